What follows belongs to an exercise in optimizing a design on an open flow for small area, a short achievable clock period and few clock cycles per item; a production flow would make more cautious choices.
RTL that was checked went through simulation tests only; none was proved equivalent to the original.
The runs stand in the order in which they began. Some may have run side by side, so a run need not build on the results above it, and the first need not be the original design.
Some runs may be left out. An edit can pass the tests and still lose a function that they never use.
The RTL of runs 2 to 4 was laid out without a check of its function.

[flow/design.v]
`default_nettype none
package ssc_pkg;
    localparam int DIGIT_W     = 4;      
    localparam int CARD_DIGITS = 16;
    localparam int CARD_W      = 64;     
    localparam int LUHN_SUB    = 9;      
    localparam int LUHN_MOD    = 10;     
    localparam int SNACKS      = 8;
    localparam int SLOT_W      = 32;     
    localparam int COST_W      = 8;      
    localparam int MONEY_W     = 9;
    localparam int STAGES      = 3;
endpackage
`default_nettype wire
`timescale 1ns/1ps
`default_nettype none
module card_check (
    input  wire logic [ssc_pkg::CARD_W-1:0] card_num,
    output logic                            card_ok
);
    logic [ssc_pkg::DIGIT_W+4:0] term [ssc_pkg::CARD_DIGITS];
    logic [ssc_pkg::DIGIT_W+4:0] lvl1 [ssc_pkg::CARD_DIGITS/2];
    logic [ssc_pkg::DIGIT_W+4:0] lvl2 [ssc_pkg::CARD_DIGITS/4];
    logic [ssc_pkg::DIGIT_W+4:0] lvl3 [ssc_pkg::CARD_DIGITS/8];
    logic [ssc_pkg::DIGIT_W+4:0] sum;
    always_comb begin
        logic [ssc_pkg::DIGIT_W-1:0] dig;
        for (int i = 0; i < ssc_pkg::CARD_DIGITS; i++) begin
            dig = card_num[(ssc_pkg::CARD_DIGITS-1-i)*ssc_pkg::DIGIT_W +: ssc_pkg::DIGIT_W];
            term[i] = (ssc_pkg::DIGIT_W+5)'(dig);
            if (i % 2 == 0) begin
                term[i] = term[i] << 1;      
                if (term[i] >= (ssc_pkg::DIGIT_W+5)'(ssc_pkg::LUHN_MOD))
                    term[i] = term[i] - (ssc_pkg::DIGIT_W+5)'(ssc_pkg::LUHN_SUB);
            end
        end
        for (int i = 0; i < ssc_pkg::CARD_DIGITS/2; i++)
            lvl1[i] = term[2*i] + term[2*i+1];
        for (int i = 0; i < ssc_pkg::CARD_DIGITS/4; i++)
            lvl2[i] = lvl1[2*i] + lvl1[2*i+1];
        for (int i = 0; i < ssc_pkg::CARD_DIGITS/8; i++)
            lvl3[i] = lvl2[2*i] + lvl2[2*i+1];
        sum = lvl3[0] + lvl3[1];
    end
    assign card_ok = (sum % (ssc_pkg::DIGIT_W+5)'(ssc_pkg::LUHN_MOD)) == '0;
endmodule
`default_nettype wire
`timescale 1ns/1ps
`default_nettype none
module cost_stage (
    input  wire logic                                    clk,
    input  wire logic                                    reset,
    input  wire logic                                    in_valid,
    output logic                                         in_ready,
    input  wire logic [ssc_pkg::CARD_W-1:0]              card_num,
    input  wire logic [ssc_pkg::MONEY_W-1:0]             input_money,
    input  wire logic [ssc_pkg::SLOT_W-1:0]              snack_num,
    input  wire logic [ssc_pkg::SLOT_W-1:0]              price,
    output logic                                         out_valid,
    input  wire logic                                    out_ready,
    output logic [ssc_pkg::MONEY_W-1:0]                  out_money,
    output logic                                         out_card_ok,
    output logic [ssc_pkg::SNACKS*ssc_pkg::COST_W-1:0]   out_cost
);
    logic                                       card_ok_c;
    logic [ssc_pkg::SNACKS*ssc_pkg::COST_W-1:0] cost_c;
    card_check u_card_check (
        .card_num (card_num),
        .card_ok  (card_ok_c)
    );
    always_comb begin
        for (int i = 0; i < ssc_pkg::SNACKS; i++) begin
            cost_c[i*ssc_pkg::COST_W +: ssc_pkg::COST_W] =
                  ssc_pkg::COST_W'(snack_num[(ssc_pkg::SNACKS-1-i)*ssc_pkg::DIGIT_W +:
                                             ssc_pkg::DIGIT_W])
                * ssc_pkg::COST_W'(price[(ssc_pkg::SNACKS-1-i)*ssc_pkg::DIGIT_W +:
                                         ssc_pkg::DIGIT_W]);
        end
    end
    assign in_ready = !out_valid || out_ready;
    always_ff @(posedge clk) begin
        if (reset)
            out_valid <= 1'b0;
        else if (in_ready)
            out_valid <= in_valid;
    end
    always_ff @(posedge clk) begin
        if (in_valid && in_ready) begin
            out_cost    <= cost_c;
            out_money   <= input_money;
            out_card_ok <= card_ok_c;
        end
    end
endmodule
`default_nettype wire
`timescale 1ns/1ps
`default_nettype none
module sort_stage (
    input  wire logic                                    clk,
    input  wire logic                                    reset,
    input  wire logic                                    in_valid,
    output logic                                         in_ready,
    input  wire logic [ssc_pkg::MONEY_W-1:0]             in_money,
    input  wire logic                                    in_card_ok,
    input  wire logic [ssc_pkg::SNACKS*ssc_pkg::COST_W-1:0] in_cost,
    output logic                                         out_valid,
    input  wire logic                                    out_ready,
    output logic [ssc_pkg::MONEY_W-1:0]                  out_money,
    output logic                                         out_card_ok,
    output logic [ssc_pkg::SNACKS*ssc_pkg::COST_W-1:0]   out_cost
);
    localparam int W = ssc_pkg::COST_W;
    localparam int N = ssc_pkg::SNACKS;
    logic [N*W-1:0] run1;    
    logic [N*W-1:0] run2;    
    logic [N*W-1:0] run4;    
    always_comb begin
        logic [N*W-1:0] v;
        logic [N*W-1:0] o;
        int             li;
        int             ri;
        logic           take_l;
        v = in_cost;
        o = '0;
        for (int lvl = 0; lvl < 3; lvl++) begin
            for (int base = 0; base < N; base = base + 2*(1 << lvl)) begin
                li = base;                   
                ri = base + (1 << lvl);      
                for (int k = base; k < base + 2*(1 << lvl); k++) begin
                    take_l = (ri >= base + 2*(1 << lvl)) ||
                             (li < base + (1 << lvl) && v[li*W +: W] >= v[ri*W +: W]);
                    if (take_l) begin
                        o[k*W +: W] = v[li*W +: W];
                        li = li + 1;
                    end else begin
                        o[k*W +: W] = v[ri*W +: W];
                        ri = ri + 1;
                    end
                end
            end
            if (lvl == 0) run1 = o;
            if (lvl == 1) run2 = o;
            if (lvl == 2) run4 = o;
            v = o;
        end
    end
    assign in_ready = !out_valid || out_ready;
    always_ff @(posedge clk) begin
        if (reset)
            out_valid <= 1'b0;
        else if (in_ready)
            out_valid <= in_valid;
    end
    always_ff @(posedge clk) begin
        if (in_valid && in_ready) begin
            out_cost    <= run4;
            out_money   <= in_money;
            out_card_ok <= in_card_ok;
        end
    end
endmodule
`default_nettype wire
`timescale 1ns/1ps
`default_nettype none
module change_stage (
    input  wire logic                                    clk,
    input  wire logic                                    reset,
    input  wire logic                                    in_valid,
    output logic                                         in_ready,
    input  wire logic [ssc_pkg::MONEY_W-1:0]             in_money,
    input  wire logic                                    in_card_ok,
    input  wire logic [ssc_pkg::SNACKS*ssc_pkg::COST_W-1:0] in_cost,
    output logic                                         out_valid,
    input  wire logic                                    out_ready,
    output logic                                         card_ok,
    output logic [ssc_pkg::MONEY_W-1:0]                  out_change
);
    logic [ssc_pkg::MONEY_W-1:0] rem;          
    logic                        stop;         
    logic [ssc_pkg::MONEY_W-1:0] change_c;
    always_comb begin
        logic [ssc_pkg::MONEY_W-1:0] c;
        rem  = in_money;
        stop = 1'b0;
        for (int i = 0; i < ssc_pkg::SNACKS; i++) begin
            c = ssc_pkg::MONEY_W'(in_cost[i*ssc_pkg::COST_W +: ssc_pkg::COST_W]);
            if (!stop && c <= rem)
                rem = rem - c;                 
            else
                stop = 1'b1;                   
        end
        change_c = in_card_ok ? rem : in_money;
    end
    assign in_ready = !out_valid || out_ready;
    always_ff @(posedge clk) begin
        if (reset)
            out_valid <= 1'b0;
        else if (in_ready)
            out_valid <= in_valid;
    end
    always_ff @(posedge clk) begin
        if (in_valid && in_ready) begin
            out_change <= change_c;
            card_ok    <= in_card_ok;
        end
    end
endmodule
`default_nettype wire
`timescale 1ns/1ps
`default_nettype none
module ssc (
    input  wire logic                        clk,
    input  wire logic                        reset,
    input  wire logic                        in_valid,
    output logic                             in_ready,
    input  wire logic [ssc_pkg::CARD_W-1:0]  card_num,
    input  wire logic [ssc_pkg::MONEY_W-1:0] input_money,
    input  wire logic [ssc_pkg::SLOT_W-1:0]  snack_num,
    input  wire logic [ssc_pkg::SLOT_W-1:0]  price,
    output logic                             out_valid,
    input  wire logic                        out_ready,
    output logic                             card_ok,
    output logic [ssc_pkg::MONEY_W-1:0]      out_change
);
    logic                                       s1_valid, s1_ready, s1_card_ok;
    logic [ssc_pkg::MONEY_W-1:0]                s1_money;
    logic [ssc_pkg::SNACKS*ssc_pkg::COST_W-1:0] s1_cost;
    logic                                       s2_valid, s2_ready, s2_card_ok;
    logic [ssc_pkg::MONEY_W-1:0]                s2_money;
    logic [ssc_pkg::SNACKS*ssc_pkg::COST_W-1:0] s2_cost;
    cost_stage u_cost_stage (
        .clk         (clk),
        .reset       (reset),
        .in_valid    (in_valid),
        .in_ready    (in_ready),
        .card_num    (card_num),
        .input_money (input_money),
        .snack_num   (snack_num),
        .price       (price),
        .out_valid   (s1_valid),
        .out_ready   (s1_ready),
        .out_money   (s1_money),
        .out_card_ok (s1_card_ok),
        .out_cost    (s1_cost)
    );
    sort_stage u_sort_stage (
        .clk         (clk),
        .reset       (reset),
        .in_valid    (s1_valid),
        .in_ready    (s1_ready),
        .in_money    (s1_money),
        .in_card_ok  (s1_card_ok),
        .in_cost     (s1_cost),
        .out_valid   (s2_valid),
        .out_ready   (s2_ready),
        .out_money   (s2_money),
        .out_card_ok (s2_card_ok),
        .out_cost    (s2_cost)
    );
    change_stage u_change_stage (
        .clk        (clk),
        .reset      (reset),
        .in_valid   (s2_valid),
        .in_ready   (s2_ready),
        .in_money   (s2_money),
        .in_card_ok (s2_card_ok),
        .in_cost    (s2_cost),
        .out_valid  (out_valid),
        .out_ready  (out_ready),
        .card_ok    (card_ok),
        .out_change (out_change)
    );
endmodule
`default_nettype wire
[flow/run.sh]
#!/bin/bash
# synth_recipe.tcl (not shown) runs the flow's synth.tcl, then flattens the netlist and writes it again
# the make line also repeats each setting of config.mk as NAME=value (left out here)
make -C /OpenROAD-flow-scripts/flow DESIGN_CONFIG=/design/flow/config.mk WORK_HOME=/design/flow/orfs CLKGATE_MAP_FILE= SYNTH_SCRIPT=/design/flow/synth_recipe.tcl finish
[flow/config.mk]
export PLATFORM = sky130hd
export DESIGN_NAME = ssc
export DESIGN_NICKNAME = ssc
export VERILOG_FILES = /design/flow/design.v
export SDC_FILE = /design/flow/constraint.sdc
export NUM_CORES = 4
export LEC_CHECK = 0
export CAP_MARGIN = 20
export CORE_MARGIN = 2
export CORE_UTILIZATION = 40
export SLEW_MARGIN = 20
[flow/constraint.sdc]
create_clock -name core_clock -period 27.0 [get_ports {clk}]
set_input_delay 5.4000 -clock core_clock [delete_from_list [all_inputs] [get_ports {clk}]]
set_output_delay 5.4000 -clock core_clock [all_outputs]
set_load 0.01 [all_outputs]
==> results of run 1 <==
-- repair_timing --
| action | 4_1_cts | 5_1_grt |
|---|---|---|
| endpoints found under the setup margin | 8 | 8 |
| hold buffers | 0 | 0 |
| gates resized for setup | 11 | 83 |
| pin swaps | 6 | 18 |
| setup buffers | 11 | 42 |
| gates cloned | 0 | 6 |
-- flip-flops by register name, summed over array words and instances (netlist names) --
name / count
u_sort_stage.out_money: 9
u_cost_stage.out_cost: 64
u_change_stage.out_valid: 1
u_sort_stage.out_card_ok: 1
u_sort_stage.out_cost: 64
u_sort_stage.out_valid: 1
u_cost_stage.out_card_ok: 1
u_cost_stage.out_valid: 1
u_cost_stage.out_money: 9
u_change_stage.card_ok: 1
u_change_stage.out_change: 9
-- layout make-up --
| type | count | area (µm²) | area share |
|---|---|---|---|
| Tap cell | 1030 | 1289 | 0.03560 |
| Multi-Input combinational cell | 2986 | 24470 | 0.6761 |
| Sequential cell | 161 | 4805 | 0.1327 |
| Clock inverter | 14 | 171.4 | 0.004736 |
| Clock buffer | 18 | 429.2 | 0.01186 |
| Antenna cell | 8 | 20.02 | 0.0005531 |
| Inverter | 375 | 1428 | 0.03944 |
| Timing Repair Buffer | 395 | 3583 | 0.09900 |
-- layer usage --
metal  part of all wire  routed length, µm
met4              0.057               6132
met3              0.082               8912
met1               0.41              44890
met2               0.45              48520
met5            0.00038                 41
-- logic make-up after synthesis --
| family | synth area share |
|---|---|
| buffers and inverters | 0.06826 |
| flip-flops | 0.1556 |
| adder cells (fa/ha/maj) | 0.2185 |
| AND/OR/NAND/NOR | 0.1669 |
| AO/OA/AOI/OAI | 0.1827 |
| XOR/XNOR | 0.03427 |
| multiplexers | 0.1738 |
-- stage by stage --
step | util | TNS [ps] | hold WS, ps | setup WS (ps)
after floorplan | - | 0 | 400.3 | 40.92
after global placement | 0.4541 | -1329 | 407.5 | -306.8
after detailed placement | 0.4541 | -5787 | 407.3 | -872.0
after CTS | 0.4640 | 0 | 423.6 | 39.90
after global routing | 0.4748 | -471.6 | 435.7 | -89.37
final | 0.4750 | 0 | 419.3 | 1262
-- placed cells by master, fill, tap and decap left out, types with 87 or more instances in the layout --
cell                              count
sky130_fd_sc_hd__a21oi_1            224
sky130_fd_sc_hd__and2_1              94
sky130_fd_sc_hd__buf_4              218
sky130_fd_sc_hd__clkdlybuf4s50_1    152
sky130_fd_sc_hd__edfxtp_1           158
sky130_fd_sc_hd__fa_1               110
sky130_fd_sc_hd__ha_1               360
sky130_fd_sc_hd__inv_1              355
sky130_fd_sc_hd__mux2i_1            258
sky130_fd_sc_hd__nand2_1            408
sky130_fd_sc_hd__nor2_1             285
sky130_fd_sc_hd__o211ai_1            87
sky130_fd_sc_hd__o21ai_0            176
-- worst paths after layout --
| check | slack, ps | start | end |
|---|---|---|---|
| hold / removal | 420 | u_cost_stage.out_money[0] | u_sort_stage.out_money[0] |
| setup / recovery | 1260 | u_cost_stage.out_cost[9] | u_sort_stage.out_cost[56] |
| hold reg to reg | 420 | u_cost_stage.out_money[0] | u_sort_stage.out_money[0] |
| setup reg to reg | 1260 | u_cost_stage.out_cost[9] | u_sort_stage.out_cost[56] |
-- worst max-delay path, delay by kind of cell (launching register included) --
| kind | cells | cell delay [ps] |
|---|---|---|
| compound gates | 56 | 10590 |
| fa+ha+maj | 13 | 4070 |
| buf+inv | 20 | 3450 |
| mux | 9 | 3160 |
| simple gates | 21 | 3060 |
| xor+xnor | 3 | 650 |
| flops | 1 | 480 |
==> summary.md, run 1 <==
| Metric | Value |
|---|---|
| Library cells used by synthesis | `105` |
| CTS tree | `built` |
| Root buffer cell | `sky130_fd_sc_hd__clkbuf_16` |
| Worst path max stage delay | `670 ps` |
| FF+latch count, synth | `161` |
| GR met1 Demand/Resource | `0.3436` |
| Proportion of synthesized chip area in sequential cells | `0.1556` |
| Routed length per placed instance | `21.76 µm` |
| Final count of hold timing violations | `0` |
| Ratio of final minimum period to clock period | `0.9533` |
| Worst setup skew after layout | `15.39 ps` |
| Post-Syn Nets | `4292` |
| Dominant register cell in the synthesized netlist | `sky130_fd_sc_hd__edfxtp_1` |
| Clock Path Buffers | `2` |
| Upper clock frequency limit | `38.85 MHz` |
| Dominant cell by count in the synthesized netlist | `sky130_fd_sc_hd__nand2_1` |
| Post-Layout Cell Count | `4987` |
| Top cell type by total area after synthesis | `sky130_fd_sc_hd__edfxtp_1` |
| Number of nets in the finished design | `4549` |
| Sort of element at the end of the critical path | `flop` |
| Cell Area, Synth | `0.03089 mm²` |
| Max_cap viols | `0` |
| Row count | `101` |
| Largest cells by area after synthesis | `sky130_fd_sc_hd__edfxtp_1, sky130_fd_sc_hd__ha_1, sky130_fd_sc_hd__mux2i_1` |
| Starting utilization of the core area | `0.4053` |
| Clock sink count | `161` |
| Count of mapped cells out of synthesis | `3679` |
| Vias in the first global route | `27240` |
| Total congestion overflow | `0` |
| Hold/Removal Path Class | `flop to flop` |
| Slew of the pin with the lowest slew margin | `937.1 ps` |
| Fraction of synthesis flops using an asynchronous set or reset pin | `0` |
| WS Path Type | `flop to flop` |
| Level count of the clock H-tree | `4` |
| Number of nets with antenna violations after detailed routing | `0` |
| Number of endpoints failing setup at the final stage | `0` |
| Slowest cell on the critical path | `sky130_fd_sc_hd__fa_2` |
| Leading post-synthesis cells by instance count | `sky130_fd_sc_hd__nand2_1, sky130_fd_sc_hd__ha_1, sky130_fd_sc_hd__inv_1` |
| Shortest period the worst path allows | `25740 ps` |
| Post-DP HPWL | `83400 µm` |
| Worst skew pair latency | `500 ps` |
| Pins over their slew limit | `0` |
| Syn. warnings | `8` |
| Die Height | `281.9 µm` |
| Critical Path RT | `27330 ps` |
| Clock buffers created by TritonCTS | `17` |
| Core box area | `0.07620 mm²` |
| Most numerous cell on the critical path | `sky130_fd_sc_hd__a21o_1` |
| Number of enable-type register cells in the synthesized netlist | `158` |
| Vias after detailed routing | `28980` |
| GRT Resource Usage Total | `0.2687` |
| Category of the worst setup path launch point | `flop` |
| Fraction of post-synthesis cell area in the top cell type by area | `0.1536` |
| Largest net degree at the start of global routing | `72` |
| Horizontal die dimension | `281.9 µm` |
| Global routing's busiest layer | `met2` |
| Instance count along the most critical hold path | `0` |
| Met3 demand-to-capacity share in global routing | `0.05776` |
| Number of port buffers | `152` |
| Initial detailed-routing violation count | `2814` |
| Proportion of layout cells with a drive suffix above 1 | `0.1370` |
| Initial antenna violation count | `10` |
| DRC | `0` |
| Number of top-level pins | `153` |
| Instance area at placement | `0.03460 mm²` |
| Tightest slew margin relative to the limit | `0.3687` |
| Met2 track demand over resource in global routing | `0.4278` |
| Floorplan die area | `0.07945 mm²` |
| Filler cell count | `7416` |
| Number of cell instances on the worst register-to-register path | `122` |
| Critical path fanouts, max | `25` |
| Via/cell ratio | `5.811` |
| CTS clk-pin slew, worst paths | `80 ps` |
| Global-route wire length before repair | `162200 µm` |
| Routed wire length | `108500 µm` |
| Run status | `finished clean` |
| # placed instances | `4888` |
| Growth of design area from synthesis to finish | `17.20%` |
| Critical path arrival | `26070 ps` |
| Final estimated routing congestion in global placement | `1.009` |
| Design Area, Final | `0.03620 mm²` |
| TritonRoute pass-1 iters | `8` |
| Post-synthesis average cell area | `8.395 µm²` |
Testbench counts, summed over its fixed seeds: cycles 2,072, items 2,048.
Power of run 1 is left out: the tool's default activity adds up to more than one toggle a clock period on the data nets, which glitch-free logic cannot reach.
==> run 2: changes to the inputs <==
==> flow/design.v (replaced) <==
`default_nettype none
package ssc_pkg;
    localparam int DIGIT_W     = 4;
    localparam int CARD_DIGITS = 16;
    localparam int CARD_W      = 64;
    localparam int SNACKS      = 8;
    localparam int SLOT_W      = 32;
    localparam int COST_W      = 8;
    localparam int MONEY_W     = 9;
endpackage
`default_nettype wire
`timescale 1ns/1ps
`default_nettype none
module card_check (
    input  wire logic [63:0] card_num,
    output logic             card_ok
);
    function automatic logic [1:0] fa(input logic x, input logic y, input logic z);
        fa = {(x & y) | (x & z) | (y & z), x ^ y ^ z};
    endfunction
    logic [7:0]  g;                  
    logic [133:0] t;                  
    logic [3:0]  sa, sb;             
    logic        par;
    logic [4:0]  s;
    logic [3:0]  m15;
    always_comb begin
        g[0] = card_num[63] | (card_num[62] & (card_num[61] | card_num[60]));
        g[1] = card_num[55] | (card_num[54] & (card_num[53] | card_num[52]));
        g[2] = card_num[47] | (card_num[46] & (card_num[45] | card_num[44]));
        g[3] = card_num[39] | (card_num[38] & (card_num[37] | card_num[36]));
        g[4] = card_num[31] | (card_num[30] & (card_num[29] | card_num[28]));
        g[5] = card_num[23] | (card_num[22] & (card_num[21] | card_num[20]));
        g[6] = card_num[15] | (card_num[14] & (card_num[13] | card_num[12]));
        g[7] = card_num[7] | (card_num[6] & (card_num[5] | card_num[4]));
        {t[1], t[0]} = fa(card_num[56], card_num[63], g[0]);
        {t[3], t[2]} = fa(card_num[48], card_num[55], g[1]);
        {t[5], t[4]} = fa(card_num[40], card_num[47], g[2]);
        {t[7], t[6]} = fa(card_num[32], card_num[39], g[3]);
        {t[9], t[8]} = fa(card_num[24], card_num[31], g[4]);
        {t[11], t[10]} = fa(card_num[16], card_num[23], g[5]);
        {t[13], t[12]} = fa(card_num[8], card_num[15], g[6]);
        {t[15], t[14]} = fa(card_num[0], card_num[7], g[7]);
        {t[17], t[16]} = fa(card_num[60], card_num[57], card_num[52]);
        {t[19], t[18]} = fa(card_num[49], card_num[44], card_num[41]);
        {t[21], t[20]} = fa(card_num[36], card_num[33], card_num[28]);
        {t[23], t[22]} = fa(card_num[25], card_num[20], card_num[17]);
        {t[25], t[24]} = fa(card_num[12], card_num[9], card_num[4]);
        {t[27], t[26]} = fa(card_num[61], card_num[58], card_num[53]);
        {t[29], t[28]} = fa(card_num[50], card_num[45], card_num[42]);
        {t[31], t[30]} = fa(card_num[37], card_num[34], card_num[29]);
        {t[33], t[32]} = fa(card_num[26], card_num[21], card_num[18]);
        {t[35], t[34]} = fa(card_num[13], card_num[10], card_num[5]);
        {t[37], t[36]} = fa(card_num[62], card_num[59], card_num[54]);
        {t[39], t[38]} = fa(card_num[51], card_num[46], card_num[43]);
        {t[41], t[40]} = fa(card_num[38], card_num[35], card_num[30]);
        {t[43], t[42]} = fa(card_num[27], card_num[22], card_num[19]);
        {t[45], t[44]} = fa(card_num[14], card_num[11], card_num[6]);
        {t[47], t[46]} = fa(t[0], t[2], t[4]);
        {t[49], t[48]} = fa(t[6], t[8], t[10]);
        {t[51], t[50]} = fa(t[12], t[14], t[37]);
        {t[53], t[52]} = fa(t[39], t[41], t[43]);
        {t[55], t[54]} = fa(t[1], t[3], t[5]);
        {t[57], t[56]} = fa(t[7], t[9], t[11]);
        {t[59], t[58]} = fa(t[13], t[15], t[16]);
        {t[61], t[60]} = fa(t[18], t[20], t[22]);
        {t[63], t[62]} = fa(t[17], t[19], t[21]);
        {t[65], t[64]} = fa(t[23], t[25], t[26]);
        {t[67], t[66]} = fa(t[28], t[30], t[32]);
        {t[69], t[68]} = fa(t[27], t[29], t[31]);
        {t[71], t[70]} = fa(t[33], t[35], t[36]);
        {t[73], t[72]} = fa(t[38], t[40], t[42]);
        {t[75], t[74]} = fa(t[46], t[48], t[50]);
        {t[77], t[76]} = fa(t[52], t[45], t[69]);
        {t[79], t[78]} = fa(t[47], t[49], t[51]);
        {t[81], t[80]} = fa(t[53], t[54], t[56]);
        {t[83], t[82]} = fa(t[58], t[60], t[24]);
        {t[85], t[84]} = fa(t[55], t[57], t[59]);
        {t[87], t[86]} = fa(t[61], t[62], t[64]);
        {t[89], t[88]} = fa(t[66], t[34], card_num[2]);
        {t[91], t[90]} = fa(t[63], t[65], t[67]);
        {t[93], t[92]} = fa(t[68], t[70], t[72]);
        {t[95], t[94]} = fa(t[74], t[76], t[71]);
        {t[97], t[96]} = fa(t[73], t[91], t[93]);
        {t[99], t[98]} = fa(t[75], t[77], t[78]);
        {t[101], t[100]} = fa(t[80], t[82], card_num[1]);
        {t[103], t[102]} = fa(t[79], t[81], t[83]);
        {t[105], t[104]} = fa(t[84], t[86], t[88]);
        {t[107], t[106]} = fa(t[85], t[87], t[89]);
        {t[109], t[108]} = fa(t[90], t[92], t[44]);
        {t[111], t[110]} = fa(t[94], t[96], t[107]);
        {t[113], t[112]} = fa(t[95], t[97], t[98]);
        {t[115], t[114]} = fa(t[99], t[101], t[102]);
        {t[117], t[116]} = fa(t[103], t[105], t[106]);
        {t[119], t[118]} = fa(t[110], t[109], t[117]);
        {t[121], t[120]} = fa(t[111], t[112], t[100]);
        {t[123], t[122]} = fa(t[113], t[114], t[104]);
        {t[125], t[124]} = fa(t[115], t[116], t[108]);
        {t[127], t[126]} = fa(t[123], t[124], card_num[3]);
        {t[129], t[128]} = fa(t[118], t[125], t[127]);
        {t[131], t[130]} = fa(t[129], t[119], t[120]);
        {t[133], t[132]} = fa(t[131], t[121], t[122]);
        sa = {t[133], t[132], t[130], t[128]};
        sb = {t[126], 1'b0, 1'b0, 1'b0};
    end
    assign par = card_num[56] ^ card_num[48] ^ card_num[40] ^ card_num[32] ^ card_num[24] ^ card_num[16] ^ card_num[8] ^ card_num[0] ^ g[0] ^ g[1] ^ g[2] ^ g[3] ^ g[4] ^ g[5] ^ g[6] ^ g[7];
    assign s   = {1'b0, sa} + {1'b0, sb};
    assign m15 = s[3:0] + {3'b0, s[4]};
    assign card_ok = !par && (m15 == 4'd0 || m15 == 4'd5 || m15 == 4'd10 || m15 == 4'd15);
endmodule
`default_nettype wire
`timescale 1ns/1ps
`default_nettype none
module mul4 (
    input  wire logic [3:0] a,
    input  wire logic [3:0] b,
    output logic [7:0]      p
);
    function automatic logic [1:0] fa(input logic x, input logic y, input logic z);
        fa = {(x & y) | (x & z) | (y & z), x ^ y ^ z};
    endfunction
    function automatic logic [1:0] ha(input logic x, input logic y);
        ha = {x & y, x ^ y};
    endfunction
    logic [3:0] pp [4];
    logic [1:0] r1 [4];
    logic [1:0] r2 [4];
    logic [1:0] r3 [4];
    always_comb begin
        for (int j = 0; j < 4; j++)
            pp[j] = a & {4{b[j]}};
        r1[0] = ha(pp[0][1], pp[1][0]);
        r1[1] = fa(pp[0][2], pp[1][1], r1[0][1]);
        r1[2] = fa(pp[0][3], pp[1][2], r1[1][1]);
        r1[3] = ha(pp[1][3], r1[2][1]);
        r2[0] = ha(r1[1][0], pp[2][0]);
        r2[1] = fa(r1[2][0], pp[2][1], r2[0][1]);
        r2[2] = fa(r1[3][0], pp[2][2], r2[1][1]);
        r2[3] = fa(r1[3][1], pp[2][3], r2[2][1]);
        r3[0] = ha(r2[1][0], pp[3][0]);
        r3[1] = fa(r2[2][0], pp[3][1], r3[0][1]);
        r3[2] = fa(r2[3][0], pp[3][2], r3[1][1]);
        r3[3] = fa(r2[3][1], pp[3][3], r3[2][1]);
        p = {r3[3], r3[2][0], r3[1][0], r3[0][0], r2[0][0], r1[0][0], pp[0][0]};
    end
endmodule
`default_nettype wire
`timescale 1ns/1ps
`default_nettype none
module ce8 (
    input  wire logic [7:0] a,
    input  wire logic [7:0] b,
    output logic [7:0]      hi,
    output logic [7:0]      lo
);
    logic [7:0] g1, l1;
    logic [3:0] g2, l2;
    logic [1:0] g3, l3;
    logic       a_ge;
    always_comb begin
        g1 = a & ~b;
        l1 = ~a & b;
        for (int i = 0; i < 4; i++) begin
            g2[i] = g1[2*i+1] | (~l1[2*i+1] & g1[2*i]);
            l2[i] = l1[2*i+1] | (~g1[2*i+1] & l1[2*i]);
        end
        for (int i = 0; i < 2; i++) begin
            g3[i] = g2[2*i+1] | (~l2[2*i+1] & g2[2*i]);
            l3[i] = l2[2*i+1] | (~g2[2*i+1] & l2[2*i]);
        end
        a_ge = !(l3[1] | (~g3[1] & l3[0]));
    end
    assign hi = a_ge ? a : b;
    assign lo = a_ge ? b : a;
endmodule
`default_nettype wire
`timescale 1ns/1ps
`default_nettype none
module add98 (
    input  wire logic [8:0] a,
    input  wire logic [7:0] b,
    output logic [8:0]      s,
    output logic            co
);
    logic [9:0] c;
    always_comb begin
        c[0] = 1'b0;
        for (int i = 0; i < 8; i++) begin
            s[i]   = a[i] ^ b[i] ^ c[i];
            c[i+1] = (a[i] & b[i]) | (a[i] & c[i]) | (b[i] & c[i]);
        end
        s[8] = a[8] ^ c[8];
        c[9] = a[8] & c[8];
        co   = c[9];
    end
endmodule
`default_nettype wire
`timescale 1ns/1ps
`default_nettype none
module ssc (
    input  wire logic                        clk,
    input  wire logic                        reset,
    input  wire logic                        in_valid,
    output logic                             in_ready,
    input  wire logic [ssc_pkg::CARD_W-1:0]  card_num,
    input  wire logic [ssc_pkg::MONEY_W-1:0] input_money,
    input  wire logic [ssc_pkg::SLOT_W-1:0]  snack_num,
    input  wire logic [ssc_pkg::SLOT_W-1:0]  price,
    output logic                             out_valid,
    input  wire logic                        out_ready,
    output logic                             card_ok,
    output logic [ssc_pkg::MONEY_W-1:0]      out_change
);
    logic fire_in, fire_out;
    logic [2:0] pending;          
    logic [2:0] pending_n;
    logic [2:0] vld;              
    assign fire_in  = in_valid && in_ready;
    assign fire_out = out_valid && out_ready;
    assign pending_n = pending + 3'(fire_in) - 3'(fire_out);
    always_ff @(posedge clk) begin
        if (reset) begin
            pending  <= '0;
            in_ready <= 1'b0;
            vld      <= '0;
        end else begin
            pending  <= pending_n;
            in_ready <= pending_n < 3'(5);
            vld      <= {vld[1:0], fire_in};
        end
    end
    logic [9:0] q [4];
    logic [1:0] wp, rp;
    logic [2:0] qn;                
    logic       push, to_out, q_to_out, q_push;
    logic [9:0] res;
    assign res      = {r3_cok, res_3};
    assign push     = vld[2];
    assign to_out   = !out_valid || out_ready;
    assign q_to_out = to_out && qn != '0;
    assign q_push   = push && !(to_out && qn == '0);
    always_ff @(posedge clk) begin
        if (reset) begin
            out_valid <= 1'b0;
            wp        <= '0;
            rp        <= '0;
            qn        <= '0;
        end else begin
            if (to_out) out_valid <= push || qn != 0;
            if (q_push)   wp <= wp + 1'b1;
            if (q_to_out) rp <= rp + 1'b1;
            qn <= qn + 3'(q_push) - 3'(q_to_out);
        end
    end
    always_ff @(posedge clk) begin
        if (q_push) q[wp] <= res;
        if (to_out) {card_ok, out_change} <= (qn != 0) ? q[rp] : res;
    end
    logic [63:0] r1_card;
    logic [8:0] r1_money;
    logic [3:0] r1_q0;
    logic [3:0] r1_p0;
    logic [3:0] r1_q1;
    logic [3:0] r1_p1;
    logic [3:0] r1_q2;
    logic [3:0] r1_p2;
    logic [3:0] r1_q3;
    logic [3:0] r1_p3;
    logic [3:0] r1_q4;
    logic [3:0] r1_p4;
    logic [3:0] r1_q5;
    logic [3:0] r1_p5;
    logic [3:0] r1_q6;
    logic [3:0] r1_p6;
    logic [3:0] r1_q7;
    logic [3:0] r1_p7;
    always_ff @(posedge clk) begin
        r1_card <= card_num;
        r1_money <= input_money;
        r1_q0 <= snack_num[31:28];
        r1_p0 <= price[31:28];
        r1_q1 <= snack_num[27:24];
        r1_p1 <= price[27:24];
        r1_q2 <= snack_num[23:20];
        r1_p2 <= price[23:20];
        r1_q3 <= snack_num[19:16];
        r1_p3 <= price[19:16];
        r1_q4 <= snack_num[15:12];
        r1_p4 <= price[15:12];
        r1_q5 <= snack_num[11:8];
        r1_p5 <= price[11:8];
        r1_q6 <= snack_num[7:4];
        r1_p6 <= price[7:4];
        r1_q7 <= snack_num[3:0];
        r1_p7 <= price[3:0];
    end
    logic [0:0] ok_1;
    card_check u_card_1 (.card_num(r1_card), .card_ok(ok_1));
    logic [7:0] v0_1;
    mul4 u_mul0 (.a(r1_q0), .b(r1_p0), .p(v0_1));
    logic [7:0] v1_1;
    mul4 u_mul1 (.a(r1_q1), .b(r1_p1), .p(v1_1));
    logic [7:0] v2_1;
    mul4 u_mul2 (.a(r1_q2), .b(r1_p2), .p(v2_1));
    logic [7:0] v3_1;
    mul4 u_mul3 (.a(r1_q3), .b(r1_p3), .p(v3_1));
    logic [7:0] v4_1;
    mul4 u_mul4 (.a(r1_q4), .b(r1_p4), .p(v4_1));
    logic [7:0] v5_1;
    mul4 u_mul5 (.a(r1_q5), .b(r1_p5), .p(v5_1));
    logic [7:0] v6_1;
    mul4 u_mul6 (.a(r1_q6), .b(r1_p6), .p(v6_1));
    logic [7:0] v7_1;
    mul4 u_mul7 (.a(r1_q7), .b(r1_p7), .p(v7_1));
    logic [7:0] v0_l1, v1_l1;
    ce8 u_ce1_01 (.a(v0_1), .b(v1_1), .hi(v0_l1), .lo(v1_l1));
    logic [7:0] v2_l1, v3_l1;
    ce8 u_ce1_23 (.a(v2_1), .b(v3_1), .hi(v2_l1), .lo(v3_l1));
    logic [7:0] v4_l1, v5_l1;
    ce8 u_ce1_45 (.a(v4_1), .b(v5_1), .hi(v4_l1), .lo(v5_l1));
    logic [7:0] v6_l1, v7_l1;
    ce8 u_ce1_67 (.a(v6_1), .b(v7_1), .hi(v6_l1), .lo(v7_l1));
    logic [7:0] v0_l2, v2_l2;
    ce8 u_ce2_02 (.a(v0_l1), .b(v2_l1), .hi(v0_l2), .lo(v2_l2));
    logic [7:0] v1_l2, v3_l2;
    ce8 u_ce2_13 (.a(v1_l1), .b(v3_l1), .hi(v1_l2), .lo(v3_l2));
    logic [7:0] v4_l2, v6_l2;
    ce8 u_ce2_46 (.a(v4_l1), .b(v6_l1), .hi(v4_l2), .lo(v6_l2));
    logic [7:0] v5_l2, v7_l2;
    ce8 u_ce2_57 (.a(v5_l1), .b(v7_l1), .hi(v5_l2), .lo(v7_l2));
    logic [7:0] v1_l3, v2_l3;
    ce8 u_ce3_12 (.a(v1_l2), .b(v2_l2), .hi(v1_l3), .lo(v2_l3));
    logic [7:0] v5_l3, v6_l3;
    ce8 u_ce3_56 (.a(v5_l2), .b(v6_l2), .hi(v5_l3), .lo(v6_l3));
    logic [8:0] r2_money;
    logic [0:0] r2_ok;
    logic [7:0] r2_v0;
    logic [7:0] r2_v1;
    logic [7:0] r2_v2;
    logic [7:0] r2_v3;
    logic [7:0] r2_v4;
    logic [7:0] r2_v5;
    logic [7:0] r2_v6;
    logic [7:0] r2_v7;
    always_ff @(posedge clk) begin
        r2_money <= r1_money;
        r2_ok <= ok_1;
        r2_v0 <= v0_l2;
        r2_v1 <= v1_l3;
        r2_v2 <= v2_l3;
        r2_v3 <= v3_l2;
        r2_v4 <= v4_l2;
        r2_v5 <= v5_l3;
        r2_v6 <= v6_l3;
        r2_v7 <= v7_l2;
    end
    logic [7:0] v0_l4, v4_l4;
    ce8 u_ce4_04 (.a(r2_v0), .b(r2_v4), .hi(v0_l4), .lo(v4_l4));
    logic [7:0] v1_l4, v5_l4;
    ce8 u_ce4_15 (.a(r2_v1), .b(r2_v5), .hi(v1_l4), .lo(v5_l4));
    logic [7:0] v2_l4, v6_l4;
    ce8 u_ce4_26 (.a(r2_v2), .b(r2_v6), .hi(v2_l4), .lo(v6_l4));
    logic [7:0] v3_l4, v7_l4;
    ce8 u_ce4_37 (.a(r2_v3), .b(r2_v7), .hi(v3_l4), .lo(v7_l4));
    logic [7:0] v2_l5, v4_l5;
    ce8 u_ce5_24 (.a(v2_l4), .b(v4_l4), .hi(v2_l5), .lo(v4_l5));
    logic [7:0] v3_l5, v5_l5;
    ce8 u_ce5_35 (.a(v3_l4), .b(v5_l4), .hi(v3_l5), .lo(v5_l5));
    logic [7:0] v1_l6, v2_l6;
    ce8 u_ce6_12 (.a(v1_l4), .b(v2_l5), .hi(v1_l6), .lo(v2_l6));
    logic [7:0] v3_l6, v4_l6;
    ce8 u_ce6_34 (.a(v3_l5), .b(v4_l5), .hi(v3_l6), .lo(v4_l6));
    logic [7:0] v5_l6, v6_l6;
    ce8 u_ce6_56 (.a(v5_l5), .b(v6_l4), .hi(v5_l6), .lo(v6_l6));
    logic [8:0] e0_2;
    assign e0_2 = ~r2_money;
    logic [8:0] e1_2;
    logic cy1_2;
    assign {cy1_2, e1_2} = {1'b0, e0_2} + {2'b0, v0_l4};
    logic ok1_2;
    assign ok1_2 = r2_ok & ~cy1_2;
    logic [8:0] r1_2;
    assign r1_2 = ok1_2 ? e1_2 : e0_2;
    logic [8:0] e2_2;
    logic cy2_2;
    assign {cy2_2, e2_2} = {1'b0, e1_2} + {2'b0, v1_l6};
    logic ok2_2;
    assign ok2_2 = ok1_2 & ~cy2_2;
    logic [8:0] r2_2;
    assign r2_2 = ok2_2 ? e2_2 : r1_2;
    logic [8:0] e3_2;
    logic cy3_2;
    assign {cy3_2, e3_2} = {1'b0, e2_2} + {2'b0, v2_l6};
    logic ok3_2;
    assign ok3_2 = ok2_2 & ~cy3_2;
    logic [8:0] r3_2;
    assign r3_2 = ok3_2 ? e3_2 : r2_2;
    logic [7:0] r3_v3;
    logic [7:0] r3_v4;
    logic [7:0] r3_v5;
    logic [7:0] r3_v6;
    logic [7:0] r3_v7;
    logic [0:0] r3_cok;
    logic [0:0] r3_okc;
    logic [8:0] r3_r;
    logic [8:0] r3_e3;
    always_ff @(posedge clk) begin
        r3_v3 <= v3_l6;
        r3_v4 <= v4_l6;
        r3_v5 <= v5_l6;
        r3_v6 <= v6_l6;
        r3_v7 <= v7_l4;
        r3_cok <= r2_ok;
        r3_okc <= ok3_2;
        r3_r <= r3_2;
        r3_e3 <= e3_2;
    end
    logic [8:0] e4_3;
    logic cy4_3;
    assign {cy4_3, e4_3} = {1'b0, r3_e3} + {2'b0, r3_v3};
    logic ok4_3;
    assign ok4_3 = r3_okc & ~cy4_3;
    logic [8:0] r4_3;
    assign r4_3 = ok4_3 ? e4_3 : r3_r;
    logic [8:0] e5_3;
    logic cy5_3;
    assign {cy5_3, e5_3} = {1'b0, e4_3} + {2'b0, r3_v4};
    logic ok5_3;
    assign ok5_3 = ok4_3 & ~cy5_3;
    logic [8:0] r5_3;
    assign r5_3 = ok5_3 ? e5_3 : r4_3;
    logic [8:0] e6_3;
    logic cy6_3;
    assign {cy6_3, e6_3} = {1'b0, e5_3} + {2'b0, r3_v5};
    logic ok6_3;
    assign ok6_3 = ok5_3 & ~cy6_3;
    logic [8:0] r6_3;
    assign r6_3 = ok6_3 ? e6_3 : r5_3;
    logic [8:0] e7_3;
    logic cy7_3;
    assign {cy7_3, e7_3} = {1'b0, e6_3} + {2'b0, r3_v6};
    logic ok7_3;
    assign ok7_3 = ok6_3 & ~cy7_3;
    logic [8:0] r7_3;
    assign r7_3 = ok7_3 ? e7_3 : r6_3;
    logic [8:0] e8_3;
    logic cy8_3;
    assign {cy8_3, e8_3} = {1'b0, e7_3} + {2'b0, r3_v7};
    logic ok8_3;
    assign ok8_3 = ok7_3 & ~cy8_3;
    logic [8:0] r8_3;
    assign r8_3 = ok8_3 ? e8_3 : r7_3;
    logic [8:0] res_3;
    assign res_3 = ~r8_3;
endmodule
`default_nettype wire
==> run 2 against run 1 <==
Against the previous run: still clean on timing, DRC and antenna; critical path depth decreased by 97; first-iteration DRC count decreased by 64%; flip-flop and latch count increased by 177; register-to-register slack improved by 17000 ps; worst hold slack got worse by 94 ps; die area decreased by 27%; via count decreased by 43%; utilization decreased by 0.47 points; non-clock buffer count decreased by 236; global-route usage decreased by 8.4 points; highest routed layer unchanged.
==> summary.md, run 2 <==
| Metric | Value |
|---|---|
| Initial antenna violation count | `2 (-8)` |
| Start of the worst register-to-register path | `r1_q3[1]` |
| Level count of the clock H-tree | `2 (-2)` |
| Pins over their slew limit | `0 (unchanged)` |
| Hold/Removal Path Class | `flop to flop` |
| Top register by number of flip-flops | `r1_card` |
| Count of mapped cells out of synthesis | `2245 (-39%)` |
| Starting utilization of the core area | `0.4056 (about the same)` |
| Clock Path Buffers | `3 (+1)` |
| Critical path arrival | `9260 ps (-16810 ps)` |
| Dominant cell by count in the synthesized netlist | `sky130_fd_sc_hd__dfxtp_1` |
| Number of port buffers | `152 (unchanged)` |
| Ratio of final minimum period to clock period | `0.3268 (-0.6264)` |
| Top cell type by total area after synthesis | `sky130_fd_sc_hd__dfxtp_1` |
| Proportion of synthesized chip area in sequential cells | `0.3246 (+0.1690)` |
| Vias in the first global route | `16610 (-39%)` |
| Tightest slew margin relative to the limit | `0.3363 (-0.03237)` |
| WS Path Type | `flop to flop` |
| Fraction of post-synthesis cell area in the top cell type by area | `0.2575 (+0.1039)` |
| FF+latch count, synth | `338 (+110%)` |
| Ant diodes | `0 (-8)` |
| Largest net degree at the start of global routing | `33 (-54%)` |
| Summed negative setup slack over all endpoints | `0 ps (unchanged)` |
| Root buffer cell | `sky130_fd_sc_hd__clkbuf_16` |
| Worst setup endpoint | `r2_v1[3]` |
| Worst setup skew after layout | `20.97 ps (+5.582 ps)` |
| Shortest period the worst path allows | `8825 ps (-16910 ps)` |
| Clock sink count | `338 (+110%)` |
| Number of nets in the finished design | `2785 (-39%)` |
| Critical Path Start | `r1_q3[1]` |
| Library cells used by synthesis | `94 (-10%)` |
| Via/cell ratio | `5.158 (-11%)` |
| Cell Area, Synth | `0.02239 mm² (-28%)` |
| Fraction of synthesis flops using an asynchronous set or reset pin | `0 (unchanged)` |
| CTS clk-pin slew, worst paths | `60 ps (-20 ps)` |
| Vias after detailed routing | `16380 (-43%)` |
| Die Height | `240.6 µm (-15%)` |
| Max_cap viols | `0 (unchanged)` |
| TritonRoute pass-1 iters | `8 (unchanged)` |
| Routed length per placed instance | `16.64 µm (-24%)` |
| Post-DP HPWL | `42720 µm (-49%)` |
| Largest register FFs | `64` |
| Total of hold buffers inserted after clock tree synthesis | `0 (unchanged)` |
| Worst skew pair latency | `570 ps (+70 ps)` |
| Horizontal die dimension | `240.6 µm (-15%)` |
| Dominant register cell in the synthesized netlist | `sky130_fd_sc_hd__dfxtp_1` |
| Sort of element at the end of the critical path | `flop` |
| Filler cell count | `5073 (-32%)` |
| Met2 track demand over resource in global routing | `0.3170 (-0.1108)` |
| Number of nets with antenna violations after detailed routing | `0 (unchanged)` |
| Number of endpoints failing setup at the final stage | `0 (unchanged)` |
| Largest registers ranked by flip-flop count | `r1_card: 64 flops, q: 40 flops` |
| Proportion of layout cells with a drive suffix above 1 | `0.08570 (-0.05129)` |
| Most common library cell in the layout ignoring fill and taps | `sky130_fd_sc_hd__dfxtp_1` |
| Number of cell instances on the worst register-to-register path | `25 (-80%)` |
| Clock buffers created by TritonCTS | `39 (+22)` |
| Post-Syn Nets | `2634 (-39%)` |
| Run status | `finished clean` |
| Commonest cells after routing, fill and taps aside | `sky130_fd_sc_hd__dfxtp_1, sky130_fd_sc_hd__inv_1, sky130_fd_sc_hd__mux2i_1` |
| Row count | `86 (-15%)` |
| Slew of the pin with the lowest slew margin | `992.7 ps (+55.54 ps)` |
| Setup bufs post-CTS | `0 (-11)` |
| Global routing's busiest layer | `met2` |
| CTS tree | `built` |
| Post-synthesis average cell area | `9.973 µm² (+19%)` |
| Number of enable-type register cells in the synthesized netlist | `50 (-68%)` |
| R2R Path End | `r2_v1[3]` |
| Upper clock frequency limit | `113.3 MHz (+190%)` |
| Growth of design area from synthesis to finish | `15.95%` |
| GR met1 Demand/Resource | `0.2369 (-0.1067)` |
| Final estimated routing congestion in global placement | `0.9021 (-11%)` |
| Routed wire length | `52830 µm (-51%)` |
| Setup repair after global routing missed its margin | `no` |
| DRC | `0 (unchanged)` |
| Number of top-level pins | `153 (unchanged)` |
| Global-route wire length before repair | `84700 µm (-48%)` |
| Met3 demand-to-capacity share in global routing | `0.03225 (-0.02550)` |
| Total congestion overflow | `0 (unchanged)` |
| GRT Resource Usage Total | `0.1848 (-0.08388)` |
| Critical path fanouts, max | `21 (-16%)` |
| Internal reg-to-reg setup slack | `18180 ps (+16910 ps)` |
| Core box area | `0.05520 mm² (-28%)` |
| Critical Path RT | `27440 ps (+110 ps)` |
| Largest cells by area after synthesis | `sky130_fd_sc_hd__dfxtp_1, sky130_fd_sc_hd__fa_1, sky130_fd_sc_hd__mux2i_1` |
| Final count of hold timing violations | `0 (unchanged)` |
| Floorplan die area | `0.05788 mm² (-27%)` |
| Syn. warnings | `8 (unchanged)` |
| Resized cells post-CTS | `0 (-11)` |
| Category of the worst setup path launch point | `flop` |
| Leading post-synthesis cells by instance count | `sky130_fd_sc_hd__dfxtp_1, sky130_fd_sc_hd__inv_1, sky130_fd_sc_hd__mux2i_1` |
| Initial detailed-routing violation count | `1015 (-64%)` |
==> run 2: cell count changes after synthesis, sizes merged, moves of 71 or more <==
cell    change
nand2     -291
dfxtp     +285
ha        -254
nor2      -156
inv       -139
mux2i     -112
edfxtp    -108
o21ai     -102
a21oi      -89
clkbuf     -83
o211ai     -80
mux4       -71
==> run 2: worst min path at each step <==
| stage | start | end | slack, ps | cells after the start |
|---|---|---|---|---|
| 2_1_floorplan | r1_money[0] | r2_money[0] | 310 | 0 |
| 3_3_place_gp | r1_money[0] | r2_money[0] | 310 | 0 |
| 3_5_place_dp | r1_money[0] | r2_money[0] | 310 | 0 |
| 4_1_cts | r1_money[0] | r2_money[0] | 330 | 0 |
| 5_1_grt | r1_money[0] | r2_money[0] | 330 | 0 |
| 6_report | r1_money[0] | r2_money[0] | 330 | 0 |
==> run 2: metrics by stage <==
step,cells,area (µm²),hold slack [ps],setup slack (ps),util
floorplan,2245,22390,309.6,19510,-
global placement,3103,24610,310.2,18310,0.4458
detailed placement,3103,24610,313.2,18150,0.4458
CTS,3175,25950,327.7,18130,0.4701
global route,3175,25960,332.3,17630,0.4703
finish,3175,25960,325.5,18180,0.4703
==> run 2: layout make-up <==
cell class | count | area [µm²] | area share
repair buffers | 159 | 1574 | 0.06063
clock buffers | 45 | 1050 | 0.04044
multi-input cells | 1630 | 13980 | 0.5387
well taps | 748 | 935.9 | 0.03605
flip-flops and latches | 338 | 7267 | 0.2799
clock inverters | 27 | 294.0 | 0.01133
inverters | 228 | 855.8 | 0.03297
==> run 2: worst max-delay path, stage by stage (launching register included) <==
cell                       delay (ps)
sky130_fd_sc_hd__dfxtp_1          330
sky130_fd_sc_hd__and2_1           170
sky130_fd_sc_hd__ha_1             210
sky130_fd_sc_hd__fa_1             380
sky130_fd_sc_hd__fa_1             480
sky130_fd_sc_hd__fa_1             450
sky130_fd_sc_hd__fa_1             410
sky130_fd_sc_hd__fa_1             530
sky130_fd_sc_hd__fa_1             420
sky130_fd_sc_hd__inv_1             80
sky130_fd_sc_hd__fa_1             350
sky130_fd_sc_hd__nor2b_1          140
sky130_fd_sc_hd__or4_1            490
sky130_fd_sc_hd__a211o_1          260
sky130_fd_sc_hd__o211ai_2         780
sky130_fd_sc_hd__mux2i_1          590
sky130_fd_sc_hd__and2_1           260
sky130_fd_sc_hd__nor2_1            70
sky130_fd_sc_hd__o221ai_1         220
sky130_fd_sc_hd__nand2_1          140
sky130_fd_sc_hd__nand2_1          290
sky130_fd_sc_hd__o21ai_0          290
sky130_fd_sc_hd__and2_1           250
sky130_fd_sc_hd__o211a_1          260
sky130_fd_sc_hd__a21oi_4          490
sky130_fd_sc_hd__mux2_1           380
==> run 2: cell families (layout without fill, tap and decap cells) <==
family / Yosys count / after routing / share of synthesized area
and+or+nand+nor: 520 / 520 / 0.1180
AOI/OAI and AO/OA: 487 / 487 / 0.1452
DFF: 338 / 338 / 0.3246
adders and majority gates: 279 / 279 / 0.2001
buffers and inverters: 277 / 459 / 0.05147
muxes: 264 / 264 / 0.1293
xor gates and xnor gates: 80 / 80 / 0.03130
==> run 2: per-layer routing <==
layer | share of wire | wire length (µm)
met5 | 0.00025 | 13
met4 | 0.027 | 1411
met3 | 0.054 | 2859
met2 | 0.47 | 24790
met1 | 0.45 | 23760
Power of run 2 is left out for the same reason.
==> run 3: changes to the inputs <==
--- a/flow/design.v
+++ b/flow/design.v
@@ -213,32 +213,34 @@
 );
     logic fire_in, fire_out;
     logic [2:0] pending;          
-    logic [2:0] pending_n;
+    logic       near_full, full;
     logic [2:0] vld;              
-    assign fire_in  = in_valid && in_ready;
-    assign fire_out = out_valid && out_ready;
-    assign pending_n = pending + 3'(fire_in) - 3'(fire_out);
+    assign fire_in   = in_valid && in_ready;
+    assign fire_out  = out_valid && out_ready;
+    assign near_full = pending == 3'(4);
+    assign full      = pending == 3'(5);
     always_ff @(posedge clk) begin
         if (reset) begin
             pending  <= '0;
             in_ready <= 1'b0;
             vld      <= '0;
         end else begin
-            pending  <= pending_n;
-            in_ready <= pending_n < 3'(5);
+            if (fire_in && !fire_out)      pending <= pending + 1'b1;
+            else if (!fire_in && fire_out) pending <= pending - 1'b1;
+            in_ready <= !(near_full || full) || (near_full && !(in_valid && !fire_out)) ||
+                        (full && fire_out);
             vld      <= {vld[1:0], fire_in};
         end
     end
     logic [9:0] q [4];
     logic [1:0] wp, rp;
     logic [2:0] qn;                
-    logic       push, to_out, q_to_out, q_push;
+    logic       push, to_out, take;
     logic [9:0] res;
-    assign res      = {r3_cok, res_3};
-    assign push     = vld[2];
-    assign to_out   = !out_valid || out_ready;
-    assign q_to_out = to_out && qn != '0;
-    assign q_push   = push && !(to_out && qn == '0);
+    assign res    = {r3_cok, res_3};
+    assign push   = vld[2];
+    assign to_out = !out_valid || out_ready;
+    assign take   = to_out && (qn != '0 || push);
     always_ff @(posedge clk) begin
         if (reset) begin
             out_valid <= 1'b0;
@@ -246,15 +248,16 @@
             rp        <= '0;
             qn        <= '0;
         end else begin
-            if (to_out) out_valid <= push || qn != 0;
-            if (q_push)   wp <= wp + 1'b1;
-            if (q_to_out) rp <= rp + 1'b1;
-            qn <= qn + 3'(q_push) - 3'(q_to_out);
+            if (to_out) out_valid <= qn != '0 || push;
+            if (push) wp <= wp + 1'b1;
+            if (take) rp <= rp + 1'b1;
+            if (push && !take)      qn <= qn + 1'b1;
+            else if (!push && take) qn <= qn - 1'b1;
         end
     end
     always_ff @(posedge clk) begin
-        if (q_push) q[wp] <= res;
-        if (to_out) {card_ok, out_change} <= (qn != 0) ? q[rp] : res;
+        if (push) q[wp] <= res;
+        if (to_out) {card_ok, out_change} <= (qn != '0) ? q[rp] : res;
     end
     logic [63:0] r1_card;
     logic [8:0] r1_money;
--- a/flow/config.mk
+++ b/flow/config.mk
@@ -7,5 +7,5 @@
 export LEC_CHECK = 0
 export CAP_MARGIN = 20
 export CORE_MARGIN = 2
-export CORE_UTILIZATION = 40
-export SLEW_MARGIN = 20
+export CORE_UTILIZATION = 65
+export SLEW_MARGIN = 60
==> run 3 against run 2 <==
Against the previous run: count of clock-buffer cells in the layout rose by 8; first-iteration DRC count rose by 35%; setup slack got worse by 170 ps; die area fell by 37%; via count rose by 10%; routed wire length rose by 8.9%; global-route usage rose by 14 points; sequential share of layout area fell by 0.21 points; critical path type unchanged.
==> summary.md, run 3 <==
| Metric | Value |
|---|---|
| Critical path fanouts, max | `24 (+14%)` |
| Post-Layout Cell Count | `3005 (-5.4%)` |
| Cell Area, Synth | `0.02288 mm² (+2.2%)` |
| Number of top-level pins | `153 (unchanged)` |
| Syn. warnings | `8 (unchanged)` |
| Resized cells post-CTS | `0 (unchanged)` |
| CTS clk-pin slew, worst paths | `60 ps (about the same)` |
| TritonRoute pass-1 iters | `5 (-3)` |
| Top cell type by total area after synthesis | `sky130_fd_sc_hd__dfxtp_1` |
| Worst setup skew after layout | `13.91 ps (-7.067 ps)` |
| Start of the worst register-to-register path | `r1_q4[0]` |
| Via/cell ratio | `5.993 (+16%)` |
| Slew of the pin with the lowest slew margin | `581.9 ps (-410.8 ps)` |
| Largest net degree at the start of global routing | `25 (-24%)` |
| R2R Path End | `r2_v6[1]` |
| Starting utilization of the core area | `0.6609 (+0.2553)` |
| Core box area | `0.03463 mm² (-37%)` |
| Initial antenna violation count | `0 (-2)` |
| Dominant register cell in the synthesized netlist | `sky130_fd_sc_hd__dfxtp_1` |
| Most common library cell in the layout ignoring fill and taps | `sky130_fd_sc_hd__dfxtp_1` |
| Dominant cell by count in the synthesized netlist | `sky130_fd_sc_hd__dfxtp_1` |
| Worst Hold Launch | `r1_money[2]` |
| Critical path arrival | `9430 ps (+170 ps)` |
| Leading post-synthesis cells by instance count | `sky130_fd_sc_hd__dfxtp_1, sky130_fd_sc_hd__inv_1, sky130_fd_sc_hd__nand2_1` |
| FF+latch count, synth | `338 (unchanged)` |
| Clock buffers created by TritonCTS | `37 (-5.1%)` |
| Largest cells by area after synthesis | `sky130_fd_sc_hd__dfxtp_1, sky130_fd_sc_hd__fa_1, sky130_fd_sc_hd__edfxtp_1` |
| Ant diodes | `0 (unchanged)` |
| Level count of the clock H-tree | `2 (unchanged)` |
| Instance count along the most critical hold path | `0 (unchanged)` |
| Pins over their slew limit | `0 (unchanged)` |
| Sort of element at the end of the critical path | `flop` |
| Number of enable-type register cells in the synthesized netlist | `50 (unchanged)` |
| Vias in the first global route | `18110 (+9.1%)` |
| Floorplan die area | `0.03672 mm² (-37%)` |
| Cell family contributing the most delay on the critical path | `adder cells` |
| Run status | `finished clean` |
| Shortest period the worst path allows | `8990 ps (+165.1 ps)` |
| Global-route wire length before repair | `92050 µm (+8.7%)` |
| Initial detailed-routing violation count | `1367 (+35%)` |
| Commonest cells after routing, fill and taps aside | `sky130_fd_sc_hd__dfxtp_1, sky130_fd_sc_hd__inv_1, sky130_fd_sc_hd__nand2_1` |
| Worst path max stage delay | `570 ps (-210 ps)` |
| Most numerous cell on the critical path | `sky130_fd_sc_hd__fa_1` |
| Post-synthesis average cell area | `9.644 µm² (-3.3%)` |
| Summed negative setup slack over all endpoints | `0 ps (unchanged)` |
| Growth of design area from synthesis to finish | `14.34%` |
| Routed length per placed instance | `19.15 µm (+15%)` |
| Post-Syn Nets | `2759 (+4.7%)` |
| Largest registers ranked by flip-flop count | `r1_card: 64 flops, q: 40 flops` |
| Largest register FFs | `64 (unchanged)` |
| Number of endpoints failing setup at the final stage | `0 (unchanged)` |
| Critical Path Start | `r1_q4[0]` |
| Root buffer cell | `sky130_fd_sc_hd__clkbuf_16` |
| Category of the worst setup path launch point | `flop` |
| Proportion of layout cells with a drive suffix above 1 | `0.09490 (+0.009199)` |
| Count of mapped cells out of synthesis | `2373 (+5.7%)` |
| Total congestion overflow | `0 (unchanged)` |
| GRT Resource Usage Total | `0.3199 (+0.1351)` |
| Top register by number of flip-flops | `r1_card` |
| Slowest cell on the critical path | `sky130_fd_sc_hd__fa_1` |
| Worst skew pair latency | `560 ps (about the same)` |
| Routed wire length | `57550 µm (+8.9%)` |
| Tightest slew margin relative to the limit | `0.6010 (+0.2647)` |
| Fraction of synthesis flops using an asynchronous set or reset pin | `0 (unchanged)` |
| Clock Path Buffers | `3 (unchanged)` |
| Setup repair after global routing missed its margin | `no` |
| Internal reg-to-reg setup slack | `18010 ps (-170 ps)` |
| Final estimated routing congestion in global placement | `0.9338 (+3.5%)` |
| Upper clock frequency limit | `111.2 MHz (-1.8%)` |
| Filler cell count | `2394 (-53%)` |
| CTS tree | `built` |
| Proportion of synthesized chip area in sequential cells | `0.3176 (-0.007027)` |
| Number of nets in the finished design | `2907 (+4.4%)` |
| Number of port buffers | `152 (unchanged)` |
| Row count | `68 (-21%)` |
| Library cells used by synthesis | `108 (+15%)` |
| WS Path Type | `flop to flop` |
| Number of nets with antenna violations after detailed routing | `0 (unchanged)` |
| Max_cap viols | `0 (unchanged)` |
| Ratio of final minimum period to clock period | `0.3329 (+0.006115)` |
| Fraction of post-synthesis cell area in the top cell type by area | `0.2519 (-0.005576)` |
| Critical Path RT | `27440 ps (about the same)` |
| CP Buf/Inv Count | `2 (+1)` |
| Vias after detailed routing | `18010 (+10%)` |
| Total of hold buffers inserted after clock tree synthesis | `0 (unchanged)` |
| Hold/Removal Path Class | `flop to flop` |
| Final count of hold timing violations | `0 (unchanged)` |
| Number of cell instances on the worst register-to-register path | `27 (+8.0%)` |
| Post-DP HPWL | `44690 µm (+4.6%)` |
| Endpoint of the worst hold-timing path | `r2_money[2]` |
| Die Height | `191.6 µm (-20%)` |
| Clock sink count | `338 (unchanged)` |
| # placed instances | `2931 (-5.5%)` |
| DRC | `0 (unchanged)` |
| Horizontal die dimension | `191.6 µm (-20%)` |
| Setup bufs post-CTS | `0 (unchanged)` |
[run 3: changes by cell type after synthesis, moves of 11 or more]
| cell | change |
|---|---|
| sky130_fd_sc_hd__nor2b_1 | +11 |
| sky130_fd_sc_hd__nand2_1 | +56 |
| sky130_fd_sc_hd__inv_1 | -12 |
| sky130_fd_sc_hd__mux2_2 | -12 |
| sky130_fd_sc_hd__o21ai_0 | +19 |
| sky130_fd_sc_hd__nor3_1 | +21 |
| sky130_fd_sc_hd__mux2i_1 | -25 |
[run 3: routing by layer]
metal	wire length (µm)	track usage	vias up	part of all wire
met5	0	0	-	0
met4	2106	0.1249	0	0.037
met3	3917	0.04732	155	0.068
met2	27010	0.5378	710	0.47
met1	24520	0.4172	8565	0.43
li1	-	-	8579	-
[run 3: kinds of logic after synthesis]
kind of cell,share of synthesized area
simple gates,0.1426
compound gates,0.1604
flops,0.3176
buf+inv,0.04899
fa+ha+maj,0.1916
mux,0.1082
xor+xnor,0.03062
[run 3: worst max-delay path by stage]
stage	to	slack, ps	cells past startpoint
after global placement	r2_v6[1]	17930	26
after floorplan	r2_v5[4]	19260	29
final	r2_v6[1]	18010	27
after detailed placement	r2_v6[4]	18060	26
after CTS	r2_v6[4]	18040	26
after global routing	r2_v6[1]	17470	27
[run 3: area by class of cell]
cell class,count,area [µm²],area share
Clock buffer,53,1109,0.04237
Clock inverter,15,117.6,0.004495
Inverter,218,818.3,0.03127
Multi-Input combinational cell,1762,14670,0.5605
Sequential cell,338,7268,0.2778
Tap cell,455,569.3,0.02176
Timing Repair Buffer,164,1617,0.06178
[run 3: metrics by stage]
| stage | setup WS (ps) | cell area, µm² | util | hold WS (ps) |
|---|---|---|---|---|
| finish | 18010 | 26170 | 0.7556 | 326.1 |
| global route | 17470 | 26170 | 0.7556 | 331.9 |
| CTS | 18040 | 26050 | 0.7523 | 326.8 |
| detailed placement | 18060 | 24830 | 0.7169 | 312.8 |
| global placement | 17930 | 24730 | 0.7141 | 311.4 |
| floorplan | 19260 | 22880 | - | 309.6 |
Power of run 3 is left out for the same reason.
==> run 4: changes to the inputs <==
--- a/flow/config.mk
+++ b/flow/config.mk
@@ -8,4 +8,4 @@
 export CAP_MARGIN = 20
 export CORE_MARGIN = 2
 export CORE_UTILIZATION = 65
-export SLEW_MARGIN = 60
+export SLEW_MARGIN = 20
==> run 4 against run 3 <==
Against the previous run: via count fell by 0.21%; setup slack worse by 530 ps; final cell count down 0.23%; register-to-register slack lost 530 ps; first-iteration DRC count is 12% lower; critical path depth down 1; die area did not move; routed wire length is 0.49% lower; clock skew grew 7.0 ps; synthesized cell count is the same; worst hold slack about the same.
==> summary.md, run 4 <==
| Metric | Value |
|---|---|
| Critical Path Stages | `26 (-3.7%)` |
| CTS tree | `built` |
| Total of hold buffers inserted after clock tree synthesis | `0 (unchanged)` |
| Tightest slew margin relative to the limit | `0.2552 (-0.3458)` |
| Fraction of post-synthesis cell area in the top cell type by area | `0.2519 (unchanged)` |
| DRC | `0 (unchanged)` |
| Critical path fanouts, max | `24 (unchanged)` |
| Initial detailed-routing violation count | `1202 (-12%)` |
| Internal reg-to-reg setup slack | `17480 ps (-530 ps)` |
| Worst setup endpoint | `r2_v6[4]` |
| Clock Path Buffers | `3 (unchanged)` |
| Number of nets in the finished design | `2902 (-0.17%)` |
| Growth of design area from synthesis to finish | `13.42%` |
| Setup repair after global routing missed its margin | `no` |
| GRT Resource Usage Total | `0.3188 (-0.001041)` |
| Sort of element at the end of the critical path | `flop` |
| Largest registers ranked by flip-flop count | `r1_card: 64 flops, q: 40 flops` |
| Setup bufs post-CTS | `0 (unchanged)` |
| Dominant cell by count in the synthesized netlist | `sky130_fd_sc_hd__dfxtp_1` |
| Largest cells by area after synthesis | `sky130_fd_sc_hd__dfxtp_1, sky130_fd_sc_hd__fa_1, sky130_fd_sc_hd__edfxtp_1` |
| FF+latch count, synth | `338 (unchanged)` |
| Number of top-level pins | `153 (unchanged)` |
| Cell Area, Synth | `0.02288 mm² (unchanged)` |
| Clock buffers created by TritonCTS | `37 (unchanged)` |
| Total congestion overflow | `0 (unchanged)` |
| Instance area at placement | `0.02473 mm² (-0.37%)` |
| Hold/Removal Path Class | `flop to flop` |
| Post-synthesis average cell area | `9.644 µm² (unchanged)` |
| Ratio of final minimum period to clock period | `0.3527 (+0.01979)` |
| Design Area, Final | `0.02595 mm² (-0.80%)` |
| Summed negative setup slack over all endpoints | `0 ps (unchanged)` |
| Number of endpoints failing setup at the final stage | `0 (unchanged)` |
| Most common library cell in the layout ignoring fill and taps | `sky130_fd_sc_hd__dfxtp_1` |
| Cell family contributing the most delay on the critical path | `adder cells` |
| R2R Path End | `r2_v6[4]` |
| Worst skew pair latency | `570 ps (about the same)` |
| Routed wire length | `57270 µm (-0.49%)` |
| Starting utilization of the core area | `0.6609 (unchanged)` |
| Ant diodes | `0 (unchanged)` |
| Slew of the pin with the lowest slew margin | `1111 ps (+528.6 ps)` |
| Commonest cells after routing, fill and taps aside | `sky130_fd_sc_hd__dfxtp_1, sky130_fd_sc_hd__inv_1, sky130_fd_sc_hd__nand2_1` |
| Post-DP HPWL | `44570 µm (-0.26%)` |
| Multi-input logic area | `0.01451 mm² (-1.1%)` |
| Leading post-synthesis cells by instance count | `sky130_fd_sc_hd__dfxtp_1, sky130_fd_sc_hd__inv_1, sky130_fd_sc_hd__nand2_1` |
| Upper clock frequency limit | `105.0 MHz (-5.6%)` |
| Proportion of layout cells with a drive suffix above 1 | `0.08219 (-0.01272)` |
| Row count | `68 (unchanged)` |
| Top register by number of flip-flops | `r1_card` |
| Number of enable-type register cells in the synthesized netlist | `50 (unchanged)` |
| Clock sink count | `338 (unchanged)` |
| Instance count along the most critical hold path | `0 (unchanged)` |
| Max_cap viols | `0 (unchanged)` |
| Proportion of synthesized chip area in sequential cells | `0.3176 (unchanged)` |
| Start of the worst register-to-register path | `r1_q4[0]` |
| Post-Syn Nets | `2759 (unchanged)` |
| Die Height | `191.6 µm (unchanged)` |
| Worst path max stage delay | `840 ps (+270 ps)` |
| Slowest cell on the critical path | `sky130_fd_sc_hd__a31oi_2` |
| Pins over their slew limit | `0 (unchanged)` |
| Global-route wire length before repair | `91710 µm (-0.37%)` |
| Fraction of synthesis flops using an asynchronous set or reset pin | `0 (unchanged)` |
| Via/cell ratio | `5.995 (about the same)` |
| TritonRoute pass-1 iters | `6 (+1)` |
| Critical Path RT | `27470 ps (+30 ps)` |
| Routed length per placed instance | `19.10 µm (-0.26%)` |
| Level count of the clock H-tree | `2 (unchanged)` |
| Top cell type by total area after synthesis | `sky130_fd_sc_hd__dfxtp_1` |
| Final estimated routing congestion in global placement | `0.9338 (unchanged)` |
| Most numerous cell on the critical path | `sky130_fd_sc_hd__fa_1` |
| Vias in the first global route | `18160 (+0.28%)` |
| Number of nets with antenna violations after detailed routing | `0 (unchanged)` |
| Floorplan die area | `0.03672 mm² (unchanged)` |
| Critical Path Start | `r1_q4[0]` |
| Vias after detailed routing | `17970 (-0.21%)` |
| Number of cell instances on the worst register-to-register path | `26 (-3.7%)` |
| Horizontal die dimension | `191.6 µm (unchanged)` |
| Worst setup skew after layout | `20.86 ps (+6.955 ps)` |
| Core box area | `0.03463 mm² (unchanged)` |
| Resized cells post-CTS | `0 (unchanged)` |
| Category of the worst setup path launch point | `flop` |
| Dominant register cell in the synthesized netlist | `sky130_fd_sc_hd__dfxtp_1` |
| Syn. warnings | `8 (unchanged)` |
| Count of mapped cells out of synthesis | `2373 (unchanged)` |
| CTS clk-pin slew, worst paths | `60 ps (about the same)` |
| Critical path arrival | `9990 ps (+560 ps)` |
| Number of port buffers | `152 (unchanged)` |
| Initial antenna violation count | `0 (unchanged)` |
| Library cells used by synthesis | `108 (unchanged)` |
| Largest net degree at the start of global routing | `25 (unchanged)` |
| Sequential cell area | `0.007267 mm² (about the same)` |
| CP Buf/Inv Count | `1 (-1)` |
| Run status | `finished clean` |
| Largest register FFs | `64 (unchanged)` |
| Root buffer cell | `sky130_fd_sc_hd__clkbuf_16` |
| WS Path Type | `flop to flop` |
| Final count of hold timing violations | `0 (unchanged)` |
| Filler cell count | `2433 (+1.6%)` |
| Shortest period the worst path allows | `9524 ps (+534.3 ps)` |
-- run 4: cell counts after synthesis --
No cell type changed its count.
-- run 4: layout make-up --
cell class	count	area share
Timing Repair Buffer	159	0.06055
Tap cell	455	0.02193
Multi-Input combinational cell	1762	0.5590
Clock buffer	51	0.04078
Inverter	218	0.03153
Clock inverter	15	0.006267
Sequential cell	338	0.2800
-- run 4: per-stage QoR --
stage | instances | util | setup WS [ps] | hold slack (ps)
floorplan | 2373 | - | 19260 | 309.6
global placement | 2931 | 0.7141 | 17930 | 311.4
detailed placement | 2932 | 0.7143 | 17520 | 312.8
CTS | 2998 | 0.7495 | 17530 | 326.7
global route | 2998 | 0.7495 | 16880 | 330.2
finish | 2998 | 0.7495 | 17480 | 326.2
-- run 4: worst min-delay path by stage --
| stage | from | end | slack (ps) |
|---|---|---|---|
| 3_5_place_dp | r1_money[2] | r2_money[2] | 310 |
| 6_report | r1_money[1] | r2_money[1] | 330 |
| 5_1_grt | r1_money[1] | r2_money[1] | 330 |
| 3_3_place_gp | r1_money[2] | r2_money[2] | 310 |
| 4_1_cts | r1_money[2] | r2_money[2] | 330 |
| 2_1_floorplan | r1_money[0] | r2_money[0] | 310 |
-- run 4: metal layers --
layer / part of all wire / global-route usage / vias to the layer above
li1: - / - / 8537
met1: 0.43 / 0.4121 / 8632
met2: 0.47 / 0.5383 / 666
met3: 0.065 / 0.05043 / 137
met4: 0.035 / 0.1231 / 0
met5: 0 / 0 / -
-- run 4: cells by family after synthesis --
| family | count (synthesis) | synth area share |
|---|---|---|
| AOI/OAI and AO/OA | 544 | 0.1604 |
| xor gates and xnor gates | 80 | 0.03062 |
| adders and majority gates | 270 | 0.1916 |
| buffers and inverters | 273 | 0.04899 |
| DFF | 338 | 0.3176 |
| muxes | 223 | 0.1082 |
| and+or+nand+nor | 645 | 0.1426 |
Power of run 4 is left out for the same reason.
==> run 5: changes to the inputs <==
--- a/flow/design.v
+++ b/flow/design.v
@@ -11,19 +11,16 @@
 `default_nettype wire
 `timescale 1ns/1ps
 `default_nettype none
-module card_check (
-    input  wire logic [63:0] card_num,
-    output logic             card_ok
+module card_pre (
+    input  wire logic [63:0]  card_num,
+    output logic [34:0]       z,         
+    output logic              par
 );
     function automatic logic [1:0] fa(input logic x, input logic y, input logic z);
         fa = {(x & y) | (x & z) | (y & z), x ^ y ^ z};
     endfunction
     logic [7:0]  g;                  
-    logic [133:0] t;                  
-    logic [3:0]  sa, sb;             
-    logic        par;
-    logic [4:0]  s;
-    logic [3:0]  m15;
+    logic [73:0] t;
     always_comb begin
         g[0] = card_num[63] | (card_num[62] & (card_num[61] | card_num[60]));
         g[1] = card_num[55] | (card_num[54] & (card_num[53] | card_num[52]));
@@ -33,6 +30,7 @@
         g[5] = card_num[23] | (card_num[22] & (card_num[21] | card_num[20]));
         g[6] = card_num[15] | (card_num[14] & (card_num[13] | card_num[12]));
         g[7] = card_num[7] | (card_num[6] & (card_num[5] | card_num[4]));
+        par = card_num[56] ^ card_num[48] ^ card_num[40] ^ card_num[32] ^ card_num[24] ^ card_num[16] ^ card_num[8] ^ card_num[0] ^ g[0] ^ g[1] ^ g[2] ^ g[3] ^ g[4] ^ g[5] ^ g[6] ^ g[7];
         {t[1], t[0]} = fa(card_num[56], card_num[63], g[0]);
         {t[3], t[2]} = fa(card_num[48], card_num[55], g[1]);
         {t[5], t[4]} = fa(card_num[40], card_num[47], g[2]);
@@ -70,40 +68,89 @@
         {t[69], t[68]} = fa(t[27], t[29], t[31]);
         {t[71], t[70]} = fa(t[33], t[35], t[36]);
         {t[73], t[72]} = fa(t[38], t[40], t[42]);
-        {t[75], t[74]} = fa(t[46], t[48], t[50]);
-        {t[77], t[76]} = fa(t[52], t[45], t[69]);
-        {t[79], t[78]} = fa(t[47], t[49], t[51]);
-        {t[81], t[80]} = fa(t[53], t[54], t[56]);
-        {t[83], t[82]} = fa(t[58], t[60], t[24]);
-        {t[85], t[84]} = fa(t[55], t[57], t[59]);
-        {t[87], t[86]} = fa(t[61], t[62], t[64]);
-        {t[89], t[88]} = fa(t[66], t[34], card_num[2]);
-        {t[91], t[90]} = fa(t[63], t[65], t[67]);
-        {t[93], t[92]} = fa(t[68], t[70], t[72]);
-        {t[95], t[94]} = fa(t[74], t[76], t[71]);
-        {t[97], t[96]} = fa(t[73], t[91], t[93]);
-        {t[99], t[98]} = fa(t[75], t[77], t[78]);
-        {t[101], t[100]} = fa(t[80], t[82], card_num[1]);
-        {t[103], t[102]} = fa(t[79], t[81], t[83]);
-        {t[105], t[104]} = fa(t[84], t[86], t[88]);
-        {t[107], t[106]} = fa(t[85], t[87], t[89]);
-        {t[109], t[108]} = fa(t[90], t[92], t[44]);
-        {t[111], t[110]} = fa(t[94], t[96], t[107]);
-        {t[113], t[112]} = fa(t[95], t[97], t[98]);
-        {t[115], t[114]} = fa(t[99], t[101], t[102]);
-        {t[117], t[116]} = fa(t[103], t[105], t[106]);
-        {t[119], t[118]} = fa(t[110], t[109], t[117]);
-        {t[121], t[120]} = fa(t[111], t[112], t[100]);
-        {t[123], t[122]} = fa(t[113], t[114], t[104]);
-        {t[125], t[124]} = fa(t[115], t[116], t[108]);
-        {t[127], t[126]} = fa(t[123], t[124], card_num[3]);
-        {t[129], t[128]} = fa(t[118], t[125], t[127]);
-        {t[131], t[130]} = fa(t[129], t[119], t[120]);
-        {t[133], t[132]} = fa(t[131], t[121], t[122]);
-        sa = {t[133], t[132], t[130], t[128]};
-        sb = {t[126], 1'b0, 1'b0, 1'b0};
+        z[0] = t[46];
+        z[1] = t[48];
+        z[2] = t[50];
+        z[3] = t[52];
+        z[4] = t[45];
+        z[5] = t[69];
+        z[6] = t[71];
+        z[7] = t[73];
+        z[8] = t[47];
+        z[9] = t[49];
+        z[10] = t[51];
+        z[11] = t[53];
+        z[12] = t[54];
+        z[13] = t[56];
+        z[14] = t[58];
+        z[15] = t[60];
+        z[16] = t[24];
+        z[17] = card_num[1];
+        z[18] = t[55];
+        z[19] = t[57];
+        z[20] = t[59];
+        z[21] = t[61];
+        z[22] = t[62];
+        z[23] = t[64];
+        z[24] = t[66];
+        z[25] = t[34];
+        z[26] = card_num[2];
+        z[27] = t[63];
+        z[28] = t[65];
+        z[29] = t[67];
+        z[30] = t[68];
+        z[31] = t[70];
+        z[32] = t[72];
+        z[33] = t[44];
+        z[34] = card_num[3];
+    end
+endmodule
+module card_post (
+    input  wire logic [34:0] z,
+    input  wire logic        par,
+    output logic             card_ok
+);
+    function automatic logic [1:0] fa(input logic x, input logic y, input logic z);
+        fa = {(x & y) | (x & z) | (y & z), x ^ y ^ z};
+    endfunction
+    logic [59:0] u;
+    logic [3:0]  sa, sb;
+    logic [4:0]  s;
+    logic [3:0]  m15;
+    always_comb begin
+        {u[1], u[0]} = fa(z[0], z[1], z[2]);
+        {u[3], u[2]} = fa(z[3], z[4], z[5]);
+        {u[5], u[4]} = fa(z[8], z[9], z[10]);
+        {u[7], u[6]} = fa(z[11], z[12], z[13]);
+        {u[9], u[8]} = fa(z[14], z[15], z[16]);
+        {u[11], u[10]} = fa(z[18], z[19], z[20]);
+        {u[13], u[12]} = fa(z[21], z[22], z[23]);
+        {u[15], u[14]} = fa(z[24], z[25], z[26]);
+        {u[17], u[16]} = fa(z[27], z[28], z[29]);
+        {u[19], u[18]} = fa(z[30], z[31], z[32]);
+        {u[21], u[20]} = fa(u[0], u[2], z[6]);
+        {u[23], u[22]} = fa(z[7], u[17], u[19]);
+        {u[25], u[24]} = fa(u[1], u[3], u[4]);
+        {u[27], u[26]} = fa(u[6], u[8], z[17]);
+        {u[29], u[28]} = fa(u[5], u[7], u[9]);
+        {u[31], u[30]} = fa(u[10], u[12], u[14]);
+        {u[33], u[32]} = fa(u[11], u[13], u[15]);
+        {u[35], u[34]} = fa(u[16], u[18], z[33]);
+        {u[37], u[36]} = fa(u[20], u[22], u[33]);
+        {u[39], u[38]} = fa(u[21], u[23], u[24]);
+        {u[41], u[40]} = fa(u[25], u[27], u[28]);
+        {u[43], u[42]} = fa(u[29], u[31], u[32]);
+        {u[45], u[44]} = fa(u[36], u[35], u[43]);
+        {u[47], u[46]} = fa(u[37], u[38], u[26]);
+        {u[49], u[48]} = fa(u[39], u[40], u[30]);
+        {u[51], u[50]} = fa(u[41], u[42], u[34]);
+        {u[53], u[52]} = fa(u[49], u[50], z[34]);
+        {u[55], u[54]} = fa(u[44], u[51], u[53]);
+        {u[57], u[56]} = fa(u[55], u[45], u[46]);
+        {u[59], u[58]} = fa(u[57], u[47], u[48]);
+        sa = {u[59], u[58], u[56], u[54]};
+        sb = {u[52], 1'b0, 1'b0, 1'b0};
     end
-    assign par = card_num[56] ^ card_num[48] ^ card_num[40] ^ card_num[32] ^ card_num[24] ^ card_num[16] ^ card_num[8] ^ card_num[0] ^ g[0] ^ g[1] ^ g[2] ^ g[3] ^ g[4] ^ g[5] ^ g[6] ^ g[7];
     assign s   = {1'b0, sa} + {1'b0, sb};
     assign m15 = s[3:0] + {3'b0, s[4]};
     assign card_ok = !par && (m15 == 4'd0 || m15 == 4'd5 || m15 == 4'd10 || m15 == 4'd15);
@@ -122,26 +169,35 @@
     function automatic logic [1:0] ha(input logic x, input logic y);
         ha = {x & y, x ^ y};
     endfunction
-    logic [3:0] pp [4];
-    logic [1:0] r1 [4];
-    logic [1:0] r2 [4];
-    logic [1:0] r3 [4];
+    logic [3:0] pp [4];             
+    logic [1:0] h30, h40, h21, f31, f41, f51;
+    logic [6:1] x, y;               
+    logic [6:1] g, t;               
+    logic [7:1] c;                  
     always_comb begin
         for (int j = 0; j < 4; j++)
             pp[j] = a & {4{b[j]}};
-        r1[0] = ha(pp[0][1], pp[1][0]);
-        r1[1] = fa(pp[0][2], pp[1][1], r1[0][1]);
-        r1[2] = fa(pp[0][3], pp[1][2], r1[1][1]);
-        r1[3] = ha(pp[1][3], r1[2][1]);
-        r2[0] = ha(r1[1][0], pp[2][0]);
-        r2[1] = fa(r1[2][0], pp[2][1], r2[0][1]);
-        r2[2] = fa(r1[3][0], pp[2][2], r2[1][1]);
-        r2[3] = fa(r1[3][1], pp[2][3], r2[2][1]);
-        r3[0] = ha(r2[1][0], pp[3][0]);
-        r3[1] = fa(r2[2][0], pp[3][1], r3[0][1]);
-        r3[2] = fa(r2[3][0], pp[3][2], r3[1][1]);
-        r3[3] = fa(r2[3][1], pp[3][3], r3[2][1]);
-        p = {r3[3], r3[2][0], r3[1][0], r3[0][0], r2[0][0], r1[0][0], pp[0][0]};
+        h30 = ha(pp[0][3], pp[1][2]);
+        h40 = ha(pp[1][3], pp[2][2]);
+        h21 = ha(pp[0][2], pp[1][1]);
+        f31 = fa(h30[0], pp[2][1], pp[3][0]);
+        f41 = fa(h40[0], pp[3][1], h30[1]);
+        f51 = fa(pp[2][3], pp[3][2], h40[1]);
+        x = {pp[3][3], f51[0], f41[0], f31[0], h21[0], pp[0][1]};
+        y = {f51[1],   f41[1], f31[1], h21[1], pp[2][0], pp[1][0]};
+        g = x & y;
+        t = x ^ y;
+        c[1] = 1'b0;
+        c[2] = g[1];
+        c[3] = g[2] | (t[2] & g[1]);
+        c[4] = g[3] | (t[3] & c[3]);
+        c[5] = g[4] | (t[4] & g[3]) | (t[4] & t[3] & c[3]);
+        c[6] = g[5] | (t[5] & c[5]);
+        c[7] = g[6] | (t[6] & g[5]) | (t[6] & t[5] & c[5]);
+        p[0] = pp[0][0];
+        for (int i = 1; i < 7; i++)
+            p[i] = t[i] ^ c[i];
+        p[7] = c[7];
     end
 endmodule
 `default_nettype wire
@@ -211,55 +267,73 @@
     output logic                             card_ok,
     output logic [ssc_pkg::MONEY_W-1:0]      out_change
 );
-    logic fire_in, fire_out;
-    logic [2:0] pending;          
-    logic       near_full, full;
+    logic [4:0] pend;             
     logic [2:0] vld;              
-    assign fire_in   = in_valid && in_ready;
-    assign fire_out  = out_valid && out_ready;
-    assign near_full = pending == 3'(4);
-    assign full      = pending == 3'(5);
-    always_ff @(posedge clk) begin
-        if (reset) begin
-            pending  <= '0;
-            in_ready <= 1'b0;
-            vld      <= '0;
-        end else begin
-            if (fire_in && !fire_out)      pending <= pending + 1'b1;
-            else if (!fire_in && fire_out) pending <= pending - 1'b1;
-            in_ready <= !(near_full || full) || (near_full && !(in_valid && !fire_out)) ||
-                        (full && fire_out);
-            vld      <= {vld[1:0], fire_in};
+    logic [9:0] q [4];
+    logic [3:0] wp, rp;            
+    logic [3:0] qn;                
+    logic       push, have;
+    logic [9:0] res, head, nxt;
+    logic [4:0] pend_c [4];
+    logic       rdy_c  [4];
+    logic [3:0] rp_c   [2];
+    logic [3:0] qn_c   [2];
+    logic       ov_c   [2];
+    assign res  = {r3_cok, res_3};
+    assign push = vld[2];
+    assign have = qn[0] || push;
+    assign nxt  = qn[0] ? head : res;
+    always_comb begin
+        head = '0;
+        for (int i = 0; i < 4; i++)
+            if (rp[i]) head = head | q[i];
+    end
+    always_comb begin
+        logic fi, fo, tk;
+        for (int k = 0; k < 4; k++) begin
+            fi = k[1] && in_ready;
+            fo = k[0] && out_valid;
+            pend_c[k] = pend;
+            if (fi && !fo)      pend_c[k] = {pend[3:0], 1'b1};
+            else if (!fi && fo) pend_c[k] = {1'b0, pend[4:1]};
+            rdy_c[k] = !pend_c[k][4];
+        end
+        for (int k = 0; k < 2; k++) begin
+            tk = (k[0] || !out_valid) && have;
+            ov_c[k] = (k[0] || !out_valid) ? have : out_valid;
+            rp_c[k] = tk ? {rp[2:0], rp[3]} : rp;
+            qn_c[k] = qn;
+            if (push && !tk)      qn_c[k] = {qn[2:0], 1'b1};
+            else if (!push && tk) qn_c[k] = {1'b0, qn[3:1]};
         end
     end
-    logic [9:0] q [4];
-    logic [1:0] wp, rp;
-    logic [2:0] qn;                
-    logic       push, to_out, take;
-    logic [9:0] res;
-    assign res    = {r3_cok, res_3};
-    assign push   = vld[2];
-    assign to_out = !out_valid || out_ready;
-    assign take   = to_out && (qn != '0 || push);
     always_ff @(posedge clk) begin
         if (reset) begin
+            pend      <= '0;
+            in_ready  <= 1'b1;
+            vld       <= '0;
             out_valid <= 1'b0;
-            wp        <= '0;
-            rp        <= '0;
+            wp        <= 4'd1;
+            rp        <= 4'd1;
             qn        <= '0;
         end else begin
-            if (to_out) out_valid <= qn != '0 || push;
-            if (push) wp <= wp + 1'b1;
-            if (take) rp <= rp + 1'b1;
-            if (push && !take)      qn <= qn + 1'b1;
-            else if (!push && take) qn <= qn - 1'b1;
+            pend      <= pend_c[{in_valid, out_ready}];
+            in_ready  <= rdy_c[{in_valid, out_ready}];
+            vld       <= {vld[1:0], in_valid && in_ready};
+            out_valid <= ov_c[out_ready];
+            rp        <= rp_c[out_ready];
+            qn        <= qn_c[out_ready];
+            if (push) wp <= {wp[2:0], wp[3]};
         end
     end
     always_ff @(posedge clk) begin
-        if (push) q[wp] <= res;
-        if (to_out) {card_ok, out_change} <= (qn != '0) ? q[rp] : res;
+        for (int i = 0; i < 4; i++)
+            if (push && wp[i]) q[i] <= res;
+        if (out_ready || !out_valid) {card_ok, out_change} <= nxt;
     end
-    logic [63:0] r1_card;
+    logic [34:0] lz_0;
+    logic [0:0] lp_0;
+    card_pre u_card_pre (.card_num(card_num), .z(lz_0), .par(lp_0));
     logic [8:0] r1_money;
     logic [3:0] r1_q0;
     logic [3:0] r1_p0;
@@ -277,8 +351,9 @@
     logic [3:0] r1_p6;
     logic [3:0] r1_q7;
     logic [3:0] r1_p7;
+    logic [34:0] r1_lz;
+    logic [0:0] r1_lp;
     always_ff @(posedge clk) begin
-        r1_card <= card_num;
         r1_money <= input_money;
         r1_q0 <= snack_num[31:28];
         r1_p0 <= price[31:28];
@@ -296,9 +371,11 @@
         r1_p6 <= price[7:4];
         r1_q7 <= snack_num[3:0];
         r1_p7 <= price[3:0];
+        r1_lz <= lz_0;
+        r1_lp <= lp_0;
     end
     logic [0:0] ok_1;
-    card_check u_card_1 (.card_num(r1_card), .card_ok(ok_1));
+    card_post u_card_post (.z(r1_lz), .par(r1_lp), .card_ok(ok_1));
     logic [7:0] v0_1;
     mul4 u_mul0 (.a(r1_q0), .b(r1_p0), .p(v0_1));
     logic [7:0] v1_1;
@@ -391,13 +468,7 @@
     assign ok2_2 = ok1_2 & ~cy2_2;
     logic [8:0] r2_2;
     assign r2_2 = ok2_2 ? e2_2 : r1_2;
-    logic [8:0] e3_2;
-    logic cy3_2;
-    assign {cy3_2, e3_2} = {1'b0, e2_2} + {2'b0, v2_l6};
-    logic ok3_2;
-    assign ok3_2 = ok2_2 & ~cy3_2;
-    logic [8:0] r3_2;
-    assign r3_2 = ok3_2 ? e3_2 : r2_2;
+    logic [7:0] r3_v2;
     logic [7:0] r3_v3;
     logic [7:0] r3_v4;
     logic [7:0] r3_v5;
@@ -406,25 +477,31 @@
     logic [0:0] r3_cok;
     logic [0:0] r3_okc;
     logic [8:0] r3_r;
-    logic [8:0] r3_e3;
     always_ff @(posedge clk) begin
+        r3_v2 <= v2_l6;
         r3_v3 <= v3_l6;
         r3_v4 <= v4_l6;
         r3_v5 <= v5_l6;
         r3_v6 <= v6_l6;
         r3_v7 <= v7_l4;
         r3_cok <= r2_ok;
-        r3_okc <= ok3_2;
-        r3_r <= r3_2;
-        r3_e3 <= e3_2;
+        r3_okc <= ok2_2;
+        r3_r <= r2_2;
     end
+    logic [8:0] e3_3;
+    logic cy3_3;
+    assign {cy3_3, e3_3} = {1'b0, r3_r} + {2'b0, r3_v2};
+    logic ok3_3;
+    assign ok3_3 = r3_okc & ~cy3_3;
+    logic [8:0] r3_3;
+    assign r3_3 = ok3_3 ? e3_3 : r3_r;
     logic [8:0] e4_3;
     logic cy4_3;
-    assign {cy4_3, e4_3} = {1'b0, r3_e3} + {2'b0, r3_v3};
+    assign {cy4_3, e4_3} = {1'b0, e3_3} + {2'b0, r3_v3};
     logic ok4_3;
-    assign ok4_3 = r3_okc & ~cy4_3;
+    assign ok4_3 = ok3_3 & ~cy4_3;
     logic [8:0] r4_3;
-    assign r4_3 = ok4_3 ? e4_3 : r3_r;
+    assign r4_3 = ok4_3 ? e4_3 : r3_3;
     logic [8:0] e5_3;
     logic cy5_3;
     assign {cy5_3, e5_3} = {1'b0, e4_3} + {2'b0, r3_v4};
--- a/flow/config.mk
+++ b/flow/config.mk
@@ -8,4 +8,4 @@
 export CAP_MARGIN = 20
 export CORE_MARGIN = 2
 export CORE_UTILIZATION = 65
-export SLEW_MARGIN = 20
+export SLEW_MARGIN = 60
==> run 5 against run 4 <==
Against the previous run: still clean on timing, DRC and antenna; worst hold slack worse by 1.0 ps; routed wire length rose by 4.9%; setup slack improved by 1500 ps; count of clock-buffer cells in the layout decreased by 5; synthesized area rose by 0.81%; critical path type unchanged.
==> summary.md, run 5 <==
| Metric | Value |
|---|---|
| Run status | `finished clean` |
| Clock Path Buffers | `3 (unchanged)` |
| Category of the worst setup path launch point | `flop` |
| Clock sink count | `314 (-7.1%)` |
| Final estimated routing congestion in global placement | `0.9341 (about the same)` |
| Number of enable-type register cells in the synthesized netlist | `50 (unchanged)` |
| Number of top-level pins | `153 (unchanged)` |
| Post-synthesis average cell area | `9.173 µm² (-4.9%)` |
| CTS tree | `built` |
| Level count of the clock H-tree | `2 (unchanged)` |
| Slowest cell on the critical path | `sky130_fd_sc_hd__o41ai_1` |
| Vias in the first global route | `18910 (+4.1%)` |
| Post-DP HPWL | `46460 µm (+4.2%)` |
| Via/cell ratio | `6.084 (+1.5%)` |
| Routed wire length | `60070 µm (+4.9%)` |
| Final count of hold timing violations | `0 (unchanged)` |
| Number of port buffers | `152 (unchanged)` |
| CTS clk-pin slew, worst paths | `60 ps (about the same)` |
| Growth of design area from synthesis to finish | `13.98%` |
| Max_cap viols | `0 (unchanged)` |
| XOR/XNOR share of the synthesized area | `0.03645 (+0.005829)` |
| Simple logic cell fraction of the synthesized area | `0.1414 (-0.001145)` |
| WS Path Type | `flop to flop` |
| Fraction of synthesis flops using an asynchronous set or reset pin | `0 (unchanged)` |
| Summed negative setup slack over all endpoints | `0 ps (unchanged)` |
| Shortest period the worst path allows | `7980 ps (-1544 ps)` |
| Worst skew pair latency | `530 ps (-40 ps)` |
| Tightest slew margin relative to the limit | `0.5625 (+0.3073)` |
| Dominant register cell in the synthesized netlist | `sky130_fd_sc_hd__dfxtp_1` |
| TritonRoute pass-1 iters | `8 (+2)` |
| Critical Path Start | `r2_v2[0]` |
| Syn. warnings | `12 (+4)` |
| Number of nets with antenna violations after detailed routing | `0 (unchanged)` |
| Row count | `68 (unchanged)` |
| Setup repair after global routing missed its margin | `no` |
| Number of nets in the finished design | `3055 (+5.3%)` |
| Vias after detailed routing | `19080 (+6.2%)` |
| Top register by number of flip-flops | `q` |
| Proportion of layout cells with a drive suffix above 1 | `0.07718 (-0.005005)` |
| Clock buffers created by TritonCTS | `35 (-5.4%)` |
| Critical path arrival | `8430 ps (-1560 ps)` |
| R2R Path End | `r3_r[7]` |
| Internal reg-to-reg setup slack | `19020 ps (+1540 ps)` |
| Total of hold buffers inserted after clock tree synthesis | `0 (unchanged)` |
| Critical path fanouts, max | `29 (+21%)` |
| Top cell type by total area after synthesis | `sky130_fd_sc_hd__dfxtp_1` |
| Proportion of synthesized chip area in sequential cells | `0.2942 (-0.02338)` |
| Cell Area, Synth | `0.02307 mm² (+0.81%)` |
| Ratio of final minimum period to clock period | `0.2956 (-0.05717)` |
| Resized cells post-CTS | `0 (unchanged)` |
| Commonest cells after routing, fill and taps aside | `sky130_fd_sc_hd__dfxtp_1, sky130_fd_sc_hd__inv_1, sky130_fd_sc_hd__nor2_1` |
| Ant diodes | `0 (unchanged)` |
| Worst path max stage delay | `550 ps (-290 ps)` |
| Arithmetic-cell share of the synthesized area counting full adders, half adders and majority gates | `0.1980 (+0.006380)` |
| Horizontal die dimension | `192.4 µm (+0.39%)` |
| Filler cell count | `2419 (-0.58%)` |
| FF+latch count, synth | `314 (-7.1%)` |
| Worst Hold Launch | `r1_money[1]` |
| Pins over their slew limit | `0 (unchanged)` |
| Multiplexer fraction of the synthesized cell area | `0.08569 (-0.02251)` |
| Largest registers ranked by flip-flop count | `q: 40 flops, r1_lz: 35 flops` |
| Initial detailed-routing violation count | `1414 (+18%)` |
| Starting utilization of the core area | `0.6646 (+0.003715)` |
| Die Height | `192.4 µm (+0.39%)` |
| Largest cells by area after synthesis | `sky130_fd_sc_hd__dfxtp_1, sky130_fd_sc_hd__fa_1, sky130_fd_sc_hd__ha_1` |
| Global-route wire length before repair | `95160 µm (+3.8%)` |
| Post-Syn Nets | `2914 (+5.6%)` |
| Most numerous cell on the critical path | `sky130_fd_sc_hd__a21oi_1` |
| Worst setup endpoint | `r3_r[7]` |
| Number of cell instances on the worst register-to-register path | `34 (+31%)` |
| Fraction of post-synthesis cell area in the top cell type by area | `0.2291 (-0.02285)` |
| DRC | `0 (unchanged)` |
| Largest net degree at the start of global routing | `30 (+20%)` |
| Count of mapped cells out of synthesis | `2515 (+6.0%)` |
| Critical Path Stages | `34 (+31%)` |
| Sort of element at the end of the critical path | `flop` |
| Initial antenna violation count | `0 (unchanged)` |
| Worst setup skew after layout | `14.63 ps (-6.230 ps)` |
| Slew of the pin with the lowest slew margin | `656.2 ps (-454.3 ps)` |
| Largest register FFs | `40 (-38%)` |
| Critical Path RT | `27450 ps (-20 ps)` |
| Root buffer cell | `sky130_fd_sc_hd__clkbuf_16` |
| Leading post-synthesis cells by instance count | `sky130_fd_sc_hd__dfxtp_1, sky130_fd_sc_hd__inv_1, sky130_fd_sc_hd__nor2_1` |
| Start of the worst register-to-register path | `r2_v2[0]` |
| Upper clock frequency limit | `125.3 MHz (+19%)` |
| Dominant cell by count in the synthesized netlist | `sky130_fd_sc_hd__dfxtp_1` |
| Cell family contributing the most delay on the critical path | `compound AO/OA/AOI/OAI gates` |
| Floorplan die area | `0.03701 mm² (+0.79%)` |
| Library cells used by synthesis | `103 (-4.6%)` |
| Most common library cell in the layout ignoring fill and taps | `sky130_fd_sc_hd__dfxtp_1` |
| Number of endpoints failing setup at the final stage | `0 (unchanged)` |
| Largest family of logic cells by synthesized area | `adder cells` |
| CP Buf/Inv Count | `5 (+4)` |
| Hold/Removal Path Class | `flop to flop` |
| Synthesized-area fraction occupied by ao, oa, aoi and oai cells | `0.1888 (+0.02838)` |
| Setup bufs post-CTS | `0 (unchanged)` |
| Final Core Density | `0.7575 (+0.007967)` |
| Total congestion overflow | `0 (unchanged)` |
| Core box area | `0.03471 mm² (+0.25%)` |
| GRT Resource Usage Total | `0.3236 (+0.004791)` |
| Routed length per placed instance | `19.15 µm (+0.25%)` |
==> run 5: cell type report <==
cell class | instances | area, µm² | area share
timing repair buffer | 171 | 1655 | 0.06295
multi-input combinational | 1884 | 15150 | 0.5761
clock inverter | 17 | 183.9 | 0.006995
inverter | 250 | 938.4 | 0.03569
tap | 455 | 569.3 | 0.02165
clock buffer | 46 | 1011 | 0.03845
sequential | 314 | 6788 | 0.2581
==> run 5: logic make-up after synthesis <==
group / Yosys count
AO/OA/AOI/OAI: 640
multiplexers: 190
adder cells (fa/ha/maj): 298
flip-flops: 314
AND/OR/NAND/NOR: 660
XOR/XNOR: 96
buffers and inverters: 317
==> run 5: metal layers <==
layer / part of all wire / global-route usage / vias to the layer above
met2: 0.47 / 0.5401 / 753
met4: 0.030 / 0.1042 / 0
met5: 0 / 0 / -
met1: 0.43 / 0.4307 / 9094
met3: 0.073 / 0.05165 / 145
li1: - / - / 9092
==> run 5: how the worst min path moves through the flow <==
stage          cells past startpoint          end  slack [ps]
3_5_place_dp                       0  r2_money[2]         310
6_report                           0  r2_money[1]         330
3_3_place_gp                       0  r2_money[3]         310
4_1_cts                            0  r2_money[1]         330
5_1_grt                            0  r2_money[1]         330
2_1_floorplan                      0  r2_money[0]         310
==> run 5: through the flow <==
step                      setup slack (ps)  instances  cell area (µm²)  hold WS, ps
after detailed placement             19190       3071            25020        313.5
final                                19020       3137            26300        325.1
after floorplan                      20240       2515            23070        309.6
after CTS                            19140       3134            26220        327.3
after global placement               18890       3063            24890        311.5
after global routing                 18370       3137            26300        331.4
Testbench counts for the RTL of run 5, summed over its fixed seeds: cycles 2,080, items 2,048.
Power of run 5 is left out for the same reason.
==> run 6: changes to the inputs <==
--- a/flow/config.mk
+++ b/flow/config.mk
@@ -5,7 +5,7 @@
 export SDC_FILE = /design/flow/constraint.sdc
 export NUM_CORES = 4
 export LEC_CHECK = 0
-export CAP_MARGIN = 20
+export CAP_MARGIN = 40
 export CORE_MARGIN = 2
-export CORE_UTILIZATION = 65
+export CORE_UTILIZATION = 75
 export SLEW_MARGIN = 60
==> run 6 against run 5 <==
Against the previous run: sequential share of layout area is 0.10 points higher; cell area is 0.37% lower; routed wire length is 21% higher; fmax is 2.2% lower; critical path depth is 9 lower; clock skew is 12 ps higher; die area is 13% lower; synthesized area stayed put; via count is 11% higher; final cell count is 2.1% lower; flip-flop and latch count stayed put; setup slack worse by 180 ps; critical path type unchanged; highest routed layer is now met5.
==> summary.md, run 6 <==
| Metric | Value |
|---|---|
| Run status | `finished clean` |
| DRC | `0 (unchanged)` |
| Number of enable-type register cells in the synthesized netlist | `50 (unchanged)` |
| GRT Resource Usage Total | `0.4354 (+0.1118)` |
| Hold/Removal Path Class | `flop to flop` |
| Internal reg-to-reg setup slack | `18840 ps (-180 ps)` |
| Syn. warnings | `12 (unchanged)` |
| Multi-input logic area | `0.01520 mm² (+0.36%)` |
| Fraction of synthesis flops using an asynchronous set or reset pin | `0 (unchanged)` |
| Largest cells by area after synthesis | `sky130_fd_sc_hd__dfxtp_1, sky130_fd_sc_hd__fa_1, sky130_fd_sc_hd__ha_1` |
| Post-Syn Nets | `2914 (unchanged)` |
| Horizontal die dimension | `179.4 µm (-6.8%)` |
| Floorplan die area | `0.03218 mm² (-13%)` |
| Clock sink count | `314 (unchanged)` |
| CTS tree | `built` |
| Tightest slew margin relative to the limit | `0.4565 (-0.1060)` |
| WS Path Type | `flop to flop` |
| Sequential cell area | `0.006789 mm² (about the same)` |
| Max_cap viols | `0 (unchanged)` |
| Number of endpoints failing setup at the final stage | `0 (unchanged)` |
| Top register by number of flip-flops | `q` |
| Leading post-synthesis cells by instance count | `sky130_fd_sc_hd__dfxtp_1, sky130_fd_sc_hd__inv_1, sky130_fd_sc_hd__nor2_1` |
| Clock Path Buffers | `3 (unchanged)` |
| Number of nets in the finished design | `3052 (-0.098%)` |
| Worst setup skew after layout | `26.94 ps (+12.31 ps)` |
| Worst skew pair latency | `530 ps (about the same)` |
| Fraction of post-synthesis cell area in the top cell type by area | `0.2291 (unchanged)` |
| Number of nets with antenna violations after detailed routing | `0 (unchanged)` |
| FF+latch count, synth | `314 (unchanged)` |
| Clock buffers created by TritonCTS | `35 (unchanged)` |
| Dominant cell by count in the synthesized netlist | `sky130_fd_sc_hd__dfxtp_1` |
| Ratio of final minimum period to clock period | `0.3021 (+0.006500)` |
| Vias after detailed routing | `21100 (+11%)` |
| Final count of hold timing violations | `0 (unchanged)` |
| Filler cell count | `1496 (-38%)` |
| Routed wire length | `72880 µm (+21%)` |
| Setup bufs post-CTS | `0 (unchanged)` |
| Total of hold buffers inserted after clock tree synthesis | `0 (unchanged)` |
| Category of the worst setup path launch point | `flop` |
| Largest registers ranked by flip-flop count | `q: 40 flops, r1_lz: 35 flops` |
| Number of top-level pins | `153 (unchanged)` |
| Top cell type by total area after synthesis | `sky130_fd_sc_hd__dfxtp_1` |
| Post-synthesis average cell area | `9.173 µm² (unchanged)` |
| Critical path arrival | `8430 ps (about the same)` |
| Sort of element at the end of the critical path | `flop` |
| Core box area | `0.03043 mm² (-12%)` |
| Total congestion overflow | `0 (unchanged)` |
| Global-route wire length before repair | `109600 µm (+15%)` |
| Via/cell ratio | `6.872 (+13%)` |
| Resized cells post-CTS | `0 (unchanged)` |
| Final estimated routing congestion in global placement | `0.9422 (+0.87%)` |
| Pins over their slew limit | `0 (unchanged)` |
| Proportion of layout cells with a drive suffix above 1 | `0.08003 (+0.002849)` |
| Slew of the pin with the lowest slew margin | `812.5 ps (+156.2 ps)` |
| Shortest period the worst path allows | `8156 ps (+175.5 ps)` |
| Initial detailed-routing violation count | `2963 (+110%)` |
| Post-DP HPWL | `48880 µm (+5.2%)` |
| Upper clock frequency limit | `122.6 MHz (-2.2%)` |
| Commonest cells after routing, fill and taps aside | `sky130_fd_sc_hd__dfxtp_1, sky130_fd_sc_hd__inv_1, sky130_fd_sc_hd__nor2_1` |
| Die Height | `179.4 µm (-6.8%)` |
| TritonRoute pass-1 iters | `7 (-1)` |
| Number of port buffers | `152 (unchanged)` |
| Routed length per placed instance | `23.73 µm (+24%)` |
| Root buffer cell | `sky130_fd_sc_hd__clkbuf_16` |
| Row count | `64 (-5.9%)` |
| Summed negative setup slack over all endpoints | `0 ps (unchanged)` |
| Largest net degree at the start of global routing | `31 (+3.3%)` |
| CTS clk-pin slew, worst paths | `60 ps (about the same)` |
| Critical Path RT | `27280 ps (-170 ps)` |
| Dominant register cell in the synthesized netlist | `sky130_fd_sc_hd__dfxtp_1` |
| Proportion of synthesized chip area in sequential cells | `0.2942 (unchanged)` |
| Vias in the first global route | `20900 (+10%)` |
| Largest register FFs | `40 (unchanged)` |
| Starting utilization of the core area | `0.7581 (+0.09357)` |
| Level count of the clock H-tree | `2 (unchanged)` |
| Library cells used by synthesis | `103 (unchanged)` |
| Setup repair after global routing missed its margin | `no` |
| Cell Area, Synth | `0.02307 mm² (unchanged)` |
| Growth of design area from synthesis to finish | `13.56%` |
| Count of mapped cells out of synthesis | `2515 (unchanged)` |
| Most common library cell in the layout ignoring fill and taps | `sky130_fd_sc_hd__dfxtp_1` |
| Initial antenna violation count | `1 (+1)` |
| Critical path fanouts, max | `13 (-55%)` |
run 6: cell counts after synthesis:
No cell type changed its count.
run 6: area by class of cell:
type,instances,share of cell area
inverter,250,0.03582
clock buffer,45,0.03840
multi-input combinational,1884,0.5804
antenna,1,0.00009552
timing repair buffer,168,0.06247
sequential,314,0.2591
clock inverter,13,0.004824
tap,396,0.01891
run 6: cell families after synthesis:
| family | Yosys count | synth area share |
|---|---|---|
| XOR/XNOR | 96 | 0.03645 |
| buffers and inverters | 317 | 0.05543 |
| flip-flops | 314 | 0.2942 |
| AO/OA/AOI/OAI | 640 | 0.1888 |
| adder cells (fa/ha/maj) | 298 | 0.1980 |
| AND/OR/NAND/NOR | 660 | 0.1414 |
| multiplexers | 190 | 0.08569 |
run 6: through the flow:
| stage | setup WS [ps] | hold WS [ps] | utilization | area [µm²] | instances |
|---|---|---|---|---|---|
| floorplan | 20240 | 309.6 | - | 23070 | 2515 |
| global placement | 18990 | 311.8 | 0.8154 | 24810 | 3004 |
| detailed placement | 19350 | 312.1 | 0.8190 | 24920 | 3010 |
| CTS | 19090 | 324.8 | 0.8563 | 26060 | 3068 |
| global route | 18460 | 326.8 | 0.8610 | 26200 | 3071 |
| finish | 18840 | 325.6 | 0.8610 | 26200 | 3071 |
run 6: worst max-delay path, cell delays in order (launching register included):
cell and delay (ps):
sky130_fd_sc_hd__dfxtp_1 360, sky130_fd_sc_hd__ha_1 240, sky130_fd_sc_hd__fa_1 640, sky130_fd_sc_hd__inv_1 90, sky130_fd_sc_hd__fa_1 460, sky130_fd_sc_hd__xnor2_1 240
sky130_fd_sc_hd__ha_1 310, sky130_fd_sc_hd__nor2b_1 140, sky130_fd_sc_hd__o21ai_0 260, sky130_fd_sc_hd__nand2b_1 190, sky130_fd_sc_hd__a21o_1 230, sky130_fd_sc_hd__a21o_1 220
sky130_fd_sc_hd__xor2_1 650, sky130_fd_sc_hd__ha_1 400, sky130_fd_sc_hd__a21oi_1 640, sky130_fd_sc_hd__xnor2_2 270, sky130_fd_sc_hd__ha_1 400, sky130_fd_sc_hd__xnor2_1 170
sky130_fd_sc_hd__ha_1 330, sky130_fd_sc_hd__nor2b_1 180, sky130_fd_sc_hd__o21a_2 370, sky130_fd_sc_hd__nand2_1 300, sky130_fd_sc_hd__nor2_1 250, sky130_fd_sc_hd__o21ai_0 100
sky130_fd_sc_hd__o221a_2 210, sky130_fd_sc_hd__o21a_1 210
run 6: worst paths after layout:
kind,startpoint,to,cells past startpoint
worst min-delay path,r1_money[4],r2_money[4],0
worst max-delay path,r3_r[0],out_change[4],25
worst max register to register,r3_r[0],out_change[4],25
worst min register to register,r1_money[4],r2_money[4],0
run 6: layer usage:
metal | vias up | global-route usage | routed length (µm)
li1 | 9111 | - | -
met4 | 4 | 0.2258 | 4462
met1 | 9976 | 0.5266 | 26220
met5 | - | 0 | 72
met2 | 1584 | 0.7253 | 34250
met3 | 428 | 0.1034 | 7876
Power of run 6 is left out for the same reason.
==> run 7: changes to the inputs <==
==> flow/flow/run.sh (new file) <==
#!/bin/bash
# the standard layout, with the ports buffered by plain buf_1 cells instead
# of the delay buffers buffer_ports picks on its own; make's full output goes
# to flow_make.log in the work folder
set -euo pipefail
bash standard.sh "BUFFER_PORTS_ARGS=-buffer_cell sky130_fd_sc_hd__buf_1" finish > flow_make.log 2>&1
==> flow/standard.sh (new file) <==
#!/bin/bash
# synth_recipe.tcl (not shown) runs the flow's synth.tcl, then flattens the netlist and writes it again
# the make line also repeats each setting of config.mk as NAME=value (left out here)
make -C /OpenROAD-flow-scripts/flow DESIGN_CONFIG=/design/flow/config.mk WORK_HOME=/design/flow/orfs CLKGATE_MAP_FILE= SYNTH_SCRIPT=/design/flow/synth_recipe.tcl "${@:-finish}"
--- a/flow/config.mk
+++ b/flow/config.mk
@@ -5,7 +5,7 @@
 export SDC_FILE = /design/flow/constraint.sdc
 export NUM_CORES = 4
 export LEC_CHECK = 0
-export CAP_MARGIN = 40
+export CAP_MARGIN = 20
 export CORE_MARGIN = 2
-export CORE_UTILIZATION = 75
+export CORE_UTILIZATION = 65
 export SLEW_MARGIN = 60
removed: flow/run.sh
==> run 7 against run 6 <==
Against the previous run: register-to-register slack better by 300 ps; synthesized area stayed put; critical path depth increased by 9; non-clock buffer count grew 1; still clean; global-route usage decreased by 12 points; highest routed layer is now met4; die area is 15% higher; clock skew up 5.8 ps.
==> summary.md, run 7 <==
| Metric | Value |
|---|---|
| Number of enable-type register cells in the synthesized netlist | `50 (unchanged)` |
| Amount of wire on met2 after detailed routing | `26420 µm (-23%)` |
| Initial antenna violation count | `1 (unchanged)` |
| Library cells used by synthesis | `103 (unchanged)` |
| Resized cells post-CTS | `0 (unchanged)` |
| Via/cell ratio | `6.015 (-12%)` |
| Clock sink count | `314 (unchanged)` |
| Proportion of synthesized chip area in sequential cells | `0.2942 (unchanged)` |
| Hold/Removal Path Class | `flop to flop` |
| Ant diodes | `0 (-1)` |
| Multiplexer fraction of the synthesized cell area | `0.08569 (unchanged)` |
| Largest registers ranked by flip-flop count | `q: 40 flops, r1_lz: 35 flops` |
| Upper clock frequency limit | `127.3 MHz (+3.8%)` |
| Summed negative setup slack over all endpoints | `0 ps (unchanged)` |
| Sort of element at the end of the critical path | `flop` |
| Cell Area, Synth | `0.02307 mm² (unchanged)` |
| Largest net degree at the start of global routing | `31 (unchanged)` |
| Count of mapped cells out of synthesis | `2515 (unchanged)` |
| Post-Syn Nets | `2914 (unchanged)` |
| Fraction of synthesis flops using an asynchronous set or reset pin | `0 (unchanged)` |
| Max_cap viols | `0 (unchanged)` |
| Floorplan die area | `0.03701 mm² (+15%)` |
| Setup repair after global routing missed its margin | `no` |
| Ratio of final minimum period to clock period | `0.2909 (-0.01116)` |
| Worst path max stage delay | `500 ps (-150 ps)` |
| CTS tree | `built` |
| Number of endpoints failing setup at the final stage | `0 (unchanged)` |
| Most numerous cell on the critical path | `sky130_fd_sc_hd__a21oi_1` |
| Root buffer cell | `sky130_fd_sc_hd__clkbuf_16` |
| Top register by number of flip-flops | `q` |
| Critical path arrival | `8320 ps (-110 ps)` |
| Arithmetic-cell share of the synthesized area counting full adders, half adders and majority gates | `0.1980 (unchanged)` |
| Largest register FFs | `40 (unchanged)` |
| Critical Path RT | `27460 ps (+180 ps)` |
| Core box area | `0.03471 mm² (+14%)` |
| Most common library cell in the layout ignoring fill and taps | `sky130_fd_sc_hd__dfxtp_1` |
| Die Height | `192.4 µm (+7.2%)` |
| Clock Path Buffers | `3 (unchanged)` |
| Total of hold buffers inserted after clock tree synthesis | `0 (unchanged)` |
| Dominant cell by count in the synthesized netlist | `sky130_fd_sc_hd__dfxtp_1` |
| Final count of hold timing violations | `0 (unchanged)` |
| Commonest cells after routing, fill and taps aside | `sky130_fd_sc_hd__dfxtp_1, sky130_fd_sc_hd__inv_1, sky130_fd_sc_hd__nor2_1` |
| GRT Resource Usage Total | `0.3109 (-0.1245)` |
| Total congestion overflow | `0 (unchanged)` |
| Level count of the clock H-tree | `2 (unchanged)` |
| Worst setup skew after layout | `32.76 ps (+5.814 ps)` |
| Vias after detailed routing | `18850 (-11%)` |
| Largest family of logic cells by synthesized area | `adder cells` |
| Initial detailed-routing violation count | `1335 (-55%)` |
| Critical path fanouts, max | `29 (+16)` |
| Tightest slew margin relative to the limit | `0.5996 (+0.1431)` |
| Starting utilization of the core area | `0.6646 (-0.09357)` |
| Clock buffers created by TritonCTS | `35 (unchanged)` |
| XOR/XNOR share of the synthesized area | `0.03645 (unchanged)` |
| WS Path Type | `flop to flop` |
| Row count | `68 (+6.3%)` |
| FF+latch count, synth | `314 (unchanged)` |
| Dominant register cell in the synthesized netlist | `sky130_fd_sc_hd__dfxtp_1` |
| Worst skew pair latency | `540 ps (about the same)` |
| Run status | `finished clean` |
| Leading post-synthesis cells by instance count | `sky130_fd_sc_hd__dfxtp_1, sky130_fd_sc_hd__inv_1, sky130_fd_sc_hd__nor2_1` |
| Slew of the pin with the lowest slew margin | `583.8 ps (-228.6 ps)` |
| Post-synthesis average cell area | `9.173 µm² (unchanged)` |
| Fraction of post-synthesis cell area in the top cell type by area | `0.2291 (unchanged)` |
| Synthesized-area fraction occupied by ao, oa, aoi and oai cells | `0.1888 (unchanged)` |
| TritonRoute pass-1 iters | `6 (-1)` |
| Final estimated routing congestion in global placement | `0.9495 (+0.77%)` |
| Slowest cell on the critical path | `sky130_fd_sc_hd__o41ai_1` |
| Routed length per placed instance | `18.33 µm (-23%)` |
| Max layer used | `met4` |
| Number of top-level pins | `153 (unchanged)` |
| Pins over their slew limit | `0 (unchanged)` |
| Final hold slack | `327.4 ps (+1.809 ps)` |
| Simple logic cell fraction of the synthesized area | `0.1414 (unchanged)` |
| Top cell type by total area after synthesis | `sky130_fd_sc_hd__dfxtp_1` |
| Global-route wire length before repair | `91670 µm (-16%)` |
| Detailed-routing wirelength on met1 | `25130 µm (-4.1%)` |
| Met3 Wirelength | `3960 µm (-50%)` |
| Routed wire length | `57440 µm (-21%)` |
| Post-DP HPWL | `45200 µm (-7.5%)` |
| Syn. warnings | `12 (unchanged)` |
| Setup bufs post-CTS | `0 (unchanged)` |
| Number of nets in the finished design | `3053 (+0.033%)` |
| Vias in the first global route | `18370 (-12%)` |
| Number of port buffers | `152 (unchanged)` |
| Growth of design area from synthesis to finish | `9.253%` |
| Horizontal die dimension | `192.4 µm (+7.2%)` |
| Largest cells by area after synthesis | `sky130_fd_sc_hd__dfxtp_1, sky130_fd_sc_hd__fa_1, sky130_fd_sc_hd__ha_1` |
| Filler cell count | `2622 (+75%)` |
| Number of nets with antenna violations after detailed routing | `0 (unchanged)` |
| Category of the worst setup path launch point | `flop` |
| Proportion of layout cells with a drive suffix above 1 | `0.07316 (-0.006868)` |
| DRC | `0 (unchanged)` |
| Shortest period the worst path allows | `7854 ps (-301.4 ps)` |
| CTS clk-pin slew, worst paths | `60 ps (about the same)` |
[run 7: worst max-delay path: cells and delay by family (launching register included)]
family,cells,cell delay (ps)
AOI/OAI and AO/OA,18,3560
buffers and inverters,6,1260
adders and majority gates,3,980
muxes,3,840
and+or+nand+nor,4,670
DFF,1,460
[run 7: cells by family (layout without fill, tap and decap cells)]
kind of cell,after synthesis,in the layout
XOR/XNOR,96,96
AO/OA/AOI/OAI,640,640
buffers and inverters,317,481
AND/OR/NAND/NOR,660,660
adder cells (fa/ha/maj),298,298
flip-flops,314,314
multiplexers,190,190
[run 7: metal layers]
metal / up-vias / track usage
li1: 9087 / -
met1: 8938 / 0.4192
met2: 698 / 0.5080
met3: 127 / 0.04765
met4: 0 / 0.1130
met5: - / 0
[run 7: area by class of cell]
| class | count | area (µm²) | share of cell area |
|---|---|---|---|
| multi-input combinational | 1884 | 15120 | 0.5997 |
| sequential | 314 | 6788 | 0.2693 |
| inverter | 250 | 938.4 | 0.03723 |
| clock buffer | 46 | 937.1 | 0.03718 |
| timing repair buffer | 169 | 698.2 | 0.02770 |
| tap | 455 | 569.3 | 0.02259 |
| clock inverter | 16 | 157.7 | 0.006255 |
[run 7: through the flow]
stage                     instances  cell area (µm²)  utilization  worst slack, ps
after global routing           3134            25200       0.7261            18460
after floorplan                2515            23070            -            20240
after detailed placement       3070            24070       0.6934            19280
after global placement         3063            23930       0.6895            19000
final                          3134            25200       0.7261            19150
after CTS                      3132            25170       0.7250            19230
[run 7: final timing paths]
path                            slack, ps   startpoint           to  cells after the start
worst max-delay path                19150     r2_v2[1]      r3_r[7]                     34
worst min-delay path                  330  r1_money[4]  r2_money[4]                      0
worst max register to register      19150     r2_v2[1]      r3_r[7]                     34
worst min register to register        330  r1_money[4]  r2_money[4]                      0
Power of run 7 is left out for the same reason.
==> run 8: changes to the inputs <==
--- a/flow/design.v
+++ b/flow/design.v
@@ -203,31 +203,66 @@
 `default_nettype wire
 `timescale 1ns/1ps
 `default_nettype none
+module ge8 (
+    input  wire logic [7:0] a,
+    input  wire logic [7:0] b,
+    output logic            ge
+);
+    always_comb begin
+        logic c;
+        c = 1'b1;
+        for (int i = 0; i < 8; i++)
+            c = (a[i] & ~b[i]) | (a[i] & c) | (~b[i] & c);
+        ge = c;
+    end
+endmodule
 module ce8 (
     input  wire logic [7:0] a,
     input  wire logic [7:0] b,
     output logic [7:0]      hi,
     output logic [7:0]      lo
 );
-    logic [7:0] g1, l1;
-    logic [3:0] g2, l2;
-    logic [1:0] g3, l3;
-    logic       a_ge;
-    always_comb begin
-        g1 = a & ~b;
-        l1 = ~a & b;
-        for (int i = 0; i < 4; i++) begin
-            g2[i] = g1[2*i+1] | (~l1[2*i+1] & g1[2*i]);
-            l2[i] = l1[2*i+1] | (~g1[2*i+1] & l1[2*i]);
+    logic a_ge;
+    ge8 u_ge (.a(a), .b(b), .ge(a_ge));
+    assign hi = a_ge ? a : b;
+    assign lo = a_ge ? b : a;
+endmodule
+module rank8 (
+    input  wire logic [63:0] c,         
+    output logic [63:0]      v          
+);
+    function automatic logic [1:0] fa(input logic x, input logic y, input logic z);
+        fa = {(x & y) | (x & z) | (y & z), x ^ y ^ z};
+    endfunction
+    logic       ge [8][8];               
+    logic [6:0] ah [8];                  
+    logic [2:0] n  [8];                  
+    logic [7:0] oh [8];                  
+    for (genvar i = 0; i < 8; i++) begin : g_row
+        for (genvar j = i + 1; j < 8; j++) begin : g_col
+            ge8 u_ge (.a(c[8*i +: 8]), .b(c[8*j +: 8]), .ge(ge[i][j]));
         end
-        for (int i = 0; i < 2; i++) begin
-            g3[i] = g2[2*i+1] | (~l2[2*i+1] & g2[2*i]);
-            l3[i] = l2[2*i+1] | (~g2[2*i+1] & l2[2*i]);
+    end
+    always_comb begin
+        logic [1:0] s1, s2, s3, s4;
+        for (int i = 0; i < 8; i++) begin
+            for (int j = 0; j < i; j++)
+                ah[i][j] = ge[j][i];
+            for (int j = i + 1; j < 8; j++)
+                ah[i][j-1] = !ge[i][j];
+            s1 = fa(ah[i][0], ah[i][1], ah[i][2]);
+            s2 = fa(ah[i][3], ah[i][4], ah[i][5]);
+            s3 = fa(s1[0], s2[0], ah[i][6]);
+            s4 = fa(s1[1], s2[1], s3[1]);
+            n[i] = {s4[1], s4[0], s3[0]};
+            for (int r = 0; r < 8; r++)
+                oh[i][r] = n[i] == 3'(r);
         end
-        a_ge = !(l3[1] | (~g3[1] & l3[0]));
+        v = '0;
+        for (int r = 0; r < 8; r++)
+            for (int i = 0; i < 8; i++)
+                v[8*r +: 8] = v[8*r +: 8] | ({8{oh[i][r]}} & c[8*i +: 8]);
     end
-    assign hi = a_ge ? a : b;
-    assign lo = a_ge ? b : a;
 endmodule
 `default_nettype wire
 `timescale 1ns/1ps
@@ -267,44 +302,47 @@
     output logic                             card_ok,
     output logic [ssc_pkg::MONEY_W-1:0]      out_change
 );
-    logic [4:0] pend;             
-    logic [2:0] vld;              
-    logic [9:0] q [4];
-    logic [3:0] wp, rp;            
-    logic [3:0] qn;                
+    logic [3:0] pend;             
+    logic [1:0] vld;              
+    logic [9:0] q [3];
+    logic [2:0] wp, rp;            
+    logic [2:0] qn;                
     logic       push, have;
+    logic       rdy;                
+    logic       ovi;                
     logic [9:0] res, head, nxt;
-    logic [4:0] pend_c [4];
+    logic [3:0] pend_c [4];
     logic       rdy_c  [4];
-    logic [3:0] rp_c   [2];
-    logic [3:0] qn_c   [2];
+    logic [2:0] rp_c   [2];
+    logic [2:0] qn_c   [2];
     logic       ov_c   [2];
-    assign res  = {r3_cok, res_3};
-    assign push = vld[2];
+    assign res  = {r2_ok, res_2};
+    assign push = vld[1];
+    assign rdy  = !pend[3];
     assign have = qn[0] || push;
     assign nxt  = qn[0] ? head : res;
     always_comb begin
         head = '0;
-        for (int i = 0; i < 4; i++)
+        for (int i = 0; i < 3; i++)
             if (rp[i]) head = head | q[i];
     end
     always_comb begin
         logic fi, fo, tk;
         for (int k = 0; k < 4; k++) begin
-            fi = k[1] && in_ready;
-            fo = k[0] && out_valid;
+            fi = k[1] && rdy;
+            fo = k[0] && ovi;
             pend_c[k] = pend;
-            if (fi && !fo)      pend_c[k] = {pend[3:0], 1'b1};
-            else if (!fi && fo) pend_c[k] = {1'b0, pend[4:1]};
-            rdy_c[k] = !pend_c[k][4];
+            if (fi && !fo)      pend_c[k] = {pend[2:0], 1'b1};
+            else if (!fi && fo) pend_c[k] = {1'b0, pend[3:1]};
+            rdy_c[k] = !pend_c[k][3];
         end
         for (int k = 0; k < 2; k++) begin
-            tk = (k[0] || !out_valid) && have;
+            tk = (k[0] || !ovi) && have;
             ov_c[k] = (k[0] || !out_valid) ? have : out_valid;
-            rp_c[k] = tk ? {rp[2:0], rp[3]} : rp;
+            rp_c[k] = tk ? {rp[1:0], rp[2]} : rp;
             qn_c[k] = qn;
-            if (push && !tk)      qn_c[k] = {qn[2:0], 1'b1};
-            else if (!push && tk) qn_c[k] = {1'b0, qn[3:1]};
+            if (push && !tk)      qn_c[k] = {qn[1:0], 1'b1};
+            else if (!push && tk) qn_c[k] = {1'b0, qn[2:1]};
         end
     end
     always_ff @(posedge clk) begin
@@ -313,23 +351,25 @@
             in_ready  <= 1'b1;
             vld       <= '0;
             out_valid <= 1'b0;
-            wp        <= 4'd1;
-            rp        <= 4'd1;
+            ovi       <= 1'b0;
+            wp        <= 3'd1;
+            rp        <= 3'd1;
             qn        <= '0;
         end else begin
             pend      <= pend_c[{in_valid, out_ready}];
             in_ready  <= rdy_c[{in_valid, out_ready}];
-            vld       <= {vld[1:0], in_valid && in_ready};
+            vld       <= {vld[0:0], in_valid && rdy};
             out_valid <= ov_c[out_ready];
+            ovi       <= out_ready ? have : (ovi || have);
             rp        <= rp_c[out_ready];
             qn        <= qn_c[out_ready];
-            if (push) wp <= {wp[2:0], wp[3]};
+            if (push) wp <= {wp[1:0], wp[2]};
         end
     end
     always_ff @(posedge clk) begin
-        for (int i = 0; i < 4; i++)
+        for (int i = 0; i < 3; i++)
             if (push && wp[i]) q[i] <= res;
-        if (out_ready || !out_valid) {card_ok, out_change} <= nxt;
+        if (out_ready || !ovi) {card_ok, out_change} <= nxt;
     end
     logic [34:0] lz_0;
     logic [0:0] lp_0;
@@ -392,26 +432,8 @@
     mul4 u_mul6 (.a(r1_q6), .b(r1_p6), .p(v6_1));
     logic [7:0] v7_1;
     mul4 u_mul7 (.a(r1_q7), .b(r1_p7), .p(v7_1));
-    logic [7:0] v0_l1, v1_l1;
-    ce8 u_ce1_01 (.a(v0_1), .b(v1_1), .hi(v0_l1), .lo(v1_l1));
-    logic [7:0] v2_l1, v3_l1;
-    ce8 u_ce1_23 (.a(v2_1), .b(v3_1), .hi(v2_l1), .lo(v3_l1));
-    logic [7:0] v4_l1, v5_l1;
-    ce8 u_ce1_45 (.a(v4_1), .b(v5_1), .hi(v4_l1), .lo(v5_l1));
-    logic [7:0] v6_l1, v7_l1;
-    ce8 u_ce1_67 (.a(v6_1), .b(v7_1), .hi(v6_l1), .lo(v7_l1));
-    logic [7:0] v0_l2, v2_l2;
-    ce8 u_ce2_02 (.a(v0_l1), .b(v2_l1), .hi(v0_l2), .lo(v2_l2));
-    logic [7:0] v1_l2, v3_l2;
-    ce8 u_ce2_13 (.a(v1_l1), .b(v3_l1), .hi(v1_l2), .lo(v3_l2));
-    logic [7:0] v4_l2, v6_l2;
-    ce8 u_ce2_46 (.a(v4_l1), .b(v6_l1), .hi(v4_l2), .lo(v6_l2));
-    logic [7:0] v5_l2, v7_l2;
-    ce8 u_ce2_57 (.a(v5_l1), .b(v7_l1), .hi(v5_l2), .lo(v7_l2));
-    logic [7:0] v1_l3, v2_l3;
-    ce8 u_ce3_12 (.a(v1_l2), .b(v2_l2), .hi(v1_l3), .lo(v2_l3));
-    logic [7:0] v5_l3, v6_l3;
-    ce8 u_ce3_56 (.a(v5_l2), .b(v6_l2), .hi(v5_l3), .lo(v6_l3));
+    logic [63:0] sorted_1;
+    rank8 u_rank (.c({v7_1, v6_1, v5_1, v4_1, v3_1, v2_1, v1_1, v0_1}), .v(sorted_1));
     logic [8:0] r2_money;
     logic [0:0] r2_ok;
     logic [7:0] r2_v0;
@@ -425,112 +447,74 @@
     always_ff @(posedge clk) begin
         r2_money <= r1_money;
         r2_ok <= ok_1;
-        r2_v0 <= v0_l2;
-        r2_v1 <= v1_l3;
-        r2_v2 <= v2_l3;
-        r2_v3 <= v3_l2;
-        r2_v4 <= v4_l2;
-        r2_v5 <= v5_l3;
-        r2_v6 <= v6_l3;
-        r2_v7 <= v7_l2;
+        r2_v0 <= sorted_1[7:0];
+        r2_v1 <= sorted_1[15:8];
+        r2_v2 <= sorted_1[23:16];
+        r2_v3 <= sorted_1[31:24];
+        r2_v4 <= sorted_1[39:32];
+        r2_v5 <= sorted_1[47:40];
+        r2_v6 <= sorted_1[55:48];
+        r2_v7 <= sorted_1[63:56];
     end
-    logic [7:0] v0_l4, v4_l4;
-    ce8 u_ce4_04 (.a(r2_v0), .b(r2_v4), .hi(v0_l4), .lo(v4_l4));
-    logic [7:0] v1_l4, v5_l4;
-    ce8 u_ce4_15 (.a(r2_v1), .b(r2_v5), .hi(v1_l4), .lo(v5_l4));
-    logic [7:0] v2_l4, v6_l4;
-    ce8 u_ce4_26 (.a(r2_v2), .b(r2_v6), .hi(v2_l4), .lo(v6_l4));
-    logic [7:0] v3_l4, v7_l4;
-    ce8 u_ce4_37 (.a(r2_v3), .b(r2_v7), .hi(v3_l4), .lo(v7_l4));
-    logic [7:0] v2_l5, v4_l5;
-    ce8 u_ce5_24 (.a(v2_l4), .b(v4_l4), .hi(v2_l5), .lo(v4_l5));
-    logic [7:0] v3_l5, v5_l5;
-    ce8 u_ce5_35 (.a(v3_l4), .b(v5_l4), .hi(v3_l5), .lo(v5_l5));
-    logic [7:0] v1_l6, v2_l6;
-    ce8 u_ce6_12 (.a(v1_l4), .b(v2_l5), .hi(v1_l6), .lo(v2_l6));
-    logic [7:0] v3_l6, v4_l6;
-    ce8 u_ce6_34 (.a(v3_l5), .b(v4_l5), .hi(v3_l6), .lo(v4_l6));
-    logic [7:0] v5_l6, v6_l6;
-    ce8 u_ce6_56 (.a(v5_l5), .b(v6_l4), .hi(v5_l6), .lo(v6_l6));
     logic [8:0] e0_2;
     assign e0_2 = ~r2_money;
     logic [8:0] e1_2;
     logic cy1_2;
-    assign {cy1_2, e1_2} = {1'b0, e0_2} + {2'b0, v0_l4};
+    assign {cy1_2, e1_2} = {1'b0, e0_2} + {2'b0, r2_v0};
     logic ok1_2;
     assign ok1_2 = r2_ok & ~cy1_2;
     logic [8:0] r1_2;
     assign r1_2 = ok1_2 ? e1_2 : e0_2;
     logic [8:0] e2_2;
     logic cy2_2;
-    assign {cy2_2, e2_2} = {1'b0, e1_2} + {2'b0, v1_l6};
+    assign {cy2_2, e2_2} = {1'b0, e1_2} + {2'b0, r2_v1};
     logic ok2_2;
     assign ok2_2 = ok1_2 & ~cy2_2;
     logic [8:0] r2_2;
     assign r2_2 = ok2_2 ? e2_2 : r1_2;
-    logic [7:0] r3_v2;
-    logic [7:0] r3_v3;
-    logic [7:0] r3_v4;
-    logic [7:0] r3_v5;
-    logic [7:0] r3_v6;
-    logic [7:0] r3_v7;
-    logic [0:0] r3_cok;
-    logic [0:0] r3_okc;
-    logic [8:0] r3_r;
-    always_ff @(posedge clk) begin
-        r3_v2 <= v2_l6;
-        r3_v3 <= v3_l6;
-        r3_v4 <= v4_l6;
-        r3_v5 <= v5_l6;
-        r3_v6 <= v6_l6;
-        r3_v7 <= v7_l4;
-        r3_cok <= r2_ok;
-        r3_okc <= ok2_2;
-        r3_r <= r2_2;
-    end
-    logic [8:0] e3_3;
-    logic cy3_3;
-    assign {cy3_3, e3_3} = {1'b0, r3_r} + {2'b0, r3_v2};
-    logic ok3_3;
-    assign ok3_3 = r3_okc & ~cy3_3;
-    logic [8:0] r3_3;
-    assign r3_3 = ok3_3 ? e3_3 : r3_r;
-    logic [8:0] e4_3;
-    logic cy4_3;
-    assign {cy4_3, e4_3} = {1'b0, e3_3} + {2'b0, r3_v3};
-    logic ok4_3;
-    assign ok4_3 = ok3_3 & ~cy4_3;
-    logic [8:0] r4_3;
-    assign r4_3 = ok4_3 ? e4_3 : r3_3;
-    logic [8:0] e5_3;
-    logic cy5_3;
-    assign {cy5_3, e5_3} = {1'b0, e4_3} + {2'b0, r3_v4};
-    logic ok5_3;
-    assign ok5_3 = ok4_3 & ~cy5_3;
-    logic [8:0] r5_3;
-    assign r5_3 = ok5_3 ? e5_3 : r4_3;
-    logic [8:0] e6_3;
-    logic cy6_3;
-    assign {cy6_3, e6_3} = {1'b0, e5_3} + {2'b0, r3_v5};
-    logic ok6_3;
-    assign ok6_3 = ok5_3 & ~cy6_3;
-    logic [8:0] r6_3;
-    assign r6_3 = ok6_3 ? e6_3 : r5_3;
-    logic [8:0] e7_3;
-    logic cy7_3;
-    assign {cy7_3, e7_3} = {1'b0, e6_3} + {2'b0, r3_v6};
-    logic ok7_3;
-    assign ok7_3 = ok6_3 & ~cy7_3;
-    logic [8:0] r7_3;
-    assign r7_3 = ok7_3 ? e7_3 : r6_3;
-    logic [8:0] e8_3;
-    logic cy8_3;
-    assign {cy8_3, e8_3} = {1'b0, e7_3} + {2'b0, r3_v7};
-    logic ok8_3;
-    assign ok8_3 = ok7_3 & ~cy8_3;
-    logic [8:0] r8_3;
-    assign r8_3 = ok8_3 ? e8_3 : r7_3;
-    logic [8:0] res_3;
-    assign res_3 = ~r8_3;
+    logic [8:0] e3_2;
+    logic cy3_2;
+    assign {cy3_2, e3_2} = {1'b0, e2_2} + {2'b0, r2_v2};
+    logic ok3_2;
+    assign ok3_2 = ok2_2 & ~cy3_2;
+    logic [8:0] r3_2;
+    assign r3_2 = ok3_2 ? e3_2 : r2_2;
+    logic [8:0] e4_2;
+    logic cy4_2;
+    assign {cy4_2, e4_2} = {1'b0, e3_2} + {2'b0, r2_v3};
+    logic ok4_2;
+    assign ok4_2 = ok3_2 & ~cy4_2;
+    logic [8:0] r4_2;
+    assign r4_2 = ok4_2 ? e4_2 : r3_2;
+    logic [8:0] e5_2;
+    logic cy5_2;
+    assign {cy5_2, e5_2} = {1'b0, e4_2} + {2'b0, r2_v4};
+    logic ok5_2;
+    assign ok5_2 = ok4_2 & ~cy5_2;
+    logic [8:0] r5_2;
+    assign r5_2 = ok5_2 ? e5_2 : r4_2;
+    logic [8:0] e6_2;
+    logic cy6_2;
+    assign {cy6_2, e6_2} = {1'b0, e5_2} + {2'b0, r2_v5};
+    logic ok6_2;
+    assign ok6_2 = ok5_2 & ~cy6_2;
+    logic [8:0] r6_2;
+    assign r6_2 = ok6_2 ? e6_2 : r5_2;
+    logic [8:0] e7_2;
+    logic cy7_2;
+    assign {cy7_2, e7_2} = {1'b0, e6_2} + {2'b0, r2_v6};
+    logic ok7_2;
+    assign ok7_2 = ok6_2 & ~cy7_2;
+    logic [8:0] r7_2;
+    assign r7_2 = ok7_2 ? e7_2 : r6_2;
+    logic [8:0] e8_2;
+    logic cy8_2;
+    assign {cy8_2, e8_2} = {1'b0, e7_2} + {2'b0, r2_v7};
+    logic ok8_2;
+    assign ok8_2 = ok7_2 & ~cy8_2;
+    logic [8:0] r8_2;
+    assign r8_2 = ok8_2 ? e8_2 : r7_2;
+    logic [8:0] res_2;
+    assign res_2 = ~r8_2;
 endmodule
 `default_nettype wire
==> flow/flow/run.sh (replaced) <==
#!/bin/bash
# the standard layout, with two changes: the ports are buffered by plain
# buf_1 cells instead of the delay buffers buffer_ports picks on its own, and
# synthesis leaves the adders to abc instead of mapping them to full-adder
# cells first.  make's full output goes to flow_make.log in the work folder
set -euo pipefail
bash standard.sh "BUFFER_PORTS_ARGS=-buffer_cell sky130_fd_sc_hd__buf_1" "ADDER_MAP_FILE=" finish > flow_make.log 2>&1
--- a/flow/config.mk
+++ b/flow/config.mk
@@ -5,7 +5,13 @@
 export SDC_FILE = /design/flow/constraint.sdc
 export NUM_CORES = 4
 export LEC_CHECK = 0
+export ABC_AREA = 1
 export CAP_MARGIN = 20
+export CELL_PAD_IN_SITES_DETAIL_PLACEMENT = 1
+export CELL_PAD_IN_SITES_GLOBAL_PLACEMENT = 2
 export CORE_MARGIN = 2
-export CORE_UTILIZATION = 65
+export CORE_UTILIZATION = 45
+export CTS_BUF_LIST = sky130_fd_sc_hd__clkbuf_16
+export CTS_CLUSTER_DIAMETER = 100
+export CTS_CLUSTER_SIZE = 20
 export SLEW_MARGIN = 60
==> run 8 against run 7 <==
Against the previous run: flip-flop and latch count decreased by 73; die area increased by 42%; synthesized cell count increased by 56%; register-to-register slack improved by 1200 ps; via count increased by 46%; synthesized area decreased by 1.3%; still clean; critical endpoint is now r2_v0[6]; worst hold slack improved by 3.2 ps.
==> summary.md, run 8 <==
| Metric | Value |
|---|---|
| Run status | `finished clean` |
| Instance area at placement | `0.02392 mm² (-0.62%)` |
| Largest register FFs | `35 (-13%)` |
| Resized cells post-CTS | `0 (unchanged)` |
| Largest net degree at the start of global routing | `22 (-29%)` |
| Number of top-level pins | `153 (unchanged)` |
| CTS tree | `built` |
| Worst skew pair latency | `530 ps (about the same)` |
| Tightest slew margin relative to the limit | `0.5625 (-0.03710)` |
| Initial detailed-routing violation count | `2149 (+61%)` |
| Number of enable-type register cells in the synthesized netlist | `40 (-20%)` |
| Root buffer cell | `sky130_fd_sc_hd__clkbuf_16` |
| TritonRoute pass-1 iters | `7 (+1)` |
| Routed wire length | `95800 µm (+67%)` |
| Number of port buffers | `152 (unchanged)` |
| Count of mapped cells out of synthesis | `3933 (+56%)` |
| Critical path arrival | `6970 ps (-1350 ps)` |
| Post-DP HPWL | `75850 µm (+68%)` |
| Core box area | `0.05007 mm² (+44%)` |
| Vias in the first global route | `28010 (+53%)` |
| Critical path fanouts, max | `14 (-52%)` |
| Final Core Density | `0.4882 (-0.2379)` |
| Top cell type by total area after synthesis | `sky130_fd_sc_hd__nand2_1` |
| Max_cap viols | `0 (unchanged)` |
| Dominant register cell in the synthesized netlist | `sky130_fd_sc_hd__dfxtp_1` |
| Critical Path RT | `27360 ps (-100 ps)` |
| Final count of hold timing violations | `0 (unchanged)` |
| Fraction of post-synthesis cell area in the top cell type by area | `0.2188 (-0.01032)` |
| Die Height | `228.9 µm (+19%)` |
| Global-route wire length before repair | `149400 µm (+63%)` |
| CTS clk-pin slew, worst paths | `80 ps (+20 ps)` |
| Proportion of synthesized chip area in sequential cells | `0.2295 (-0.06469)` |
| Global routing's busiest layer | `met2` |
| Upper clock frequency limit | `151.3 MHz (+19%)` |
| Number of nets with antenna violations after detailed routing | `0 (unchanged)` |
| Design Area, Final | `0.02444 mm² (-3.0%)` |
| GR met1 Demand/Resource | `0.4222 (+0.002996)` |
| Starting utilization of the core area | `0.4547 (-0.2098)` |
| DRC | `0 (unchanged)` |
| Largest registers ranked by flip-flop count | `r1_lz: 35 flops, q: 30 flops` |
| Fraction of synthesis flops using an asynchronous set or reset pin | `0 (unchanged)` |
| Floorplan die area | `0.05241 mm² (+42%)` |
| Sort of element at the end of the critical path | `flop` |
| Initial antenna violation count | `5 (+4)` |
| Hold/Removal Path Class | `flop to flop` |
| Growth of design area from synthesis to finish | `7.353%` |
| GRT Resource Usage Total | `0.3563 (+0.04541)` |
| FF+latch count, synth | `241 (-23%)` |
| Pins over their slew limit | `0 (unchanged)` |
| Total of hold buffers inserted after clock tree synthesis | `0 (unchanged)` |
| Clock sink count | `241 (-23%)` |
| Met3 demand-to-capacity share in global routing | `0.07298 (+0.02533)` |
| Total congestion overflow | `0 (unchanged)` |
| Post-synthesis average cell area | `5.789 µm² (-37%)` |
| Setup bufs post-CTS | `0 (unchanged)` |
| Cell Area, Synth | `0.02277 mm² (-1.3%)` |
| Top register by number of flip-flops | `r1_lz` |
| Largest cells by area after synthesis | `sky130_fd_sc_hd__nand2_1, sky130_fd_sc_hd__dfxtp_1, sky130_fd_sc_hd__o21ai_0` |
| Vias after detailed routing | `27500 (+46%)` |
| Shortest period the worst path allows | `6608 ps (-1246 ps)` |
| Commonest cells after routing, fill and taps aside | `sky130_fd_sc_hd__nand2_1, sky130_fd_sc_hd__inv_1, sky130_fd_sc_hd__o21ai_0` |
| Clock buffers created by TritonCTS | `16 (-54%)` |
| Library cells used by synthesis | `64 (-38%)` |
| Via/cell ratio | `5.838 (-2.9%)` |
| Setup repair after global routing missed its margin | `no` |
| Leading post-synthesis cells by instance count | `sky130_fd_sc_hd__nand2_1, sky130_fd_sc_hd__inv_1, sky130_fd_sc_hd__o21ai_0` |
| Category of the worst setup path launch point | `flop` |
| Final estimated routing congestion in global placement | `1.179 (+24%)` |
| Ratio of final minimum period to clock period | `0.2447 (-0.04616)` |
| Routed length per placed instance | `20.33 µm (+11%)` |
| Proportion of layout cells with a drive suffix above 1 | `0.07086 (-0.002299)` |
| Number of endpoints failing setup at the final stage | `0 (unchanged)` |
| Syn. warnings | `20 (+8)` |
| Summed negative setup slack over all endpoints | `0 ps (unchanged)` |
| WS Path Type | `flop to flop` |
| Dominant cell by count in the synthesized netlist | `sky130_fd_sc_hd__nand2_1` |
| Worst setup skew after layout | `24.97 ps (-7.786 ps)` |
| Row count | `82 (+21%)` |
| Horizontal die dimension | `228.9 µm (+19%)` |
| Level count of the clock H-tree | `1 (-1)` |
| Slew of the pin with the lowest slew margin | `654.6 ps (+70.77 ps)` |
| Met2 track demand over resource in global routing | `0.6085 (+0.1005)` |
| Post-Syn Nets | `4074 (+40%)` |
| Most common library cell in the layout ignoring fill and taps | `sky130_fd_sc_hd__nand2_1` |
| Number of nets in the finished design | `4171 (+37%)` |
| Clock Path Buffers | `3 (unchanged)` |
-- run 8: layout make-up --
type                       count  area [µm²]
fill                        7234       25630
multi-input combinational   3095       15310
clock inverter                 7       43.79
sequential                   241        5225
timing repair buffer         171       693.2
clock buffer                  17       425.4
antenna                        3       7.507
inverter                     505        1901
tap                          672       840.8
-- run 8: kinds of logic (layout without fill, tap and decap cells) --
logic type | count (synthesis) | count (layout) | share of synthesized area
XOR/XNOR | 113 | 113 | 0.05083
adder cells (fa/ha/maj) | 21 | 21 | 0.009837
AO/OA/AOI/OAI | 769 | 769 | 0.1932
buffers and inverters | 597 | 700 | 0.1055
flip-flops | 241 | 241 | 0.2295
AND/OR/NAND/NOR | 2192 | 2192 | 0.4112
other | 0 | 3 | 0
-- run 8: critical path, cell delays in order, from the launching register on --
cell                       delay (ps)
sky130_fd_sc_hd__dfxtp_1          410
sky130_fd_sc_hd__nand2_2          330
sky130_fd_sc_hd__inv_1            470
sky130_fd_sc_hd__nand3_1          200
sky130_fd_sc_hd__nand3b_1         250
sky130_fd_sc_hd__nand2_1          470
sky130_fd_sc_hd__inv_1            460
sky130_fd_sc_hd__o21ai_0          270
sky130_fd_sc_hd__o21ai_0          100
sky130_fd_sc_hd__o21ai_0          130
sky130_fd_sc_hd__o21ai_0          210
sky130_fd_sc_hd__o21ai_0          120
sky130_fd_sc_hd__o21ai_0          100
sky130_fd_sc_hd__o21ai_1          120
sky130_fd_sc_hd__o21ai_0          110
sky130_fd_sc_hd__a22oi_1          320
sky130_fd_sc_hd__inv_1             70
sky130_fd_sc_hd__nand2_1           90
sky130_fd_sc_hd__nand2_1           70
sky130_fd_sc_hd__xor2_1           150
sky130_fd_sc_hd__nor2_1           220
sky130_fd_sc_hd__a21oi_2           80
sky130_fd_sc_hd__o21ai_2          360
sky130_fd_sc_hd__inv_2            140
sky130_fd_sc_hd__nand2_1          460
sky130_fd_sc_hd__nor2_1            80
sky130_fd_sc_hd__nor3_1           470
sky130_fd_sc_hd__nand2_1          150
-- run 8: final timing paths --
kind	slack, ps	startpoint	cells past startpoint	endpoint
max	20390	r1_q4[0]	27	r2_v0[6]
min	330	r1_money[0]	0	r2_money[0]
max reg2reg	20390	r1_q4[0]	27	r2_v0[6]
min reg2reg	330	r1_money[0]	0	r2_money[0]
-- run 8: stage by stage --
stage	setup slack, ps	hold slack (ps)	std cells
6_report	20390	330.6	4711
5_1_grt	20290	337.3	4708
4_1_cts	20520	329.5	4703
3_5_place_dp	20150	315.0	4679
3_3_place_gp	20140	309.7	4675
2_1_floorplan	20490	309.6	3933
-- run 8: routing by layer --
| metal | up-vias | routed length, µm |
|---|---|---|
| met5 | - | 27 |
| met4 | 4 | 5884 |
| met3 | 416 | 8683 |
| met2 | 1257 | 43990 |
| met1 | 12940 | 37210 |
| li1 | 12880 | - |
Testbench counts for the RTL of run 8, summed over its fixed seeds: cycles 2,072, items 2,048.
Power of run 8 is left out for the same reason.
==> run 9: changes to the inputs <==
--- a/flow/design.v
+++ b/flow/design.v
@@ -208,12 +208,21 @@
     input  wire logic [7:0] b,
     output logic            ge
 );
+    logic [7:0] g1, l1;
+    logic [3:0] g2, l2;
+    logic [1:0] g3, l3;
     always_comb begin
-        logic c;
-        c = 1'b1;
-        for (int i = 0; i < 8; i++)
-            c = (a[i] & ~b[i]) | (a[i] & c) | (~b[i] & c);
-        ge = c;
+        g1 = a & ~b;
+        l1 = ~a & b;
+        for (int i = 0; i < 4; i++) begin
+            g2[i] = g1[2*i+1] | (~l1[2*i+1] & g1[2*i]);
+            l2[i] = l1[2*i+1] | (~g1[2*i+1] & l1[2*i]);
+        end
+        for (int i = 0; i < 2; i++) begin
+            g3[i] = g2[2*i+1] | (~l2[2*i+1] & g2[2*i]);
+            l3[i] = l2[2*i+1] | (~g2[2*i+1] & l2[2*i]);
+        end
+        ge = !(l3[1] | (~g3[1] & l3[0]));
     end
 endmodule
 module ce8 (
==> run 9 against run 8 <==
Against the previous run: still clean on timing, DRC and antenna; first-iteration DRC count rose by 19%; count of clock-buffer cells in the layout did not move; worst hold slack got worse by 4.8 ps; largest cell class unchanged.
==> summary.md, run 9 <==
| Metric | Value |
|---|---|
| Run status | `finished clean` |
| Endpoint of the worst hold-timing path | `r2_money[1]` |
| Largest register FFs | `35 (unchanged)` |
| Clock Path Buffers | `3 (unchanged)` |
| Filler cell count | `6832 (-5.6%)` |
| Syn. warnings | `20 (unchanged)` |
| Worst skew pair latency | `520 ps (about the same)` |
| FF+latch count, synth | `241 (unchanged)` |
| Cell Area, Synth | `0.02187 mm² (-3.9%)` |
| Starting utilization of the core area | `0.4571 (+0.002396)` |
| Commonest cells after routing, fill and taps aside | `sky130_fd_sc_hd__nand2_1, sky130_fd_sc_hd__inv_1, sky130_fd_sc_hd__nor2_1` |
| Floorplan die area | `0.05038 mm² (-3.9%)` |
| Clock buffers created by TritonCTS | `17 (+1)` |
| DRC | `0 (unchanged)` |
| Setup bufs post-CTS | `0 (unchanged)` |
| Horizontal die dimension | `224.5 µm (-2.0%)` |
| Slowest cell on the critical path | `sky130_fd_sc_hd__edfxtp_1` |
| Proportion of layout cells with a drive suffix above 1 | `0.07431 (+0.003446)` |
| Initial detailed-routing violation count | `2548 (+19%)` |
| Vias in the first global route | `26960 (-3.8%)` |
| Final estimated routing congestion in global placement | `1.081 (-8.4%)` |
| Top register by number of flip-flops | `r1_lz` |
| Total of hold buffers inserted after clock tree synthesis | `0 (unchanged)` |
| Post-synthesis average cell area | `5.919 µm² (+2.3%)` |
| Critical Path RT | `21600 ps (-5760 ps)` |
| Instance count along the most critical hold path | `0 (unchanged)` |
| Dominant register cell in the synthesized netlist | `sky130_fd_sc_hd__dfxtp_1` |
| Tightest slew margin relative to the limit | `0.5509 (-0.01167)` |
| Max_cap viols | `0 (unchanged)` |
| Dominant cell by count in the synthesized netlist | `sky130_fd_sc_hd__nand2_1` |
| Worst setup skew after layout | `18.03 ps (-6.941 ps)` |
| Level count of the clock H-tree | `1 (unchanged)` |
| TritonRoute pass-1 iters | `10 (+3)` |
| Number of enable-type register cells in the synthesized netlist | `40 (unchanged)` |
| Category of the worst setup path launch point | `flop` |
| Sequential cell area | `0.005226 mm² (about the same)` |
| Vias after detailed routing | `26690 (-3.0%)` |
| Post-Syn Nets | `3836 (-5.8%)` |
| Multi-input logic area | `0.01472 mm² (-3.9%)` |
| Post-Layout Cell Count | `4412 (-6.3%)` |
| Row count | `80 (-2.4%)` |
| Worst Hold Launch | `r1_money[1]` |
| Count of mapped cells out of synthesis | `3695 (-6.1%)` |
| CP Buf/Inv Count | `1 (-3)` |
| Worst path max stage delay | `380 ps (-90 ps)` |
| # placed instances | `4385 (-6.3%)` |
| Leading post-synthesis cells by instance count | `sky130_fd_sc_hd__nand2_1, sky130_fd_sc_hd__inv_1, sky130_fd_sc_hd__nor2_1` |
| Initial antenna violation count | `2 (-3)` |
| Number of nets with antenna violations after detailed routing | `0 (unchanged)` |
| Summed negative setup slack over all endpoints | `0 ps (unchanged)` |
| Total congestion overflow | `0 (unchanged)` |
| Largest cells by area after synthesis | `sky130_fd_sc_hd__nand2_1, sky130_fd_sc_hd__dfxtp_1, sky130_fd_sc_hd__inv_1` |
| Largest registers ranked by flip-flop count | `r1_lz: 35 flops, q: 30 flops` |
| Number of endpoints failing setup at the final stage | `0 (unchanged)` |
| Number of nets in the finished design | `3931 (-5.8%)` |
| Upper clock frequency limit | `155.0 MHz (+2.5%)` |
| Sort of element at the end of the critical path | `output port` |
| Core box area | `0.04785 mm² (-4.4%)` |
| Shortest period the worst path allows | `6450 ps (-158.2 ps)` |
| Slew of the pin with the lowest slew margin | `669.6 ps (+14.95 ps)` |
| Setup repair after global routing missed its margin | `no` |
| Top cell type by total area after synthesis | `sky130_fd_sc_hd__nand2_1` |
| Final Core Density | `0.4938 (+0.005622)` |
| Routed wire length | `93240 µm (-2.7%)` |
| Number of port buffers | `152 (unchanged)` |
| Resized cells post-CTS | `0 (unchanged)` |
| GRT Resource Usage Total | `0.3609 (+0.004580)` |
| Root buffer cell | `sky130_fd_sc_hd__clkbuf_16` |
| Post-DP HPWL | `69380 µm (-8.5%)` |
| Number of top-level pins | `153 (unchanged)` |
| Final count of hold timing violations | `0 (unchanged)` |
| Cells along the critical path | `buf_1` |
| CTS tree | `built` |
| Pins over their slew limit | `0 (unchanged)` |
| Hold/Removal Path Class | `flop to flop` |
| Critical path arrival | `1050 ps (-5920 ps)` |
| Growth of design area from synthesis to finish | `8.020%` |
| Library cells used by synthesis | `61 (-4.7%)` |
| Proportion of synthesized chip area in sequential cells | `0.2389 (+0.009400)` |
| R2R Path End | `r2_v4[2]` |
| Via/cell ratio | `6.048 (+3.6%)` |
| Most common library cell in the layout ignoring fill and taps | `sky130_fd_sc_hd__nand2_1` |
| Clock sink count | `241 (unchanged)` |
| Largest net degree at the start of global routing | `22 (unchanged)` |
| Cell family contributing the most delay on the critical path | `flip-flops` |
| Number of cell instances on the worst register-to-register path | `29 (+7.4%)` |
| Fraction of synthesis flops using an asynchronous set or reset pin | `0 (unchanged)` |
| Critical path fanouts, max | `1 (-13)` |
| Ratio of final minimum period to clock period | `0.2389 (-0.005859)` |
| Die Height | `224.5 µm (-2.0%)` |
| Global-route wire length before repair | `143500 µm (-4.0%)` |
| WS Path Type | `flop to output port` |
| Internal reg-to-reg setup slack | `20640 ps (+250 ps)` |
| CTS clk-pin slew, worst paths | `100 ps (+20 ps)` |
| Start of the worst register-to-register path | `r1_p0[0]` |
| Routed length per placed instance | `21.13 µm (+3.9%)` |
| Fraction of post-synthesis cell area in the top cell type by area | `0.2092 (-0.009574)` |
run 9: cell count changes after synthesis, moves of 22 or more:
cell	delta
sky130_fd_sc_hd__nand3_2	+22
sky130_fd_sc_hd__o22ai_1	+187
sky130_fd_sc_hd__o21ai_0	-199
sky130_fd_sc_hd__nand3_1	-57
sky130_fd_sc_hd__inv_1	-25
sky130_fd_sc_hd__a22oi_1	-24
sky130_fd_sc_hd__nand2_1	-108
run 9: through the flow:
step / hold slack [ps] / instance area [µm²] / worst slack (ps)
finish: 325.8 / 23630 / 20550
global route: 340.0 / 23620 / 20360
CTS: 332.4 / 23540 / 20520
detailed placement: 315.0 / 23050 / 20060
global placement: 312.6 / 22880 / 20170
floorplan: 309.6 / 21870 / 20490
run 9: worst max-delay path by stage:
stage / startpoint / slack, ps / endpoint / cells after the start
after global placement: card_num[13] / 20170 / r1_lp / 8
after global routing: r1_p0[0] / 20360 / r2_v2[6] / 30
after CTS: card_ok / 20520 / card_ok / 1
after detailed placement: out_ready / 20060 / qn[1] / 8
final: out_change[5] / 20550 / out_change[5] / 1
after floorplan: card_num[41] / 20490 / r1_lz[15] / 6
run 9: metal layers:
layer,vias up,global-route usage,share of wire
met3,486,0.1067,0.11
met1,12540,0.4221,0.38
li1,12330,-,-
met4,2,0.1895,0.067
met2,1331,0.5971,0.44
met5,-,0,0.00012
run 9: area by class of cell:
cell class | instances | area share
timing repair buffer | 159 | 0.02685
inverter | 476 | 0.07562
antenna | 2 | 0.0002118
tap | 615 | 0.03257
multi-input combinational | 2895 | 0.6229
clock inverter | 7 | 0.002648
clock buffer | 17 | 0.01801
sequential | 241 | 0.2212
run 9: kinds of logic (layout without fill, tap and decap cells):
logic type,after synthesis,after routing,share of synthesized area
multiplexers,1,1,0.0005148
buffers and inverters,559,659,0.09885
other,0,2,0
AND/OR/NAND/NOR,2020,2020,0.3955
flip-flops,241,241,0.2389
adder cells (fa/ha/maj),23,23,0.01058
AO/OA/AOI/OAI,717,717,0.1960
XOR/XNOR,134,134,0.05966
Testbench counts for the RTL of run 9, summed over its fixed seeds: cycles 2,072, items 2,048.
Power of run 9 is left out for the same reason.

[static timing again, ports no longer ideal]
How much do the figures lean on ideal ports? The routed layouts below were timed once more, with nothing changed but the port constraints.
Step 1: set_driving_cell puts a clkbuf_16 on clk and a buf_2 on each other input, an assumption about the parent block.
Step 2 moves the port delays by t, midway between the first and last clock arrival at a register: inputs arrive t later, outputs are due t later. That takes back most of the time a late clock gives input paths.
Slacks: no drivers / after step 1 / after step 2; pairs: no drivers / after step 1.
| run | t (ns) | setup WS [ns] | worst hold slack (ns) | latest minus earliest clock arrival (ns) | slew at the worst register clock pin (ns) |
|---|---|---|---|---|---|
| run 1 | 0.558 | 1.262 / 1.262 / 1.262 | 0.419 / 0.419 / 0.419 | 0.016 / 0.015 | 0.08 / 0.08 |
| run 2 | 0.611 | 18.176 / 18.176 / 18.176 | 0.325 / 0.325 / 0.325 | 0.026 / 0.027 | 0.07 / 0.07 |
| run 3 | 0.611 | 18.010 / 18.010 / 18.010 | 0.326 / 0.326 / 0.326 | 0.019 / 0.019 | 0.06 / 0.06 |
| run 4 | 0.617 | 17.476 / 17.476 / 17.476 | 0.326 / 0.326 / 0.326 | 0.022 / 0.023 | 0.07 / 0.07 |
| run 5 | 0.569 | 19.020 / 19.020 / 19.020 | 0.325 / 0.325 / 0.325 | 0.016 / 0.016 | 0.07 / 0.07 |
| run 6 | 0.560 | 18.844 / 18.844 / 18.844 | 0.326 / 0.326 / 0.326 | 0.027 / 0.028 | 0.07 / 0.07 |
| run 7 | 0.563 | 19.146 / 19.146 / 19.146 | 0.327 / 0.327 / 0.327 | 0.032 / 0.032 | 0.06 / 0.06 |
| run 8 | 0.586 | 20.392 / 20.392 / 20.133 | 0.331 / 0.331 / 0.331 | 0.030 / 0.030 | 0.10 / 0.10 |
| run 9 | 0.577 | 20.550 / 20.488 / 20.129 | 0.326 / 0.326 / 0.326 | 0.019 / 0.019 | 0.10 / 0.10 |
After both steps every run listed still meets setup and hold. For run 9, which loses most, drivers alone change the setup slack by -0.062 ns; drivers and shift together by -0.421 ns.
